This design comes from an exercise in tuning for small area, a short achievable clock period and few clock cycles per item on the open sky130 flow, not from production work.
RTL that was checked went through simulation tests only; none was proved equivalent to the original.
Runs are listed by start time; runs that overlapped did not see each other's results, and the first one shown may already differ from the original design.
Not every run is shown, and edits may drop behaviour that the tests do not exercise.
Function not checked in runs 2 to 4: the RTL went through the layout flow alone.
Power figures rest on the tool's default switching activity, not on a simulated workload.

## flow/config.mk

```make
export PLATFORM = sky130hd
export DESIGN_NAME = segment_tree_slot_allocator_unit
export DESIGN_NICKNAME = segment_tree_slot_allocator_unit
export VERILOG_FILES = /design/flow/design.v
export SDC_FILE = /design/flow/constraint.sdc
export NUM_CORES = 4
export LEC_CHECK = 0
export CAP_MARGIN = 20
export CORE_MARGIN = 2
export CORE_UTILIZATION = 45
export SLEW_MARGIN = 20
export SYNTH_MEMORY_MAX_BITS = 8192
```

## flow/constraint.sdc

```tcl
create_clock -name core_clock -period 12.0 [get_ports {clk}]
set_input_delay 2.4000 -clock core_clock [delete_from_list [all_inputs] [get_ports {clk}]]
set_output_delay 2.4000 -clock core_clock [all_outputs]
set_load 0.01 [all_outputs]
```

## flow/design.v

```verilog
`default_nettype none
package stsa_pkg;
	localparam int unsigned SLOTS_DEFAULT = 256;
	localparam int unsigned ADDR_W        = 32;
	localparam int unsigned SLOT_INDEX_W  = 8;
	localparam int unsigned CFG_DATA_W    = 32;
	localparam int unsigned SIZE_LOG2_W   = 5;
	localparam logic [SIZE_LOG2_W-1:0] SLOT_SIZE_LOG2_RESET = 5'd3;
	typedef enum logic [0:0] {
		REG_BASE_ADDRESS   = 1'b0,
		REG_SLOT_SIZE_LOG2 = 1'b1
	} cfg_reg_t;
	typedef enum logic [0:0] {
		OP_ALLOC = 1'b0,
		OP_FREE  = 1'b1
	} opcode_t;
	typedef enum logic [1:0] {
		STATUS_OK        = 2'd0,
		STATUS_FULL      = 2'd1,
		STATUS_OUTSIDE   = 2'd2,
		STATUS_NOT_ALLOC = 2'd3
	} status_t;
	typedef enum logic [2:0] {
		ST_CLEAR,
		ST_IDLE,
		ST_ROOT,
		ST_DESCEND,
		ST_MAP,
		ST_LEAF,
		ST_ASCEND,
		ST_EMIT
	} state_t;
endpackage
`default_nettype wire
`default_nettype none
module stsa_ram #(
	parameter int unsigned WIDTH = 8,
	parameter int unsigned DEPTH = 256
) (
	input  logic                     clk,
	input  logic                     wr_en,
	input  logic [$clog2(DEPTH)-1:0] wr_addr,
	input  logic [WIDTH-1:0]         wr_data,
	input  logic                     rd_en,
	input  logic [$clog2(DEPTH)-1:0] rd_addr,
	output logic [WIDTH-1:0]         rd_data
);
	logic [WIDTH-1:0] mem [DEPTH];
	always_ff @(posedge clk) begin
		if (wr_en) begin
			mem[wr_addr] <= wr_data;
		end
		if (rd_en) begin
			rd_data <= mem[rd_addr];
		end
	end
endmodule
`default_nettype wire
`default_nettype none
module segment_tree_slot_allocator_unit #(
	parameter int unsigned SLOTS = stsa_pkg::SLOTS_DEFAULT
) (
	input  logic                     clk,
	input  logic                     arst_n,
	input  logic                     cfg_we,
	input  logic                     cfg_index,
	input  logic [stsa_pkg::CFG_DATA_W-1:0]    cfg_data,
	input  logic                     req_valid,
	output logic                     req_ready,
	input  logic                     req_opcode,
	input  logic [stsa_pkg::ADDR_W-1:0]        req_freed_address,
	output logic                     rsp_valid,
	input  logic                     rsp_ready,
	output logic [1:0]               rsp_status,
	output logic [stsa_pkg::ADDR_W-1:0]        rsp_block_address,
	output logic [stsa_pkg::SLOT_INDEX_W-1:0]  rsp_slot_index
);
	localparam int unsigned AW = stsa_pkg::ADDR_W;
	localparam int unsigned NG = 16;    
	localparam int unsigned GS = 16;    
	logic [AW-1:0]                    base_q;
	logic [stsa_pkg::SIZE_LOG2_W-1:0] size_log2_q;
	always_ff @(posedge clk or negedge arst_n) begin
		if (!arst_n) begin
			base_q      <= '0;
			size_log2_q <= stsa_pkg::SLOT_SIZE_LOG2_RESET;
		end else if (cfg_we) begin
			if (cfg_index == stsa_pkg::REG_BASE_ADDRESS) base_q <= cfg_data[AW-1:0];
			else size_log2_q <= cfg_data[stsa_pkg::SIZE_LOG2_W-1:0];
		end
	end
	logic       started_q;
	logic       ready_q;
	logic [2:0] inflight_q;
	logic       acc;
	logic       xfer;
	logic [2:0] inflight_d;
	assign acc  = req_valid & ready_q;
	assign xfer = rsp_valid & rsp_ready;
	assign inflight_d = inflight_q + {2'b0, acc} - {2'b0, xfer};
	always_ff @(posedge clk or negedge arst_n) begin
		if (!arst_n) begin
			started_q  <= 1'b0;
			ready_q    <= 1'b0;
			inflight_q <= '0;
		end else begin
			started_q  <= 1'b1;
			ready_q    <= (inflight_d <= 3'd3);
			inflight_q <= inflight_d;
		end
	end
	logic          in_v_q;
	logic          in_op_q;
	logic [AW-1:0] in_addr_q;
	always_ff @(posedge clk or negedge arst_n) begin
		if (!arst_n) in_v_q <= 1'b0;
		else         in_v_q <= acc;
	end
	always_ff @(posedge clk) begin
		in_op_q   <= req_opcode;
		in_addr_q <= req_freed_address;
	end
	logic [NG*GS-1:0] used_q;
	logic [NG-1:0]    gfull;
	logic [NG-1:0]    gfirst;    
	logic             all_full;
	always_comb begin
		for (int j = 0; j < NG; j++) gfull[j] = &used_q[j*GS +: GS];
		for (int j = 0; j < NG; j++) begin
			logic below;
			below = 1'b1;
			for (int i = 0; i < j; i++) below = below & gfull[i];
			gfirst[j] = below & ~gfull[j];
		end
	end
	assign all_full = &gfull;
	logic [AW-1:0] map_off;
	logic [AW-1:0] map_slot;
	logic          map_outside;
	logic [NG-1:0] map_row;
	logic [GS-1:0] map_col;
	assign map_off     = in_addr_q - base_q;
	assign map_slot    = map_off >> size_log2_q;
	assign map_outside = |map_slot[AW-1:8];
	always_comb begin
		for (int j = 0; j < NG; j++) map_row[j] = (map_slot[7:4] == j[3:0]);
		for (int k = 0; k < GS; k++) map_col[k] = (map_slot[3:0] == k[3:0]);
	end
	logic [NG-1:0] gsel;
	logic [GS-1:0] grp;
	logic [GS-1:0] lfirst;      
	logic          free_bit;
	assign gsel = in_op_q ? map_row : gfirst;
	always_comb begin
		grp = '0;
		for (int j = 0; j < NG; j++) grp = grp | ({GS{gsel[j]}} & used_q[j*GS +: GS]);
		for (int k = 0; k < GS; k++) begin
			logic below;
			below = 1'b1;
			for (int i = 0; i < k; i++) below = below & grp[i];
			lfirst[k] = below & ~grp[k];
		end
	end
	assign free_bit = |(grp & map_col);
	logic [3:0] alloc_hi;
	logic [3:0] alloc_lo;
	always_comb begin
		alloc_hi = '0;
		alloc_lo = '0;
		for (int j = 0; j < NG; j++) if (gfirst[j]) alloc_hi = alloc_hi | j[3:0];
		for (int k = 0; k < GS; k++) if (lfirst[k]) alloc_lo = alloc_lo | k[3:0];
	end
	logic          do_alloc;
	logic          do_free;
	logic [NG-1:0] row;
	logic [GS-1:0] col;
	logic [NG*GS-1:0] used_d;
	assign do_alloc = in_v_q & ~in_op_q & ~all_full;
	assign do_free  = in_v_q &  in_op_q & ~map_outside;
	always_comb begin
		for (int j = 0; j < NG; j++) row[j] = (do_alloc & gfirst[j]) | (do_free & map_row[j]);
		col = in_op_q ? map_col : lfirst;
		for (int j = 0; j < NG; j++)
			for (int k = 0; k < GS; k++)
				used_d[j*GS+k] = started_q & ((row[j] & col[k]) ? ~in_op_q : used_q[j*GS+k]);
	end
	always_ff @(posedge clk) begin
		used_q <= used_d;
	end
	localparam int unsigned RW = 11;    
	logic [1:0]    res_status;
	logic [7:0]    res_slot;
	logic          res_blk;
	always_comb begin
		if (!in_op_q) begin
			res_status = all_full ? stsa_pkg::STATUS_FULL : stsa_pkg::STATUS_OK;
			res_slot   = all_full ? 8'd0 : {alloc_hi, alloc_lo};
			res_blk    = ~all_full;
		end else begin
			res_status = map_outside ? stsa_pkg::STATUS_OUTSIDE
			           : free_bit    ? stsa_pkg::STATUS_OK : stsa_pkg::STATUS_NOT_ALLOC;
			res_slot   = map_outside ? 8'd0 : map_slot[7:0];
			res_blk    = 1'b0;
		end
	end
	logic [RW-1:0] q_mem [3];
	logic [1:0]    q_wp, q_rp;
	logic [1:0]    q_cnt;
	logic          q_pop;
	logic [RW-1:0] q_head;
	assign q_head = q_mem[q_rp];
	assign q_pop  = (q_cnt != 2'd0) & (~rsp_valid | rsp_ready);
	always_ff @(posedge clk) begin
		if (in_v_q) q_mem[q_wp] <= {res_blk, res_status, res_slot};
	end
	always_ff @(posedge clk or negedge arst_n) begin
		if (!arst_n) begin
			q_wp  <= '0;
			q_rp  <= '0;
			q_cnt <= '0;
		end else begin
			if (in_v_q) q_wp <= (q_wp == 2'd2) ? 2'd0 : q_wp + 2'd1;
			if (q_pop)  q_rp <= (q_rp == 2'd2) ? 2'd0 : q_rp + 2'd1;
			q_cnt <= q_cnt + {1'b0, in_v_q} - {1'b0, q_pop};
		end
	end
	logic          out_v_q;
	logic [1:0]    out_status_q;
	logic [7:0]    out_slot_q;
	logic [AW-1:0] out_block_q;
	always_ff @(posedge clk or negedge arst_n) begin
		if (!arst_n)    out_v_q <= 1'b0;
		else if (q_pop) out_v_q <= 1'b1;
		else if (rsp_ready) out_v_q <= 1'b0;
	end
	always_ff @(posedge clk) begin
		if (q_pop) begin
			out_status_q <= q_head[9:8];
			out_slot_q   <= q_head[7:0];
			out_block_q  <= q_head[10] ? base_q + ({24'd0, q_head[7:0]} << size_log2_q) : '0;
		end
	end
	assign req_ready         = ready_q;
	assign rsp_valid         = out_v_q;
	assign rsp_status        = out_status_q;
	assign rsp_block_address = out_block_q;
	assign rsp_slot_index    = out_slot_q;
endmodule
`default_nettype wire
```

## flow/run.sh

```bash
#!/bin/bash
# synth_recipe.tcl (not shown) runs the flow's synth.tcl, then flattens the netlist and writes it again
# the make line also repeats each setting of config.mk as NAME=value (left out here)
make -C /OpenROAD-flow-scripts/flow DESIGN_CONFIG=/design/flow/config.mk WORK_HOME=/design/flow/orfs CLKGATE_MAP_FILE= SYNTH_SCRIPT=/design/flow/synth_recipe.tcl finish
```

==> run summary, run 1 <==
Initial Util 45.3%; P_int 3.23 mW; Worst Hold Depth 1; CP Class reg -> reg; Rel. slew slack 16.9%; crit path time final roughly 9000 ps; share of cells above drive strength 1 between 10 and 15%; dpl ws approximately 3600 ps; Hold Path Origin inflight_q[0]$_DFF_PN0_; Logic pwr share ~41%; Final Cycle Share roughly three quarters; DRT Pass-1 Iters 19; YS warnings 1; mean area per synthesized cell 7.98 µm²; reg-to-reg endpoint used_q[188]$_DFF_P_; EDFF count, synth between 70 and 80; Seq cells post-synth just over 400; CTS tree built; WL final 142 mm; Pwr per Cell Area ~180 nW/µm²; Worst Hold Endpoint inflight_q[0]$_DFF_PN0_; post-cts resize count 0; P_sw 2.35 mW; register area share after synthesis roughly 34%; Worst Setup End Kind flip-flop; Num CTS Buffers 48; Post-CTS Setup Inserts 0; core area roughly 60000 µm²; final slew viol count 0; largest net degree at the start of global routing around 100; clk sinks 414; Max-Cap Viols 0; Setup-failing EPs final 0; total gr overflow 0; DRC violations left 0; DIE AREA approximately 62000 µm²; unique cell type count in the Yosys netlist ~110; I/O Buffers 114; Startpoint Class flip-flop; Switching Fraction 42.1%; vias per std cell approximately 7.3; Layout Cell Area excl Fill 31000 µm²; RSZ-0062 raised after global routing no; Fmax 0.110 GHz; first-pass GRT wire length 204 mm; fin cells between 4000 and 5000; Area growth, synth to finish 14.0%; Mapped Cells 3408; H-Tree Depth 2; clock share of power between 20% and 30%; Synth Cell Area roughly 27000 µm²; Final nets roughly 3600; FP Rows 90; P_leak ~11 nW; CP Max Fanout 31; HP Class reg -> reg; WL per Instance around 34 µm; Worst Reg-to-Reg Cells 21; vias in the first global route between 20000 and 30000; clock tree root driver cell clkbuf_16; Clock Pin Slew Worst Setup and Hold Paths ~60 ps; ys flop type dfxtp_1; Longest Clk Path Bufs 3; Max VDD drop about 120 µV; outcome no timing/DRC/antenna violations; Antenna Nets Post-Route 0; Die Wd about 250 µm; Die Height 250 µm; Top Ports 115; Worst EP arrival 9600 ps; R2R setup slack between 2000 and 3000 ps; Critical R2R Launch base_q[0]$_DFFE_PN0P_; Placer Congestion 1.08; GRT Util Overall 43.9%; clock skew 53.8 ps; Least-Margin Pin Slew 1240 ps; PnR worst setup slack 2930 ps; Placed Cells ~4100; Flop pwr share around 30%; initial antenna violation count 10; Fin Setup TNS 0 ps; worst skew pair latency 640 ps; worst endpoint required time ~13000 ps; post-place instance area just under 30000 µm²; Iteration-0 DRC Markers around 4400; final hold violation count 0; hold buffers post-CTS 0; HPWL after DPL slightly above 100 mm; via count 30900; Synthesized Nets between 3000 and 4000; post-layout util about half; asr flop ratio synth roughly an eighth
metrics by stage:
stage          hold WS (ps)  power (mW)
2_1_floorplan           452        2.99
3_5_place_dp            471        3.90
3_3_place_gp            463        3.87
4_1_cts                 485        5.49
5_1_grt                 500        5.73
6_report                485        5.58
placed cells by master (no fill, tap or decap), types with 47 or more instances in the layout:
cell type,count
clkbuf_16,50
a21oi_1,224
edfxtp_1,75
dfxtp_1,288
nand2_1,289
nor2_1,363
a31oi_1,82
inv_1,93
buf_4,99
nand4_1,87
clkdlybuf4s50_1,113
a22oi_1,52
nand3_1,127
mux2i_1,82
nor3_1,75
o21ai_0,317
o211ai_1,59
ha_1,67
dfrtp_1,47
kinds of logic (layout without fill, tap and decap cells):
group	count (synthesis)	count (layout)	share of synthesized area, %
flip-flops	414	414	34.2
AND/OR/NAND/NOR	1172	1172	20.4
AO/OA/AOI/OAI	1217	1217	29.9
multiplexers	129	129	5.50
adder cells (fa/ha/maj)	70	70	3.30
other	1	5	0.0138
buffers and inverters	361	405	5.26
XOR/XNOR	44	44	1.44
how the worst max path moves through the flow:
stage                                from                             to  slack [ps]  cells after the start
3_3_place_gp        base_q[0]$_DFFE_PN0P_            used_q[120]$_DFF_P_        3290                     22
4_1_cts             base_q[1]$_DFFE_PN0P_          q_mem[1][1]$_DFFE_PP_        3490                     20
6_report            base_q[0]$_DFFE_PN0P_            used_q[188]$_DFF_P_        2930                     21
2_1_floorplan  size_log2_q[0]$_DFFE_PN1P_  out_block_q[31]$_SDFFCE_PN0P_        5710                     27
5_1_grt             base_q[0]$_DFFE_PN0P_            used_q[188]$_DFF_P_        2910                     21
3_5_place_dp        base_q[1]$_DFFE_PN0P_            used_q[188]$_DFF_P_        3550                     21
layer usage:
| metal | up-vias | part of all wire, % | track usage (%) |
|---|---|---|---|
| li1 | 12900 | - | - |
| met1 | 14800 | 35 | 50.1 |
| met2 | 2453 | 44 | 70.1 |
| met3 | 718 | 12 | 12.6 |
| met4 | 10 | 9.1 | 32.5 |
| met5 | - | 0.050 | 0 |
registers in the layout, indices dropped and copies added, names as in the netlist, 3 cells and up:
signal and count:
inflight_q 3, used_q 256, out_slot_q 8, out_block_q 32
in_addr_q 32, q_mem 33, size_log2_q 5, base_q 32
worst max-delay path, stage by stage (launching register included):
cell       delay (ps)
dfrtp_1           420
ha_1              220
fa_1              410
nand2b_1          180
a21oi_1           450
o31ai_4           180
a211o_1           430
nand4_1           210
a2111oi_0         140
nor3_1            410
o221ai_1          200
a311o_1           400
o22ai_4           520
buf_4             640
nand2_1           530
nor2_1            790
a221o_1           340
nor3_1            100
or4_1             640
or3_1             430
or4_1             880
a211oi_1          420
synthesized netlist by cell type, types with 38 or more instances:
cell / number / area [µm²]
a211oi_1: 45 / 338
a21o_1: 38 / 285
a21oi_1: 227 / 1140
a22oi_1: 53 / 398
a31oi_1: 82 / 513
a41oi_1: 41 / 359
clkbuf_1: 205 / 769
dfrtp_1: 48 / 1200
dfxtp_1: 289 / 5790
edfxtp_1: 75 / 2250
ha_1: 67 / 838
inv_1: 96 / 360
mux2i_1: 82 / 821
nand2_1: 289 / 1080
nand3_1: 127 / 636
nand4_1: 87 / 544
nor2_1: 368 / 1380
nor3_1: 81 / 405
o211ai_1: 59 / 443
o21ai_0: 319 / 1600
o21ai_1: 38 / 190
power groups by stage:
| stage | clock, mW | sequential [mW] | combinational [mW] |
|---|---|---|---|
| 2_1_floorplan | 0 | 1.70 | 1.29 |
| 3_3_place_gp | 0 | 1.70 | 2.17 |
| 3_5_place_dp | 0 | 1.70 | 2.20 |
| 4_1_cts | 1.61 | 1.67 | 2.21 |
| 5_1_grt | 1.66 | 1.68 | 2.39 |
| 6_report | 1.60 | 1.67 | 2.31 |
area by class of cell:
class	instances	area, µm²
diodes	4	10.0
clock buffers	62	1410
clock inverters	28	319
fillers	5668	29000
inverters	101	379
multi-input cells	2633	16700
flip-flops and latches	414	9300
well taps	782	978
repair buffers	214	1910
Testbench counts, summed over its fixed seeds: cycles 12,040, items 12,000.
==> inputs of run 2 (changes only) <==
--- a/flow/design.v
+++ b/flow/design.v
@@ -30,6 +30,48 @@
 		ST_ASCEND,
 		ST_EMIT
 	} state_t;
+	function automatic logic [31:0] add32(input logic [31:0] a, input logic [31:0] b);
+		logic [31:0] p, g, gg, pp, gn, pn;
+		p  = a ^ b;
+		g  = a & b;
+		gg = g;
+		pp = p;
+		for (int l = 0; l < 5; l++) begin
+			gn = gg;
+			pn = pp;
+			for (int i = 0; i < 32; i++) begin
+				if (((i >> l) & 1) == 1) begin
+					gn[i] = gg[i] | (pp[i] & gg[((i >> l) << l) - 1]);
+					pn[i] = pp[i] & pp[((i >> l) << l) - 1];
+				end
+			end
+			gg = gn;
+			pp = pn;
+		end
+		add32 = p ^ {gg[30:0], 1'b0};
+	endfunction
+	function automatic logic [31:0] sub32(input logic [31:0] a, input logic [31:0] b);
+		logic [31:0] nb, p, g, gg, pp, gn, pn;
+		nb = ~b;
+		p  = a ^ nb;
+		g  = a & nb;
+		g[0] = a[0] | nb[0];
+		gg = g;
+		pp = p;
+		for (int l = 0; l < 5; l++) begin
+			gn = gg;
+			pn = pp;
+			for (int i = 0; i < 32; i++) begin
+				if (((i >> l) & 1) == 1) begin
+					gn[i] = gg[i] | (pp[i] & gg[((i >> l) << l) - 1]);
+					pn[i] = pp[i] & pp[((i >> l) << l) - 1];
+				end
+			end
+			gg = gn;
+			pp = pn;
+		end
+		sub32 = p ^ {gg[30:0], 1'b1};
+	endfunction
 endpackage
 `default_nettype wire
 `default_nettype none
@@ -76,19 +118,9 @@
 	output logic [stsa_pkg::SLOT_INDEX_W-1:0]  rsp_slot_index
 );
 	localparam int unsigned AW = stsa_pkg::ADDR_W;
+	localparam int unsigned SW = stsa_pkg::SIZE_LOG2_W;
 	localparam int unsigned NG = 16;    
 	localparam int unsigned GS = 16;    
-	logic [AW-1:0]                    base_q;
-	logic [stsa_pkg::SIZE_LOG2_W-1:0] size_log2_q;
-	always_ff @(posedge clk or negedge arst_n) begin
-		if (!arst_n) begin
-			base_q      <= '0;
-			size_log2_q <= stsa_pkg::SLOT_SIZE_LOG2_RESET;
-		end else if (cfg_we) begin
-			if (cfg_index == stsa_pkg::REG_BASE_ADDRESS) base_q <= cfg_data[AW-1:0];
-			else size_log2_q <= cfg_data[stsa_pkg::SIZE_LOG2_W-1:0];
-		end
-	end
 	logic       started_q;
 	logic       ready_q;
 	logic [2:0] inflight_q;
@@ -105,9 +137,21 @@
 			inflight_q <= '0;
 		end else begin
 			started_q  <= 1'b1;
-			ready_q    <= (inflight_d <= 3'd3);
+			ready_q    <= (inflight_d <= 3'd4);
 			inflight_q <= inflight_d;
 		end
+	end
+	logic [AW-1:0] base_q;
+	logic [SW-1:0] size_log2_q;
+	logic          we_base;
+	logic          we_size;
+	assign we_base = cfg_we & (cfg_index == stsa_pkg::REG_BASE_ADDRESS);
+	assign we_size = cfg_we & (cfg_index == stsa_pkg::REG_SLOT_SIZE_LOG2);
+	always_ff @(posedge clk) begin
+		if (we_base)         base_q <= cfg_data[AW-1:0];
+		else if (!started_q) base_q <= '0;
+		if (we_size)         size_log2_q <= cfg_data[SW-1:0];
+		else if (!started_q) size_log2_q <= stsa_pkg::SLOT_SIZE_LOG2_RESET;
 	end
 	logic          in_v_q;
 	logic          in_op_q;
@@ -119,6 +163,31 @@
 	always_ff @(posedge clk) begin
 		in_op_q   <= req_opcode;
 		in_addr_q <= req_freed_address;
+	end
+	logic          mp_v_q;
+	logic          mp_op_q;
+	logic [7:0]    mp_slot_q;
+	logic          mp_outside_q;
+	logic [AW-1:0] map_off;
+	logic [7:0]    map_slot_d;
+	logic          map_outside_d;
+	always_comb begin
+		logic [AW-1:0] sh;
+		map_off    = stsa_pkg::sub32(in_addr_q, base_q);
+		sh         = map_off >> size_log2_q;
+		map_slot_d = sh[7:0];
+		map_outside_d = 1'b0;
+		for (int b = 8; b < AW; b++)
+			map_outside_d = map_outside_d | (map_off[b] & (SW'(b - 8) >= size_log2_q));
+	end
+	always_ff @(posedge clk or negedge arst_n) begin
+		if (!arst_n) mp_v_q <= 1'b0;
+		else         mp_v_q <= in_v_q;
+	end
+	always_ff @(posedge clk) begin
+		mp_op_q      <= in_op_q;
+		mp_slot_q    <= map_slot_d;
+		mp_outside_q <= map_outside_d;
 	end
 	logic [NG*GS-1:0] used_q;
 	logic [NG-1:0]    gfull;
@@ -134,14 +203,12 @@
 		end
 	end
 	assign all_full = &gfull;
-	logic [AW-1:0] map_off;
-	logic [AW-1:0] map_slot;
+	logic [7:0]    map_slot;
 	logic          map_outside;
 	logic [NG-1:0] map_row;
 	logic [GS-1:0] map_col;
-	assign map_off     = in_addr_q - base_q;
-	assign map_slot    = map_off >> size_log2_q;
-	assign map_outside = |map_slot[AW-1:8];
+	assign map_slot    = mp_slot_q;
+	assign map_outside = mp_outside_q;
 	always_comb begin
 		for (int j = 0; j < NG; j++) map_row[j] = (map_slot[7:4] == j[3:0]);
 		for (int k = 0; k < GS; k++) map_col[k] = (map_slot[3:0] == k[3:0]);
@@ -150,7 +217,7 @@
 	logic [GS-1:0] grp;
 	logic [GS-1:0] lfirst;      
 	logic          free_bit;
-	assign gsel = in_op_q ? map_row : gfirst;
+	assign gsel = mp_op_q ? map_row : gfirst;
 	always_comb begin
 		grp = '0;
 		for (int j = 0; j < NG; j++) grp = grp | ({GS{gsel[j]}} & used_q[j*GS +: GS]);
@@ -173,16 +240,21 @@
 	logic          do_alloc;
 	logic          do_free;
 	logic [NG-1:0] row;
-	logic [GS-1:0] col;
+	logic [GS-1:0] col_set;
+	logic [GS-1:0] col_clr;
 	logic [NG*GS-1:0] used_d;
-	assign do_alloc = in_v_q & ~in_op_q & ~all_full;
-	assign do_free  = in_v_q &  in_op_q & ~map_outside;
-	always_comb begin
-		for (int j = 0; j < NG; j++) row[j] = (do_alloc & gfirst[j]) | (do_free & map_row[j]);
-		col = in_op_q ? map_col : lfirst;
+	assign do_alloc = mp_v_q & ~mp_op_q & ~all_full;
+	assign do_free  = mp_v_q &  mp_op_q & ~map_outside;
+	always_comb begin
+		for (int j = 0; j < NG; j++)
+			row[j] = ~started_q | (do_alloc & gfirst[j]) | (do_free & map_row[j]);
+		for (int k = 0; k < GS; k++) begin
+			col_set[k] = started_q & ~mp_op_q & lfirst[k];
+			col_clr[k] = ~started_q | (mp_op_q & map_col[k]);
+		end
 		for (int j = 0; j < NG; j++)
 			for (int k = 0; k < GS; k++)
-				used_d[j*GS+k] = started_q & ((row[j] & col[k]) ? ~in_op_q : used_q[j*GS+k]);
+				used_d[j*GS+k] = ~((row[j] & col_clr[k]) | ~((row[j] & col_set[k]) | used_q[j*GS+k]));
 	end
 	always_ff @(posedge clk) begin
 		used_q <= used_d;
@@ -192,26 +264,26 @@
 	logic [7:0]    res_slot;
 	logic          res_blk;
 	always_comb begin
-		if (!in_op_q) begin
+		if (!mp_op_q) begin
 			res_status = all_full ? stsa_pkg::STATUS_FULL : stsa_pkg::STATUS_OK;
 			res_slot   = all_full ? 8'd0 : {alloc_hi, alloc_lo};
 			res_blk    = ~all_full;
 		end else begin
 			res_status = map_outside ? stsa_pkg::STATUS_OUTSIDE
 			           : free_bit    ? stsa_pkg::STATUS_OK : stsa_pkg::STATUS_NOT_ALLOC;
-			res_slot   = map_outside ? 8'd0 : map_slot[7:0];
+			res_slot   = map_outside ? 8'd0 : map_slot;
 			res_blk    = 1'b0;
 		end
 	end
-	logic [RW-1:0] q_mem [3];
+	logic [RW-1:0] q_mem [4];
 	logic [1:0]    q_wp, q_rp;
-	logic [1:0]    q_cnt;
+	logic [2:0]    q_cnt;
 	logic          q_pop;
 	logic [RW-1:0] q_head;
 	assign q_head = q_mem[q_rp];
-	assign q_pop  = (q_cnt != 2'd0) & (~rsp_valid | rsp_ready);
-	always_ff @(posedge clk) begin
-		if (in_v_q) q_mem[q_wp] <= {res_blk, res_status, res_slot};
+	assign q_pop  = (q_cnt != 3'd0) & (~rsp_valid | rsp_ready);
+	always_ff @(posedge clk) begin
+		if (mp_v_q) q_mem[q_wp] <= {res_blk, res_status, res_slot};
 	end
 	always_ff @(posedge clk or negedge arst_n) begin
 		if (!arst_n) begin
@@ -219,15 +291,17 @@
 			q_rp  <= '0;
 			q_cnt <= '0;
 		end else begin
-			if (in_v_q) q_wp <= (q_wp == 2'd2) ? 2'd0 : q_wp + 2'd1;
-			if (q_pop)  q_rp <= (q_rp == 2'd2) ? 2'd0 : q_rp + 2'd1;
-			q_cnt <= q_cnt + {1'b0, in_v_q} - {1'b0, q_pop};
+			if (mp_v_q) q_wp <= q_wp + 2'd1;
+			if (q_pop)  q_rp <= q_rp + 2'd1;
+			q_cnt <= q_cnt + {2'b0, mp_v_q} - {2'b0, q_pop};
 		end
 	end
 	logic          out_v_q;
 	logic [1:0]    out_status_q;
 	logic [7:0]    out_slot_q;
 	logic [AW-1:0] out_block_q;
+	logic [AW-1:0] blk_off;
+	assign blk_off = {24'd0, q_head[7:0]} << size_log2_q;
 	always_ff @(posedge clk or negedge arst_n) begin
 		if (!arst_n)    out_v_q <= 1'b0;
 		else if (q_pop) out_v_q <= 1'b1;
@@ -237,7 +311,7 @@
 		if (q_pop) begin
 			out_status_q <= q_head[9:8];
 			out_slot_q   <= q_head[7:0];
-			out_block_q  <= q_head[10] ? base_q + ({24'd0, q_head[7:0]} << size_log2_q) : '0;
+			out_block_q  <= q_head[10] ? stsa_pkg::add32(base_q, blk_off) : '0;
 		end
 	end
 	assign req_ready         = ready_q;
==> run summary, run 2 <==
WL per Instance approximately 34 µm; Hold Slack about 330 ps; DRC violations left 0; commonest non-fill, non-tap cell in the layout a21oi_1; end of the critical path used_q[141]$_DFF_P_; via count 26200; clk sinks between 400 and 500; Mapped Cells 2866; top flop regs used_q: 256 flops, q_mem: 44 flops; Max-Cap Viols 0; Setup-failing EPs final 0; Synthesized Nets between 3000 and 4000; DIE AREA 57500 µm²; Die Wd 240 µm; most instantiated library cell after synthesis a21oi_1; post-layout util between 50% and 60%; initial antenna violation count 12; Longest Clk Path Bufs 3; R2R setup slack between 5000 and 6000 ps; P_leak 10.9 nW; Startpoint Class flip-flop; most frequent cells after synthesis a21oi_1 (416), dfxtp_1 (299), nand2_1 (212); Critical Path Start used_q[68]$_DFF_P_; Final nets approximately 3000; most frequent cells in the layout a21oi_1 (415), dfxtp_1 (299), nand2_1 (212), nor2_1 (197), inv_1 (126); Final Cycle Share a little under three fifths; HPWL after DPL between 90 and 100 mm; most flop-heavy register used_q; Seq cells post-synth roughly 440; Iteration-0 DRC Markers 3768; Synth area leaders dfxtp_1 (24%), edfxtp_1 (15%), a21oi_1 (8.3%); Area growth, synth to finish 15.6%; first-pass GRT wire length approximately 180 mm; WL final ~130 mm; share of the synthesized area in the top cell type a little under a quarter; final slew viol count 0; core area around 55000 µm²; H-Tree Depth 2; Worst Reg-to-Reg Cells 12; Worst Hold Depth 0; ys flop type dfxtp_1; total gr overflow 0; mean area per synthesized cell just under 9 µm²; Synth Cell Area 25000 µm²; max reg flops between 200 and 300; asr flop ratio synth 3.43%; I/O Buffers about 110; vias per std cell 7.06; Antenna Nets Post-Route 0; largest net degree at the start of global routing 46; Die Height between 200 and 250 µm; Max VDD drop 158 µV; leading area contributor after synthesis dfxtp_1; Crit path largest cell delay between 1000 and 1500 ps; Pwr per Cell Area about 160 nW/µm²; Clock Pin Slew Worst Setup and Hold Paths 60 ps; DRT Pass-1 Iters 10; register area share after synthesis 40.2%; Least-Margin Pin Slew ~1300 ps; Num CTS Buffers between 40 and 50; CP Max Fanout 34; outcome no timing/DRC/antenna violations; unique cell type count in the Yosys netlist 96; clock skew approximately 41 ps; YS warnings 1; vias in the first global route 24500; fillers about 5000; final hold violation count 0; CP cell instances nand4_1 > nor4_4 > nand2_1 > nor4_4 > a222oi_1 > and3_1 > a21o_1 > or3_4 > nor3_4 > buf_4 > nand2_1 > a21oi_1; clock tree root driver cell clkbuf_16; total chip power approximately 4.7 mW; Worst Setup End Kind flip-flop; share of cells above drive strength 1 under 10%; Initial Util ~45%; Slowest-stage cell, CP nor4_4; Post-CTS Setup Inserts 0; CTS tree built; post-cts resize count 0; Placer Congestion ~1.2; Worst Path Buf+Inv 1; GRT Util Overall 43.3%; Fin Setup TNS 0 ps; Rel. slew slack approximately an eighth; Fmax around 0.15 GHz; hold buffers post-CTS 0; reg-to-reg endpoint used_q[141]$_DFF_P_; EDFF count, synth between 100 and 150; WP depth 12; FP Rows 86; worst skew pair latency 630 ps; CP Class reg -> reg; Critical R2R Launch used_q[68]$_DFF_P_; Top delay family on crit path simple AND/OR/NAND/NOR gates; RSZ-0062 raised after global routing no; crit path time final between 6000 and 7000 ps; worst endpoint required time around 13000 ps; HP Class reg -> reg; Top Ports ~120; Worst EP arrival 7280 ps
-- run 2: final cells by class --
cell class,count,area [µm²],share of cell area [%]
flip-flops and latches,437,10100,34.8
clock buffers,60,1310,4.52
repair buffers,190,1740,6.02
clock inverters,30,394,1.36
inverters,130,488,1.69
well taps,748,936,3.24
diodes,10,25.0,0.0866
multi-input cells,2111,14000,48.3
-- run 2: how the worst min path moves through the flow --
stage / from / endpoint / slack (ps)
after floorplan: in_op_q$_DFF_P_ / mp_op_q$_DFF_P_ / 310
after global placement: in_op_q$_DFF_P_ / mp_op_q$_DFF_P_ / 320
after detailed placement: in_op_q$_DFF_P_ / mp_op_q$_DFF_P_ / 310
after CTS: in_op_q$_DFF_P_ / mp_op_q$_DFF_P_ / 330
after global routing: in_op_q$_DFF_P_ / mp_op_q$_DFF_P_ / 330
final: in_op_q$_DFF_P_ / mp_op_q$_DFF_P_ / 330
-- run 2: routing by layer --
layer | global-route usage, % | vias up | routed length [µm]
met2 | 66.6 | 2002 | 55400
met5 | 0 | - | 10
met4 | 31.5 | 2 | 11000
li1 | - | 11000 | -
met3 | 12.8 | 608 | 14100
met1 | 51.5 | 12600 | 46600
-- run 2: cells by family (layout without fill, tap and decap cells) --
group	Yosys count	in the layout	share of synthesized area [%]
flops	437	437	40.2
xor+xnor	50	50	1.75
fa+ha+maj	80	80	4.36
simple gates	932	932	20.0
other cells	1	11	0.0150
buf+inv	318	410	4.93
mux	63	63	3.29
compound gates	985	985	25.5
-- run 2: per-stage QoR --
stage               setup WS, ps  area, µm²  cells
finish                      5250      28900   3716
global route                5280      28900   3706
CTS                         5670      28800   3704
detailed placement          5710      27100   3614
global placement            5610      27100   3614
floorplan                   5800      25000   2866
-- run 2: power by group --
part	switching (mW)	internal [mW]	leakage [nW]	total (mW)
logic	0.779	0.468	6.21	1.25
registers	0.143	1.71	3.84	1.85
clock network	0.670	0.937	0.824	1.61
total	1.59	3.11	10.9	4.71
==> inputs of run 3 (changes only) <==
--- a/flow/design.v
+++ b/flow/design.v
@@ -218,9 +218,14 @@
 	logic [GS-1:0] lfirst;      
 	logic          free_bit;
 	assign gsel = mp_op_q ? map_row : gfirst;
+	for (genvar k = 0; k < GS; k++) begin : g_col
+		logic [NG-1:0] colbits;
+		for (genvar j = 0; j < NG; j++) begin : g_b
+			assign colbits[j] = used_q[j*GS+k];
+		end
+		stsa_sel16 u_sel (.sel(gsel), .d(colbits), .y(grp[k]));
+	end
 	always_comb begin
-		grp = '0;
-		for (int j = 0; j < NG; j++) grp = grp | ({GS{gsel[j]}} & used_q[j*GS +: GS]);
 		for (int k = 0; k < GS; k++) begin
 			logic below;
 			below = 1'b1;
@@ -252,9 +257,11 @@
 			col_set[k] = started_q & ~mp_op_q & lfirst[k];
 			col_clr[k] = ~started_q | (mp_op_q & map_col[k]);
 		end
-		for (int j = 0; j < NG; j++)
-			for (int k = 0; k < GS; k++)
-				used_d[j*GS+k] = ~((row[j] & col_clr[k]) | ~((row[j] & col_set[k]) | used_q[j*GS+k]));
+	end
+	for (genvar j = 0; j < NG; j++) begin : g_row
+		for (genvar k = 0; k < GS; k++) begin : g_bit
+			stsa_bit u_bit (.q(used_q[j*GS+k]), .row(row[j]), .set(col_set[k]), .clr(col_clr[k]), .d(used_d[j*GS+k]));
+		end
 	end
 	always_ff @(posedge clk) begin
 		used_q <= used_d;
@@ -276,23 +283,27 @@
 		end
 	end
 	logic [RW-1:0] q_mem [4];
-	logic [1:0]    q_wp, q_rp;
+	logic [3:0]    q_wp, q_rp;
 	logic [2:0]    q_cnt;
 	logic          q_pop;
 	logic [RW-1:0] q_head;
-	assign q_head = q_mem[q_rp];
-	assign q_pop  = (q_cnt != 3'd0) & (~rsp_valid | rsp_ready);
+	always_comb begin
+		q_head = '0;
+		for (int e = 0; e < 4; e++) q_head = q_head | ({RW{q_rp[e]}} & q_mem[e]);
+	end
+	assign q_pop = (q_cnt != 3'd0) & (~rsp_valid | rsp_ready);
 	always_ff @(posedge clk) begin
-		if (mp_v_q) q_mem[q_wp] <= {res_blk, res_status, res_slot};
+		for (int e = 0; e < 4; e++)
+			if (mp_v_q && q_wp[e]) q_mem[e] <= {res_blk, res_status, res_slot};
 	end
 	always_ff @(posedge clk or negedge arst_n) begin
 		if (!arst_n) begin
-			q_wp  <= '0;
-			q_rp  <= '0;
+			q_wp  <= 4'b0001;
+			q_rp  <= 4'b0001;
 			q_cnt <= '0;
 		end else begin
-			if (mp_v_q) q_wp <= q_wp + 2'd1;
-			if (q_pop)  q_rp <= q_rp + 2'd1;
+			if (mp_v_q) q_wp <= {q_wp[2:0], q_wp[3]};
+			if (q_pop)  q_rp <= {q_rp[2:0], q_rp[3]};
 			q_cnt <= q_cnt + {2'b0, mp_v_q} - {2'b0, q_pop};
 		end
 	end
@@ -300,8 +311,39 @@
 	logic [1:0]    out_status_q;
 	logic [7:0]    out_slot_q;
 	logic [AW-1:0] out_block_q;
-	logic [AW-1:0] blk_off;
-	assign blk_off = {24'd0, q_head[7:0]} << size_log2_q;
+	logic [AW-1:0] size_dec;     
+	logic [AW-1:0] mid;          
+	logic [AW-1:0] high;         
+	logic [AW-1:0] carry_run;    
+	logic [7:0]    base_win_q;
+	logic [8:0]    win_sum;
+	logic [AW-1:0] placed;
+	logic [AW-1:0] block_d;
+	always_comb begin
+		logic          run;
+		for (int b = 0; b < AW; b++) size_dec[b] = (size_log2_q == SW'(b));
+		for (int b = 0; b < AW; b++) begin
+			mid[b] = 1'b0;
+			for (int i = 0; i < 8; i++)
+				if (b >= i) mid[b] = mid[b] | size_dec[b - i];
+			high[b] = (b >= 8) ? (size_log2_q <= SW'(b - 8)) : 1'b0;
+		end
+		run = 1'b1;
+		for (int b = 0; b < AW; b++) begin
+			carry_run[b] = high[b] & run;
+			run = run & (base_q[b] | ~high[b]);
+		end
+		win_sum  = {1'b0, base_win_q} + {1'b0, q_head[7:0]};
+		for (int b = 0; b < AW; b++) begin
+			placed[b] = 1'b0;
+			for (int i = 0; i < 8; i++)
+				if (b >= i) placed[b] = placed[b] | (win_sum[i] & size_dec[b - i]);
+			block_d[b] = placed[b] | (~mid[b] & (base_q[b] ^ (win_sum[8] & carry_run[b])));
+		end
+	end
+	always_ff @(posedge clk) begin
+		base_win_q <= 8'(base_q >> size_log2_q);
+	end
 	always_ff @(posedge clk or negedge arst_n) begin
 		if (!arst_n)    out_v_q <= 1'b0;
 		else if (q_pop) out_v_q <= 1'b1;
@@ -311,7 +353,7 @@
 		if (q_pop) begin
 			out_status_q <= q_head[9:8];
 			out_slot_q   <= q_head[7:0];
-			out_block_q  <= q_head[10] ? stsa_pkg::add32(base_q, blk_off) : '0;
+			out_block_q  <= q_head[10] ? block_d : '0;
 		end
 	end
 	assign req_ready         = ready_q;
@@ -320,4 +362,20 @@
 	assign rsp_block_address = out_block_q;
 	assign rsp_slot_index    = out_slot_q;
 endmodule
+module stsa_bit (
+	input  logic q,
+	input  logic row,
+	input  logic set,
+	input  logic clr,
+	output logic d
+);
+	assign d = ~((row & clr) | ~((row & set) | q));
+endmodule
+module stsa_sel16 (
+	input  logic [15:0] sel,
+	input  logic [15:0] d,
+	output logic        y
+);
+	assign y = |(sel & d);
+endmodule
 `default_nettype wire
==> flow/flow/run.sh (new file) <==
#!/bin/bash
# Layout flow: the standard flow (standard synthesis, floorplan, placement, CTS,
# routing) run through standard.sh, with two changes to how the layout is made:
#  - the timing repair aims for the setup margin in flow/margin.txt, so the critical
#    paths are sized and buffered to finish well inside the 12 ns clock period;
#  - the port buffers are plain buffers (flow/port_buffer.txt) instead of delay cells.
# The constraints (constraint.sdc, clock period, I/O delays) are unchanged.
# make's full output goes to flow_make.log; each ORFS step logs under orfs/logs/.
set -euo pipefail
MARGIN=$(cat flow/margin.txt)
PORTBUF=$(cat flow/port_buffer.txt)
bash standard.sh SETUP_SLACK_MARGIN="$MARGIN" BUFFER_PORTS_ARGS="-buffer_cell $PORTBUF" finish > flow_make.log 2>&1
==> flow/flow/margin.txt (new file) <==
7.6
==> flow/flow/port_buffer.txt (new file) <==
sky130_fd_sc_hd__buf_2
==> flow/standard.sh (new file) <==
#!/bin/bash
# synth_recipe.tcl (not shown) runs the flow's synth.tcl, then flattens the netlist and writes it again
# the make line also repeats each setting of config.mk as NAME=value (left out here)
make -C /OpenROAD-flow-scripts/flow DESIGN_CONFIG=/design/flow/config.mk WORK_HOME=/design/flow/orfs CLKGATE_MAP_FILE= SYNTH_SCRIPT=/design/flow/synth_recipe.tcl "${@:-finish}"
--- a/flow/config.mk
+++ b/flow/config.mk
@@ -7,6 +7,7 @@
 export LEC_CHECK = 0
 export CAP_MARGIN = 20
 export CORE_MARGIN = 2
-export CORE_UTILIZATION = 45
+export CORE_UTILIZATION = 35
 export SLEW_MARGIN = 20
+export SYNTH_HIERARCHICAL = 1
 export SYNTH_MEMORY_MAX_BITS = 8192
removed: flow/run.sh
==> run summary, run 3 <==
worst endpoint required time around 13000 ps; RSZ-0062 raised after global routing yes; Slowest-stage cell, CP o21ai_4; HP Class reg -> reg; Switching Fraction between 30% and 40%; CTS tree built; Antenna Nets Post-Route 0; Synthesized Nets between 2000 and 3000; DIE AREA between 70000 and 80000 µm²; Synth area leaders dfxtp_1 (25%), edfxtp_1 (15%), a21oi_1 (13%); Worst Path Buf+Inv 2; Pwr per Cell Area between 100 and 150 nW/µm²; Iteration-0 DRC Markers 3312; final slew viol count 0; clock tree root driver cell clkbuf_16; DRT Pass-1 Iters 6; post-layout util a little over two fifths; leading area contributor after synthesis dfxtp_1; crit path time final ~4600 ps; max reg flops 256; post-place instance area between 20000 and 30000 µm²; PnR worst setup slack between 7000 and 8000 ps; Setup-failing EPs final 0; Mapped Cells 2682; vias per std cell roughly 6.3; initial antenna violation count 2; H-Tree Depth 2; Critical R2R Launch used_q[19]$_DFF_P_; Hold Path Origin in_op_q$_DFF_P_; Flop pwr share ~40%; final hold violation count 0; P_int approximately 3 mW; Fin Setup TNS 0 ps; I/O Buffers 114; fillers between 6000 and 7000; first-pass GRT wire length roughly 150 mm; clk sinks ~450; clock share of power approximately 38%; Die Wd 267 µm; top flop regs used_q: 256 flops, q_mem: 44 flops; commonest non-fill, non-tap cell in the layout a21oi_1; YS warnings 8; Crit path largest cell delay between 600 and 700 ps; mean area per synthesized cell around 9 µm²; CP Max Fanout 16; worst skew pair latency ~620 ps; Synth Cell Area around 24000 µm²; WL final around 100 mm; Seq cells post-synth 449; share of the synthesized area in the top cell type 25.3%; most frequent cells in the layout a21oi_1 (619), dfxtp_1 (242), nand2_1 (195), buf_4 (145), nor2_1 (125); Hold Slack around 330 ps; Final nets around 3000; CP Class reg -> reg; WL per Instance 25.8 µm; dpl ws roughly 6100 ps; hold buffers post-CTS 0; via count approximately 24000; Top delay family on crit path simple AND/OR/NAND/NOR gates; fin cells between 3000 and 4000; Startpoint Class flip-flop; Layout Cell Area excl Fill between 20000 and 30000 µm²; EDFF count, synth 123; Least-Margin Pin Slew 1210 ps; Max VDD drop approximately 90 µV; P_sw about 1.4 mW; clock skew 37.1 ps; Num CTS Buffers just under 50; Placed Cells approximately 3700; CP cell instances nand4_1 > nor4_4 > nand3_2 > nor3_4 > nand2b_1 > o21ai_4 > a22o_1 > a221oi_2 > nand4_1 > nand4_1 > nor3_4 > nand3_2 > or3_4 > nor4_4 > buf_4 > buf_12 > a21oi_1 > a21oi_1; most flop-heavy register used_q; HPWL after DPL about 70 mm; P_leak 10.9 nW; FP Rows 96; unique cell type count in the Yosys netlist 94; Longest Clk Path Bufs 3; Placer Congestion 1.01; Initial Util a little over a third; Max-Cap Viols 0; most instantiated library cell after synthesis a21oi_1; Fmax 0.215 GHz; register area share after synthesis between 40% and 50%; largest net degree at the start of global routing 61; total chip power approximately 4.4 mW; asr flop ratio synth between 4 and 5%; Crit path top cell by count nand4_1; ys flop type dfxtp_1; Die Height approximately 270 µm; Area growth, synth to finish 22.7%; Rel. slew slack between 10% and 20%; GRT Util Overall 27.1%; Final Cycle Share around two fifths; Logic pwr share about 22%; core area 68700 µm²; Clock Pin Slew Worst Setup and Hold Paths approximately 70 ps; outcome no timing/DRC/antenna violations; DRC violations left 0; vias in the first global route around 22000; Worst Setup End Kind flip-flop; Critical Path Start used_q[19]$_DFF_P_; Top Ports approximately 120; share of cells above drive strength 1 between 20% and 30%; most frequent cells after synthesis a21oi_1 (634), dfxtp_1 (307), nand2_1 (199); Worst EP arrival a little over 5000 ps; total gr overflow 0
[run 3: cell types whose count changed after synthesis, moves of 20 or more]
cell       change
a2111oi_0     -21
a21oi_1      +218
a221oi_2      +66
a22o_1        +43
a22oi_1       -27
and3_1        -47
clkbuf_1      -88
ha_1          -26
inv_1         -56
nor2_1        -80
nor4_2        -20
o21ai_0       +48
o22a_1        -49
[run 3: area by class of cell]
cell class / count / area, µm² / share of cell area (%)
flip-flops and latches: 449 / 10400 / 34.9
diodes: 1 / 2.50 / 0.00840
well taps: 931 / 1160 / 3.91
clock buffers: 68 / 1430 / 4.79
multi-input cells: 2057 / 14100 / 47.4
inverters: 72 / 270 / 0.907
repair buffers: 282 / 2050 / 6.86
clock inverters: 23 / 354 / 1.19
[run 3: power groups by stage]
stage / clock (mW) / combinational [mW] / sequential [mW]
floorplan: 0 / 0.581 / 1.77
global placement: 0 / 0.893 / 1.80
detailed placement: 0 / 0.907 / 1.80
CTS: 1.68 / 0.935 / 1.77
global route: 1.74 / 1.04 / 1.78
finish: 1.65 / 0.979 / 1.77
[run 3: modules after synthesis, one instance, submodules excluded]
module | copies in the design | cells
segment_tree_slot_allocator_unit | 1 | 2026
stsa_bit | 256 | 2
stsa_sel16 | 16 | 9
[run 3: what timing repair did]
action                                  CTS  global route
cloned                                    2             2
endpoints found under the setup margin  270           236
setup buffers                            65            42
gates resized for setup                  98            74
pin swaps                                64            44
[run 3: cells by family after synthesis]
| logic type | count (synthesis) | synth area share (%) |
|---|---|---|
| muxes | 73 | 3.74 |
| and+or+nand+nor | 687 | 14.1 |
| xor gates and xnor gates | 41 | 1.48 |
| other | 1 | 0.0154 |
| buffers and inverters | 177 | 3.24 |
| DFF | 449 | 42.5 |
| adders and majority gates | 50 | 2.82 |
| AOI/OAI and AO/OA | 1204 | 32.1 |
[run 3: worst paths after layout]
kind                                            to  slack, ps  cells after the start
max                            used_q[127]$_DFF_P_       7360                     18
min                                mp_op_q$_DFF_P_        330                      0
max reg2reg                    used_q[127]$_DFF_P_       7360                     18
min reg2reg                        mp_op_q$_DFF_P_        330                      0
max in group asynchronous      q_wp[0]$_DFFE_PN1P_       9930                      1
min in group asynchronous  inflight_q[1]$_DFF_PN0_       1740                      1
[run 3: metal layers]
layer  global-route usage (%)  routed length [µm]
met5                        0                   0
met4                     10.6                4550
met3                     6.35               11100
met2                     40.9               43100
met1                     37.2               41600
==> inputs of run 4 (changes only) <==
--- a/flow/design.v
+++ b/flow/design.v
@@ -137,7 +137,7 @@
 			inflight_q <= '0;
 		end else begin
 			started_q  <= 1'b1;
-			ready_q    <= (inflight_d <= 3'd4);
+			ready_q    <= (inflight_d <= 3'd3);
 			inflight_q <= inflight_d;
 		end
 	end
@@ -155,39 +155,14 @@
 	end
 	logic          in_v_q;
 	logic          in_op_q;
-	logic [AW-1:0] in_addr_q;
+	logic [AW-1:0] in_off_q;
 	always_ff @(posedge clk or negedge arst_n) begin
 		if (!arst_n) in_v_q <= 1'b0;
 		else         in_v_q <= acc;
 	end
 	always_ff @(posedge clk) begin
-		in_op_q   <= req_opcode;
-		in_addr_q <= req_freed_address;
-	end
-	logic          mp_v_q;
-	logic          mp_op_q;
-	logic [7:0]    mp_slot_q;
-	logic          mp_outside_q;
-	logic [AW-1:0] map_off;
-	logic [7:0]    map_slot_d;
-	logic          map_outside_d;
-	always_comb begin
-		logic [AW-1:0] sh;
-		map_off    = stsa_pkg::sub32(in_addr_q, base_q);
-		sh         = map_off >> size_log2_q;
-		map_slot_d = sh[7:0];
-		map_outside_d = 1'b0;
-		for (int b = 8; b < AW; b++)
-			map_outside_d = map_outside_d | (map_off[b] & (SW'(b - 8) >= size_log2_q));
-	end
-	always_ff @(posedge clk or negedge arst_n) begin
-		if (!arst_n) mp_v_q <= 1'b0;
-		else         mp_v_q <= in_v_q;
-	end
-	always_ff @(posedge clk) begin
-		mp_op_q      <= in_op_q;
-		mp_slot_q    <= map_slot_d;
-		mp_outside_q <= map_outside_d;
+		in_op_q  <= req_opcode;
+		in_off_q <= stsa_pkg::sub32(req_freed_address, base_q);
 	end
 	logic [NG*GS-1:0] used_q;
 	logic [NG-1:0]    gfull;
@@ -207,8 +182,14 @@
 	logic          map_outside;
 	logic [NG-1:0] map_row;
 	logic [GS-1:0] map_col;
-	assign map_slot    = mp_slot_q;
-	assign map_outside = mp_outside_q;
+	always_comb begin
+		logic [AW-1:0] sh;
+		sh          = in_off_q >> size_log2_q;
+		map_slot    = sh[7:0];
+		map_outside = 1'b0;
+		for (int b = 8; b < AW; b++)
+			map_outside = map_outside | (in_off_q[b] & (SW'(b - 8) >= size_log2_q));
+	end
 	always_comb begin
 		for (int j = 0; j < NG; j++) map_row[j] = (map_slot[7:4] == j[3:0]);
 		for (int k = 0; k < GS; k++) map_col[k] = (map_slot[3:0] == k[3:0]);
@@ -216,8 +197,9 @@
 	logic [NG-1:0] gsel;
 	logic [GS-1:0] grp;
 	logic [GS-1:0] lfirst;      
+	logic [GS-1:0] lbelow;      
 	logic          free_bit;
-	assign gsel = mp_op_q ? map_row : gfirst;
+	assign gsel = in_op_q ? map_row : gfirst;
 	for (genvar k = 0; k < GS; k++) begin : g_col
 		logic [NG-1:0] colbits;
 		for (genvar j = 0; j < NG; j++) begin : g_b
@@ -230,6 +212,7 @@
 			logic below;
 			below = 1'b1;
 			for (int i = 0; i < k; i++) below = below & grp[i];
+			lbelow[k] = below;
 			lfirst[k] = below & ~grp[k];
 		end
 	end
@@ -248,14 +231,14 @@
 	logic [GS-1:0] col_set;
 	logic [GS-1:0] col_clr;
 	logic [NG*GS-1:0] used_d;
-	assign do_alloc = mp_v_q & ~mp_op_q & ~all_full;
-	assign do_free  = mp_v_q &  mp_op_q & ~map_outside;
+	assign do_alloc = in_v_q & ~in_op_q & ~all_full;
+	assign do_free  = in_v_q &  in_op_q & ~map_outside;
 	always_comb begin
 		for (int j = 0; j < NG; j++)
 			row[j] = ~started_q | (do_alloc & gfirst[j]) | (do_free & map_row[j]);
 		for (int k = 0; k < GS; k++) begin
-			col_set[k] = started_q & ~mp_op_q & lfirst[k];
-			col_clr[k] = ~started_q | (mp_op_q & map_col[k]);
+			col_set[k] = started_q & ~in_op_q & lbelow[k];
+			col_clr[k] = ~started_q | (in_op_q & map_col[k]);
 		end
 	end
 	for (genvar j = 0; j < NG; j++) begin : g_row
@@ -271,7 +254,7 @@
 	logic [7:0]    res_slot;
 	logic          res_blk;
 	always_comb begin
-		if (!mp_op_q) begin
+		if (!in_op_q) begin
 			res_status = all_full ? stsa_pkg::STATUS_FULL : stsa_pkg::STATUS_OK;
 			res_slot   = all_full ? 8'd0 : {alloc_hi, alloc_lo};
 			res_blk    = ~all_full;
@@ -282,29 +265,29 @@
 			res_blk    = 1'b0;
 		end
 	end
-	logic [RW-1:0] q_mem [4];
-	logic [3:0]    q_wp, q_rp;
-	logic [2:0]    q_cnt;
+	logic [RW-1:0] q_mem [3];
+	logic [2:0]    q_wp, q_rp;
+	logic [1:0]    q_cnt;
 	logic          q_pop;
 	logic [RW-1:0] q_head;
 	always_comb begin
 		q_head = '0;
-		for (int e = 0; e < 4; e++) q_head = q_head | ({RW{q_rp[e]}} & q_mem[e]);
+		for (int e = 0; e < 3; e++) q_head = q_head | ({RW{q_rp[e]}} & q_mem[e]);
 	end
-	assign q_pop = (q_cnt != 3'd0) & (~rsp_valid | rsp_ready);
+	assign q_pop = (q_cnt != 2'd0) & (~rsp_valid | rsp_ready);
 	always_ff @(posedge clk) begin
-		for (int e = 0; e < 4; e++)
-			if (mp_v_q && q_wp[e]) q_mem[e] <= {res_blk, res_status, res_slot};
+		for (int e = 0; e < 3; e++)
+			if (in_v_q && q_wp[e]) q_mem[e] <= {res_blk, res_status, res_slot};
 	end
 	always_ff @(posedge clk or negedge arst_n) begin
 		if (!arst_n) begin
-			q_wp  <= 4'b0001;
-			q_rp  <= 4'b0001;
+			q_wp  <= 3'b001;
+			q_rp  <= 3'b001;
 			q_cnt <= '0;
 		end else begin
-			if (mp_v_q) q_wp <= {q_wp[2:0], q_wp[3]};
-			if (q_pop)  q_rp <= {q_rp[2:0], q_rp[3]};
-			q_cnt <= q_cnt + {2'b0, mp_v_q} - {2'b0, q_pop};
+			if (in_v_q) q_wp <= {q_wp[1:0], q_wp[2]};
+			if (q_pop)  q_rp <= {q_rp[1:0], q_rp[2]};
+			q_cnt <= q_cnt + {1'b0, in_v_q} - {1'b0, q_pop};
 		end
 	end
 	logic          out_v_q;
==> run summary, run 4 <==
Final nets a little under 3000; total gr overflow 0; Least-Margin Pin Slew ~1200 ps; H-Tree Depth 2; Die Height 261 µm; worst skew pair latency between 600 and 700 ps; Setup-failing EPs final 0; EDFF count, synth between 100 and 150; Final Cycle Share 41.6%; mean area per synthesized cell 9.03 µm²; RSZ-0062 raised after global routing yes; Fmax 0.201 GHz; Slowest-stage cell, CP edfxtp_1; Clock Pin Slew Worst Setup and Hold Paths ~60 ps; FP Rows 94; clk sinks 424; outcome no timing/DRC/antenna violations; Placer Congestion about 1.0; largest family of logic cells by synthesized area compound AO/OA/AOI/OAI gates; Critical R2R Launch size_log2_q[3]$_SDFFCE_PN0P_; simple-gate share of the synthesized area 13.8%; Top Ports between 100 and 150; adder-cell share of the synthesized area 2.88%; area occupied by multi-input gates approximately 14000 µm²; asr flop ratio synth between 3 and 4%; R2R setup slack 7010 ps; WL final 103 mm; post-synthesis mux area share 4.78%; share of cells above drive strength 1 27.8%; PnR worst setup slack about 7000 ps; Area growth, synth to finish 30.4%; unique cell type count in the Yosys netlist 85; Synth Cell Area 23100 µm²; final hold violation count 0; most frequent cells in the layout a21oi_1 (500), dfxtp_1 (292), nand2_1 (181), buf_4 (161), buf_2 (114); dpl ws about 5300 ps; WL per Instance about 27 µm; clock skew 35.0 ps; commonest non-fill, non-tap cell in the layout a21oi_1; DRT Pass-1 Iters 7; CP cell instances buf_12 > buf_4 > mux2i_1 > or2_2 > a22oi_2 > a21oi_2 > a21o_1 > and2_4 > nand3_4 > o21ai_4 > buf_6 > a22o_1 > a221oi_4 > nand4_1 > a22o_1 > a211oi_2 > a41oi_2 > or3b_1 > a21oi_2; Initial Util between 30% and 40%; Worst Hold Depth 1; Antenna Nets Post-Route 0; Synthesized Nets between 2000 and 3000; register area share after synthesis approximately two fifths; ys flop type dfxtp_1; YS warnings 8; Worst EP arrival 5420 ps; FF+latch area between 9000 and 10000 µm²; Crit path largest cell delay ~420 ps; P_leak 11.3 nW; DIE AREA approximately 68000 µm²; Worst Reg-to-Reg Cells 19; crit path time final about 5000 ps; top flop regs used_q: 256 flops, q_mem: 33 flops; most flop-heavy register used_q; Rel. slew slack a little under a quarter; GRT Util Overall approximately 29%; Compound-Gate Fraction of Synth Area 31.2%; via count roughly 24000; CP Class reg -> reg; Die Wd 261 µm; vias in the first global route around 23000; clock tree root driver cell clkbuf_16; Startpoint Class flip-flop; post-layout util approximately 46%; worst endpoint required time between 10000 and 15000 ps; Mapped Cells approximately 2600; leading area contributor after synthesis dfxtp_1; most instantiated library cell after synthesis a21oi_1; Longest Clk Path Bufs 3; Num CTS Buffers 46; I/O Buffers approximately 110; max reg flops about 260; CTS tree built; Placed Cells around 3500; initial antenna violation count 2; total chip power roughly 4.3 mW; Pwr per Cell Area about 140 nW/µm²; Iteration-0 DRC Markers between 3000 and 4000; antenna diode count 0; HP Class reg -> reg; Seq cells post-synth approximately 420; largest net degree at the start of global routing just over 60; Fin Setup TNS 0 ps; Worst Setup End Kind flip-flop; Max VDD drop around 100 µV; vias per std cell 6.42; fillers 6103; most frequent cells after synthesis a21oi_1 (607), dfxtp_1 (297), nand2_1 (188); share of the synthesized area in the top cell type approximately a quarter; reg-to-reg endpoint q_mem[0][9]$_DFFE_PP_; xor-xnor portion of the synthesized cell area under 10%; HPWL after DPL between 60 and 70 mm; Worst Hold Endpoint q_cnt[1]$_DFF_PN0_; fin cells roughly 3800; Max-Cap Viols 0; Hold Path Origin q_cnt[1]$_DFF_PN0_; core area around 66000 µm²; CP Max Fanout 15; final slew viol count 0; Synth area leaders dfxtp_1 (26%), edfxtp_1 (15%), a21oi_1 (13%); hold buffers post-CTS 0; first-pass GRT wire length roughly 150 mm; DRC violations left 0
run 4: cell type report:
| cell class | count | area share, % |
|---|---|---|
| clock buffers | 63 | 4.43 |
| inverters | 88 | 1.21 |
| repair inverters | 1 | 0.0166 |
| multi-input cells | 1949 | 47.5 |
| flip-flops and latches | 424 | 32.2 |
| repair buffers | 343 | 10.3 |
| clock inverters | 21 | 0.769 |
| well taps | 864 | 3.59 |
run 4: per-module statistics from Yosys (local to each module, per instance):
module	times used	area, µm²	flops+latches	cells
segment_tree_slot_allocator_unit	1	18900	424	1898
stsa_sel16	16	101	0	9
stsa_bit	256	10.0	0	2
run 4: layer usage:
layer / global-route usage, % / wire [µm] / vias to the layer above
met5: 0 / 0 / -
met1: 37.3 / 39300 / 11600
met3: 6.08 / 11000 / 386
met2: 45.6 / 45900 / 1607
li1: - / - / 10500
met4: 15.1 / 6850 / 0
run 4: timing repair:
action,CTS,global route
setup buffers,104,46
pin swaps,70,123
setup endpoints to repair,292,292
gates resized for setup,165,177
cloned,19,8
run 4: power breakdown:
group          internal, mW  switching (mW)  total [mW]
Combinational         0.403           0.692        1.10
Clock                 0.831           0.633        1.46
Sequential             1.61           0.139        1.75
run 4: worst max-delay path by stage:
stage	startpoint	endpoint	slack [ps]
6_report	size_log2_q[3]$_SDFFCE_PN0P_	q_mem[0][9]$_DFFE_PP_	7010
5_1_grt	used_q[152]$_DFF_P_	used_q[254]$_DFF_P_	6900
4_1_cts	size_log2_q[1]$_SDFFCE_PN1P_	q_mem[0][9]$_DFFE_PP_	7250
3_5_place_dp	size_log2_q[1]$_SDFFCE_PN1P_	used_q[185]$_DFF_P_	5320
3_3_place_gp	size_log2_q[1]$_SDFFCE_PN1P_	used_q[227]$_DFF_P_	5330
2_1_floorplan	req_freed_address[0]	in_off_q[31]$_DFF_P_	7490
run 4: per-stage QoR:
stage	cell area, µm²	hold slack [ps]
floorplan	23400	446
global placement	25100	456
detailed placement	25100	469
CTS	28700	484
global route	30100	513
finish	30100	479
run 4: critical path: cells and delay by family (launching register included):
kind                   cells  cell delay [ps]
flip-flops                 1              420
AO/OA/AOI/OAI             10             2270
buffers and inverters      3              570
AND/OR/NAND/NOR            5             1350
multiplexers               1              180
run 4: logic make-up (layout without fill, tap and decap cells):
logic type | count (synthesis) | in the layout
AO/OA/AOI/OAI | 1124 | 1129
XOR/XNOR | 51 | 51
adder cells (fa/ha/maj) | 49 | 49
buffers and inverters | 190 | 516
flip-flops | 424 | 424
multiplexers | 80 | 80
other | 1 | 1
AND/OR/NAND/NOR | 635 | 639
==> inputs of run 5 (changes only) <==
--- a/flow/design.v
+++ b/flow/design.v
@@ -137,7 +137,7 @@
 			inflight_q <= '0;
 		end else begin
 			started_q  <= 1'b1;
-			ready_q    <= (inflight_d <= 3'd3);
+			ready_q    <= (inflight_d <= 3'd4);
 			inflight_q <= inflight_d;
 		end
 	end
@@ -164,32 +164,42 @@
 		in_op_q  <= req_opcode;
 		in_off_q <= stsa_pkg::sub32(req_freed_address, base_q);
 	end
-	logic [NG*GS-1:0] used_q;
-	logic [NG-1:0]    gfull;
-	logic [NG-1:0]    gfirst;    
-	logic             all_full;
+	logic          mp_v_q;
+	logic          mp_op_q;
+	logic [7:0]    mp_slot_q;
+	logic          mp_outside_q;
+	logic [7:0]    map_slot_d;
+	logic          map_outside_d;
 	always_comb begin
-		for (int j = 0; j < NG; j++) gfull[j] = &used_q[j*GS +: GS];
-		for (int j = 0; j < NG; j++) begin
-			logic below;
-			below = 1'b1;
-			for (int i = 0; i < j; i++) below = below & gfull[i];
-			gfirst[j] = below & ~gfull[j];
-		end
+		logic [AW-1:0] sh;
+		sh         = in_off_q >> size_log2_q;
+		map_slot_d = sh[7:0];
+		map_outside_d = 1'b0;
+		for (int b = 8; b < AW; b++)
+			map_outside_d = map_outside_d | (in_off_q[b] & (SW'(b - 8) >= size_log2_q));
+	end
+	always_ff @(posedge clk or negedge arst_n) begin
+		if (!arst_n) mp_v_q <= 1'b0;
+		else         mp_v_q <= in_v_q;
+	end
+	always_ff @(posedge clk) begin
+		mp_op_q      <= in_op_q;
+		mp_slot_q    <= map_slot_d;
+		mp_outside_q <= map_outside_d;
 	end
-	assign all_full = &gfull;
+	logic [NG*GS-1:0] used_q;
+	logic [NG-1:0]    gfull_q;
+	logic [NG-1:0]    gfirst_q;
+	logic [NG-1:0]    gfull_d;
+	logic [NG-1:0]    gfirst_d;
+	logic             all_full;
+	assign all_full = ~|gfirst_q;
 	logic [7:0]    map_slot;
 	logic          map_outside;
 	logic [NG-1:0] map_row;
 	logic [GS-1:0] map_col;
-	always_comb begin
-		logic [AW-1:0] sh;
-		sh          = in_off_q >> size_log2_q;
-		map_slot    = sh[7:0];
-		map_outside = 1'b0;
-		for (int b = 8; b < AW; b++)
-			map_outside = map_outside | (in_off_q[b] & (SW'(b - 8) >= size_log2_q));
-	end
+	assign map_slot    = mp_slot_q;
+	assign map_outside = mp_outside_q;
 	always_comb begin
 		for (int j = 0; j < NG; j++) map_row[j] = (map_slot[7:4] == j[3:0]);
 		for (int k = 0; k < GS; k++) map_col[k] = (map_slot[3:0] == k[3:0]);
@@ -198,8 +208,9 @@
 	logic [GS-1:0] grp;
 	logic [GS-1:0] lfirst;      
 	logic [GS-1:0] lbelow;      
+	logic          last_free;   
 	logic          free_bit;
-	assign gsel = in_op_q ? map_row : gfirst;
+	assign gsel = mp_op_q ? map_row : gfirst_q;
 	for (genvar k = 0; k < GS; k++) begin : g_col
 		logic [NG-1:0] colbits;
 		for (genvar j = 0; j < NG; j++) begin : g_b
@@ -215,6 +226,7 @@
 			lbelow[k] = below;
 			lfirst[k] = below & ~grp[k];
 		end
+		last_free = &(grp | lbelow);
 	end
 	assign free_bit = |(grp & map_col);
 	logic [3:0] alloc_hi;
@@ -222,7 +234,7 @@
 	always_comb begin
 		alloc_hi = '0;
 		alloc_lo = '0;
-		for (int j = 0; j < NG; j++) if (gfirst[j]) alloc_hi = alloc_hi | j[3:0];
+		for (int j = 0; j < NG; j++) if (gfirst_q[j]) alloc_hi = alloc_hi | j[3:0];
 		for (int k = 0; k < GS; k++) if (lfirst[k]) alloc_lo = alloc_lo | k[3:0];
 	end
 	logic          do_alloc;
@@ -231,14 +243,14 @@
 	logic [GS-1:0] col_set;
 	logic [GS-1:0] col_clr;
 	logic [NG*GS-1:0] used_d;
-	assign do_alloc = in_v_q & ~in_op_q & ~all_full;
-	assign do_free  = in_v_q &  in_op_q & ~map_outside;
+	assign do_alloc = mp_v_q & ~mp_op_q & ~all_full;
+	assign do_free  = mp_v_q &  mp_op_q & ~map_outside;
 	always_comb begin
 		for (int j = 0; j < NG; j++)
-			row[j] = ~started_q | (do_alloc & gfirst[j]) | (do_free & map_row[j]);
+			row[j] = ~started_q | (do_alloc & gfirst_q[j]) | (do_free & map_row[j]);
 		for (int k = 0; k < GS; k++) begin
-			col_set[k] = started_q & ~in_op_q & lbelow[k];
-			col_clr[k] = ~started_q | (in_op_q & map_col[k]);
+			col_set[k] = started_q & ~mp_op_q & lbelow[k];
+			col_clr[k] = ~started_q | (mp_op_q & map_col[k]);
 		end
 	end
 	for (genvar j = 0; j < NG; j++) begin : g_row
@@ -246,15 +258,39 @@
 			stsa_bit u_bit (.q(used_q[j*GS+k]), .row(row[j]), .set(col_set[k]), .clr(col_clr[k]), .d(used_d[j*GS+k]));
 		end
 	end
+	logic [NG-1:0] gkeep;      
+	logic [NG-1:0] gtake;      
+	logic [NG-1:0] gfirst_0;
+	logic [NG-1:0] gfirst_1;
+	always_comb begin
+		gkeep = gfull_q & ~({NG{do_free}} & map_row) & {NG{started_q}};
+		gtake = gfirst_q & {NG{do_alloc & started_q}};
+		for (int j = 0; j < NG; j++) begin
+			logic below0;
+			logic below1;
+			below0 = 1'b1;
+			below1 = 1'b1;
+			for (int i = 0; i < j; i++) begin
+				below0 = below0 & gkeep[i];
+				below1 = below1 & (gkeep[i] | gtake[i]);
+			end
+			gfirst_0[j] = below0 & ~gkeep[j];
+			gfirst_1[j] = below1 & ~(gkeep[j] | gtake[j]);
+		end
+		gfull_d  = gkeep | (gtake & {NG{last_free}});
+		gfirst_d = last_free ? gfirst_1 : gfirst_0;
+	end
 	always_ff @(posedge clk) begin
-		used_q <= used_d;
+		used_q   <= used_d;
+		gfull_q  <= gfull_d;
+		gfirst_q <= gfirst_d;
 	end
 	localparam int unsigned RW = 11;    
 	logic [1:0]    res_status;
 	logic [7:0]    res_slot;
 	logic          res_blk;
 	always_comb begin
-		if (!in_op_q) begin
+		if (!mp_op_q) begin
 			res_status = all_full ? stsa_pkg::STATUS_FULL : stsa_pkg::STATUS_OK;
 			res_slot   = all_full ? 8'd0 : {alloc_hi, alloc_lo};
 			res_blk    = ~all_full;
@@ -265,29 +301,29 @@
 			res_blk    = 1'b0;
 		end
 	end
-	logic [RW-1:0] q_mem [3];
-	logic [2:0]    q_wp, q_rp;
-	logic [1:0]    q_cnt;
+	logic [RW-1:0] q_mem [4];
+	logic [3:0]    q_wp, q_rp;
+	logic [2:0]    q_cnt;
 	logic          q_pop;
 	logic [RW-1:0] q_head;
 	always_comb begin
 		q_head = '0;
-		for (int e = 0; e < 3; e++) q_head = q_head | ({RW{q_rp[e]}} & q_mem[e]);
+		for (int e = 0; e < 4; e++) q_head = q_head | ({RW{q_rp[e]}} & q_mem[e]);
 	end
-	assign q_pop = (q_cnt != 2'd0) & (~rsp_valid | rsp_ready);
+	assign q_pop = (q_cnt != 3'd0) & (~rsp_valid | rsp_ready);
 	always_ff @(posedge clk) begin
-		for (int e = 0; e < 3; e++)
-			if (in_v_q && q_wp[e]) q_mem[e] <= {res_blk, res_status, res_slot};
+		for (int e = 0; e < 4; e++)
+			if (mp_v_q && q_wp[e]) q_mem[e] <= {res_blk, res_status, res_slot};
 	end
 	always_ff @(posedge clk or negedge arst_n) begin
 		if (!arst_n) begin
-			q_wp  <= 3'b001;
-			q_rp  <= 3'b001;
+			q_wp  <= 4'b0001;
+			q_rp  <= 4'b0001;
 			q_cnt <= '0;
 		end else begin
-			if (in_v_q) q_wp <= {q_wp[1:0], q_wp[2]};
-			if (q_pop)  q_rp <= {q_rp[1:0], q_rp[2]};
-			q_cnt <= q_cnt + {1'b0, in_v_q} - {1'b0, q_pop};
+			if (mp_v_q) q_wp <= {q_wp[2:0], q_wp[3]};
+			if (q_pop)  q_rp <= {q_rp[2:0], q_rp[3]};
+			q_cnt <= q_cnt + {2'b0, mp_v_q} - {2'b0, q_pop};
 		end
 	end
 	logic          out_v_q;
==> flow/flow/margin.txt (replaced) <==
8.3
==> run summary, run 5 <==
outcome no timing/DRC/antenna violations; Longest Clk Path Bufs 3; Final Cycle Share between 30 and 40%; via count 23200; leading area contributor after synthesis dfxtp_1; clock share of power about 37%; EDFF count, synth 123; largest net degree at the start of global routing around 120; GRT met3 Usage ~3.5%; Die Height approximately 270 µm; Synth area leaders dfxtp_1 (27%), edfxtp_1 (15%), a21oi_1 (12%); Top delay family on crit path compound AO/OA/AOI/OAI gates; Placer Congestion between 0.9 and 1; CP cell instances buf_8 > inv_12 > ha_4 > fa_2 > nor2b_2 > o31a_1 > o211ai_1 > buf_4 > buf_6 > o21a_1 > nor2b_1 > o21a_1 > nor2_2 > xnor2_1; GRT Util Overall between 20% and 30%; vias per std cell 5.91; share of the synthesized area in the top cell type 27.1%; Fin Setup TNS 0 ps; vias in the first global route 21400; core area about 70000 µm²; clock tree root driver cell clkbuf_16; P_sw 1.43 mW; Die Wd 271 µm; DIE AREA roughly 74000 µm²; Slowest-stage cell, CP fa_2; I/O Buffers between 100 and 150; Clock Pin Slew Worst Setup and Hold Paths 60 ps; Flop pwr share about two fifths; register area share after synthesis between 40% and 50%; Final nets 3058; initial antenna violation count 1; HP Class reg -> reg; Max VDD drop between 100 and 150 µV; final slew viol count 0; Initial Util 35.5%; RSZ-0062 raised after global routing yes; Worst Setup End Kind flip-flop; mean area per synthesized cell ~9.2 µm²; Fmax 0.246 GHz; Seq cells post-synth 481; Mapped Cells 2732; clk sinks between 400 and 500; Startpoint Class input port; busiest layer in global routing met2; CP Class in -> reg; WL per Instance approximately 22 µm; ys flop type dfxtp_1; most instantiated library cell after synthesis a21oi_1; met1 Usage GRT between 30 and 40%; worst skew pair latency ~660 ps; first-pass GRT wire length between 100 and 150 mm; fin cells 3921; most frequent cells after synthesis a21oi_1 (615), dfxtp_1 (339), nand2_1 (223); R2R setup slack approximately 8400 ps; unique cell type count in the Yosys netlist 84; met2 usage between 30% and 40%; CP Max Fanout 3; Crit path largest cell delay roughly 470 ps; Pwr per Cell Area roughly 150 nW/µm²; Iteration-0 DRC Markers between 2000 and 3000; DRT Pass-1 Iters 8; Setup-failing EPs final 0; Switching Fraction roughly 31%; DRC violations left 0; YS warnings 8; most frequent cells in the layout a21oi_1 (607), dfxtp_1 (334), nand2_1 (221), buf_4 (126), o21ai_0 (124); most flop-heavy register used_q; P_int about 3.2 mW; Rel. slew slack 31.8%; max reg flops 256; asr flop ratio synth between 3 and 4%; P_leak between 10 and 15 nW; H-Tree Depth 2; Antenna Nets Post-Route 0; Area growth, synth to finish 21.3%; HPWL after DPL 55.8 mm; Placed Cells ~3700; final hold violation count 0; share of cells above drive strength 1 between 20% and 30%; top flop regs used_q: 256 flops, q_mem: 44 flops; Synthesized Nets between 2000 and 3000; Top Ports roughly 120; CTS tree built; worst endpoint required time between 10000 and 15000 ps; Max-Cap Viols 0; Least-Margin Pin Slew a little over 1000 ps; Synth Cell Area about 25000 µm²; clock skew between 50 and 60 ps; Worst Path Buf+Inv 4; Crit path top cell by count o21a_1; crit path time final 4070 ps; FP Rows 97; Logic pwr share a little over a fifth; WL final 85.6 mm; Worst EP arrival approximately 4600 ps; commonest non-fill, non-tap cell in the layout a21oi_1; Num CTS Buffers 51; total gr overflow 0
==> run 5: changes by cell type in the layout (fill, tap and decap cells not counted), moves of 24 or more <==
cell     change
a21oi_1    +107
a21oi_2     -94
a22oi_1     +26
buf_4       -35
dfxtp_1     +42
nand2_1     +40
nand3_1     +24
nand4_1     -57
==> run 5: Yosys stat by module, one instance, submodules excluded <==
module                            times used  flip-flops and latches
stsa_sel16                                16                       0
stsa_bit                                 256                       0
segment_tree_slot_allocator_unit           1                     481
==> run 5: layer usage <==
| layer | wire (µm) | part of all wire [%] |
|---|---|---|
| met3 | 7400 | 8.6 |
| met4 | 3530 | 4.1 |
| met2 | 37600 | 44 |
| met1 | 37100 | 43 |
| met5 | 0 | 0 |
==> run 5: cell families after synthesis <==
family | share of synthesized area (%)
flip-flops | 43.8
multiplexers | 4.50
AND/OR/NAND/NOR | 12.4
XOR/XNOR | 1.61
buffers and inverters | 3.41
other | 0.0150
AO/OA/AOI/OAI | 31.4
adder cells (fa/ha/maj) | 2.86
==> run 5: path summary, 6_finish.rpt <==
path,cells after the start,from,to
worst max-delay path,14,req_freed_address[0],in_off_q[13]$_DFF_P_
worst min-delay path,0,in_v_q$_DFF_PN0_,mp_v_q$_DFF_PN0_
worst max register to register,12,q_rp[0]$_DFFE_PN1P_,out_block_q[25]$_SDFFCE_PN0P_
worst min register to register,0,in_v_q$_DFF_PN0_,mp_v_q$_DFF_PN0_
max in group asynchronous,1,arst_n,q_wp[0]$_DFFE_PN1P_
min in group asynchronous,1,arst_n,q_rp[3]$_DFFE_PN0P_
==> run 5: power by group through the flow <==
stage | clock, mW | combinational, mW | sequential, mW
CTS | 1.76 | 0.890 | 1.93
finish | 1.72 | 0.963 | 1.93
global route | 1.81 | 1.04 | 1.94
detailed placement | 0 | 0.828 | 1.96
floorplan | 0 | 0.565 | 1.91
global placement | 0 | 0.824 | 1.96
==> run 5: through the flow <==
step	cell area [µm²]	power, mW	utilization [%]	hold WS (ps)	setup slack, ps
floorplan	25200	2.48	-	310	7440
global placement	27000	2.79	38.4	336	6840
detailed placement	27000	2.79	38.4	340	6770
CTS	29800	4.58	42.3	354	7980
global route	30300	4.79	43.1	356	7860
finish	30300	4.61	43.1	351	7930
==> run 5: timing repair <==
item,4_1_cts,5_1_grt
resized for setup,67,50
pin swaps,28,30
hold buffers,0,0
setup buffers,59,28
gates cloned,1,3
setup endpoints to repair,315,116
==> run 5: final cells by class <==
type | count | area [µm²]
fill | 6875 | 40100
sequential | 481 | 11000
timing repair buffer | 274 | 2100
timing repair inverter | 1 | 5.00
multi-input combinational | 2034 | 13800
tap | 940 | 1180
antenna | 1 | 2.50
inverter | 94 | 389
clock buffer | 65 | 1430
clock inverter | 31 | 435
Testbench counts for the RTL of run 5, summed over its fixed seeds: cycles 12,048, items 12,000.
==> inputs of run 6 (changes only) <==
--- a/flow/design.v
+++ b/flow/design.v
@@ -72,6 +72,28 @@
 		end
 		sub32 = p ^ {gg[30:0], 1'b1};
 	endfunction
+	function automatic logic [16:0] add16c(input logic [15:0] a, input logic [15:0] b,
+	                                       input logic cin);
+		logic [15:0] p, g, gg, pp, gn, pn;
+		p  = a ^ b;
+		g  = a & b;
+		g[0] = g[0] | (p[0] & cin);
+		gg = g;
+		pp = p;
+		for (int l = 0; l < 4; l++) begin
+			gn = gg;
+			pn = pp;
+			for (int i = 0; i < 16; i++) begin
+				if (((i >> l) & 1) == 1) begin
+					gn[i] = gg[i] | (pp[i] & gg[((i >> l) << l) - 1]);
+					pn[i] = pp[i] & pp[((i >> l) << l) - 1];
+				end
+			end
+			gg = gn;
+			pp = pn;
+		end
+		add16c = {gg[15], p ^ {gg[14:0], cin}};
+	endfunction
 endpackage
 `default_nettype wire
 `default_nettype none
@@ -155,14 +177,24 @@
 	end
 	logic          in_v_q;
 	logic          in_op_q;
-	logic [AW-1:0] in_off_q;
+	logic [15:0]   in_off_lo_q;
+	logic          in_carry_q;
+	logic [15:0]   in_addr_hi_q;
+	logic [16:0]   in_lo_sum;
+	logic [16:0]   in_hi_sum;
+	logic [AW-1:0] in_off;
+	assign in_lo_sum = stsa_pkg::add16c(req_freed_address[15:0], ~base_q[15:0], 1'b1);
+	assign in_hi_sum = stsa_pkg::add16c(in_addr_hi_q, ~base_q[31:16], in_carry_q);
+	assign in_off    = {in_hi_sum[15:0], in_off_lo_q};
 	always_ff @(posedge clk or negedge arst_n) begin
 		if (!arst_n) in_v_q <= 1'b0;
 		else         in_v_q <= acc;
 	end
 	always_ff @(posedge clk) begin
-		in_op_q  <= req_opcode;
-		in_off_q <= stsa_pkg::sub32(req_freed_address, base_q);
+		in_op_q      <= req_opcode;
+		in_off_lo_q  <= in_lo_sum[15:0];
+		in_carry_q   <= in_lo_sum[16];
+		in_addr_hi_q <= req_freed_address[31:16];
 	end
 	logic          mp_v_q;
 	logic          mp_op_q;
@@ -172,11 +204,11 @@
 	logic          map_outside_d;
 	always_comb begin
 		logic [AW-1:0] sh;
-		sh         = in_off_q >> size_log2_q;
+		sh         = in_off >> size_log2_q;
 		map_slot_d = sh[7:0];
 		map_outside_d = 1'b0;
 		for (int b = 8; b < AW; b++)
-			map_outside_d = map_outside_d | (in_off_q[b] & (SW'(b - 8) >= size_log2_q));
+			map_outside_d = map_outside_d | (in_off[b] & (SW'(b - 8) >= size_log2_q));
 	end
 	always_ff @(posedge clk or negedge arst_n) begin
 		if (!arst_n) mp_v_q <= 1'b0;
==> flow/flow/margin.txt (replaced) <==
8.4
--- a/flow/config.mk
+++ b/flow/config.mk
@@ -8,6 +8,9 @@
 export CAP_MARGIN = 20
 export CORE_MARGIN = 2
 export CORE_UTILIZATION = 35
+export CTS_BUF_LIST = sky130_fd_sc_hd__clkbuf_8
+export CTS_CLUSTER_DIAMETER = 50
+export CTS_CLUSTER_SIZE = 20
 export SLEW_MARGIN = 20
 export SYNTH_HIERARCHICAL = 1
 export SYNTH_MEMORY_MAX_BITS = 8192
==> run summary, run 6 <==
Antenna Nets Post-Route 0; initial antenna violation count 3; clock share of power a little under a third; clock tree root driver cell clkbuf_8; total chip power approximately 4.3 mW; core area roughly 70000 µm²; unique cell type count in the Yosys netlist 93; Mapped Cells roughly 2700; Iteration-0 DRC Markers 3054; Least-Margin Pin Slew 1050 ps; vias in the first global route approximately 23000; Seq cells post-synth about 480; Longest Clk Path Bufs 3; GRT Util Overall approximately a quarter; CP Max Fanout 6; via count 24600; hold buffers post-CTS 0; Num CTS Buffers 55; RSZ-0062 raised after global routing yes; EDFF count, synth 123; FP Rows between 90 and 100; HPWL after DPL roughly 59 mm; share of cells above drive strength 1 between 20% and 30%; Final nets around 3200; Pwr per Cell Area about 140 nW/µm²; Switching Fraction 35.6%; most instantiated library cell after synthesis a21oi_1; final slew viol count 0; share of the synthesized area in the top cell type roughly 27%; Logic pwr share 25.6%; DRC violations left 0; Die Wd 270 µm; Final Cycle Share 34.0%; P_leak approximately 12 nW; dpl ws just under 7000 ps; most flop-heavy register used_q; Synthesized Nets around 2800; Worst EP arrival between 4000 and 5000 ps; P_int 2.80 mW; Max-Cap Viols 0; clock skew roughly 110 ps; most frequent cells in the layout a21oi_1 (609), dfxtp_1 (334), nand2_1 (223), buf_4 (205), edfxtp_1 (123); outcome no timing/DRC/antenna violations; Synth area leaders dfxtp_1 (27%), edfxtp_1 (15%), a21oi_1 (13%); Fmax between 0.2 and 0.25 GHz; largest net degree at the start of global routing roughly 100; fillers about 6600; DRT Pass-1 Iters 7; CP Class reg -> reg; leading area contributor after synthesis dfxtp_1; mean area per synthesized cell slightly above 9 µm²; WL per Instance 23.6 µm; commonest non-fill, non-tap cell in the layout a21oi_1; Startpoint Class flip-flop; ys flop type dfxtp_1; final hold violation count 0; P_sw roughly 1.6 mW; Max VDD drop about 100 µV; YS warnings 8; PnR worst setup slack ~8000 ps; Initial Util a little over a third; first-pass GRT wire length around 140 mm; Top Ports approximately 120; HP Class reg -> reg; worst endpoint required time between 10000 and 15000 ps; crit path time final 4080 ps; DIE AREA 73000 µm²; WL final 95.1 mm; max reg flops about 260; Worst Hold Depth 0; I/O Buffers ~110; total gr overflow 0; Die Height around 270 µm; top flop regs used_q: 256 flops, q_mem: 44 flops; Area growth, synth to finish 26.0%; clk sinks ~480; Flop pwr share 43.9%; Setup-failing EPs final 0; Synth Cell Area about 25000 µm²; asr flop ratio synth 3.94%; register area share after synthesis 44.3%; Worst Setup End Kind flip-flop; Rel. slew slack between 20% and 30%; most frequent cells after synthesis a21oi_1 (623), dfxtp_1 (340), nand2_1 (235); Fin Setup TNS 0 ps; Placer Congestion 0.925; CTS tree built; Clock Pin Slew Worst Setup and Hold Paths ~110 ps; worst skew pair latency 780 ps; H-Tree Depth 2; Worst Reg-to-Reg Cells 21; vias per std cell slightly above 6
## run 6: cell count changes in the layout (fill, tap and decap cells not counted), moves of 10 or more
cell,delta
buf_12,+14
buf_4,+79
buf_6,+22
clkbuf_16,-53
clkbuf_8,+49
mux4_2,-11
nand3_1,-10
nor3_1,-17
## run 6: layer usage
metal | wire, µm | up-vias | share of wire [%] | GRT usage (%)
met3 | 9650 | 320 | 10 | 4.77
met5 | 0 | - | 0 | 0
met1 | 38000 | 11800 | 40 | 31.9
met4 | 4290 | 0 | 4.5 | 9.97
li1 | - | 11000 | - | -
met2 | 43100 | 1415 | 45 | 38.9
## run 6: cell families after synthesis
kind of cell	synth area share, %
adder cells (fa/ha/maj)	3.07
other	0.0151
AO/OA/AOI/OAI	32.1
multiplexers	3.78
flip-flops	44.3
buffers and inverters	3.23
XOR/XNOR	1.31
AND/OR/NAND/NOR	12.2
## run 6: timing repair
action	CTS	global route
gates resized for setup	124	124
endpoints found under the setup margin	348	226
pin swaps	76	73
cloned	5	5
hold endpoints to repair	0	0
setup buffers	163	50
## run 6: per-module statistics from Yosys (local to each module, per instance)
module                            area [µm²]  flip-flops and latches  cells  copies in the design
stsa_sel16                               101                       0      9                    16
stsa_bit                                10.0                       0      2                   256
segment_tree_slot_allocator_unit       20600                     482   2055                     1
## run 6: cell type report
| cell class | count | area (µm²) | area share, % |
|---|---|---|---|
| antenna | 1 | 2.50 | 0.00801 |
| sequential | 482 | 11000 | 35.2 |
| clock inverter | 49 | 586 | 1.87 |
| clock buffer | 55 | 757 | 2.42 |
| multi-input combinational | 2028 | 14200 | 45.3 |
| tap | 940 | 1180 | 3.76 |
| timing repair buffer | 386 | 3190 | 10.2 |
| inverter | 92 | 374 | 1.20 |
## run 6: critical path: stages (launching register included)
cell and delay (ps):
dfxtp_4 410, nor2b_4 220, nand4_1 170, buf_4 200
o21ai_4 70, buf_12 160, buf_4 120, a22o_1 140
a221oi_2 40, nand4_1 100, buf_6 130, buf_4 110
a21oi_2 30, or3_4 400, o31ai_4 220, nand4_1 120
buf_6 160, a2111oi_4 320, nand4_2 210, a2111oi_4 340
nand4_1 170, a21oi_1 150
## run 6: final timing paths
kind	to	slack, ps	start
worst max-delay path	gfirst_q[15]$_DFF_P_	7920	mp_slot_q[6]$_DFF_P_
worst min-delay path	mp_v_q$_DFF_PN0_	350	in_v_q$_DFF_PN0_
worst max register to register	gfirst_q[15]$_DFF_P_	7920	mp_slot_q[6]$_DFF_P_
worst min register to register	mp_v_q$_DFF_PN0_	350	in_v_q$_DFF_PN0_
max in group asynchronous	started_q$_DFF_PN0_	10040	arst_n
min in group asynchronous	q_wp[1]$_DFFE_PN0P_	1630	arst_n
## run 6: through the flow
step | utilization (%) | hold slack [ps] | cells | cell area, µm²
final | 44.6 | 352 | 4033 | 31200
after global routing | 44.6 | 354 | 4033 | 31200
after CTS | 43.1 | 355 | 3977 | 30200
after detailed placement | 38.3 | 343 | 3705 | 26800
after global placement | 38.3 | 340 | 3704 | 26800
after floorplan | - | 310 | 2711 | 25200
## run 6: power groups by stage
| stage | clock network, mW | logic (mW) | registers [mW] |
|---|---|---|---|
| 5_1_grt | 1.42 | 1.18 | 1.92 |
| 4_1_cts | 1.35 | 0.991 | 1.90 |
| 6_report | 1.33 | 1.11 | 1.91 |
| 3_5_place_dp | 0 | 0.854 | 1.94 |
| 2_1_floorplan | 0 | 0.568 | 1.89 |
| 3_3_place_gp | 0 | 0.842 | 1.93 |
Testbench counts for the RTL of run 6, summed over its fixed seeds: cycles 12,048, items 12,000.
==> inputs of run 7 (changes only) <==
==> flow/flow/margin.txt (replaced) <==
8.3
--- a/flow/config.mk
+++ b/flow/config.mk
@@ -14,3 +14,4 @@
 export SLEW_MARGIN = 20
 export SYNTH_HIERARCHICAL = 1
 export SYNTH_MEMORY_MAX_BITS = 8192
+export TNS_END_PERCENT = 10
==> run summary, run 7 <==
Slowest-stage cell, CP o41ai_4; DRT Pass-1 Iters 6; via count roughly 23000; H-Tree Depth 2; clock skew slightly above 90 ps; FP Rows 97; crit path time final ~4000 ps; WL final around 86 mm; Worst Setup End Kind flip-flop; ys flop type dfxtp_1; Antenna Nets Post-Route 0; top flop regs used_q: 256 flops, q_mem: 44 flops; Least-Margin Pin Slew around 1100 ps; Worst Path Buf+Inv 2; CTS tree built; mean area per synthesized cell 9.14 µm²; core area about 70000 µm²; Crit path largest cell delay 450 ps; Worst EP arrival 4700 ps; Max VDD drop about 78 µV; RSZ-0062 raised after global routing yes; CP Class in -> reg; clk sinks between 400 and 500; Setup-failing EPs final 0; share of the synthesized area in the top cell type a little over a quarter; first-pass GRT wire length 130 mm; P_leak between 10 and 15 nW; Fmax 0.249 GHz; Die Wd approximately 270 µm; Initial Util a little over a third; Top Ports ~120; Final nets between 3000 and 4000; clock tree root driver cell clkbuf_8; max reg flops between 200 and 300; Synthesized Nets around 2800; most flop-heavy register used_q; CP Max Fanout 3; final hold violation count 0; unique cell type count in the Yosys netlist between 90 and 100; most instantiated library cell after synthesis a21oi_1; HPWL after DPL around 55 mm; Area growth, synth to finish 18.6%; hold buffers post-CTS 0; Mapped Cells approximately 2700; GRT Util Overall 22.6%; Pwr per Cell Area roughly 140 nW/µm²; most frequent cells after synthesis a21oi_1 (623), dfxtp_1 (340), nand2_1 (235); I/O Buffers ~110; Hold Path Origin in_op_q$_DFF_P_; total chip power 4.13 mW; Synth Cell Area approximately 25000 µm²; YS warnings 8; Top delay family on crit path compound AO/OA/AOI/OAI gates; leading area contributor after synthesis dfxtp_1; Num CTS Buffers 53; register area share after synthesis between 40% and 50%; vias per std cell roughly 6; Startpoint Class input port; most frequent cells in the layout a21oi_1 (620), dfxtp_1 (335), nand2_1 (229), buf_4 (125), edfxtp_1 (123); worst endpoint required time around 13000 ps; CP cell instances buf_6 > inv_4 > ha_4 > fa_2 > nor2b_1 > o21a_1 > o21a_1 > o41ai_4 > o21ai_2 > o41ai_4 > nand2b_1 > a21oi_2 > xnor2_1; Synth area leaders dfxtp_1 (27%), edfxtp_1 (15%), a21oi_1 (13%); Die Height 270 µm; Max-Cap Viols 0; vias in the first global route 21300; Clock Pin Slew Worst Setup and Hold Paths 100 ps; HP Class reg -> reg; initial antenna violation count 3; DIE AREA approximately 73000 µm²; fillers around 6900; Critical R2R Launch mp_slot_q[6]$_DFF_P_; Iteration-0 DRC Markers between 3000 and 4000; WL per Instance around 22 µm; total gr overflow 0; largest net degree at the start of global routing 66; EDFF count, synth 123; Seq cells post-synth between 400 and 500; Longest Clk Path Bufs 3; share of cells above drive strength 1 approximately a fifth; outcome no timing/DRC/antenna violations; Rel. slew slack approximately 28%; Placer Congestion approximately 0.95; Critical Path Start req_freed_address[0]; DRC violations left 0; worst skew pair latency 760 ps; final slew viol count 0; Fin Setup TNS 0 ps; commonest non-fill, non-tap cell in the layout a21oi_1; Final Cycle Share around a third; asr flop ratio synth roughly 3.9%
-- run 7: changes by cell type in the layout (fill, tap and decap cells not counted), moves of 6 or more --
cell / before / now
nor2_1: 111 / 118
buf_6: 34 / 18
nand2_1: 223 / 229
nor2_4: 11 / 4
o21ai_4: 15 / 2
o21ai_2: 11 / 19
a21oi_1: 609 / 620
buf_12: 28 / 8
buf_4: 205 / 125
a21oi_2: 12 / 3
-- run 7: cell families after synthesis --
logic type	after synthesis	share of synthesized area [%]
AOI/OAI and AO/OA	1217	32.1
xor gates and xnor gates	37	1.31
adders and majority gates	54	3.07
buffers and inverters	207	3.23
DFF	482	44.3
muxes	78	3.78
other	1	0.0151
and+or+nand+nor	635	12.2
-- run 7: modules after synthesis, one instance, submodules excluded --
module,cells inside,flops+latches,cell area [µm²],copies in the design
stsa_bit,2,0,10.0,256
segment_tree_slot_allocator_unit,2055,482,20600,1
stsa_sel16,9,0,101,16
-- run 7: worst reg2reg max path: stages, from the launching register on --
cell and delay [ps]:
dfxtp_4 430, nor2b_4 220, nand4_1 170, o21ai_4 160, buf_12 190, a22o_1 160, a221oi_2 40, nand4_1 290
nand4_4 250, nor3_4 320, a32o_2 250, a32oi_4 90, a2111oi_4 380, nand4_2 220, a2111oi_4 440, nand4_1 170
a21oi_2 140
-- run 7: what timing repair did --
action                     in CTS  in global routing
setup buffers                  55                 29
gates cloned                    5                  1
setup endpoints to repair     265                169
pin swaps                      24                 43
gates resized for setup       100                 56
-- run 7: final cells by class --
cell class / count / area, µm² / area share, %
clock buffer: 56 / 771 / 2.62
sequential: 482 / 11000 / 37.4
inverter: 92 / 360 / 1.23
antenna: 1 / 2.50 / 0.00851
tap: 940 / 1180 / 4.00
multi-input combinational: 2025 / 13600 / 46.1
timing repair buffer: 271 / 2020 / 6.86
clock inverter: 43 / 522 / 1.77
-- run 7: final timing paths --
check / to / slack, ps / cells past startpoint
worst max-delay path: in_off_lo_q[14]$_DFF_P_ / 7980 / 13
worst max register to register: gfirst_q[15]$_DFF_P_ / 8010 / 16
worst min-delay path: mp_op_q$_DFF_P_ / 320 / 0
max in group asynchronous: started_q$_DFF_PN0_ / 10020 / 1
worst min register to register: mp_op_q$_DFF_P_ / 320 / 0
min in group asynchronous: q_rp[3]$_DFFE_PN0P_ / 1590 / 1
-- run 7: metal layers --
metal | share of wire [%] | wire length, µm | GRT usage [%]
met3 | 8.6 | 7400 | 3.34
met5 | 0.014 | 12 | 0
met2 | 45 | 38500 | 35.4
met4 | 3.2 | 2790 | 7.06
met1 | 44 | 37600 | 32.1
-- run 7: report_power, final --
| part | total (mW) | switching (mW) | internal (mW) |
|---|---|---|---|
| clock | 1.28 | 0.752 | 0.529 |
| sequential | 1.90 | 0.109 | 1.79 |
| combinational | 0.949 | 0.601 | 0.348 |
| total | 4.13 | 1.46 | 2.67 |
-- run 7: metrics by stage --
stage | instance area, µm² | worst slack, ps | cells | utilization, % | hold WS [ps]
after CTS | 28900 | 8110 | 3879 | 41.3 | 335
after detailed placement | 26700 | 7080 | 3720 | 38.2 | 339
after global placement | 26700 | 7090 | 3720 | 38.2 | 334
final | 29400 | 7980 | 3910 | 42.0 | 324
after global routing | 29400 | 7800 | 3910 | 42.0 | 335
after floorplan | 24900 | 7440 | 2711 | - | 310
==> inputs of run 8 (changes only) <==
--- a/flow/config.mk
+++ b/flow/config.mk
@@ -8,9 +8,6 @@
 export CAP_MARGIN = 20
 export CORE_MARGIN = 2
 export CORE_UTILIZATION = 35
-export CTS_BUF_LIST = sky130_fd_sc_hd__clkbuf_8
-export CTS_CLUSTER_DIAMETER = 50
-export CTS_CLUSTER_SIZE = 20
 export SLEW_MARGIN = 20
 export SYNTH_HIERARCHICAL = 1
 export SYNTH_MEMORY_MAX_BITS = 8192
==> run summary, run 8 <==
outcome no timing/DRC/antenna violations; end of the critical path in_off_lo_q[14]$_DFF_P_; Longest Clk Path Bufs 3; largest net degree at the start of global routing between 60 and 70; Worst Setup End Kind flip-flop; clock skew about 44 ps; register area share after synthesis between 40% and 50%; vias per std cell around 6.0; Area growth, synth to finish 20.4%; clk sinks approximately 480; RSZ-0062 raised after global routing yes; via count around 23000; dpl ws 7080 ps; Num CTS Buffers between 50 and 60; Die Height approximately 270 µm; R2R setup slack about 8000 ps; Rel. slew slack 28.4%; Placer Congestion 0.952; Fmax around 0.24 GHz; Worst EP arrival approximately 4700 ps; Max-Cap Viols 0; most frequent cells in the layout a21oi_1 (619), dfxtp_1 (335), nand2_1 (229), o21ai_0 (123), edfxtp_1 (123); Logic pwr share between 20% and 30%; reg-to-reg endpoint mp_outside_q$_DFF_P_; asr flop ratio synth approximately 3.9%; most flop-heavy register used_q; Seq cells post-synth 482; HPWL after DPL around 55 mm; Pwr per Cell Area roughly 150 nW/µm²; Final nets ~3000; WL per Instance 22.3 µm; Slowest-stage cell, CP o41ai_4; Switching Fraction 30.9%; WP depth 13; Antenna Nets Post-Route 0; max reg flops about 260; Mapped Cells about 2700; Flop pwr share between 40% and 50%; Critical R2R Launch base_q[16]$_SDFFCE_PN0P_; Max VDD drop between 100 and 150 µV; CTS tree built; CP cell instances buf_6 > inv_4 > ha_4 > fa_2 > nor2b_1 > o21a_1 > o21a_1 > o41ai_4 > o21ai_2 > o41ai_4 > nand2b_1 > a21oi_2 > xnor2_1; final slew viol count 0; Synth area leaders dfxtp_1 (27%), edfxtp_1 (15%), a21oi_1 (13%); Critical Path Start req_freed_address[0]; FF+latch area 11000 µm²; P_sw 1.40 mW; ys flop type dfxtp_1; Clock Pin Slew Worst Setup and Hold Paths 60 ps; Final Cycle Share a little over a third; mean area per synthesized cell 9.14 µm²; Initial Util between 30% and 40%; YS warnings 8; FP Rows 97; crit path time final 4180 ps; most frequent cells after synthesis a21oi_1 (623), dfxtp_1 (340), nand2_1 (235); H-Tree Depth 2; share of cells above drive strength 1 between 10% and 20%; WL final 86.9 mm; most instantiated library cell after synthesis a21oi_1; Top Ports between 100 and 150; clock share of power between 30% and 40%; worst endpoint required time around 13000 ps; DRC violations left 0; PnR worst setup slack 7820 ps; CP Max Fanout 3; Synthesized Nets ~2800; Top delay family on crit path compound AO/OA/AOI/OAI gates; I/O Buffers about 110; Worst Reg-to-Reg Cells 16; Die Wd approximately 270 µm; DRT Pass-1 Iters 9; first-pass GRT wire length 131 mm; HP Class reg -> reg; commonest non-fill, non-tap cell in the layout a21oi_1; clock tree root driver cell clkbuf_16; fillers 6859; vias in the first global route ~21000; share of the synthesized area in the top cell type between 20% and 30%; hold buffers post-CTS 0; Iteration-0 DRC Markers 2885; area occupied by multi-input gates around 14000 µm²; DIE AREA 73000 µm²; P_leak between 10 and 15 nW; Setup-failing EPs final 0; Least-Margin Pin Slew between 1000 and 1500 ps; P_int ~3.1 mW; CP Class in -> reg; leading area contributor after synthesis dfxtp_1; Startpoint Class input port; Worst Path Buf+Inv 2; core area between 70000 and 80000 µm²; worst skew pair latency approximately 640 ps; final hold violation count 0; EDFF count, synth 123; GRT Util Overall 22.8%; total gr overflow 0; Fin Setup TNS 0 ps; Synth Cell Area around 25000 µm²; initial antenna violation count 1; top flop regs used_q: 256 flops, q_mem: 44 flops; Crit path largest cell delay between 400 and 500 ps; unique cell type count in the Yosys netlist between 90 and 100
==> run 8: cell counts after synthesis <==
Identical to the previous run, type by type.
==> run 8: cells by family after synthesis <==
logic type	Yosys count	synth area share, %
and+or+nand+nor	635	12.2
AOI/OAI and AO/OA	1217	32.1
adders and majority gates	54	3.07
DFF	482	44.3
buffers and inverters	207	3.23
muxes	78	3.78
other	1	0.0151
xor gates and xnor gates	37	1.31
==> run 8: per-layer routing <==
layer / part of all wire [%] / track usage [%]
met5: 0.014 / 0
met4: 3.4 / 7.27
met3: 8.7 / 3.62
met2: 44 / 35.7
met1: 44 / 32.1
==> run 8: power by group through the flow <==
stage | Clock (mW) | Sequential (mW) | Combinational [mW]
3_5_place_dp | 0 | 1.93 | 0.840
5_1_grt | 1.79 | 1.91 | 1.01
3_3_place_gp | 0 | 1.93 | 0.837
6_report | 1.71 | 1.90 | 0.940
2_1_floorplan | 0 | 1.89 | 0.554
4_1_cts | 1.73 | 1.90 | 0.906
==> run 8: repair_timing <==
action	4_1_cts	5_1_grt
cloned	4	1
pin swaps	33	23
setup buffers	63	14
gates resized for setup	100	39
endpoints found under the setup margin	263	178
==> run 8: worst min path at each step <==
| stage | start | endpoint | slack (ps) | cells after the start |
|---|---|---|---|---|
| after CTS | in_op_q$_DFF_P_ | mp_op_q$_DFF_P_ | 350 | 0 |
| after detailed placement | in_op_q$_DFF_P_ | mp_op_q$_DFF_P_ | 340 | 0 |
| after floorplan | in_op_q$_DFF_P_ | mp_op_q$_DFF_P_ | 310 | 0 |
| final | in_op_q$_DFF_P_ | mp_op_q$_DFF_P_ | 340 | 0 |
| after global routing | in_op_q$_DFF_P_ | mp_op_q$_DFF_P_ | 350 | 0 |
| after global placement | in_v_q$_DFF_PN0_ | mp_v_q$_DFF_PN0_ | 330 | 0 |
==> run 8: cell type report <==
cell class	count	area share (%)
Sequential cell	482	36.8
Timing Repair Buffer	262	6.58
Inverter	92	1.21
Tap cell	940	3.94
Multi-Input combinational cell	2026	45.3
Antenna cell	1	0.00838
Clock inverter	19	1.03
Clock buffer	77	5.08
==> run 8: modules after synthesis (local to each module, per instance) <==
module | times used | flip-flops and latches | cells
segment_tree_slot_allocator_unit | 1 | 482 | 2055
stsa_sel16 | 16 | 0 | 9
stsa_bit | 256 | 0 | 2
==> run 8: stage by stage <==
step	cells	total power, mW	util [%]	cell area (µm²)	hold WS (ps)
2_1_floorplan	2711	2.45	-	24900	310
3_3_place_gp	3720	2.76	38.2	26700	334
3_5_place_dp	3720	2.77	38.2	26700	339
4_1_cts	3883	4.53	42.2	29600	345
5_1_grt	3898	4.71	42.6	29800	349
6_report	3899	4.55	42.6	29900	337
==> inputs of run 9 (changes only) <==
--- a/flow/design.v
+++ b/flow/design.v
@@ -202,14 +202,12 @@
 	logic          mp_outside_q;
 	logic [7:0]    map_slot_d;
 	logic          map_outside_d;
-	always_comb begin
-		logic [AW-1:0] sh;
-		sh         = in_off >> size_log2_q;
-		map_slot_d = sh[7:0];
-		map_outside_d = 1'b0;
-		for (int b = 8; b < AW; b++)
-			map_outside_d = map_outside_d | (in_off[b] & (SW'(b - 8) >= size_log2_q));
-	end
+	stsa_slot_of u_slot_of (
+		.off     (in_off),
+		.size    (size_log2_q),
+		.slot    (map_slot_d),
+		.outside (map_outside_d)
+	);
 	always_ff @(posedge clk or negedge arst_n) begin
 		if (!arst_n) mp_v_q <= 1'b0;
 		else         mp_v_q <= in_v_q;
@@ -362,36 +360,15 @@
 	logic [1:0]    out_status_q;
 	logic [7:0]    out_slot_q;
 	logic [AW-1:0] out_block_q;
-	logic [AW-1:0] size_dec;     
-	logic [AW-1:0] mid;          
-	logic [AW-1:0] high;         
-	logic [AW-1:0] carry_run;    
 	logic [7:0]    base_win_q;
-	logic [8:0]    win_sum;
-	logic [AW-1:0] placed;
 	logic [AW-1:0] block_d;
-	always_comb begin
-		logic          run;
-		for (int b = 0; b < AW; b++) size_dec[b] = (size_log2_q == SW'(b));
-		for (int b = 0; b < AW; b++) begin
-			mid[b] = 1'b0;
-			for (int i = 0; i < 8; i++)
-				if (b >= i) mid[b] = mid[b] | size_dec[b - i];
-			high[b] = (b >= 8) ? (size_log2_q <= SW'(b - 8)) : 1'b0;
-		end
-		run = 1'b1;
-		for (int b = 0; b < AW; b++) begin
-			carry_run[b] = high[b] & run;
-			run = run & (base_q[b] | ~high[b]);
-		end
-		win_sum  = {1'b0, base_win_q} + {1'b0, q_head[7:0]};
-		for (int b = 0; b < AW; b++) begin
-			placed[b] = 1'b0;
-			for (int i = 0; i < 8; i++)
-				if (b >= i) placed[b] = placed[b] | (win_sum[i] & size_dec[b - i]);
-			block_d[b] = placed[b] | (~mid[b] & (base_q[b] ^ (win_sum[8] & carry_run[b])));
-		end
-	end
+	stsa_block_addr u_block_addr (
+		.base (base_q),
+		.size (size_log2_q),
+		.win  (base_win_q),
+		.slot (q_head[7:0]),
+		.addr (block_d)
+	);
 	always_ff @(posedge clk) begin
 		base_win_q <= 8'(base_q >> size_log2_q);
 	end
@@ -429,4 +406,57 @@
 );
 	assign y = |(sel & d);
 endmodule
+module stsa_slot_of (
+	input  logic [31:0] off,
+	input  logic [4:0]  size,
+	output logic [7:0]  slot,
+	output logic        outside
+);
+	logic [22:0] t;
+	logic [23:0] therm;
+	always_comb begin
+		for (int i = 0; i < 15; i++) begin
+			case (size[4:3])
+				2'd0:    t[i] = off[i];
+				2'd1:    t[i] = off[i + 8];
+				2'd2:    t[i] = off[i + 16];
+				default: t[i] = (i < 8) ? off[(i + 24) % 32] : 1'b0;
+			endcase
+		end
+		t[22:15] = '0;
+		for (int i = 0; i < 8; i++) slot[i] = t[i + 32'(size[2:0])];
+		for (int k = 0; k < 24; k++) therm[k] = (5'(k) >= size);
+		outside = |(off[31:8] & therm);
+	end
+endmodule
+module stsa_block_addr (
+	input  logic [31:0] base,
+	input  logic [4:0]  size,
+	input  logic [7:0]  win,
+	input  logic [7:0]  slot,
+	output logic [31:0] addr
+);
+	logic [8:0]  sum;
+	logic [31:0] placed;
+	logic [31:0] low;          
+	logic [31:0] high;         
+	logic [31:0] carry_run;    
+	logic [31:0] keep;         
+	always_comb begin
+		logic run;
+		for (int b = 0; b < 32; b++) begin
+			low[b]  = (size > 5'(b));
+			high[b] = (b >= 8) ? (size <= 5'(b - 8)) : 1'b0;
+		end
+		run = 1'b1;
+		for (int b = 0; b < 32; b++) begin
+			carry_run[b] = high[b] & run;
+			run = run & (base[b] | ~high[b]);
+		end
+		keep   = base & (low | high);
+		sum    = {1'b0, win} + {1'b0, slot};
+		placed = {24'd0, sum[7:0]} << size;
+		addr   = placed | (keep ^ ({32{sum[8]}} & carry_run));
+	end
+endmodule
 `default_nettype wire
--- a/flow/config.mk
+++ b/flow/config.mk
@@ -8,6 +8,9 @@
 export CAP_MARGIN = 20
 export CORE_MARGIN = 2
 export CORE_UTILIZATION = 35
+export CTS_BUF_LIST = sky130_fd_sc_hd__clkbuf_8
+export CTS_CLUSTER_DIAMETER = 50
+export CTS_CLUSTER_SIZE = 20
 export SLEW_MARGIN = 20
 export SYNTH_HIERARCHICAL = 1
 export SYNTH_MEMORY_MAX_BITS = 8192
==> run summary, run 9 <==
outcome no timing/DRC/antenna violations; leading area contributor after synthesis dfxtp_1; register area share after synthesis 44.4%; fillers around 6800; Die Height 270 µm; clock tree root driver cell clkbuf_8; Top Ports approximately 120; final hold violation count 0; Synthesized Nets roughly 2700; Slowest-stage cell, CP fa_2; Placer Congestion 0.942; most instantiated library cell after synthesis a21oi_1; H-Tree Depth 2; vias per std cell just under 6; Mapped Cells 2606; share of the synthesized area in the top cell type roughly 28%; Final Cycle Share between 30% and 40%; I/O Buffers between 100 and 150; most frequent cells in the layout a21oi_1 (574), dfxtp_1 (335), nand2_1 (176), buf_4 (153), edfxtp_1 (123); Max VDD drop slightly below 80 µV; Fmax 0.250 GHz; CP Class reg -> reg; Num CTS Buffers 49; dpl ws 6620 ps; share of cells above drive strength 1 between 20% and 30%; fin cells between 3000 and 4000; GRT Util Overall between 20% and 30%; YS warnings 10; Worst Path Buf+Inv 5; Max-Cap Viols 0; Pwr per Cell Area ~140 nW/µm²; unique cell type count in the Yosys netlist 110; worst endpoint required time 12570 ps; commonest non-fill, non-tap cell in the layout a21oi_1; via count between 20000 and 25000; Antenna Nets Post-Route 0; RSZ-0062 raised after global routing yes; Critical Path Start base_q[16]$_SDFFCE_PN0P_; Iteration-0 DRC Markers approximately 2600; DRC violations left 0; Worst EP arrival roughly 4600 ps; CP cell instances inv_2 > fa_2 > inv_2 > fa_2 > nor2b_4 > o2111a_2 > o31ai_4 > buf_4 > buf_6 > fa_2 > inv_1 > nor2b_1 > mux4_2 > mux2_4 > a221o_1; Top delay family on crit path adder cells; crit path time final between 4000 and 5000 ps; Placed Cells roughly 3600; mean area per synthesized cell ~9.5 µm²; FP Rows between 90 and 100; clk sinks between 400 and 500; worst skew pair latency roughly 740 ps; Synth area leaders dfxtp_1 (28%), edfxtp_1 (15%), a21oi_1 (12%); initial antenna violation count 2; WL final approximately 87 mm; clock skew approximately 83 ps; Rel. slew slack a little over a third; top flop regs used_q: 256 flops, q_mem: 44 flops; post-place instance area about 26000 µm²; total gr overflow 0; Setup-failing EPs final 0; WL per Instance ~23 µm; reg-to-reg endpoint mp_slot_q[1]$_DFF_P_; Area growth, synth to finish 20.3%; EDFF count, synth around 120; WP depth 15; Startpoint Class flip-flop; Critical R2R Launch base_q[16]$_SDFFCE_PN0P_; DRT Pass-1 Iters 8; Die Wd around 270 µm; vias in the first global route approximately 22000; core area about 70000 µm²; Final nets 2988; HP Class reg -> reg; hold buffers post-CTS 0; DIE AREA between 70000 and 80000 µm²; most flop-heavy register used_q; final slew viol count 0; Clock Pin Slew Worst Setup and Hold Paths about 110 ps; largest net degree at the start of global routing 82; Initial Util a little over a third; asr flop ratio synth under 10%; first-pass GRT wire length between 100 and 150 mm; R2R setup slack roughly 8000 ps; max reg flops 256; most frequent cells after synthesis a21oi_1 (579), dfxtp_1 (340), nand2_1 (179); Worst Setup End Kind flip-flop; ys flop type dfxtp_1; PnR worst setup slack 8000 ps; Seq cells post-synth roughly 480; Crit path top cell by count fa_2; HPWL after DPL 55.2 mm; Longest Clk Path Bufs 3; CTS tree built; Worst Reg-to-Reg Cells 15; P_leak between 10 and 15 nW; Least-Margin Pin Slew ~960 ps; total chip power 4.16 mW; CP Max Fanout 3; end of the critical path mp_slot_q[1]$_DFF_P_; Fin Setup TNS 0 ps; Layout Cell Area excl Fill 29700 µm²; Synth Cell Area 24700 µm²; Crit path largest cell delay 550 ps
-- run 9: cell count changes in the layout (fill, tap and decap cells not counted), moves of 14 or more --
cell / change
clkbuf_16: -53
nand2_1: -53
a21oi_1: -45
clkbuf_8: +40
buf_4: +36
and2_1: +27
o21ai_0: -19
a31oi_1: -17
a221oi_1: -16
nor2_1: -16
buf_6: +15
a22oi_1: -14
clkbuf_1: -14
-- run 9: modules after synthesis, one instance, submodules excluded --
module,flip-flops and latches,cells,copies in the design,area [µm²]
stsa_block_addr,0,420,1,2610
stsa_sel16,0,9,16,101
stsa_bit,0,2,256,10.0
segment_tree_slot_allocator_unit,482,1376,1,16800
stsa_slot_of,0,154,1,1150
-- run 9: how the worst min path moves through the flow --
stage	cells after the start	slack, ps	end	start
floorplan	0	310	mp_op_q$_DFF_P_	in_op_q$_DFF_P_
global placement	0	340	mp_v_q$_DFF_PN0_	in_v_q$_DFF_PN0_
detailed placement	0	350	mp_v_q$_DFF_PN0_	in_v_q$_DFF_PN0_
CTS	0	390	mp_v_q$_DFF_PN0_	in_v_q$_DFF_PN0_
global route	0	400	mp_v_q$_DFF_PN0_	in_v_q$_DFF_PN0_
finish	0	370	mp_v_q$_DFF_PN0_	in_v_q$_DFF_PN0_
-- run 9: timing repair --
action                     CTS  global route
cloned                       4             2
hold endpoints to repair     0             0
pin swaps                   39            31
resized for setup          121           100
setup buffers              105            31
setup endpoints to repair  307           331
-- run 9: routing by layer --
| metal | vias up | global-route usage (%) | routed length, µm |
|---|---|---|---|
| met5 | - | 0 | 16 |
| met4 | 2 | 8.46 | 3320 |
| met3 | 206 | 3.82 | 7100 |
| met2 | 1078 | 35.8 | 39400 |
| met1 | 11200 | 31.1 | 37200 |
| li1 | 10500 | - | - |
-- run 9: layout make-up --
class / instances / area [µm²] / area share, %
multi-input cells: 1906 / 13500 / 45.3
repair buffers: 317 / 2420 / 8.13
flip-flops and latches: 482 / 11000 / 37.0
diodes: 5 / 12.5 / 0.0421
clock inverters: 42 / 543 / 1.83
clock buffers: 49 / 674 / 2.27
inverters: 108 / 424 / 1.43
well taps: 940 / 1180 / 3.96
repair inverters: 1 / 5.00 / 0.0168
-- run 9: cell families after synthesis --
family          Yosys count  synth area share [%]
simple gates            594                  12.4
other cells               1                0.0152
compound gates         1130                  30.1
buf+inv                 218                  3.81
flops                   482                  44.4
xor+xnor                 33                  1.17
fa+ha+maj                54                  3.08
mux                      94                  5.01
-- run 9: worst register-to-register path, cell delays in order (launching register included) --
cell and delay (ps):
edfxtp_1 450, inv_2 80, fa_2 190, inv_2 40, fa_2 390, nor2b_4 130
o2111a_2 260, o31ai_4 70, buf_4 150, buf_6 110, fa_2 550, inv_1 100
nor2b_1 180, mux4_2 550, mux2_4 290, a221o_1 330
-- run 9: power breakdown --
group	switching, mW	internal, mW	total, mW
clock network	0.728	0.518	1.25
registers	0.107	1.79	1.90
logic	0.620	0.396	1.02
-- run 9: stage by stage --
step	utilization, %	hold slack (ps)
6_report	42.5	373
5_1_grt	42.5	398
4_1_cts	41.6	385
3_5_place_dp	37.8	353
3_3_place_gp	37.8	336
2_1_floorplan	-	310
Testbench counts for the RTL of run 9, summed over its fixed seeds: cycles 12,048, items 12,000.
==> inputs of run 10 (changes only) <==
==> flow/design.v: back to that of run 6 <==
==> flow/flow/port_buffer.txt (replaced) <==
sky130_fd_sc_hd__buf_1
--- a/flow/config.mk
+++ b/flow/config.mk
@@ -7,7 +7,7 @@
 export LEC_CHECK = 0
 export CAP_MARGIN = 20
 export CORE_MARGIN = 2
-export CORE_UTILIZATION = 35
+export CORE_UTILIZATION = 45
 export CTS_BUF_LIST = sky130_fd_sc_hd__clkbuf_8
 export CTS_CLUSTER_DIAMETER = 50
 export CTS_CLUSTER_SIZE = 20
==> run summary, run 10 <==
outcome no timing/DRC/antenna violations; clock skew between 50 and 60 ps; ys flop type dfxtp_1; worst endpoint required time ~13000 ps; Final nets around 3100; Final Cycle Share between 30% and 40%; Setup-failing EPs final 0; final slew viol count 0; clock tree root driver cell clkbuf_8; leading area contributor after synthesis dfxtp_1; xor-xnor portion of the synthesized cell area 1.31%; Hold Path Origin in_v_q$_DFF_PN0_; Die Wd between 200 and 250 µm; worst skew pair latency ~700 ps; largest family of logic cells by synthesized area compound AO/OA/AOI/OAI gates; post-place instance area 26300 µm²; Num CTS Buffers 50; most frequent cells after synthesis a21oi_1 (623), dfxtp_1 (340), nand2_1 (235); unique cell type count in the Yosys netlist 93; reg-to-reg endpoint gfirst_q[15]$_DFF_P_; Worst Hold Depth 0; crit path time final 4080 ps; via count 23600; share of the synthesized area in the top cell type between 20% and 30%; share of cells above drive strength 1 16.2%; EDFF count, synth approximately 120; WL final between 80 and 90 mm; Worst EP arrival 4670 ps; CP Class reg -> reg; H-Tree Depth 2; WL per Instance between 20 and 25 µm; HP Class reg -> reg; initial antenna violation count 2; GRT Util Overall a little under a third; top flop regs used_q: 256 flops, q_mem: 44 flops; adder-cell share of the synthesized area between 3 and 4%; vias in the first global route around 22000; hold buffers post-CTS 0; first-pass GRT wire length ~130 mm; Least-Margin Pin Slew around 990 ps; Top Ports 115; Area growth, synth to finish 16.5%; commonest non-fill, non-tap cell in the layout a21oi_1; Fmax between 0.2 and 0.25 GHz; Iteration-0 DRC Markers just under 3000; Startpoint Class flip-flop; most instantiated library cell after synthesis a21oi_1; Placer Congestion about 0.95; Initial Util 45.3%; Layout Cell Area excl Fill 28900 µm²; FP Rows 86; Die Height ~240 µm; Max VDD drop 106 µV; Longest Clk Path Bufs 3; register area share after synthesis ~44%; Worst Setup End Kind flip-flop; post-synthesis mux area share 3.78%; HPWL after DPL 56.9 mm; Antenna Nets Post-Route 0; largest net degree at the start of global routing 75; clk sinks between 400 and 500; simple-gate share of the synthesized area ~12%; Rel. slew slack roughly a third; Compound-Gate Fraction of Synth Area 32.1%; R2R setup slack a little under 8000 ps; Synth area leaders dfxtp_1 (27%), edfxtp_1 (15%), a21oi_1 (13%); Pwr per Cell Area around 140 nW/µm²; most frequent cells in the layout a21oi_1 (622), dfxtp_1 (336), nand2_1 (233), buf_4 (149), o21ai_0 (125); Critical R2R Launch mp_slot_q[7]$_DFF_P_; Worst Hold Endpoint mp_v_q$_DFF_PN0_; Worst Reg-to-Reg Cells 17; asr flop ratio synth 3.94%; core area between 50000 and 60000 µm²; CTS tree built; most flop-heavy register used_q; P_leak roughly 11 nW; Seq cells post-synth 482; RSZ-0062 raised after global routing yes; CP Max Fanout 7; final hold violation count 0; max reg flops 256; Max-Cap Viols 0; total gr overflow 0; I/O Buffers 114; Synthesized Nets around 2800; DIE AREA 57000 µm²; DRC violations left 0; DRT Pass-1 Iters 8; Clock Pin Slew Worst Setup and Hold Paths 90 ps; Mapped Cells 2711; Fin Setup TNS 0 ps; Synth Cell Area between 20000 and 25000 µm²; YS warnings 8; mean area per synthesized cell between 9 and 10 µm²; vias per std cell about 6.4
-- run 10: cell count changes in the layout (fill, tap and decap cells not counted), moves of 21 or more --
cell and delta:
buf_1 +113, nand2_1 +57, buf_2 -117, a21oi_1 +48, and2_1 -27, o21ai_0 +21
-- run 10: Yosys stat by module, one instance, submodules excluded --
module                            cells  times used  flip-flops and latches
segment_tree_slot_allocator_unit   2055           1                     482
stsa_bit                              2         256                       0
stsa_sel16                            9          16                       0
-- run 10: worst max-delay path by stage --
stage                                         from                      end  slack, ps
after detailed placement      req_freed_address[0]  in_off_lo_q[14]$_DFF_P_       7100
after global placement        req_freed_address[0]  in_off_lo_q[14]$_DFF_P_       7140
after CTS                 base_q[16]$_SDFFCE_PN0P_     mp_outside_q$_DFF_P_       8080
after global routing          mp_slot_q[7]$_DFF_P_     gfirst_q[12]$_DFF_P_       7760
final                         mp_slot_q[7]$_DFF_P_     gfirst_q[15]$_DFF_P_       7920
after floorplan                          rsp_ready       q_cnt[2]$_DFF_PN0_       7440
-- run 10: report_power, final --
part | internal (mW) | leakage, nW | switching [mW]
Combinational | 0.345 | 6.07 | 0.625
Sequential | 1.79 | 4.28 | 0.105
Clock | 0.513 | 0.600 | 0.701
-- run 10: worst max-delay path, cell delays in order (launching register included) --
cell and delay, ps:
dfxtp_4 410, nor2b_4 240, nand4_1 180, o21ai_4 160
buf_8 200, buf_4 160, a22o_1 150, a221oi_2 40
nand4_1 230, nand4_4 210, nor3_4 280, a32o_2 260
a32oi_4 90, a2111oi_4 380, nand4_2 220, a2111oi_4 470
nand4_1 160, a21oi_1 160
-- run 10: layout make-up --
type | instances | area, µm²
Fill cell | 5026 | 25900
Tap cell | 704 | 881
Clock buffer | 50 | 688
Sequential cell | 482 | 11000
Antenna cell | 2 | 5.00
Clock inverter | 42 | 484
Multi-Input combinational cell | 2024 | 13500
Timing Repair Buffer | 296 | 2010
Inverter | 92 | 358
-- run 10: logic make-up (layout without fill, tap and decap cells) --
| family | count (synthesis) | in the layout |
|---|---|---|
| AO/OA/AOI/OAI | 1217 | 1217 |
| XOR/XNOR | 37 | 37 |
| adder cells (fa/ha/maj) | 54 | 54 |
| buffers and inverters | 207 | 480 |
| flip-flops | 482 | 482 |
| multiplexers | 78 | 80 |
| other | 1 | 3 |
| AND/OR/NAND/NOR | 635 | 635 |
-- run 10: per-layer routing --
metal,up-vias,wire (µm),GRT usage (%)
li1,10800,-,-
met1,11200,36100,38.6
met2,1264,41800,50.2
met3,315,7090,5.30
met4,0,4840,15.5
met5,-,0,0
-- run 10: what timing repair did --
item                       in CTS  in global routing
setup endpoints to repair     283                190
cloned                          3                  1
pin swaps                      43                 16
setup buffers                  96                 15
gates resized for setup       107                 16
-- run 10: stage by stage --
stage / utilization (%) / total power [mW] / hold WS (ps) / instances / setup WS, ps
finish: 52.7 / 4.08 / 375 / 3692 / 7920
global route: 52.7 / 4.25 / 380 / 3691 / 7760
CTS: 52.3 / 4.07 / 379 / 3674 / 8080
detailed placement: 48.0 / 2.76 / 319 / 3483 / 7100
global placement: 47.9 / 2.75 / 326 / 3483 / 7140
floorplan: - / 2.45 / 310 / 2711 / 7440
Testbench counts for the RTL of run 10, summed over its fixed seeds: cycles 12,048, items 12,000.
==> inputs of run 11 (changes only) <==
--- a/flow/design.v
+++ b/flow/design.v
@@ -222,8 +222,10 @@
 	logic [NG*GS-1:0] used_q;
 	logic [NG-1:0]    gfull_q;
 	logic [NG-1:0]    gfirst_q;
+	logic [GS-1:0]    grp_q;
 	logic [NG-1:0]    gfull_d;
 	logic [NG-1:0]    gfirst_d;
+	logic [GS-1:0]    grp_d;
 	logic             all_full;
 	assign all_full = ~|gfirst_q;
 	logic [7:0]    map_slot;
@@ -236,13 +238,32 @@
 		for (int j = 0; j < NG; j++) map_row[j] = (map_slot[7:4] == j[3:0]);
 		for (int k = 0; k < GS; k++) map_col[k] = (map_slot[3:0] == k[3:0]);
 	end
-	logic [NG-1:0] gsel;
-	logic [GS-1:0] grp;
 	logic [GS-1:0] lfirst;      
 	logic [GS-1:0] lbelow;      
 	logic          last_free;   
+	always_comb begin
+		for (int k = 0; k < GS; k++) begin
+			logic below;
+			below = 1'b1;
+			for (int i = 0; i < k; i++) below = below & grp_q[i];
+			lbelow[k] = below;
+			lfirst[k] = below & ~grp_q[k];
+		end
+		last_free = &(grp_q | lbelow);
+	end
+	logic [NG-1:0] gafter;
+	logic [NG-1:0] gsel;
+	logic [GS-1:0] grp;
 	logic          free_bit;
-	assign gsel = mp_op_q ? map_row : gfirst_q;
+	always_comb begin
+		for (int j = 0; j < NG; j++) begin
+			logic below;
+			below = 1'b1;
+			for (int i = 0; i < j; i++) below = below & (gfull_q[i] | gfirst_q[i]);
+			gafter[j] = below & ~(gfull_q[j] | gfirst_q[j]);
+		end
+	end
+	assign gsel = mp_op_q ? map_row : gafter;
 	for (genvar k = 0; k < GS; k++) begin : g_col
 		logic [NG-1:0] colbits;
 		for (genvar j = 0; j < NG; j++) begin : g_b
@@ -250,16 +271,6 @@
 		end
 		stsa_sel16 u_sel (.sel(gsel), .d(colbits), .y(grp[k]));
 	end
-	always_comb begin
-		for (int k = 0; k < GS; k++) begin
-			logic below;
-			below = 1'b1;
-			for (int i = 0; i < k; i++) below = below & grp[i];
-			lbelow[k] = below;
-			lfirst[k] = below & ~grp[k];
-		end
-		last_free = &(grp | lbelow);
-	end
 	assign free_bit = |(grp & map_col);
 	logic [3:0] alloc_hi;
 	logic [3:0] alloc_lo;
@@ -293,29 +304,30 @@
 	logic [NG-1:0] gkeep;      
 	logic [NG-1:0] gtake;      
 	logic [NG-1:0] gfirst_0;
-	logic [NG-1:0] gfirst_1;
+	logic          free_first;  
 	always_comb begin
 		gkeep = gfull_q & ~({NG{do_free}} & map_row) & {NG{started_q}};
 		gtake = gfirst_q & {NG{do_alloc & started_q}};
 		for (int j = 0; j < NG; j++) begin
 			logic below0;
-			logic below1;
 			below0 = 1'b1;
-			below1 = 1'b1;
-			for (int i = 0; i < j; i++) begin
-				below0 = below0 & gkeep[i];
-				below1 = below1 & (gkeep[i] | gtake[i]);
-			end
+			for (int i = 0; i < j; i++) below0 = below0 & gkeep[i];
 			gfirst_0[j] = below0 & ~gkeep[j];
-			gfirst_1[j] = below1 & ~(gkeep[j] | gtake[j]);
 		end
+		free_first = do_free & |(gfirst_0 & map_row);
 		gfull_d  = gkeep | (gtake & {NG{last_free}});
-		gfirst_d = last_free ? gfirst_1 : gfirst_0;
+		gfirst_d = (do_alloc & last_free) ? gafter : gfirst_0;
+		if (!started_q)                  grp_d = '0;
+		else if (do_alloc && last_free)  grp_d = grp;
+		else if (do_alloc)               grp_d = grp_q | lfirst;
+		else if (free_first)             grp_d = grp & ~map_col;
+		else                             grp_d = grp_q;
 	end
 	always_ff @(posedge clk) begin
 		used_q   <= used_d;
 		gfull_q  <= gfull_d;
 		gfirst_q <= gfirst_d;
+		grp_q    <= grp_d;
 	end
 	localparam int unsigned RW = 11;    
 	logic [1:0]    res_status;
==> flow/flow/port_buffer.txt (replaced) <==
sky130_fd_sc_hd__buf_2
--- a/flow/config.mk
+++ b/flow/config.mk
@@ -7,10 +7,10 @@
 export LEC_CHECK = 0
 export CAP_MARGIN = 20
 export CORE_MARGIN = 2
-export CORE_UTILIZATION = 45
+export CORE_UTILIZATION = 35
 export CTS_BUF_LIST = sky130_fd_sc_hd__clkbuf_8
-export CTS_CLUSTER_DIAMETER = 50
-export CTS_CLUSTER_SIZE = 20
+export CTS_CLUSTER_DIAMETER = 45
+export CTS_CLUSTER_SIZE = 16
 export SLEW_MARGIN = 20
 export SYNTH_HIERARCHICAL = 1
 export SYNTH_MEMORY_MAX_BITS = 8192
==> run summary, run 11 <==
outcome no timing/DRC/antenna violations; Flop pwr share 44.2%; I/O Buffers roughly 110; final slew viol count 0; CP cell instances nor2_4 > nor4_4 > o21ai_2 > or3_4 > or3_4 > nor3_4 > nand2_1 > o21ai_2 > buf_4 > a22o_1 > a221oi_2 > nand4_1 > nand3_1 > a21oi_2 > a41oi_2 > o22a_1 > o311a_4 > o21a_4; Worst Hold Endpoint mp_op_q$_DFF_P_; worst endpoint required time approximately 12000 ps; Initial Util around a third; Final nets approximately 3200; share of the synthesized area in the top cell type approximately 27%; EDFF count, synth roughly 120; Slowest-stage cell, CP o21ai_2; WL per Instance about 23 µm; Placer Congestion between 0.9 and 1; clk sinks ~500; total chip power about 4.5 mW; Max VDD drop 71.3 µV; Mapped Cells 2909; Synthesized Nets roughly 3000; HP Class reg -> reg; Synth area leaders dfxtp_1 (27%), edfxtp_1 (14%), a21oi_1 (12%); max reg flops about 260; CTS tree built; Hold Slack between 300 and 400 ps; Logic pwr share between 20% and 30%; via count 24800; DRC violations left 0; clock share of power between 30% and 40%; Clock Pin Slew Worst Setup and Hold Paths about 90 ps; Rel. slew slack between 20% and 30%; P_leak 11.5 nW; mean area per synthesized cell about 9.0 µm²; Critical R2R Launch gfirst_q[3]$_DFF_P_; H-Tree Depth 3; Top Ports around 120; fillers approximately 7400; HPWL after DPL between 60 and 70 mm; ys flop type dfxtp_1; area occupied by multi-input gates 14500 µm²; Worst Setup End Kind flip-flop; Worst EP arrival just under 5000 ps; clock skew between 50 and 60 ps; most instantiated library cell after synthesis a21oi_1; Synth Cell Area 26200 µm²; worst skew pair latency 700 ps; leading area contributor after synthesis dfxtp_1; reg-to-reg endpoint q_mem[2][9]$_DFFE_PP_; Least-Margin Pin Slew between 1000 and 1500 ps; FF+latch area 11300 µm²; Startpoint Class flip-flop; DRT Pass-1 Iters 9; commonest non-fill, non-tap cell in the layout a21oi_1; Hold Path Origin in_op_q$_DFF_P_; vias per std cell 6.04; RSZ-0062 raised after global routing yes; Die Height 277 µm; initial antenna violation count 3; Longest Clk Path Bufs 3; GRT Util Overall roughly a quarter; final hold violation count 0; crit path time final approximately 4500 ps; P_sw between 1.5 and 2 mW; vias in the first global route approximately 23000; most frequent cells in the layout a21oi_1 (628), dfxtp_1 (346), nand2_1 (278), nor2_1 (159), o21ai_0 (147); Fmax about 0.22 GHz; unique cell type count in the Yosys netlist roughly 100; Crit path largest cell delay between 600 and 700 ps; Worst Reg-to-Reg Cells 18; most flop-heavy register used_q; Worst Path Buf+Inv 1; register area share after synthesis 43.2%; clock tree root driver cell clkbuf_8; WL final about 93 mm; CP Max Fanout 10; Setup-failing EPs final 0; Switching Fraction between 30% and 40%; Max-Cap Viols 0; Final Cycle Share between 30% and 40%; P_int about 3.0 mW; Pwr per Cell Area 147 nW/µm²; Area growth, synth to finish 16.6%; share of cells above drive strength 1 about 18%; Fin Setup TNS 0 ps; hold buffers post-CTS 0; Die Wd roughly 280 µm; largest net degree at the start of global routing between 60 and 70; YS warnings 8; Seq cells post-synth between 400 and 500; Top delay family on crit path compound AO/OA/AOI/OAI gates; first-pass GRT wire length 140 mm; total gr overflow 0; FP Rows 100; R2R setup slack between 7000 and 8000 ps; Iteration-0 DRC Markers between 3000 and 4000; core area 74200 µm²; DIE AREA a little under 80000 µm²; Antenna Nets Post-Route 0; top flop regs used_q: 256 flops, q_mem: 44 flops; asr flop ratio synth ~3.8%; Num CTS Buffers 70; Worst Hold Depth 0; Critical Path Start gfirst_q[3]$_DFF_P_; CP Class reg -> reg; most frequent cells after synthesis a21oi_1 (631), dfxtp_1 (356), nand2_1 (279)
==> run 11: changes by cell type after synthesis, moves of 11 or more <==
cell	change
nand2_1	+44
nor2_1	+39
nor3_1	+26
o211ai_1	-21
dfxtp_1	+16
o21ai_0	+16
a22oi_1	-15
o22ai_1	+15
a221oi_1	+14
a21boi_0	+11
==> run 11: metrics by stage <==
stage                     util, %  area [µm²]  std cells  setup slack, ps
after global routing         41.1       30500       4114             7400
after detailed placement     38.1       28300       3944             6870
after CTS                    40.6       30200       4093             7630
after global placement       38.1       28300       3944             6880
final                        41.1       30500       4115             7480
after floorplan                 -       26200       2909             7390
==> run 11: layout make-up <==
type                       count  share of cell area, %
clock buffer                  74                   3.34
multi-input combinational   2194                   47.4
sequential                   498                   37.1
timing repair buffer         235                   5.09
clock inverter                55                   1.95
antenna                        3                 0.0246
inverter                      87                   1.11
tap                          969                   3.97
==> run 11: cell families after synthesis <==
group	count (synthesis)	share of synthesized area [%]
flip-flops	498	43.2
buffers and inverters	217	3.23
adder cells (fa/ha/maj)	53	2.87
multiplexers	79	4.07
XOR/XNOR	48	1.61
AND/OR/NAND/NOR	756	13.9
other	1	0.0143
AO/OA/AOI/OAI	1257	31.2
==> run 11: modules after synthesis, one instance, submodules excluded <==
module / cell area (µm²) / flip-flops and latches / cells inside / copies in the design
segment_tree_slot_allocator_unit: 22000 / 498 / 2253 / 1
stsa_sel16: 101 / 0 / 9 / 16
stsa_bit: 10.0 / 0 / 2 / 256
==> run 11: timing repair <==
| action | 4_1_cts | 5_1_grt |
|---|---|---|
| setup buffers | 19 | 18 |
| resized for setup | 31 | 41 |
| gates cloned | 1 | 0 |
| setup endpoints to repair | 107 | 127 |
| pin swaps | 7 | 16 |
==> run 11: how the worst max path moves through the flow <==
stage	cells past startpoint	slack, ps	end
2_1_floorplan	12	7390	in_off_lo_q[15]$_DFF_P_
4_1_cts	18	7630	q_mem[2][9]$_DFFE_PP_
3_3_place_gp	17	6880	q_mem[0][9]$_DFFE_PP_
3_5_place_dp	17	6870	q_mem[3][9]$_DFFE_PP_
5_1_grt	13	7400	in_off_lo_q[15]$_DFF_P_
6_report	18	7480	q_mem[2][9]$_DFFE_PP_
==> run 11: routing by layer <==
layer / global-route usage [%] / share of wire (%) / routed length [µm] / up-vias
met5: 0 / 0 / 0 / -
met4: 10.9 / 4.7 / 4320 / 0
met3: 4.00 / 9.2 / 8570 / 294
met2: 36.4 / 44 / 41200 / 1356
met1: 31.4 / 42 / 38700 / 11700
li1: - / - / - / 11500
==> run 11: power by group through the flow <==
stage                     clock network (mW)  logic [mW]  registers [mW]
after CTS                               1.56       0.927            1.97
after floorplan                            0       0.601            1.96
after global routing                    1.63        1.04            1.99
final                                   1.53       0.969            1.98
after global placement                     0       0.911            2.01
after detailed placement                   0       0.913            2.01
Testbench counts for the RTL of run 11, summed over its fixed seeds: cycles 12,048, items 12,000.
==> inputs of run 12 (changes only) <==
==> flow/design.v: back to that of run 9 <==
==> run summary, run 12 <==
Rel. slew slack between 40 and 50%; vias in the first global route about 22000; area occupied by multi-input gates between 10000 and 15000 µm²; I/O Buffers about 110; largest family of logic cells by synthesized area compound AO/OA/AOI/OAI gates; Die Wd 270 µm; worst skew pair latency roughly 760 ps; Top Ports around 120; DRT Pass-1 Iters 6; DIE AREA 72700 µm²; initial antenna violation count 2; DRC violations left 0; Setup-failing EPs final 0; CP Max Fanout 2; fillers 6796; final slew viol count 0; Max VDD drop just over 80 µV; Synthesized Nets 2729; clk sinks between 400 and 500; Longest Clk Path Bufs 3; Layout Cell Area excl Fill 29300 µm²; HPWL after DPL about 55 mm; clock tree root driver cell clkbuf_8; asr flop ratio synth under 10%; Die Height approximately 270 µm; crit path time final about 4000 ps; Crit path largest cell delay 490 ps; EDFF count, synth between 100 and 150; YS warnings 10; xor-xnor portion of the synthesized cell area between 1 and 1.5%; leading area contributor after synthesis dfxtp_1; largest net degree at the start of global routing about 80; Fin Setup TNS 0 ps; P_leak about 11 nW; Slowest-stage cell, CP mux4_2; post-synthesis mux area share 5.01%; Hold Path Origin in_v_q$_DFF_PN0_; CP cell instances inv_2 > fa_2 > inv_2 > fa_2 > nor2b_2 > o2111a_2 > o31ai_4 > o21ai_2 > o41ai_4 > o21bai_1 > a21oi_2 > xnor2_2 > mux4_2 > mux2_4 > mux2_4 > a221o_1; WL per Instance 22.4 µm; PnR worst setup slack around 8000 ps; Final nets 2945; commonest non-fill, non-tap cell in the layout a21oi_1; post-place instance area roughly 26000 µm²; total chip power about 4.2 mW; RSZ-0062 raised after global routing yes; Initial Util a little over a third; Startpoint Class flip-flop; ys flop type dfxtp_1; Synth Cell Area 24700 µm²; HP Class reg -> reg; most flop-heavy register used_q; Placer Congestion about 0.94; Seq cells post-synth a little under 500; Critical Path Start base_q[16]$_SDFFCE_PN0P_; Num CTS Buffers 58; clock skew around 67 ps; Compound-Gate Fraction of Synth Area approximately 30%; most instantiated library cell after synthesis a21oi_1; Area growth, synth to finish 18.5%; hold buffers post-CTS 0; max reg flops 256; Pwr per Cell Area 144 nW/µm²; Least-Margin Pin Slew between 800 and 900 ps; Fmax between 0.2 and 0.3 GHz; first-pass GRT wire length 129 mm; dpl ws roughly 6600 ps; share of the synthesized area in the top cell type between 20% and 30%; most frequent cells in the layout a21oi_1 (575), dfxtp_1 (335), nand2_1 (176), edfxtp_1 (123), buf_4 (121); Synth area leaders dfxtp_1 (28%), edfxtp_1 (15%), a21oi_1 (12%); vias per std cell roughly 5.9; mean area per synthesized cell 9.48 µm²; Worst Setup End Kind flip-flop; CP Class reg -> reg; core area about 70000 µm²; Final Cycle Share 33.3%; final hold violation count 0; FP Rows 97; CTS tree built; outcome no timing/DRC/antenna violations; register area share after synthesis between 40% and 50%; GRT Util Overall approximately 23%; WL final approximately 85 mm; share of cells above drive strength 1 between 20% and 30%; Antenna Nets Post-Route 0; most frequent cells after synthesis a21oi_1 (579), dfxtp_1 (340), nand2_1 (179); top flop regs used_q: 256 flops, q_mem: 44 flops; via count between 20000 and 25000; total gr overflow 0; Mapped Cells approximately 2600; H-Tree Depth 2; adder-cell share of the synthesized area just over 3%; Iteration-0 DRC Markers between 2000 and 3000; Worst EP arrival between 4000 and 5000 ps; Critical R2R Launch base_q[16]$_SDFFCE_PN0P_; Max-Cap Viols 0; simple-gate share of the synthesized area about an eighth; FF+latch area around 11000 µm²; unique cell type count in the Yosys netlist 110; Clock Pin Slew Worst Setup and Hold Paths roughly 90 ps; worst endpoint required time ~13000 ps
## run 12: cell types whose count changed in the layout (fill, tap and decap cells not counted), sizes merged, moves of 21 or more
cell	change
a21oi	-51
a221oi	-27
and2	+32
buf	+29
nand2	-100
nor2	-61
nor3	-21
o21ai	-26
## run 12: where the power goes
part | leakage [nW] | switching, mW | internal (mW)
logic | 6.26 | 0.597 | 0.356
registers | 4.27 | 0.112 | 1.79
clock network | 0.715 | 0.751 | 0.597
## run 12: per-module statistics from Yosys (local to each module, per instance)
module	copies in the design	cells	flops+latches	cell area (µm²)
stsa_bit	256	2	0	10.0
stsa_block_addr	1	420	0	2610
stsa_slot_of	1	154	0	1150
segment_tree_slot_allocator_unit	1	1376	482	16800
stsa_sel16	16	9	0	101
## run 12: worst paths after layout
| kind | endpoint | slack (ps) | cells after the start |
|---|---|---|---|
| setup reg to reg | mp_slot_q[1]$_DFF_P_ | 8000 | 16 |
| setup / recovery | mp_slot_q[1]$_DFF_P_ | 8000 | 16 |
| min in group asynchronous | q_wp[3]$_DFFE_PN0P_ | 1630 | 1 |
| hold reg to reg | mp_v_q$_DFF_PN0_ | 350 | 0 |
| hold / removal | mp_v_q$_DFF_PN0_ | 350 | 0 |
| max in group asynchronous | q_rp[1]$_DFFE_PN0P_ | 10000 | 1 |
## run 12: final cells by class
cell class / count / share of cell area (%)
diodes: 3 / 0.0256
clock buffers: 63 / 2.96
clock inverters: 47 / 1.89
inverters: 108 / 1.45
multi-input cells: 1906 / 45.6
flip-flops and latches: 482 / 37.6
well taps: 940 / 4.02
repair buffers: 265 / 6.46
repair inverters: 1 / 0.0171
## run 12: repair_timing
| action | 4_1_cts | 5_1_grt |
|---|---|---|
| gates resized for setup | 92 | 86 |
| hold endpoints to repair | 0 | 0 |
| pin swaps | 33 | 20 |
| gates cloned | 5 | 1 |
| setup buffers | 65 | 19 |
| setup endpoints to repair | 307 | 211 |
## run 12: through the flow
stage	utilization [%]	hold slack (ps)	cells
final	41.9	352	3815
after floorplan	-	310	2606
after detailed placement	37.8	353	3611
after CTS	41.2	359	3791
after global placement	37.8	336	3611
after global routing	41.9	368	3813
## run 12: cells by family after synthesis
group / Yosys count
multiplexers: 94
XOR/XNOR: 33
AND/OR/NAND/NOR: 594
adder cells (fa/ha/maj): 54
buffers and inverters: 218
flip-flops: 482
other: 1
AO/OA/AOI/OAI: 1130
## run 12: worst max-delay path, delay by kind of cell, from the launching register on
kind / cells / cell delay, ps
multiplexers: 3 / 1080
flip-flops: 1 / 420
AND/OR/NAND/NOR: 1 / 50
XOR/XNOR: 1 / 110
AO/OA/AOI/OAI: 7 / 1540
buffers and inverters: 2 / 120
adder cells (fa/ha/maj): 2 / 550
## run 12: layer usage
metal | up-vias | GRT usage [%] | share of wire (%)
met1 | 11000 | 30.9 | 42
met3 | 204 | 3.86 | 8.7
met4 | 2 | 8.42 | 3.7
li1 | 10400 | - | -
met2 | 1066 | 35.5 | 45
met5 | - | 0 | 0.014
Testbench counts for the RTL of run 12, summed over its fixed seeds: cycles 12,048, items 12,000.
==> inputs of run 13 (changes only) <==
==> flow/flow/margin.txt (replaced) <==
8.0
==> run summary, run 13 <==
outcome no timing/DRC/antenna violations; clock share of power 32.2%; Critical R2R Launch size_log2_q[4]$_SDFFCE_PN0P_; commonest non-fill, non-tap cell in the layout a21oi_1; Initial Util a little over a third; xor-xnor portion of the synthesized cell area 1.17%; Fmax 0.244 GHz; register area share after synthesis roughly 44%; Die Wd 270 µm; Critical Path Start size_log2_q[4]$_SDFFCE_PN0P_; DRT Pass-1 Iters 6; Hold Path Origin in_v_q$_DFF_PN0_; leading area contributor after synthesis dfxtp_1; crit path time final ~4100 ps; Synthesized Nets about 2700; total gr overflow 0; CP Max Fanout between 70 and 80; YS warnings 10; WL per Instance around 22 µm; Placer Congestion 0.942; Hold Slack between 300 and 400 ps; top flop regs used_q: 256 flops, q_mem: 44 flops; HPWL after DPL between 50 and 60 mm; most frequent cells in the layout a21oi_1 (576), dfxtp_1 (335), nand2_1 (178), buf_4 (127), edfxtp_1 (123); adder-cell share of the synthesized area between 3 and 4%; Fin Setup TNS 0 ps; unique cell type count in the Yosys netlist 110; Logic pwr share 22.4%; simple-gate share of the synthesized area around an eighth; P_leak 11.3 nW; clock tree root driver cell clkbuf_8; largest family of logic cells by synthesized area compound AO/OA/AOI/OAI gates; Worst Setup End Kind flip-flop; P_int about 2.7 mW; final slew viol count 0; hold buffers post-CTS 0; via count between 20000 and 25000; fillers between 6000 and 7000; Rel. slew slack between 30% and 40%; P_sw 1.45 mW; max reg flops around 260; DIE AREA between 70000 and 80000 µm²; FP Rows 97; Synth Cell Area roughly 25000 µm²; HP Class reg -> reg; clk sinks roughly 480; Least-Margin Pin Slew approximately 950 ps; worst endpoint required time 12460 ps; Top Ports ~120; asr flop ratio synth 3.94%; Layout Cell Area excl Fill 29100 µm²; PnR worst setup slack between 7000 and 8000 ps; CP Class reg -> reg; Max VDD drop around 81 µV; EDFF count, synth between 100 and 150; post-place instance area ~26000 µm²; clock skew ~80 ps; Antenna Nets Post-Route 0; initial antenna violation count 2; CTS tree built; WL final around 86 mm; Startpoint Class flip-flop; largest net degree at the start of global routing just over 80; Clock Pin Slew Worst Setup and Hold Paths around 80 ps; most instantiated library cell after synthesis a21oi_1; post-synthesis mux area share ~5%; mean area per synthesized cell approximately 9.5 µm²; Setup-failing EPs final 0; Seq cells post-synth 482; Area growth, synth to finish 17.9%; Switching Fraction a little over a third; Mapped Cells approximately 2600; Num CTS Buffers just under 60; Max-Cap Viols 0; H-Tree Depth 2; Compound-Gate Fraction of Synth Area 30.1%; Worst EP arrival roughly 4600 ps; Longest Clk Path Bufs 3; Final nets between 2000 and 3000; Synth area leaders dfxtp_1 (28%), edfxtp_1 (15%), a21oi_1 (12%); final hold violation count 0; share of the synthesized area in the top cell type between 20% and 30%; Pwr per Cell Area 144 nW/µm²; total chip power around 4.2 mW; Final Cycle Share ~34%; GRT Util Overall between 20% and 30%; Flop pwr share roughly 45%; core area ~70000 µm²; ys flop type dfxtp_1; first-pass GRT wire length approximately 130 mm; I/O Buffers around 110; most frequent cells after synthesis a21oi_1 (579), dfxtp_1 (340), nand2_1 (179); Iteration-0 DRC Markers 2816; vias per std cell between 5 and 6; vias in the first global route about 21000; share of cells above drive strength 1 21.1%; RSZ-0062 raised after global routing yes; worst skew pair latency around 770 ps; most flop-heavy register used_q; dpl ws around 6600 ps; DRC violations left 0; Die Height 270 µm
-- run 13: cell types whose count changed in the layout (fill, tap and decap cells not counted), moves of 4 or more --
| cell | change |
|---|---|
| buf_4 | +6 |
| clkbuf_8 | +4 |
| ha_1 | +6 |
| ha_2 | -5 |
| o21ai_0 | +4 |
-- run 13: layout make-up --
cell class / count / area, µm² / area share, %
repair buffers: 269 / 1920 / 6.60
multi-input cells: 1907 / 13200 / 45.3
inverters: 108 / 418 / 1.43
well taps: 940 / 1180 / 4.04
clock inverters: 47 / 553 / 1.90
clock buffers: 63 / 867 / 2.98
flip-flops and latches: 482 / 11000 / 37.8
diodes: 3 / 7.51 / 0.0258
-- run 13: routing by layer --
metal / routed length, µm / part of all wire [%] / global-route usage (%)
met5: 16 / 0.019 / 0
met4: 3160 / 3.7 / 8.16
met3: 7280 / 8.5 / 3.38
met2: 38900 / 45 / 34.6
met1: 36600 / 43 / 30.3
-- run 13: cells by family (layout without fill, tap and decap cells) --
family,Yosys count,after routing
AOI/OAI and AO/OA,1130,1130
and+or+nand+nor,594,595
DFF,482,482
buffers and inverters,218,487
muxes,94,94
adders and majority gates,54,54
xor gates and xnor gates,33,33
other,1,4
-- run 13: worst paths after layout --
| path | end | slack, ps | depth (start not counted) |
|---|---|---|---|
| max | out_block_q[29]$_SDFFCE_PN0P_ | 7900 | 10 |
| min | mp_v_q$_DFF_PN0_ | 350 | 0 |
| max reg2reg | out_block_q[29]$_SDFFCE_PN0P_ | 7900 | 10 |
| min reg2reg | mp_v_q$_DFF_PN0_ | 350 | 0 |
| max in group asynchronous | q_rp[1]$_DFFE_PN0P_ | 10010 | 1 |
| min in group asynchronous | q_wp[3]$_DFFE_PN0P_ | 1630 | 1 |
-- run 13: critical path, cell delays in order (launching register included) --
cell and delay [ps]:
edfxtp_1 330, buf_4 320, buf_4 680, inv_1 620, a2bb2oi_1 380, o211ai_1 210
nor4_1 570, nand3_1 240, o211ai_1 150, o221ai_1 130, and2_1 170
-- run 13: modules after synthesis, one instance, submodules excluded --
module / copies in the design / flops+latches
stsa_bit: 256 / 0
stsa_block_addr: 1 / 0
stsa_slot_of: 1 / 0
segment_tree_slot_allocator_unit: 1 / 482
stsa_sel16: 16 / 0
-- run 13: power by group through the flow --
stage               combinational, mW  sequential (mW)  clock (mW)
floorplan                       0.546             1.90           0
finish                          0.936             1.90        1.35
global route                     1.00             1.91        1.45
detailed placement              0.822             1.94           0
CTS                             0.862             1.90        1.38
global placement                0.805             1.93           0
-- run 13: metrics by stage --
step | utilization (%) | std cells
detailed placement | 37.8 | 3611
floorplan | - | 2606
global route | 41.7 | 3817
CTS | 40.4 | 3749
finish | 41.7 | 3819
global placement | 37.8 | 3611
-- run 13: repair_timing --
item                                    CTS  global route
setup buffers                            28            59
resized for setup                        52            79
gates cloned                              0             7
pin swaps                                12            43
endpoints found under the setup margin  280           178
hold endpoints to repair                  0             0
==> inputs of run 14 (changes only) <==
==> flow/flow/margin.txt (replaced) <==
8.5
==> flow/flow/port_buffer.txt (replaced) <==
sky130_fd_sc_hd__buf_1
==> run summary, run 14 <==
HP Class reg -> reg; met2 usage a little over a third; Least-Margin Pin Slew around 900 ps; Antenna Nets Post-Route 0; worst skew pair latency between 700 and 800 ps; Num CTS Buffers 67; P_leak approximately 11 nW; asr flop ratio synth 3.94%; Synthesized Nets approximately 2700; worst endpoint required time about 13000 ps; Mapped Cells 2606; core area between 60000 and 70000 µm²; met1 Usage GRT approximately 30%; Synth area leaders dfxtp_1 (28%), edfxtp_1 (15%), a21oi_1 (12%); HPWL after DPL 55.7 mm; leading area contributor after synthesis dfxtp_1; share of the synthesized area in the top cell type 27.5%; Final Cycle Share between 30% and 40%; busiest layer in global routing met2; clock skew 85.7 ps; Max-Cap Viols 0; total gr overflow 0; top flop regs used_q: 256 flops, q_mem: 44 flops; P_int a little under 3 mW; Fmax roughly 0.24 GHz; crit path time final a little over 4000 ps; Rel. slew slack about two fifths; Seq cells post-synth between 400 and 500; WL final between 80 and 90 mm; YS warnings 10; final hold violation count 0; Area growth, synth to finish 21.2%; outcome no timing/DRC/antenna violations; dpl ws between 6000 and 7000 ps; Longest Clk Path Bufs 3; P_sw between 1 and 1.5 mW; FP Rows 97; Logic pwr share between 20% and 30%; fillers 6753; Iteration-0 DRC Markers about 2500; Worst Setup End Kind flip-flop; PnR worst setup slack approximately 7900 ps; H-Tree Depth 3; CP Class reg -> reg; Pwr per Cell Area between 100 and 150 nW/µm²; Die Height 270 µm; Initial Util 35.3%; initial antenna violation count 2; most frequent cells after synthesis a21oi_1 (579), dfxtp_1 (340), nand2_1 (179); max reg flops 256; Synth Cell Area ~25000 µm²; vias per std cell slightly below 6; share of cells above drive strength 1 between 20% and 30%; vias in the first global route about 22000; CP Max Fanout 2; Flop pwr share a little over two fifths; GRT Util Overall about 23%; hold buffers post-CTS 0; commonest non-fill, non-tap cell in the layout a21oi_1; most flop-heavy register used_q; Top Ports between 100 and 150; unique cell type count in the Yosys netlist 110; CTS tree built; Clock Pin Slew Worst Setup and Hold Paths 80 ps; clock share of power about a third; post-layout util 42.8%; WL per Instance roughly 22 µm; clock tree root driver cell clkbuf_8; Setup-failing EPs final 0; clk sinks 482; most instantiated library cell after synthesis a21oi_1; EDFF count, synth 123; I/O Buffers about 110; Worst EP arrival about 4700 ps; first-pass GRT wire length ~130 mm; largest net degree at the start of global routing 72; Fin Setup TNS 0 ps; via count between 20000 and 25000; most frequent cells in the layout a21oi_1 (573), dfxtp_1 (335), nand2_1 (171), buf_4 (150), edfxtp_1 (123); DRT Pass-1 Iters 8; Switching Fraction about a third; ys flop type dfxtp_1; Startpoint Class flip-flop; register area share after synthesis roughly 44%; mean area per synthesized cell ~9.5 µm²; DRC violations left 0; RSZ-0062 raised after global routing yes; Final nets about 3000; GRT met3 Usage 3.84%; Die Wd approximately 270 µm; Max VDD drop around 56 µV; final slew viol count 0; Placer Congestion between 0.9 and 1; DIE AREA a little over 70000 µm²
==> run 14: cell counts after synthesis <==
Identical to the previous run, type by type.
==> run 14: cell type report <==
class / count / area [µm²] / share of cell area [%]
Antenna cell: 3 / 7.51 / 0.0251
Clock buffer: 73 / 1000 / 3.36
Clock inverter: 51 / 564 / 1.88
Inverter: 108 / 422 / 1.41
Multi-Input combinational cell: 1907 / 13700 / 45.6
Sequential cell: 482 / 11000 / 36.8
Tap cell: 940 / 1180 / 3.93
Timing Repair Buffer: 303 / 2090 / 6.98
Timing Repair inverter: 1 / 5.00 / 0.0167
==> run 14: critical path, stage by stage (launching register included) <==
cell and delay (ps):
edfxtp_1 410, inv_2 50, fa_2 350, inv_2 70, fa_2 210, nor2b_2 50
o2111a_2 300, o31ai_4 230, o21ai_2 120, o41ai_4 300, o21bai_2 150, a21oi_2 210
xnor2_2 120, mux4_2 500, mux2_4 310, mux2_4 290, a221o_1 310
==> run 14: through the flow <==
| stage | cells | area [µm²] | total power [mW] | hold WS [ps] |
|---|---|---|---|---|
| 2_1_floorplan | 2606 | 24700 | 2.45 | 310 |
| 4_1_cts | 3817 | 29000 | 4.30 | 361 |
| 3_5_place_dp | 3611 | 26300 | 2.74 | 337 |
| 6_report | 3868 | 29900 | 4.38 | 359 |
| 5_1_grt | 3867 | 29900 | 4.57 | 378 |
| 3_3_place_gp | 3611 | 26300 | 2.73 | 339 |
==> run 14: what timing repair did <==
action                     in CTS  in global routing
cloned                          3                  3
setup buffers                  79                 45
pin swaps                      36                 38
gates resized for setup       115                130
setup endpoints to repair     389                294
==> run 14: logic make-up after synthesis <==
group                      after synthesis  synth area share, %
adders and majority gates               54                 3.08
buffers and inverters                  218                 3.81
other                                    1               0.0152
xor gates and xnor gates                33                 1.17
and+or+nand+nor                        594                 12.4
AOI/OAI and AO/OA                     1130                 30.1
muxes                                   94                 5.01
DFF                                    482                 44.4
==> run 14: power groups by stage <==
stage	sequential [mW]	combinational, mW	clock (mW)
floorplan	1.90	0.546	0
global placement	1.94	0.790	0
detailed placement	1.94	0.806	0
global route	1.92	1.08	1.58
CTS	1.90	0.895	1.51
finish	1.90	1.01	1.47
==> run 14: final timing paths <==
check | startpoint | to | slack (ps) | cells after the start
max reg2reg | base_q[16]$_SDFFCE_PN0P_ | mp_slot_q[1]$_DFF_P_ | 7910 | 16
max | base_q[16]$_SDFFCE_PN0P_ | mp_slot_q[1]$_DFF_P_ | 7910 | 16
min in group asynchronous | arst_n | q_wp[1]$_DFFE_PN0P_ | 1670 | 1
min reg2reg | in_v_q$_DFF_PN0_ | mp_v_q$_DFF_PN0_ | 360 | 0
max in group asynchronous | arst_n | started_q$_DFF_PN0_ | 9960 | 1
min | in_v_q$_DFF_PN0_ | mp_v_q$_DFF_PN0_ | 360 | 0
==> run 14: layer usage <==
metal | vias up | wire length (µm)
li1 | 10500 | -
met1 | 10900 | 36000
met5 | - | 16
met2 | 1058 | 39600
met3 | 222 | 7090
met4 | 2 | 3730
==> run 14: modules after synthesis, one instance, submodules excluded <==
module | cells inside | flip-flops and latches | copies in the design | area (µm²)
stsa_bit | 2 | 0 | 256 | 10.0
stsa_slot_of | 154 | 0 | 1 | 1150
stsa_block_addr | 420 | 0 | 1 | 2610
stsa_sel16 | 9 | 0 | 16 | 101
segment_tree_slot_allocator_unit | 1376 | 482 | 1 | 16800
==> inputs of run 15 (changes only) <==
==> flow/flow/margin.txt (replaced) <==
8.3
==> flow/flow/port_buffer.txt (replaced) <==
sky130_fd_sc_hd__buf_2
--- a/flow/config.mk
+++ b/flow/config.mk
@@ -7,7 +7,7 @@
 export LEC_CHECK = 0
 export CAP_MARGIN = 20
 export CORE_MARGIN = 2
-export CORE_UTILIZATION = 35
+export CORE_UTILIZATION = 40
 export CTS_BUF_LIST = sky130_fd_sc_hd__clkbuf_8
 export CTS_CLUSTER_DIAMETER = 45
 export CTS_CLUSTER_SIZE = 16
==> run summary, run 15 <==
CP cell instances inv_1 > ha_1 > o2111a_2 > o31ai_4 > o21ai_4 > o41ai_4 > o21bai_2 > xor2_1 > mux2_2 > mux4_2 > mux2_4 > a221o_1; commonest non-fill, non-tap cell in the layout a21oi_1; Synth Cell Area 24700 µm²; CTS tree built; Worst Hold Endpoint mp_v_q$_DFF_PN0_; Worst Setup End Kind flip-flop; Mapped Cells about 2600; Seq cells post-synth 482; share of the synthesized area in the top cell type approximately 28%; HPWL after DPL about 54 mm; Startpoint Class flip-flop; Final Cycle Share 33.3%; ys flop type dfxtp_1; final slew viol count 0; first-pass GRT wire length approximately 120 mm; Worst Path Buf+Inv 1; Rel. slew slack 42.5%; mean area per synthesized cell around 9.5 µm²; FP Rows between 90 and 100; DRC violations left 0; total gr overflow 0; clock tree root driver cell clkbuf_8; Final nets just under 3000; R2R setup slack roughly 8000 ps; leading area contributor after synthesis dfxtp_1; outcome no timing/DRC/antenna violations; max reg flops around 260; vias per std cell just over 6; Critical R2R Launch base_q[19]$_SDFFCE_PN0P_; Longest Clk Path Bufs 3; core area slightly above 60000 µm²; worst endpoint required time ~13000 ps; GRT Util Overall between 20% and 30%; Pwr per Cell Area between 100 and 150 nW/µm²; asr flop ratio synth under 10%; Synthesized Nets approximately 2700; Clock Pin Slew Worst Setup and Hold Paths about 90 ps; DIE AREA between 60000 and 70000 µm²; clk sinks slightly below 500; Die Height 253 µm; post-layout util 47.0%; Worst Reg-to-Reg Cells 12; largest net degree at the start of global routing 70; via count around 22000; Iteration-0 DRC Markers between 2000 and 2500; EDFF count, synth 123; crit path time final around 4000 ps; clock skew between 50 and 60 ps; hold buffers post-CTS 0; Fmax between 0.2 and 0.25 GHz; Initial Util about two fifths; most frequent cells after synthesis a21oi_1 (579), dfxtp_1 (340), nand2_1 (179); RSZ-0062 raised after global routing yes; DRT Pass-1 Iters 6; final hold violation count 0; register area share after synthesis 44.4%; YS warnings 10; Worst EP arrival 4600 ps; Synth area leaders dfxtp_1 (28%), edfxtp_1 (15%), a21oi_1 (12%); Top Ports 115; Least-Margin Pin Slew ~860 ps; Antenna Nets Post-Route 0; Hold Path Origin in_v_q$_DFF_PN0_; Num CTS Buffers 61; Max VDD drop roughly 94 µV; top flop regs used_q: 256 flops, q_mem: 44 flops; Worst Hold Depth 0; Slowest-stage cell, CP edfxtp_1; WL per Instance ~23 µm; worst skew pair latency 760 ps; Area growth, synth to finish 16.6%; I/O Buffers ~110; WL final slightly above 80 mm; Top delay family on crit path compound AO/OA/AOI/OAI gates; reg-to-reg endpoint mp_slot_q[1]$_DFF_P_; HP Class reg -> reg; P_leak approximately 11 nW; Placer Congestion roughly 0.93; vias in the first global route around 21000; H-Tree Depth 2; initial antenna violation count 4; most instantiated library cell after synthesis a21oi_1; unique cell type count in the Yosys netlist 110; Setup-failing EPs final 0; Crit path largest cell delay 650 ps; share of cells above drive strength 1 21.1%; Fin Setup TNS 0 ps; CP Max Fanout 7; Max-Cap Viols 0; most flop-heavy register used_q; CP Class reg -> reg; most frequent cells in the layout a21oi_1 (575), dfxtp_1 (335), nand2_1 (177), edfxtp_1 (123), buf_2 (115); Die Wd about 250 µm
run 15: stage by stage:
stage / instances / worst slack, ps / cell area, µm² / total power, mW / hold slack [ps]
6_report: 3646 / 8000 / 28800 / 4.21 / 364
5_1_grt: 3646 / 7910 / 28800 / 4.40 / 378
4_1_cts: 3633 / 8020 / 28500 / 4.20 / 366
3_5_place_dp: 3462 / 6990 / 26300 / 2.74 / 337
3_3_place_gp: 3462 / 7140 / 26300 / 2.73 / 341
2_1_floorplan: 2606 / 7440 / 24700 / 2.45 / 310
run 15: Yosys stat by module, one instance, submodules excluded:
module,cell area (µm²),flops+latches,cells inside
segment_tree_slot_allocator_unit,16800,482,1376
stsa_slot_of,1150,0,154
stsa_bit,10.0,0,2
stsa_sel16,101,0,9
stsa_block_addr,2610,0,420
run 15: where the power goes:
part | total, mW | switching [mW] | internal, mW
clock network | 1.40 | 0.790 | 0.611
registers | 1.90 | 0.108 | 1.79
logic | 0.913 | 0.574 | 0.338
total | 4.21 | 1.47 | 2.74
run 15: cell families after synthesis:
group | synth area share [%]
AO/OA/AOI/OAI | 30.1
flip-flops | 44.4
multiplexers | 5.01
other | 0.0152
buffers and inverters | 3.81
AND/OR/NAND/NOR | 12.4
adder cells (fa/ha/maj) | 3.08
XOR/XNOR | 1.17
run 15: how the worst max path moves through the flow:
stage                                   from                   end  slack (ps)  cells after the start
floorplan                          rsp_ready    q_cnt[2]$_DFF_PN0_        7440                      9
global placement    base_q[16]$_SDFFCE_PN0P_  mp_slot_q[1]$_DFF_P_        7140                     16
global route        base_q[16]$_SDFFCE_PN0P_  mp_slot_q[1]$_DFF_P_        7910                     16
detailed placement      mp_slot_q[6]$_DFF_P_   gfull_q[14]$_DFF_P_        6990                     14
finish              base_q[19]$_SDFFCE_PN0P_  mp_slot_q[1]$_DFF_P_        8000                     12
CTS                 base_q[16]$_SDFFCE_PN0P_  mp_slot_q[1]$_DFF_P_        8020                     16
run 15: layout make-up:
| cell class | instances | area (µm²) |
|---|---|---|
| fill | 5726 | 32600 |
| clock inverter | 54 | 624 |
| sequential | 482 | 11000 |
| inverter | 108 | 422 |
| antenna | 2 | 5.00 |
| timing repair buffer | 242 | 1670 |
| tap | 790 | 988 |
| clock buffer | 62 | 853 |
| multi-input combinational | 1906 | 13200 |
run 15: per-layer routing:
layer	wire length [µm]	track usage, %
met5	27	0
met4	2500	8.18
met3	7210	4.50
met2	37300	38.8
met1	35800	35.3
run 15: what timing repair did:
action                                  CTS  global route
gates resized for setup                  81            51
setup buffers                            51            10
gates cloned                              4             0
pin swaps                                21            22
endpoints found under the setup margin  270           200
run 15: worst register-to-register path: stages, from the launching register on:
cell	delay, ps
edfxtp_1	650
inv_1	190
ha_1	380
o2111a_2	170
o31ai_4	320
o21ai_4	120
o41ai_4	270
o21bai_2	120
xor2_1	210
mux2_2	330
mux4_2	510
mux2_4	290
a221o_1	320
==> inputs of run 16 (changes only) <==
==> flow/flow/margin.txt (replaced) <==
8.2
--- a/flow/config.mk
+++ b/flow/config.mk
@@ -7,7 +7,7 @@
 export LEC_CHECK = 0
 export CAP_MARGIN = 20
 export CORE_MARGIN = 2
-export CORE_UTILIZATION = 40
+export CORE_UTILIZATION = 35
 export CTS_BUF_LIST = sky130_fd_sc_hd__clkbuf_8
 export CTS_CLUSTER_DIAMETER = 45
 export CTS_CLUSTER_SIZE = 16
==> run summary, run 16 <==
outcome no timing/DRC/antenna violations; Die Wd about 270 µm; clock skew about 77 ps; Rel. slew slack between 30% and 40%; Max VDD drop 80.8 µV; Flop pwr share 45.5%; vias per std cell between 5 and 6; Final Cycle Share approximately a third; leading area contributor after synthesis dfxtp_1; I/O Buffers 114; clock tree root driver cell clkbuf_8; CP Class reg -> reg; Mapped Cells ~2600; Pwr per Cell Area between 100 and 150 nW/µm²; top flop regs used_q: 256 flops, q_mem: 44 flops; xor-xnor portion of the synthesized cell area under 10%; mean area per synthesized cell ~9.5 µm²; Crit path largest cell delay a little under 500 ps; adder-cell share of the synthesized area a little over 3%; post-place instance area about 26000 µm²; Iteration-0 DRC Markers roughly 2400; CP cell instances inv_2 > fa_2 > inv_2 > fa_2 > nor2b_2 > o2111a_2 > o31ai_4 > o21ai_2 > o41ai_4 > o21bai_1 > a21oi_2 > xnor2_2 > mux4_2 > mux2_4 > mux2_4 > a221o_1; Hold Slack approximately 350 ps; Synthesized Nets approximately 2700; Worst Setup End Kind flip-flop; largest family of logic cells by synthesized area compound AO/OA/AOI/OAI gates; Compound-Gate Fraction of Synth Area between 30% and 40%; unique cell type count in the Yosys netlist 110; total gr overflow 0; YS warnings 10; final hold violation count 0; share of the synthesized area in the top cell type ~28%; CTS tree built; DRT Pass-1 Iters 7; asr flop ratio synth slightly below 4%; Clock Pin Slew Worst Setup and Hold Paths 90 ps; most frequent cells after synthesis a21oi_1 (579), dfxtp_1 (340), nand2_1 (179); Initial Util between 30% and 40%; via count between 20000 and 25000; Synth Cell Area roughly 25000 µm²; Top Ports 115; DIE AREA about 73000 µm²; worst skew pair latency between 700 and 800 ps; Die Height about 270 µm; largest net degree at the start of global routing 82; max reg flops around 260; wire length on met3 7.09 mm; Slowest-stage cell, CP mux4_2; ys flop type dfxtp_1; first-pass GRT wire length approximately 130 mm; WL met1 about 37 mm; Antenna Nets Post-Route 0; Seq cells post-synth approximately 480; FP Rows 97; worst endpoint required time ~13000 ps; P_leak between 10 and 15 nW; Startpoint Class flip-flop; Fmax approximately 0.25 GHz; HP Class reg -> reg; Num CTS Buffers 58; simple-gate share of the synthesized area approximately 12%; share of cells above drive strength 1 21.1%; WL per Instance roughly 23 µm; most flop-heavy register used_q; Layout Cell Area excl Fill between 20000 and 30000 µm²; vias in the first global route about 22000; post-synthesis mux area share 5.01%; most instantiated library cell after synthesis a21oi_1; Final nets just under 3000; fin cells about 3800; fillers 6815; Longest Clk Path Bufs 3; final slew viol count 0; Placer Congestion between 0.9 and 1; Setup-failing EPs final 0; register area share after synthesis between 40 and 50%; WL final around 86 mm; CP Max Fanout 2; top sig layer met5; initial antenna violation count 2; Logic pwr share about 22%; Worst EP arrival around 4600 ps; P_int between 2 and 3 mW; Fin Setup TNS 0 ps; clock share of power between 30 and 40%; RSZ-0062 raised after global routing yes; HPWL after DPL 55.2 mm; Placed Cells about 3600; post-layout util ~42%; clk sinks roughly 480; commonest non-fill, non-tap cell in the layout a21oi_1; Worst Path Buf+Inv 2; Detail Route met2 WL around 39 mm; Area growth, synth to finish 17.7%; EDFF count, synth 123; crit path time final between 3000 and 4000 ps; H-Tree Depth 2; Max-Cap Viols 0; core area between 60000 and 70000 µm²; Least-Margin Pin Slew around 900 ps; P_sw 1.46 mW; most frequent cells in the layout a21oi_1 (575), dfxtp_1 (335), nand2_1 (177), edfxtp_1 (123), buf_2 (114); Top delay family on crit path compound AO/OA/AOI/OAI gates; Synth area leaders dfxtp_1 (28%), edfxtp_1 (15%), a21oi_1 (12%); GRT Util Overall between 20% and 30%; DRC violations left 0; Switching Fraction 34.8%
## run 16: cell count changes in the layout (fill, tap and decap cells not counted), sizes merged
cell / change
inv: -16
clkinv: +7
diode: +2
buf: +8
clkinvlp: +3
bufbuf: -2
clkbuf: +1
## run 16: worst paths after layout
kind | depth (start not counted) | endpoint | from | slack (ps)
max in group asynchronous | 1 | q_rp[1]$_DFFE_PN0P_ | arst_n | 10000
worst max-delay path | 16 | mp_slot_q[1]$_DFF_P_ | base_q[16]$_SDFFCE_PN0P_ | 8000
worst max register to register | 16 | mp_slot_q[1]$_DFF_P_ | base_q[16]$_SDFFCE_PN0P_ | 8000
worst min register to register | 0 | mp_v_q$_DFF_PN0_ | in_v_q$_DFF_PN0_ | 350
worst min-delay path | 0 | mp_v_q$_DFF_PN0_ | in_v_q$_DFF_PN0_ | 350
min in group asynchronous | 1 | q_wp[3]$_DFFE_PN0P_ | arst_n | 1640
## run 16: cells by family (layout without fill, tap and decap cells)
kind of cell,count (synthesis),count (layout)
fa+ha+maj,54,54
other cells,1,5
mux,94,94
simple gates,594,594
xor+xnor,33,33
buf+inv,218,467
flops,482,482
compound gates,1130,1130
## run 16: power groups by stage
stage | Sequential (mW) | Clock, mW | Combinational (mW)
finish | 1.90 | 1.35 | 0.935
global route | 1.92 | 1.45 | 1.00
CTS | 1.90 | 1.38 | 0.885
detailed placement | 1.94 | 0 | 0.822
global placement | 1.93 | 0 | 0.805
floorplan | 1.90 | 0 | 0.546
## run 16: modules after synthesis, one instance, submodules excluded
module / copies in the design / flip-flops and latches / cells / area, µm²
segment_tree_slot_allocator_unit: 1 / 482 / 1376 / 16800
stsa_sel16: 16 / 0 / 9 / 101
stsa_block_addr: 1 / 0 / 420 / 2610
stsa_bit: 256 / 0 / 2 / 10.0
stsa_slot_of: 1 / 0 / 154 / 1150
## run 16: area by class of cell
cell class / count / area [µm²] / share of cell area (%)
inverters: 108 / 424 / 1.46
well taps: 940 / 1180 / 4.05
flip-flops and latches: 482 / 11000 / 37.8
multi-input cells: 1906 / 13300 / 45.6
clock buffers: 63 / 867 / 2.98
repair buffers: 248 / 1770 / 6.09
repair inverters: 1 / 5.00 / 0.0172
diodes: 4 / 10.0 / 0.0344
clock inverters: 47 / 553 / 1.90
## run 16: repair_timing
action | 4_1_cts | 5_1_grt
pin swaps | 27 | 21
endpoints found under the hold margin | 0 | 0
setup buffers | 46 | 21
hold buffers | 0 | 0
setup endpoints to repair | 298 | 191
gates resized for setup | 87 | 66
gates cloned | 5 | 2
## run 16: layer usage
metal | GRT usage, % | up-vias
li1 | - | 10400
met1 | 30.7 | 10900
met2 | 35.4 | 1073
met3 | 3.78 | 225
met4 | 8.46 | 2
met5 | 0 | -
## run 16: through the flow
step	worst slack [ps]	power [mW]
global placement	6860	2.74
global route	7880	4.37
detailed placement	6620	2.76
CTS	7930	4.17
finish	8000	4.19
floorplan	7440	2.45

==> re-timing with driven ports <==
How much do the figures lean on ideal ports? The routed layouts below were timed once more, with nothing changed but the port constraints.
Step 1 sets driving cells, clkbuf_16 on the clock port and buf_2 on the other inputs (assumed; they add their load-dependent delay and slew).
Step 2 moves the port delays by t, midway between the first and last clock arrival at a register: inputs arrive t later, outputs are due t later. That takes back most of the time a late clock gives input paths.
a / b / c = ideal ports / drivers / drivers and shift; a / b = the first two.
run | shift t [ns] | slack for setup (ns) | worst setup path at the end | worst data-port slew with drivers (ns) | cell pins on the clock port's net
run 1 | 0.680 | 2.930 / 2.930 / 2.930 | register to register | 0.05 | 1
run 2 | 0.677 | 5.247 / 5.247 / 5.247 | register to register | 0.06 | 1
run 3 | 0.674 | 7.360 / 7.360 / 7.360 | register to register | 0.05 | 1
run 4 | 0.685 | 7.013 / 7.013 / 6.964 | input to register | 0.07 | 1
run 5 | 0.698 | 7.928 / 7.942 / 7.244 | input to register | 0.12 | 1
run 6 | 0.781 | 7.919 / 7.919 / 7.323 | input to register | 0.08 | 1
run 7 | 0.769 | 7.976 / 7.999 / 7.229 | input to register | 0.08 | 1
run 8 | 0.685 | 7.824 / 7.861 / 7.176 | input to register | 0.09 | 1
run 9 | 0.759 | 7.998 / 7.998 / 7.380 | input to register | 0.07 | 1
run 10 | 0.733 | 7.919 / 7.919 / 7.334 | input to register | 0.04 | 1
run 11 | 0.744 | 7.483 / 7.483 / 7.000 | input to register | 0.09 | 1
run 12 | 0.790 | 8.002 / 8.002 / 7.368 | input to register | 0.07 | 1
run 13 | 0.790 | 7.896 / 7.896 / 7.343 | input to register | 0.07 | 1
run 14 | 0.725 | 7.913 / 7.913 / 7.401 | input to register | 0.08 | 1
run 15 | 0.790 | 8.000 / 8.000 / 7.277 | input to register | 0.08 | 1
run 16 | 0.787 | 8.000 / 8.000 / 7.377 | input to register | 0.07 | 1
After both steps setup and hold are still met in every run listed. The setup slack of run 7, which loses most, moves by +0.023 ns with the drivers and by -0.747 ns with both steps.
